This is an optimization exercise on Yosys and OpenROAD, whose aim is small area and a short achievable clock period, not a production implementation.
RTL that was checked went through simulation tests only; none was proved equivalent to the original.
The runs stand in the order in which they began. Some may have run side by side, so a run need not build on the results above it, and the first need not be the original design.
Some runs may be left out. An edit can pass the tests and still lose a function that they never use.
Only the layout flow was run in runs 8 to 14, 20 and 21; the RTL was not checked for function there.
Power is estimated from default activity; no workload was simulated.

### flow/config.mk
export PLATFORM = sky130hd
export DESIGN_NAME = vector_sequencer
export DESIGN_NICKNAME = vector_sequencer
export VERILOG_FILES = /design/flow/design.v
export SDC_FILE = /design/flow/constraint.sdc
export NUM_CORES = 4
export LEC_CHECK = 0
export CAP_MARGIN = 20
export CORE_MARGIN = 2
export CORE_UTILIZATION = 40
export SLEW_MARGIN = 20
### flow/constraint.sdc
create_clock -name core_clock -period 9.0 [get_ports {clk_i}]
set_input_delay 1.8000 -clock core_clock [delete_from_list [all_inputs] [get_ports {clk_i}]]
set_output_delay 1.8000 -clock core_clock [all_outputs]
set_load 0.01 [all_outputs]
### flow/design.v
package seq_pkg;
  localparam int unsigned NrVInsn = 8;
  typedef logic [$clog2(NrVInsn)-1:0] vid_t;
  localparam int unsigned NrVRegs = 32;
  typedef logic [$clog2(NrVRegs)-1:0] vreg_t;
  typedef logic [NrVInsn-1:0] vmask_t;
  localparam vreg_t VMaskReg = vreg_t'(0);
  localparam int unsigned NrUnits = 5;
  typedef enum logic [2:0] {
    UNIT_ALU,
    UNIT_MFPU,
    UNIT_LOAD,
    UNIT_STORE,
    UNIT_SLIDE
  } unit_e;
  localparam int unsigned CntWidth = 3;
  localparam logic [NrUnits*CntWidth-1:0] UnitQueueDepth = {3'd2, 3'd2, 3'd2, 3'd4, 3'd4};
  typedef enum logic [3:0] {
    VADD       = 4'd0,
    VSUB       = 4'd1,
    VAND       = 4'd2,
    VMUL       = 4'd3,
    VFADD      = 4'd4,
    VLE        = 4'd5,
    VSE        = 4'd6,
    VSLIDEUP   = 4'd7,
    VSLIDEDOWN = 4'd8,
    VMVXS      = 4'd9
  } op_e;
  function automatic logic [2:0] unit_of(input op_e op);
    logic [2:0] sel;
    case (op)
      VADD, VSUB, VAND    : sel = UNIT_ALU;
      VMUL, VFADD         : sel = UNIT_MFPU;
      VLE                 : sel = UNIT_LOAD;
      VSE                 : sel = UNIT_STORE;
      VSLIDEUP, VSLIDEDOWN,
      VMVXS               : sel = UNIT_SLIDE;
      default             : sel = UNIT_ALU;
    endcase
    unit_of = sel;
  endfunction
  typedef struct packed {
    logic [15-$clog2(NrVRegs):0] pad;
    vreg_t                     vs1;
  } vs1_field_t;
  typedef union packed {
    vs1_field_t         vreg;
    logic signed [15:0] imm;
  } operand_u;
  typedef struct packed {
    op_e      op;
    vreg_t    vd;
    logic     use_vd;
    vreg_t    vs2;
    logic     use_vs2;
    operand_u operand;
    logic     use_vs1;
    logic     use_scalar;
    logic     vm;
  } seq_req_t;
  typedef struct packed {
    vid_t     id;
    op_e      op;
    unit_e    unit;
    vreg_t    vd;
    logic     use_vd;
    vreg_t    vs2;
    logic     use_vs2;
    operand_u operand;
    logic     use_vs1;
    logic     use_scalar;
    logic     vm;
    vmask_t   hazard_vs1;
    vmask_t   hazard_vs2;
    vmask_t   hazard_vm;
    vmask_t   hazard_vd;
  } pe_req_t;
  typedef struct packed {
    logic [31:0] resp;
    logic        error;
    logic [15:0] error_vl;
  } seq_resp_t;
endpackage
`timescale 1ns/1ps
import seq_pkg::*;
module vid_tracker (
  input  logic                                   clk_i,
  input  logic                                   rst_ni,
  input  logic                                   issue_i,
  input  seq_pkg::vid_t                          issue_vid_i,
  input  seq_pkg::unit_e                         issue_unit_i,
  input  logic [seq_pkg::NrUnits-1:0][seq_pkg::NrVInsn-1:0] pe_done_i,
  output seq_pkg::vid_t                          next_vid_o,
  output logic                                   vid_full_o,
  output seq_pkg::vmask_t                        running_o,
  output seq_pkg::vmask_t                        running_next_o,
  output logic                                   idle_o
);
  logic [NrUnits-1:0][NrVInsn-1:0] running_d, running_q;
  always_comb begin
    running_d      = running_q;
    running_o      = '0;
    running_next_o = '0;
    for (int u = 0; u < NrUnits; u++) begin
      running_d[u] &= ~pe_done_i[u];
    end
    if (issue_i) begin
      running_d[issue_unit_i][issue_vid_i] = 1'b1;
    end
    for (int u = 0; u < NrUnits; u++) begin
      running_o      |= running_q[u];
      running_next_o |= running_d[u];
    end
  end
  always_comb begin
    next_vid_o = '0;
    for (int i = NrVInsn - 1; i >= 0; i--) begin
      if (!running_o[i]) next_vid_o = i[$clog2(NrVInsn)-1:0];
    end
  end
  assign vid_full_o = &running_o;
  assign idle_o     = ~|running_o;
  always_ff @(posedge clk_i or negedge rst_ni) begin
    if (!rst_ni) begin
      running_q <= '0;
    end else begin
      running_q <= running_d;
    end
  end
endmodule
`timescale 1ns/1ps
import seq_pkg::*;
module vreg_hazard_checker (
  input  logic                                   clk_i,
  input  logic                                   rst_ni,
  input  seq_pkg::seq_req_t                      req_i,
  input  logic                                   issue_i,
  input  seq_pkg::vid_t                          issue_vid_i,
  input  seq_pkg::vmask_t                        running_i,
  input  seq_pkg::vmask_t                        running_next_i,
  output seq_pkg::vmask_t                        hazard_vs1_o,
  output seq_pkg::vmask_t                        hazard_vs2_o,
  output seq_pkg::vmask_t                        hazard_vm_o,
  output seq_pkg::vmask_t                        hazard_vd_o,
  output logic [seq_pkg::NrVInsn-1:0][seq_pkg::NrVInsn-1:0] hazard_table_o
);
  logic [NrVRegs-1:0][$clog2(NrVInsn)-1:0] read_vid_d, read_vid_q;
  logic [NrVRegs-1:0]                      read_valid_d, read_valid_q;
  logic [NrVRegs-1:0][$clog2(NrVInsn)-1:0] write_vid_d, write_vid_q;
  logic [NrVRegs-1:0]                      write_valid_d, write_valid_q;
  logic [NrVInsn-1:0][NrVInsn-1:0] tbl_d, tbl_q;
  logic   vs1_is_reg;
  seq_pkg::vreg_t  vs1_idx;
  seq_pkg::vmask_t war_hazard;
  function automatic seq_pkg::vmask_t live_mask(seq_pkg::vid_t vid, logic valid, seq_pkg::vmask_t running);
    live_mask      = '0;
    live_mask[vid] = valid & running[vid];
  endfunction
  assign vs1_is_reg = req_i.use_vs1 & ~req_i.use_scalar;
  assign vs1_idx    = req_i.operand.vreg.vs1;
  always_comb begin
    war_hazard = req_i.use_vd ? live_mask(read_vid_q[req_i.vd], read_valid_q[req_i.vd], running_i) : '0;
    hazard_vs1_o = war_hazard;
    hazard_vs2_o = war_hazard;
    hazard_vm_o  = war_hazard;
    if (vs1_is_reg) hazard_vs1_o |= live_mask(write_vid_q[vs1_idx], write_valid_q[vs1_idx], running_i);
    if (req_i.use_vs2) hazard_vs2_o |= live_mask(write_vid_q[req_i.vs2], write_valid_q[req_i.vs2], running_i);
    if (!req_i.vm) hazard_vm_o |= live_mask(write_vid_q[VMaskReg], write_valid_q[VMaskReg], running_i);
    hazard_vd_o = req_i.use_vd ? live_mask(write_vid_q[req_i.vd], write_valid_q[req_i.vd], running_i) : '0;
  end
  always_comb begin
    read_vid_d    = read_vid_q;
    read_valid_d  = read_valid_q;
    write_vid_d   = write_vid_q;
    write_valid_d = write_valid_q;
    tbl_d       = tbl_q;
    for (int v = 0; v < NrVRegs; v++) begin
      read_valid_d[v]  = read_valid_q[v] & running_i[read_vid_q[v]];
      write_valid_d[v] = write_valid_q[v] & running_i[write_vid_q[v]];
    end
    if (issue_i) begin
      if (req_i.use_vd) begin
        write_vid_d[req_i.vd]   = issue_vid_i;
        write_valid_d[req_i.vd] = 1'b1;
      end
      if (vs1_is_reg) begin
        read_vid_d[vs1_idx]   = issue_vid_i;
        read_valid_d[vs1_idx] = 1'b1;
      end
      if (req_i.use_vs2) begin
        read_vid_d[req_i.vs2]   = issue_vid_i;
        read_valid_d[req_i.vs2] = 1'b1;
      end
      if (!req_i.vm) begin
        read_vid_d[VMaskReg]   = issue_vid_i;
        read_valid_d[VMaskReg] = 1'b1;
      end
      tbl_d[issue_vid_i] = hazard_vs1_o | hazard_vs2_o | hazard_vm_o | hazard_vd_o;
    end
    for (int id = 0; id < NrVInsn; id++) begin
      tbl_d[id] &= running_next_i;
    end
  end
  always_ff @(posedge clk_i or negedge rst_ni) begin
    if (!rst_ni) begin
      read_vid_q    <= '0;
      read_valid_q  <= '0;
      write_vid_q   <= '0;
      write_valid_q <= '0;
      tbl_q       <= '0;
    end else begin
      read_vid_q    <= read_vid_d;
      read_valid_q  <= read_valid_d;
      write_vid_q   <= write_vid_d;
      write_valid_q <= write_valid_d;
      tbl_q       <= tbl_d;
    end
  end
  assign hazard_table_o = tbl_q;
endmodule
`timescale 1ns/1ps
import seq_pkg::*;
module unit_queue_counters (
  input  logic                                   clk_i,
  input  logic                                   rst_ni,
  input  logic                                   issue_i,
  input  seq_pkg::unit_e                         issue_unit_i,
  input  logic [seq_pkg::NrUnits-1:0][seq_pkg::NrVInsn-1:0] pe_done_i,
  output logic [seq_pkg::NrUnits-1:0]            unit_room_o
);
  logic [NrUnits-1:0][CntWidth-1:0] cnt_q;
  logic [NrUnits-1:0]               cnt_up, cnt_down;
  for (genvar u = 0; u < NrUnits; u++) begin : gen_cnt
    localparam logic [CntWidth-1:0] Depth = UnitQueueDepth[u*CntWidth +: CntWidth];
    assign cnt_up[u]   = issue_i & (issue_unit_i == CntWidth'(u));
    assign cnt_down[u] = |pe_done_i[u];
    always_ff @(posedge clk_i or negedge rst_ni) begin
      if (!rst_ni) begin
        cnt_q[u] <= '0;
      end else if (cnt_up[u] && !cnt_down[u]) begin
        cnt_q[u] <= cnt_q[u] + CntWidth'(1);
      end else if (cnt_down[u] && !cnt_up[u]) begin
        cnt_q[u] <= cnt_q[u] - CntWidth'(1);
      end
    end
    assign unit_room_o[u] = cnt_q[u] < Depth;
  end
endmodule
`timescale 1ns/1ps
import seq_pkg::*;
module issue_fsm (
  input  logic                        clk_i,
  input  logic                        rst_ni,
  input  seq_pkg::seq_req_t           seq_req_i,
  input  logic                        seq_req_valid_i,
  output logic                        seq_req_ready_o,
  output seq_pkg::seq_resp_t          seq_resp_o,
  output logic                        seq_resp_valid_o,
  output seq_pkg::pe_req_t            pe_req_o,
  output logic                        pe_req_valid_o,
  input  logic                        pe_req_ready_i,
  input  seq_pkg::vmask_t             hazard_vs1_i,
  input  seq_pkg::vmask_t             hazard_vs2_i,
  input  seq_pkg::vmask_t             hazard_vm_i,
  input  seq_pkg::vmask_t             hazard_vd_i,
  input  seq_pkg::vid_t               next_vid_i,
  input  logic                        vid_full_i,
  input  logic [seq_pkg::NrUnits-1:0] unit_room_i,
  output logic                        issue_o,
  output seq_pkg::vid_t               issue_vid_o,
  output seq_pkg::unit_e              issue_unit_o,
  input  logic                        addrgen_ack_i,
  input  logic                        addrgen_error_i,
  input  logic [15:0]                 addrgen_error_vl_i,
  input  logic [31:0]                 scalar_resp_i,
  input  logic                        scalar_resp_valid_i,
  output logic                        scalar_resp_ready_o
);
  typedef enum logic {IDLE, WAIT} state_e;
  state_e state_d, state_q;
  seq_pkg::pe_req_t pe_req_d;
  logic    pe_req_valid_d;
  logic    stalled;
  logic    no_vec_src;
  logic    any_hazard;
  logic    can_issue;
  logic    needs_answer;
  assign issue_vid_o  = next_vid_i;
  assign issue_unit_o = seq_pkg::unit_e'(seq_pkg::unit_of(seq_req_i.op));
  assign stalled = pe_req_valid_o & ~pe_req_ready_i;
  assign no_vec_src = ~(seq_req_i.use_vs1 & ~seq_req_i.use_scalar) &
                      ~seq_req_i.use_vs2 & seq_req_i.vm;
  assign any_hazard = |{hazard_vs1_i, hazard_vs2_i, hazard_vm_i, hazard_vd_i};
  assign can_issue = seq_req_valid_i & ~stalled & ~vid_full_i &
                     unit_room_i[issue_unit_o] & ~(no_vec_src & any_hazard);
  assign needs_answer = (issue_unit_o == UNIT_LOAD) | (issue_unit_o == UNIT_STORE) |
                        (seq_req_i.op == VMVXS);
  always_comb begin
    state_d             = state_q;
    pe_req_d            = pe_req_o;
    pe_req_valid_d      = stalled;
    seq_req_ready_o     = 1'b0;
    seq_resp_o          = '0;
    seq_resp_valid_o    = 1'b0;
    scalar_resp_ready_o = 1'b0;
    issue_o             = 1'b0;
    unique case (state_q)
      IDLE: begin
        seq_req_ready_o = ~stalled;
        if (seq_req_valid_i) begin
          seq_req_ready_o = can_issue & ~needs_answer;
          if (can_issue) begin
            issue_o        = 1'b1;
            pe_req_valid_d = 1'b1;
            pe_req_d.id         = next_vid_i;
            pe_req_d.op         = seq_req_i.op;
            pe_req_d.unit       = issue_unit_o;
            pe_req_d.vd         = seq_req_i.vd;
            pe_req_d.use_vd     = seq_req_i.use_vd;
            pe_req_d.vs2        = seq_req_i.vs2;
            pe_req_d.use_vs2    = seq_req_i.use_vs2;
            pe_req_d.operand    = seq_req_i.operand;
            pe_req_d.use_vs1    = seq_req_i.use_vs1;
            pe_req_d.use_scalar = seq_req_i.use_scalar;
            pe_req_d.vm         = seq_req_i.vm;
            pe_req_d.hazard_vs1 = hazard_vs1_i;
            pe_req_d.hazard_vs2 = hazard_vs2_i;
            pe_req_d.hazard_vm  = hazard_vm_i;
            pe_req_d.hazard_vd  = hazard_vd_i;
            if (needs_answer) state_d = WAIT;
          end
        end
      end
      WAIT: begin
        if ((pe_req_o.unit == UNIT_LOAD || pe_req_o.unit == UNIT_STORE) && addrgen_ack_i) begin
          state_d             = IDLE;
          seq_req_ready_o     = 1'b1;
          seq_resp_valid_o    = 1'b1;
          seq_resp_o.error    = addrgen_error_i;
          seq_resp_o.error_vl = addrgen_error_vl_i;
        end
        if (pe_req_o.op == VMVXS && scalar_resp_valid_i) begin
          state_d             = IDLE;
          seq_req_ready_o     = 1'b1;
          seq_resp_valid_o    = 1'b1;
          seq_resp_o.resp     = scalar_resp_i;
          scalar_resp_ready_o = 1'b1;
        end
      end
      default: state_d = IDLE;
    endcase
  end
  always_ff @(posedge clk_i or negedge rst_ni) begin
    if (!rst_ni) begin
      state_q        <= IDLE;
      pe_req_valid_o <= 1'b0;
    end else begin
      state_q        <= state_d;
      pe_req_valid_o <= pe_req_valid_d;
    end
  end
  always_ff @(posedge clk_i) begin
    pe_req_o <= pe_req_d;
  end
endmodule
`timescale 1ns/1ps
import seq_pkg::*;
module vector_sequencer (
  input  logic                                   clk_i,
  input  logic                                   rst_ni,
  input  seq_pkg::seq_req_t                      seq_req_i,
  input  logic                                   seq_req_valid_i,
  output logic                                   seq_req_ready_o,
  output seq_pkg::seq_resp_t                     seq_resp_o,
  output logic                                   seq_resp_valid_o,
  output seq_pkg::pe_req_t                       pe_req_o,
  output logic                                   pe_req_valid_o,
  input  logic                                   pe_req_ready_i,
  input  logic [seq_pkg::NrUnits-1:0][seq_pkg::NrVInsn-1:0] pe_done_i,
  input  logic                                   addrgen_ack_i,
  input  logic                                   addrgen_error_i,
  input  logic [15:0]                            addrgen_error_vl_i,
  input  logic [31:0]                            scalar_resp_i,
  input  logic                                   scalar_resp_valid_i,
  output logic                                   scalar_resp_ready_o,
  output logic                                   seq_idle_o,
  output seq_pkg::vmask_t                        running_o,
  output logic [seq_pkg::NrVInsn-1:0][seq_pkg::NrVInsn-1:0] global_hazard_table_o
);
  logic               issue;
  seq_pkg::vid_t               issue_vid;
  seq_pkg::unit_e              issue_unit;
  seq_pkg::vid_t               next_vid;
  logic               vid_full;
  seq_pkg::vmask_t             running_next;
  seq_pkg::vmask_t             hazard_vs1, hazard_vs2, hazard_vm, hazard_vd;
  logic [NrUnits-1:0] unit_room;
  vid_tracker u_vid_tracker (
    .clk_i          (clk_i),
    .rst_ni         (rst_ni),
    .issue_i        (issue),
    .issue_vid_i    (issue_vid),
    .issue_unit_i   (issue_unit),
    .pe_done_i      (pe_done_i),
    .next_vid_o     (next_vid),
    .vid_full_o     (vid_full),
    .running_o      (running_o),
    .running_next_o (running_next),
    .idle_o         (seq_idle_o)
  );
  vreg_hazard_checker u_hazard_checker (
    .clk_i          (clk_i),
    .rst_ni         (rst_ni),
    .req_i          (seq_req_i),
    .issue_i        (issue),
    .issue_vid_i    (issue_vid),
    .running_i      (running_o),
    .running_next_i (running_next),
    .hazard_vs1_o   (hazard_vs1),
    .hazard_vs2_o   (hazard_vs2),
    .hazard_vm_o    (hazard_vm),
    .hazard_vd_o    (hazard_vd),
    .hazard_table_o (global_hazard_table_o)
  );
  unit_queue_counters u_queue_counters (
    .clk_i        (clk_i),
    .rst_ni       (rst_ni),
    .issue_i      (issue),
    .issue_unit_i (issue_unit),
    .pe_done_i    (pe_done_i),
    .unit_room_o  (unit_room)
  );
  issue_fsm u_issue_fsm (
    .clk_i               (clk_i),
    .rst_ni              (rst_ni),
    .seq_req_i           (seq_req_i),
    .seq_req_valid_i     (seq_req_valid_i),
    .seq_req_ready_o     (seq_req_ready_o),
    .seq_resp_o          (seq_resp_o),
    .seq_resp_valid_o    (seq_resp_valid_o),
    .pe_req_o            (pe_req_o),
    .pe_req_valid_o      (pe_req_valid_o),
    .pe_req_ready_i      (pe_req_ready_i),
    .hazard_vs1_i        (hazard_vs1),
    .hazard_vs2_i        (hazard_vs2),
    .hazard_vm_i         (hazard_vm),
    .hazard_vd_i         (hazard_vd),
    .next_vid_i          (next_vid),
    .vid_full_i          (vid_full),
    .unit_room_i         (unit_room),
    .issue_o             (issue),
    .issue_vid_o         (issue_vid),
    .issue_unit_o        (issue_unit),
    .addrgen_ack_i       (addrgen_ack_i),
    .addrgen_error_i     (addrgen_error_i),
    .addrgen_error_vl_i  (addrgen_error_vl_i),
    .scalar_resp_i       (scalar_resp_i),
    .scalar_resp_valid_i (scalar_resp_valid_i),
    .scalar_resp_ready_o (scalar_resp_ready_o)
  );
endmodule
### flow/run.sh
#!/bin/bash
# synth_recipe.tcl (not shown) runs the flow's synth.tcl, then flattens the netlist and writes it again
# the make line also repeats each setting of config.mk as NAME=value (left out here)
make -C /OpenROAD-flow-scripts/flow DESIGN_CONFIG=/design/flow/config.mk WORK_HOME=/design/flow/orfs CLKGATE_MAP_FILE= SYNTH_SCRIPT=/design/flow/synth_recipe.tcl finish
==> out/metrics.yaml, run 1 <==
routing:
  drtIter0Drc: 3516
  via_count: 28400
  highest_layer: "met4"
  wl_per_cell_um: 32.4
  routed_wl_mm: 137
  ant_nets: 0
  route.layer.met1.wl_mm: 54.3
  viasPerCell: 6.69
  routed-wl-met3_mm: 11.7
  remaining_drc_errors: 0
  drtPass1Iterations: 6
  met2_length_mm: 64.0
timing:
  grt_setup_unrepaired: "no"
  min_period_over_period: 0.962
  clock.fmax_ghz: 0.116
  fin_crit_ns: 8.66
  slew_viol_final: 0
  finalHoldViolCount: 0
  maxSlewHeadroom: 0.245
  finClkSkew_ns: 0.0207
  tightest_slew_ns: 1.13
  setup_viol: 0
  fin_setup_tns_ns: 0
clock_network:
  ctsResizeCount: 0
  cts.clk_slew.worst_paths_ns: 0.06
  cts.path.max_buffers: 3
  cts-htree-levels: 2
  numCtsBuffers: 53
  insertion_delay_ns: 0.64
  cts_tree: "done"
  cts_root_buf: "clkbuf_16"
  cts_setup_buffers: 0
  cts_sinks: 450
  holdBufCountCts: 0
worst_setup_path:
  reg2reg_depth: 17
  slowest_stage: "clkdlybuf4s50_1"
  crit_top_cell: "clkdlybuf4s50_1"
  path_max_fanout: 13
  endpoint_kind: "output port"
  arrival_ns: 6.86
  rrSetupSlack_ns: 2.51
  start_kind: "primary input"
  rr_startpoint: "u_hazard_checker.read_vid_q[9]"
  crit_chain: "clkdlybuf4s50_1, and2_1, a22oi_1, nand3b_1, o211ai_1, ha_1, or3b_1, o31ai_1, or4_1, nor4_1, nand4b_1, o21ai_4, a311o_1, clkdlybuf4s50_1"
  cpPeakStageDelay_ns: 0.82
  path_class: "primary input to output port"
  reg2reg_to: "u_hazard_checker.read_vid_q[33]"
  critical_path_buf_inv_count: 2
  critPathRequiredTime_ns: 7.20
  cpLargestDelayFamily: "simple AND/OR/NAND/NOR gates"
finish:
  stdcell_count: 4240
  syn_to_final_growth_pct: 19.2
  layout-drive-gt1-share: 0.176
  final_nets: 3329
logic_synthesis:
  ys_warn_count: 4
  syn-cell-area_um2: 30700
  synth_edf_count: 73
  synth_area_leaders: "dfrtp_1 (31%), mux4_2 (13%), edfxtp_1 (7.1%), mux2i_1 (6.1%), mux2_2 (5.0%)"
  synth-seq-area-share: 0.379
  synth_top_cell_area_share: 0.308
  ys_types: 87
  synth_top_cell_by_area: "dfrtp_1"
  syn_area_per_cell_um2: 10.4
  async_reset_ff_frac: 0.838
  ys.flop_type: "dfrtp_1"
  postSynthCellCount: 2944
  ys_seq_elements: 450
floorplan:
  dieArea_um2: 78900
  ios: 329
  row_count: 101
  core_um2: 75900
  fp.dieW_um: 281
  initial_core_util: 0.404
  die_y_um: 281
global_route:
  grt_pass1_wl_mm: 197
  grt_pass1_vias: 28100
  grt_use_total: 0.343
  grt_max_degree: 138
  antenna_found_initial: 1
  overflow: 0
placed_design:
  place_inst: 4139
  place_hpwl_mm: 99.5
  place.gp.congestion: 1.04
  numPortBuffers: 328
status:
  outcome: "complete, no violations"
pwr:
  p_per_area_nw_per_um2: 190
  p_leak_nw: 14.3
  ir_drop_mv: 0.146
min_path:
  hold_start: "u_queue_counters.cnt_q[14]"
  hp-class: "flip-flop to flip-flop"
  holdPathEnd: "u_queue_counters.cnt_q[14]"
  hold_depth: 1
flow_run:
  cap_violations: 0
==> per-layer routing <==
| layer | up-vias | track usage |
|---|---|---|
| li1 | 11700 | - |
| met1 | 14500 | 0.447 |
| met2 | 1760 | 0.548 |
| met3 | 387 | 0.0643 |
| met4 | 0 | 0.165 |
| met5 | - | 0 |
==> kinds of logic (layout without fill, tap and decap cells) <==
| group | Yosys count | in the layout | synth area share |
|---|---|---|---|
| and+or+nand+nor | 862 | 862 | 0.143 |
| AOI/OAI and AO/OA | 733 | 733 | 0.159 |
| muxes | 525 | 525 | 0.251 |
| DFF | 450 | 450 | 0.379 |
| buffers and inverters | 309 | 573 | 0.0442 |
| adders and majority gates | 33 | 33 | 0.0147 |
| xor gates and xnor gates | 32 | 32 | 0.00914 |
| other | 0 | 2 | 0 |
==> metrics by stage <==
stage | hold WS, ns | setup slack (ns) | area, um2 | total power, mW | util
floorplan | 0.435 | 1.76 | 30700 | 3.83 | -
global placement | 0.454 | 0.577 | 34800 | 4.75 | 0.459
detailed placement | 0.471 | 0.530 | 34900 | 4.79 | 0.459
CTS | 0.482 | 0.521 | 36500 | 6.92 | 0.481
global route | 0.492 | 0.191 | 36600 | 7.18 | 0.481
finish | 0.475 | 0.343 | 36600 | 6.93 | 0.481
==> worst max-delay path by stage <==
| stage | cells past startpoint | slack [ns] | end | start |
|---|---|---|---|---|
| after floorplan | 18 | 1.76 | seq_req_ready_o | seq_req_i[26] |
| after global routing | 14 | 0.19 | seq_req_ready_o | seq_req_i[29] |
| after global placement | 14 | 0.58 | seq_req_ready_o | seq_req_i[29] |
| after CTS | 14 | 0.52 | seq_req_ready_o | seq_req_i[29] |
| after detailed placement | 14 | 0.53 | seq_req_ready_o | seq_req_i[29] |
| final | 14 | 0.34 | seq_req_ready_o | seq_req_i[29] |
==> cells in the final DEF (no fill, tap or decap), types with 54 or more instances in the layout <==
| master | n |
|---|---|
| nand2_1 | 222 |
| and3_1 | 54 |
| mux4_2 | 178 |
| edfxtp_1 | 73 |
| buf_4 | 79 |
| a21oi_1 | 104 |
| clkdlybuf4s50_1 | 322 |
| mux2i_1 | 188 |
| mux2_2 | 136 |
| o21ai_0 | 178 |
| nand3_1 | 129 |
| clkbuf_16 | 54 |
| dfrtp_1 | 376 |
| inv_1 | 60 |
| a22oi_1 | 102 |
| nand2b_1 | 60 |
| nor2_1 | 152 |
| o22ai_1 | 90 |
==> worst register-to-register path: stages (launching register included) <==
cell and delay, ns:
dfrtp_1 0.54, mux2i_1 0.14, a22oi_1 0.22, a311oi_1 0.14, or4_1 0.82, ha_1 0.59, or3b_1 0.23, o31ai_1 0.09
or4_1 0.51, nor4_1 0.28, nand4b_1 0.23, o21ai_4 0.31, buf_4 0.43, nand2_2 0.10, buf_4 0.34, inv_6 0.50
buf_4 0.51, mux2_2 0.40
==> sequential cells by signal, indices dropped and copies added (netlist names) <==
register / cells
u_hazard_checker.read_valid_q: 32
u_hazard_checker.write_valid_q: 32
u_issue_fsm.pe_req_o: 73
u_hazard_checker.write_vid_q: 96
u_hazard_checker.read_vid_q: 96
u_vid_tracker.running_q: 40
u_issue_fsm.state_q: 1
u_issue_fsm.pe_req_valid_o: 1
u_hazard_checker.tbl_q: 64
u_queue_counters.cnt_q: 15
==> Yosys cell counts, types with 7 or more instances <==
cell type	n
dfrtp_1	377
nand2_1	223
mux2i_1	188
mux4_2	178
o21ai_0	178
clkbuf_1	159
nor2_1	154
mux2_2	136
nand3_1	129
a21oi_1	108
a22oi_1	102
o22ai_1	93
edfxtp_1	73
inv_1	61
nand2b_1	60
and3_1	54
nor3_1	49
o211ai_1	49
a22o_1	48
buf_2	44
and2_1	37
nor2b_1	30
ha_1	28
a32oi_1	27
nand4_1	27
mux2_1	23
o31ai_1	21
or2_2	19
xnor2_1	17
buf_4	16
buf_1	15
xor2_1	15
or3_1	14
o21ai_1	12
or4_1	12
a21o_1	10
nand3b_1	10
o22a_1	9
a211oi_1	8
a31oi_1	7
buf_6	7
nor3_2	7
nor4_1	7
==> report_power, final <==
group | internal [mW] | switching, mW | total (mW)
Sequential | 2.31 | 0.257 | 2.57
Clock | 1.18 | 0.949 | 2.13
Combinational | 0.865 | 1.37 | 2.23
Total | 4.36 | 2.57 | 6.93
==> layout make-up <==
class / instances / area [um2]
Antenna cell: 2 / 5.00
Clock buffer: 72 / 1480
Clock inverter: 25 / 194
Fill cell: 6939 / 39400
Inverter: 66 / 253
Multi-Input combinational cell: 2185 / 17800
Sequential cell: 450 / 11600
Tap cell: 1030 / 1290
Timing Repair Buffer: 410 / 3940
==> run 2, diff against run 1 <==
==> flow/design.v (replaced) <==
package seq_pkg;
  localparam int unsigned NrVInsn = 8;
  typedef logic [$clog2(NrVInsn)-1:0] vid_t;
  localparam int unsigned NrVRegs = 32;
  typedef logic [$clog2(NrVRegs)-1:0] vreg_t;
  typedef logic [NrVInsn-1:0] vmask_t;
  localparam vreg_t VMaskReg = vreg_t'(0);
  localparam int unsigned NrUnits = 5;
  typedef enum logic [2:0] {
    UNIT_ALU,
    UNIT_MFPU,
    UNIT_LOAD,
    UNIT_STORE,
    UNIT_SLIDE
  } unit_e;
  localparam int unsigned CntWidth = 3;
  localparam logic [NrUnits*CntWidth-1:0] UnitQueueDepth = {3'd2, 3'd2, 3'd2, 3'd4, 3'd4};
  typedef enum logic [3:0] {
    VADD       = 4'd0,
    VSUB       = 4'd1,
    VAND       = 4'd2,
    VMUL       = 4'd3,
    VFADD      = 4'd4,
    VLE        = 4'd5,
    VSE        = 4'd6,
    VSLIDEUP   = 4'd7,
    VSLIDEDOWN = 4'd8,
    VMVXS      = 4'd9
  } op_e;
  function automatic logic [2:0] unit_of(input op_e op);
    logic [2:0] sel;
    case (op)
      VADD, VSUB, VAND    : sel = UNIT_ALU;
      VMUL, VFADD         : sel = UNIT_MFPU;
      VLE                 : sel = UNIT_LOAD;
      VSE                 : sel = UNIT_STORE;
      VSLIDEUP, VSLIDEDOWN,
      VMVXS               : sel = UNIT_SLIDE;
      default             : sel = UNIT_ALU;
    endcase
    unit_of = sel;
  endfunction
  typedef struct packed {
    logic [15-$clog2(NrVRegs):0] pad;
    vreg_t                     vs1;
  } vs1_field_t;
  typedef union packed {
    vs1_field_t         vreg;
    logic signed [15:0] imm;
  } operand_u;
  typedef struct packed {
    op_e      op;
    vreg_t    vd;
    logic     use_vd;
    vreg_t    vs2;
    logic     use_vs2;
    operand_u operand;
    logic     use_vs1;
    logic     use_scalar;
    logic     vm;
  } seq_req_t;
  typedef struct packed {
    vid_t     id;
    op_e      op;
    unit_e    unit;
    vreg_t    vd;
    logic     use_vd;
    vreg_t    vs2;
    logic     use_vs2;
    operand_u operand;
    logic     use_vs1;
    logic     use_scalar;
    logic     vm;
    vmask_t   hazard_vs1;
    vmask_t   hazard_vs2;
    vmask_t   hazard_vm;
    vmask_t   hazard_vd;
  } pe_req_t;
  typedef struct packed {
    logic [31:0] resp;
    logic        error;
    logic [15:0] error_vl;
  } seq_resp_t;
endpackage
`timescale 1ns/1ps
import seq_pkg::*;
module vector_sequencer (
  input  logic                                   clk_i,
  input  logic                                   rst_ni,
  input  seq_pkg::seq_req_t                      seq_req_i,
  input  logic                                   seq_req_valid_i,
  output logic                                   seq_req_ready_o,
  output seq_pkg::seq_resp_t                     seq_resp_o,
  output logic                                   seq_resp_valid_o,
  output seq_pkg::pe_req_t                       pe_req_o,
  output logic                                   pe_req_valid_o,
  input  logic                                   pe_req_ready_i,
  input  logic [seq_pkg::NrUnits-1:0][seq_pkg::NrVInsn-1:0] pe_done_i,
  input  logic                                   addrgen_ack_i,
  input  logic                                   addrgen_error_i,
  input  logic [15:0]                            addrgen_error_vl_i,
  input  logic [31:0]                            scalar_resp_i,
  input  logic                                   scalar_resp_valid_i,
  output logic                                   scalar_resp_ready_o,
  output logic                                   seq_idle_o,
  output seq_pkg::vmask_t                        running_o,
  output logic [seq_pkg::NrVInsn-1:0][seq_pkg::NrVInsn-1:0] global_hazard_table_o
);
  logic [3:0] op;
  logic [4:0] vd, vs2, vs1;
  logic       use_vd, rd1, rd2, rdm;
  assign op     = seq_req_i[34:31];
  assign vd     = seq_req_i[30:26];
  assign use_vd = seq_req_i[25];
  assign vs2    = seq_req_i[24:20];
  assign rd2    = seq_req_i[19];
  assign vs1    = seq_req_i[7:3];
  assign rd1    = seq_req_i[2] & ~seq_req_i[1];
  assign rdm    = ~seq_req_i[0];
  logic [2:0] unit, unit_q;
  logic [3:0] op_q;
  always_comb begin
    case (op)
      4'd3, 4'd4:       unit = 3'd1;
      4'd5:             unit = 3'd2;
      4'd6:             unit = 3'd3;
      4'd7, 4'd8, 4'd9: unit = 3'd4;
      default:          unit = 3'd0;
    endcase
    case (op_q)
      4'd3, 4'd4:       unit_q = 3'd1;
      4'd5:             unit_q = 3'd2;
      4'd6:             unit_q = 3'd3;
      4'd7, 4'd8, 4'd9: unit_q = 3'd4;
      default:          unit_q = 3'd0;
    endcase
  end
  logic [7:0] running_q, done_any, nv_oh, issue_oh;
  logic [2:0] next_vid;
  logic       issue, vid_full;
  always_comb begin
    for (int i = 0; i < 8; i++) begin
      done_any[i] = pe_done_i[0][i] | pe_done_i[1][i] | pe_done_i[2][i] |
                    pe_done_i[3][i] | pe_done_i[4][i];
    end
  end
  always_comb begin
    nv_oh    = '0;
    next_vid = '0;
    for (int i = 7; i >= 0; i--) begin
      if (!running_q[i]) begin
        nv_oh    = '0;
        nv_oh[i] = 1'b1;
        next_vid = i[2:0];
      end
    end
  end
  assign vid_full = &running_q;
  assign issue_oh = issue ? nv_oh : 8'h00;
  always_ff @(posedge clk_i or negedge rst_ni) begin
    if (!rst_ni) running_q <= '0;
    else         running_q <= (running_q & ~done_any) | issue_oh;
  end
  assign running_o  = running_q;
  assign seq_idle_o = ~|running_q;
  logic [7:0][4:0] rvd_q, rs1_q, rs2_q;
  logic [7:0]      wf_q, f1_q, f2_q, fm_q;
  logic [7:0]      haz_waw, haz_war, haz_r1, haz_r2, haz_rm;
  logic [7:0]      clr_w, clr_1, clr_2, clr_m;
  always_comb begin
    for (int j = 0; j < 8; j++) begin
      haz_waw[j] = running_q[j] & wf_q[j] & (rvd_q[j] == vd);
      haz_war[j] = running_q[j] & ((f1_q[j] & (rs1_q[j] == vd)) |
                                   (f2_q[j] & (rs2_q[j] == vd)) |
                                   (fm_q[j] & (vd == 5'd0)));
      haz_r1[j]  = running_q[j] & wf_q[j] & (rvd_q[j] == vs1);
      haz_r2[j]  = running_q[j] & wf_q[j] & (rvd_q[j] == vs2);
      haz_rm[j]  = running_q[j] & wf_q[j] & (rvd_q[j] == 5'd0);
      clr_w[j] = use_vd & (rvd_q[j] == vd);
      clr_1[j] = (rd1 & (rs1_q[j] == vs1)) | (rd2 & (rs1_q[j] == vs2)) |
                 (rdm & (rs1_q[j] == 5'd0));
      clr_2[j] = (rd1 & (rs2_q[j] == vs1)) | (rd2 & (rs2_q[j] == vs2)) |
                 (rdm & (rs2_q[j] == 5'd0));
      clr_m[j] = rdm | (rd1 & (vs1 == 5'd0)) | (rd2 & (vs2 == 5'd0));
    end
  end
  logic [7:0] war, hazard_vs1, hazard_vs2, hazard_vm, hazard_vd;
  assign war        = use_vd ? haz_war : 8'h00;
  assign hazard_vd  = use_vd ? haz_waw : 8'h00;
  assign hazard_vs1 = war | (rd1 ? haz_r1 : 8'h00);
  assign hazard_vs2 = war | (rd2 ? haz_r2 : 8'h00);
  assign hazard_vm  = war | (rdm ? haz_rm : 8'h00);
  always_ff @(posedge clk_i) begin
    for (int j = 0; j < 8; j++) begin
      if (!running_q[j]) begin
        rvd_q[j] <= vd;
        rs1_q[j] <= vs1;
        rs2_q[j] <= vs2;
        wf_q[j]  <= use_vd;
        f1_q[j]  <= rd1;
        f2_q[j]  <= rd2;
        fm_q[j]  <= rdm;
      end else if (issue) begin
        if (clr_w[j]) wf_q[j] <= 1'b0;
        if (clr_1[j]) f1_q[j] <= 1'b0;
        if (clr_2[j]) f2_q[j] <= 1'b0;
        if (clr_m[j]) fm_q[j] <= 1'b0;
      end
    end
  end
  logic [7:0][7:0] tbl_q;
  logic [7:0]      haz_all;
  assign haz_all = hazard_vs1 | hazard_vs2 | hazard_vm | hazard_vd;
  always_ff @(posedge clk_i or negedge rst_ni) begin
    if (!rst_ni) begin
      tbl_q <= '0;
    end else begin
      for (int i = 0; i < 8; i++) begin
        tbl_q[i] <= (issue_oh[i] ? haz_all : tbl_q[i]) & ~done_any;
      end
    end
  end
  assign global_hazard_table_o = tbl_q;
  logic [2:0] cnt0_q, cnt1_q;
  logic [1:0] cnt2_q, cnt3_q, cnt4_q;
  logic [4:0] up, down, room;
  always_comb begin
    for (int u = 0; u < 5; u++) begin
      up[u]   = issue & (unit == 3'(u));
      down[u] = |pe_done_i[u];
    end
  end
  always_ff @(posedge clk_i or negedge rst_ni) begin
    if (!rst_ni) begin
      cnt0_q <= '0;
      cnt1_q <= '0;
      cnt2_q <= '0;
      cnt3_q <= '0;
      cnt4_q <= '0;
    end else begin
      if (up[0] != down[0]) cnt0_q <= up[0] ? cnt0_q + 3'd1 : cnt0_q - 3'd1;
      if (up[1] != down[1]) cnt1_q <= up[1] ? cnt1_q + 3'd1 : cnt1_q - 3'd1;
      if (up[2] != down[2]) cnt2_q <= up[2] ? cnt2_q + 2'd1 : cnt2_q - 2'd1;
      if (up[3] != down[3]) cnt3_q <= up[3] ? cnt3_q + 2'd1 : cnt3_q - 2'd1;
      if (up[4] != down[4]) cnt4_q <= up[4] ? cnt4_q + 2'd1 : cnt4_q - 2'd1;
    end
  end
  assign room = {~cnt4_q[1], ~cnt3_q[1], ~cnt2_q[1], ~cnt1_q[2], ~cnt0_q[2]};
  logic wait_mem_q, wait_scal_q, idle_st, stalled, no_vec_src, blocked;
  logic is_mem, is_scal, pe_valid_q;
  assign idle_st    = ~wait_mem_q & ~wait_scal_q;
  assign stalled    = pe_valid_q & ~pe_req_ready_i;
  assign no_vec_src = ~rd1 & ~rd2 & ~rdm;
  assign blocked    = no_vec_src & use_vd & |(haz_war | haz_waw);
  assign is_mem     = (op == 4'd5) | (op == 4'd6);
  assign is_scal    = (op == 4'd9);
  assign issue = idle_st & seq_req_valid_i & ~stalled & ~vid_full &
                 room[unit] & ~blocked;
  logic mem_done, scal_done;
  assign mem_done  = wait_mem_q & addrgen_ack_i;
  assign scal_done = wait_scal_q & scalar_resp_valid_i;
  always_comb begin
    if (idle_st) seq_req_ready_o = seq_req_valid_i ? (issue & ~is_mem & ~is_scal) : ~stalled;
    else         seq_req_ready_o = mem_done | scal_done;
  end
  assign seq_resp_valid_o    = mem_done | scal_done;
  assign scalar_resp_ready_o = scal_done;
  assign seq_resp_o.resp     = wait_scal_q ? scalar_resp_i : 32'd0;
  assign seq_resp_o.error    = wait_mem_q & addrgen_error_i;
  assign seq_resp_o.error_vl = wait_mem_q ? addrgen_error_vl_i : 16'd0;
  always_ff @(posedge clk_i or negedge rst_ni) begin
    if (!rst_ni) begin
      wait_mem_q  <= 1'b0;
      wait_scal_q <= 1'b0;
      pe_valid_q  <= 1'b0;
    end else begin
      wait_mem_q  <= (wait_mem_q & ~addrgen_ack_i) | (issue & is_mem);
      wait_scal_q <= (wait_scal_q & ~scalar_resp_valid_i) | (issue & is_scal);
      pe_valid_q  <= stalled | issue;
    end
  end
  assign pe_req_valid_o = pe_valid_q;
  logic [2:0]  id_q;
  logic [30:0] fields_q;
  logic [31:0] haz_q;
  always_ff @(posedge clk_i) begin
    if (!stalled) begin
      id_q     <= next_vid;
      op_q     <= op;
      fields_q <= seq_req_i[30:0];
      haz_q    <= {hazard_vs1, hazard_vs2, hazard_vm, hazard_vd};
    end
  end
  assign pe_req_o = {id_q, op_q, unit_q, fields_q, haz_q};
endmodule
==> run 2 against run 1 <==
  * Still clean
  * Design area down 41%
  * Total power shrank 43%
  * Clock-buffer cell count decreased by 28
  * Non-clock buffer count decreased by 39
  * Clock skew is 0.013 ns higher
  * First-iteration DRC count decreased by 71%
  * Area after synthesis shrank 45%
  * Maximum frequency increased by 18%
  * Global-route usage down 8.9 points
  * Largest cell class is now flip-flops and latches
  * Highest routed layer unchanged
==> out/metrics.yaml, run 2 <==
timing:
  clock.fmax_ghz: 0.136  # +18%
  min_period_over_period: 0.817  # -0.145
  grt_setup_unrepaired: "no"
  setup_ws_ns: 1.64  # +1.30 ns
  fin_crit_ns: 7.36  # -1.30 ns
  setup_viol: 0  # unchanged
  finClkSkew_ns: 0.0339  # +0.0132 ns
  fin_setup_tns_ns: 0  # unchanged
  tightest_slew_ns: 1.09  # -0.0406 ns
  finalHoldViolCount: 0  # unchanged
  maxSlewHeadroom: 0.269  # +0.0237
  slew_viol_final: 0  # unchanged
clock_network:
  cts_sinks: 309  # -31%
  cts-htree-levels: 2  # unchanged
  insertion_delay_ns: 0.55  # -0.09 ns
  holdBufCountCts: 0  # unchanged
  cts_root_buf: "clkbuf_16"
  cts_tree: "done"
  ctsResizeCount: 0  # unchanged
  cts_setup_buffers: 0  # unchanged
  cts.clk_slew.worst_paths_ns: 0.05  # about the same
  numCtsBuffers: 35  # -34%
  cts.path.max_buffers: 3  # unchanged
pwr:
  p_per_area_nw_per_um2: 182  # -4.0%
  p_leak_nw: 8.29  # -42%
  p_total_mw: 3.93  # -43%
  ir_drop_mv: 0.144  # -1.4%
routing:
  routed_wl_mm: 56.1  # -59%
  route.layer.met1.wl_mm: 24.0  # -56%
  drtIter0Drc: 1003  # -71%
  wl_per_cell_um: 23.5  # -27%
  routed-wl-met3_mm: 4.48  # -62%
  remaining_drc_errors: 0  # unchanged
  ant_nets: 0  # unchanged
  drtPass1Iterations: 5  # -1
  highest_layer: "met4"
  via_count: 13100  # -54%
  met2_length_mm: 26.2  # -59%
  viasPerCell: 5.51  # -18%
min_path:
  hp-class: "flip-flop to flip-flop"
logic_synthesis:
  synth_top_cell_by_area: "edfxtp_1"
  ys.flop_type: "edfxtp_1"
  syn-cell-area_um2: 16800  # -45%
  synth-seq-area-share: 0.527  # +0.148
  ys_warn_count: 1  # -3
  syn_area_per_cell_um2: 11.2  # +7.1%
  async_reset_ff_frac: 0.282  # -0.556
  ys_seq_elements: 309  # -31%
  synth_most_common_cell: "edfxtp_1"
  synth_top_cell_area_share: 0.397  # +0.0897
  synth_top_cells_by_count: "edfxtp_1 (222), xor2_1 (213), xnor2_1 (148)"
  postSynthCellCount: 1504  # -49%
  synth_edf_count: 222  # +200%
  ys_types: 54  # -38%
  synth_area_leaders: "edfxtp_1 (40%), dfrtp_1 (13%), xor2_1 (11%), xnor2_1 (7.7%), mux2i_1 (3.1%)"
finish:
  fill_cells: 3680  # -47%
  layout-drive-gt1-share: 0.0671  # -0.109
  largest_reg_flops: 64
  final_nets: 1954  # -41%
  antenna_cells: 0  # -2
  final_common_cell: "clkdlybuf4s50_1"
  stdcell_count: 2386  # -44%
  mostFrequentLayoutCells: "clkdlybuf4s50_1 (312), edfxtp_1 (222), xor2_1 (213)"
  syn_to_final_growth_pct: 28.6
floorplan:
  die_y_um: 209  # -26%
  core_um2: 41700  # -45%
  initial_core_util: 0.403  # -0.00110
  fp.dieW_um: 209  # -26%
  ios: 329  # unchanged
  dieArea_um2: 43600  # -45%
  row_count: 75  # -26%
global_route:
  grt_max_degree: 56  # -59%
  grt_pass1_wl_mm: 83.9  # -57%
  antenna_found_initial: 0  # -1
  grt_pass1_vias: 13200  # -53%
  grt_use_total: 0.254  # -0.0887
  overflow: 0  # unchanged
worst_setup_path:
  slowest_stage: "clkdlybuf4s50_1"
  path_class: "primary input to output port"
  arrival_ns: 5.56  # -1.30 ns
  path_max_fanout: 28  # +15
  cpPeakStageDelay_ns: 0.58  # -0.24 ns
  cpLargestDelayFamily: "buffers and inverters"
  critPathRequiredTime_ns: 7.20  # about the same
  crit_chain: "buf_2, buf_4, xor2_1, nor4_1, a32oi_1, o21ai_0, nor4_1, a31o_1, nand2_4, o21ai_0, clkdlybuf4s50_1"
  start_kind: "primary input"
  endpoint_kind: "output port"
  critical_path_buf_inv_count: 3  # +1
placed_design:
  place_inst: 2324  # -44%
  place.gp.congestion: 0.877  # -16%
  dp_worst_setup_slack_ns: 1.68  # +1.15 ns
  place_hpwl_mm: 38.2  # -62%
  numPortBuffers: 328  # unchanged
status:
  outcome: "complete, no violations"
flow_run:
  cap_violations: 0  # unchanged
==> run 2: cells by family after synthesis <==
group / after synthesis / synth area share
AND/OR/NAND/NOR: 531 / 0.165
XOR/XNOR: 361 / 0.188
flip-flops: 309 / 0.527
AO/OA/AOI/OAI: 141 / 0.0519
buffers and inverters: 104 / 0.0319
multiplexers: 56 / 0.0337
adder cells (fa/ha/maj): 2 / 0.00194
==> run 2: power by group <==
group / total, mW / switching, mW / internal, mW
Clock: 1.35 / 0.588 / 0.765
Combinational: 0.746 / 0.390 / 0.356
Sequential: 1.83 / 0.125 / 1.70
==> run 2: cell type report <==
| cell class | instances | area [um2] | share of cell area |
|---|---|---|---|
| clock buffer | 44 | 931 | 0.0432 |
| clock inverter | 18 | 130 | 0.00603 |
| inverter | 14 | 52.6 | 0.00244 |
| multi-input combinational | 1091 | 7410 | 0.344 |
| sequential | 309 | 8840 | 0.410 |
| tap | 539 | 674 | 0.0313 |
| timing repair buffer | 371 | 3530 | 0.164 |
==> run 2: routing by layer <==
layer,global-route usage,vias to the layer above
li1,-,5980
met4,0.0815,0
met3,0.0544,96
met5,0,-
met1,0.336,6478
met2,0.416,588
==> run 2: final timing paths <==
kind / startpoint / end / cells past startpoint / slack (ns)
hold / removal: cnt3_q[1] / cnt3_q[1] / 1 / 0.48
setup reg to reg: running_q[6] / tbl_q[54] / 7 / 5.00
hold reg to reg: cnt3_q[1] / cnt3_q[1] / 1 / 0.48
max in group asynchronous: rst_ni / cnt1_q[1] / 2 / 6.72
min in group asynchronous: rst_ni / tbl_q[18] / 1 / 1.25
setup / recovery: seq_req_i[29] / seq_req_ready_o / 11 / 1.64
==> run 2: per-stage QoR <==
stage / hold WS, ns / util / instance area, um2
after floorplan: 0.441 / - / 16800
after global routing: 0.484 / 0.518 / 21600
after global placement: 0.463 / 0.492 / 20500
after detailed placement: 0.467 / 0.492 / 20500
after CTS: 0.474 / 0.518 / 21600
final: 0.476 / 0.518 / 21600
==> run 3, diff against run 2 <==
==> flow/flow/run.sh (new file) <==
#!/bin/bash
# Standard ORFS layout, with plain buffers on the ports instead of the
# delay buffers buffer_ports picks by default.
set -euo pipefail
export BUFFER_PORTS_ARGS="-buffer_cell sky130_fd_sc_hd__buf_2"
bash standard.sh finish > flow_standard.log 2>&1
==> flow/standard.sh (new file) <==
#!/bin/bash
# synth_recipe.tcl (not shown) runs the flow's synth.tcl, then flattens the netlist and writes it again
# the make line also repeats each setting of config.mk as NAME=value (left out here)
make -C /OpenROAD-flow-scripts/flow DESIGN_CONFIG=/design/flow/config.mk WORK_HOME=/design/flow/orfs CLKGATE_MAP_FILE= SYNTH_SCRIPT=/design/flow/synth_recipe.tcl "${@:-finish}"
--- a/flow/config.mk
+++ b/flow/config.mk
@@ -8,4 +8,5 @@
 export CAP_MARGIN = 20
 export CORE_MARGIN = 2
 export CORE_UTILIZATION = 40
+export SETUP_SLACK_MARGIN = 3.0
 export SLEW_MARGIN = 20
removed: flow/run.sh
==> run 3 against run 2 <==
  * Maximum frequency up 25%
  * Clock skew fell by 0.018 ns
  * First-iteration DRC count rose by 14%
  * Critical path depth shrank 1
  * Synthesized cell count did not move
  * Clock-buffer cell count up 13
  * Register-to-register slack gained 0.24 ns
  * Combinational power decreased by about 10%
  * Global-route usage decreased by 0.26 points
  * Largest power group unchanged
==> out/metrics.yaml, run 3 <==
timing:
  fin_crit_ns: 5.86  # -1.49 ns
  fin_setup_tns_ns: 0  # unchanged
  whs_ns: 0.477  # +0.000696 ns
  clock.fmax_ghz: 0.171  # +25%
  tightest_slew_ns: 1.06  # -0.0236 ns
  setup_viol: 0  # unchanged
  slew_viol_final: 0  # unchanged
  grt_setup_unrepaired: "no"
  finClkSkew_ns: 0.0161  # -0.0178 ns
  maxSlewHeadroom: 0.285  # +0.0159
  min_period_over_period: 0.651  # -0.166
  setup_ws_ns: 3.14  # +1.49 ns
  finalHoldViolCount: 0  # unchanged
logic_synthesis:
  ys_warn_count: 1  # unchanged
  synth_edf_count: 222  # unchanged
  synth_area_leaders: "edfxtp_1 (40%), dfrtp_1 (13%), xor2_1 (11%), xnor2_1 (7.7%), mux2i_1 (3.1%)"
  synth_top_cells_by_count: "edfxtp_1 (222), xor2_1 (213), xnor2_1 (148)"
  ys_types: 54  # unchanged
  synth_top_cell_area_share: 0.397  # unchanged
  synth-seq-area-share: 0.527  # unchanged
  syn_area_per_cell_um2: 11.2  # unchanged
  postSynthCellCount: 1504  # unchanged
  synth_top_cell_by_area: "edfxtp_1"
  ys.flop_type: "edfxtp_1"
  synth_most_common_cell: "edfxtp_1"
  ys_seq_elements: 309  # unchanged
  async_reset_ff_frac: 0.282  # unchanged
  syn-cell-area_um2: 16800  # unchanged
pwr:
  p_leak_nw: 8.72  # +5.3%
  ir_drop_mv: 0.146  # +1.1%
  p_per_area_nw_per_um2: 196  # +7.4%
floorplan:
  die_y_um: 209  # unchanged
  ios: 329  # unchanged
  fp.dieW_um: 209  # unchanged
  row_count: 75  # unchanged
  dieArea_um2: 43600  # unchanged
  initial_core_util: 0.403  # unchanged
  core_um2: 41700  # unchanged
worst_setup_path:
  critPathRequiredTime_ns: 7.20  # about the same
  rrSetupSlack_ns: 5.24  # +0.24 ns
  endpoint_kind: "output port"
  path_max_fanout: 26  # -7.1%
  start_kind: "primary input"
  path_class: "primary input to output port"
  arrival_ns: 4.06  # -1.50 ns
finish:
  fill_cells: 3792  # +3.0%
  largest_reg_flops: 64  # unchanged
  layout-drive-gt1-share: 0.242  # +0.175
  multiInputGateArea_um2: 7460  # +0.64%
  final_common_cell: "buf_2"
  syn_to_final_growth_pct: 20.9
  stdcell_count: 2395  # +0.38%
  mostFrequentLayoutCells: "buf_2 (322), edfxtp_1 (222), xor2_1 (213)"
  antenna_cells: 0  # unchanged
  ff_latch_area_um2: 8840  # unchanged
  final_nets: 1959  # +0.26%
  fin_area_um2: 20300  # -5.9%
placed_design:
  dp_worst_setup_slack_ns: 2.03  # +0.348 ns
  place_hpwl_mm: 37.4  # -2.0%
  place_inst: 2321  # -0.13%
  place_area_um2: 18900  # -7.7%
  place.gp.congestion: 0.944  # +7.6%
  numPortBuffers: 328  # unchanged
min_path:
  hp-class: "flip-flop to flip-flop"
global_route:
  grt_use_total: 0.251  # -0.00260
  met3_usage: 0.0532  # -0.00120
  met2_usage: 0.404  # -0.0120
  grt_pass1_wl_mm: 83.3  # -0.72%
  overflow: 0  # unchanged
  antenna_found_initial: 1  # +1
  grt_pass1_vias: 13400  # +1.6%
  grt_max_degree: 62  # +11%
  gr-max-usage-layer: "met2"
  met1_usage: 0.341  # +0.00431
clock_network:
  cts_tree: "done"
  cts_sinks: 309  # unchanged
  cts-htree-levels: 2  # unchanged
  numCtsBuffers: 37  # +5.7%
  cts.path.max_buffers: 3  # unchanged
  cts.clk_slew.worst_paths_ns: 0.06  # about the same
  cts_root_buf: "clkbuf_16"
  insertion_delay_ns: 0.56  # about the same
routing:
  drtPass1Iterations: 5  # unchanged
  ant_nets: 0  # unchanged
  remaining_drc_errors: 0  # unchanged
  viasPerCell: 5.59  # +1.5%
  routed_wl_mm: 55.7  # -0.62%
  drtIter0Drc: 1147  # +14%
  via_count: 13400  # +1.8%
  wl_per_cell_um: 23.3  # -1.0%
status:
  outcome: "complete, no violations"
flow_run:
  cap_violations: 0  # unchanged
==> run 3: cell counts after synthesis <==
No cell type changed its count.
==> run 3: area by class of cell <==
type,instances,share of cell area
clock inverters,11,0.00296
repair buffers,373,0.102
clock buffers,57,0.0556
well taps,539,0.0332
inverters,14,0.00259
flip-flops and latches,309,0.436
multi-input cells,1092,0.368
==> run 3: final timing paths <==
check                               from               to  cells after the start
setup / recovery           seq_req_i[28]  seq_req_ready_o                     10
hold / removal                 cnt3_q[1]        cnt3_q[1]                      1
max in group asynchronous         rst_ni        cnt0_q[0]                      2
hold reg to reg                cnt3_q[1]        cnt3_q[1]                      1
setup reg to reg            running_q[1]          wf_q[5]                      9
min in group asynchronous         rst_ni        tbl_q[18]                      1
==> run 3: per-stage QoR <==
step / total power [mW] / utilization
global placement: 2.49 / 0.455
CTS: 3.99 / 0.485
detailed placement: 2.51 / 0.455
global route: 4.12 / 0.487
finish: 3.97 / 0.487
floorplan: 2.24 / -
==> run 3: critical path: stages <==
cell and delay, ns:
buf_8 0.23, xor2_1 0.19, nor3_1 0.09, and3_1 0.16, a2111oi_0 0.46, and3_1 0.29
a31o_2 0.29, nand2_8 0.16, o21ai_2 0.22, buf_2 0.15
==> run 3: power by group <==
part	switching, mW	internal [mW]	total [mW]	leakage [nW]
clock	0.603	0.866	1.47	0.578
sequential	0.125	1.70	1.83	3.56
combinational	0.400	0.271	0.671	4.58
total	1.13	2.84	3.97	8.72
==> run 3: cells by family after synthesis <==
group,Yosys count,share of synthesized area
simple gates,531,0.165
mux,56,0.0337
flops,309,0.527
compound gates,141,0.0519
fa+ha+maj,2,0.00194
buf+inv,104,0.0319
xor+xnor,361,0.188
==> run 3: per-layer routing <==
| layer | up-vias | part of all wire |
|---|---|---|
| met5 | - | 0.00030 |
| met4 | 2 | 0.023 |
| met3 | 92 | 0.075 |
| met2 | 595 | 0.47 |
| met1 | 6702 | 0.43 |
| li1 | 5994 | - |
==> run 3: what timing repair did <==
| action | 4_1_cts | 5_1_grt |
|---|---|---|
| setup buffers | 3 | 2 |
| resized for setup | 20 | 12 |
| gates cloned | 0 | 1 |
| endpoints found under the setup margin | 1 | 1 |
| pin swaps | 2 | 2 |
| hold buffers | 0 | 0 |
==> run 4, diff against run 3 <==
--- a/flow/config.mk
+++ b/flow/config.mk
@@ -8,5 +8,5 @@
 export CAP_MARGIN = 20
 export CORE_MARGIN = 2
 export CORE_UTILIZATION = 40
-export SETUP_SLACK_MARGIN = 3.0
+export SETUP_SLACK_MARGIN = 3.6
 export SLEW_MARGIN = 20
==> run 4 against run 3 <==
  * Register-to-register slack got worse by 0.02 ns
  * Combinational power increased by 2%
  * Via count decreased by 0.27%
  * Global-route usage about the same
  * Clock-buffer cell count decreased by 5
  * Hold slack got worse by 0.00092 ns
  * First-iteration DRC count increased by 4.7%
  * Utilization increased by 1.1 points
  * Sequential power about the same
  * Still clean on timing, DRC and antenna
  * Clock skew decreased by 0.0021 ns
==> out/metrics.yaml, run 4 <==
status:
  outcome: "complete, no violations"
clock_network:
  cts.path.max_buffers: 3  # unchanged
  cts_tree: "done"
  insertion_delay_ns: 0.55  # about the same
  cts_sinks: 309  # unchanged
  numCtsBuffers: 36  # -2.7%
  cts_root_buf: "clkbuf_16"
  cts-htree-levels: 2  # unchanged
  cts.clk_slew.worst_paths_ns: 0.06  # about the same
placed_design:
  place.gp.congestion: 0.840  # -11%
  numPortBuffers: 328  # unchanged
  place_inst: 2318  # -0.13%
  place_hpwl_mm: 36.0  # -3.8%
  dp_worst_setup_slack_ns: 2.16  # +0.125 ns
logic_synthesis:
  synth_top_cell_area_share: 0.397  # unchanged
  synthAdderAreaFrac: 0.00194  # unchanged
  synth-seq-area-share: 0.527  # unchanged
  ys.flop_type: "edfxtp_1"
  ys_seq_elements: 309  # unchanged
  ys_types: 54  # unchanged
  synth_compound_area_frac: 0.0519  # unchanged
  synth_comb_area_leader: "XOR/XNOR gates"
  syn_area_per_cell_um2: 11.2  # unchanged
  synth_edf_count: 222  # unchanged
  synth_top_cells_by_count: "edfxtp_1 (222), xor2_1 (213), xnor2_1 (148)"
  synth-xor-area-share: 0.188  # unchanged
  synth.area.mux_share: 0.0337  # unchanged
  postSynthCellCount: 1504  # unchanged
  synth_area_leaders: "edfxtp_1 (40%), dfrtp_1 (13%), xor2_1 (11%), xnor2_1 (7.7%), mux2i_1 (3.1%)"
  synth_most_common_cell: "edfxtp_1"
  syn-cell-area_um2: 16800  # unchanged
  yosys.area_share.simple: 0.165  # unchanged
  synth_top_cell_by_area: "edfxtp_1"
  ys_warn_count: 1  # unchanged
  async_reset_ff_frac: 0.282  # unchanged
timing:
  min_period_over_period: 0.609  # -0.0424
  setup_viol: 0  # unchanged
  clock.fmax_ghz: 0.182  # +7.0%
  setup_ws_ns: 3.52  # +0.381 ns
  slew_viol_final: 0  # unchanged
  fin_setup_tns_ns: 0  # unchanged
  finClkSkew_ns: 0.0140  # -0.00210 ns
  finalHoldViolCount: 0  # unchanged
  fin_crit_ns: 5.48  # -0.381 ns
  grt_setup_unrepaired: "yes"
  maxSlewHeadroom: 0.185  # -0.100
  tightest_slew_ns: 1.21  # +0.149 ns
routing:
  routed_wl_mm: 55.7  # -0.12%
  drtIter0Drc: 1201  # +4.7%
  routed-wl-met3_mm: 4.28  # +2.9%
  drtPass1Iterations: 5  # unchanged
  met2_length_mm: 26.7  # +2.3%
  wl_per_cell_um: 23.1  # -0.58%
  highest_layer: "met4"
  route.layer.met1.wl_mm: 23.6  # -2.3%
  ant_nets: 0  # unchanged
  via_count: 13300  # -0.27%
  viasPerCell: 5.55  # -0.72%
  remaining_drc_errors: 0  # unchanged
worst_setup_path:
  critPathRequiredTime_ns: 7.20  # about the same
  endpoint_kind: "output port"
  start_kind: "primary input"
  path_max_fanout: 5  # -81%
  arrival_ns: 3.68  # -0.38 ns
  path_class: "primary input to output port"
finish:
  layout-drive-gt1-share: 0.264  # +0.0216
  fill_cells: 3789  # -0.079%
  final_common_cell: "buf_2"
  stdcell_count: 2406  # +0.46%
  mostFrequentLayoutCells: "buf_2 (321), edfxtp_1 (222), xor2_1 (209)"
  final_nets: 1972  # +0.66%
  syn_to_final_growth_pct: 23.7
  largest_reg_flops: 64  # unchanged
  antenna_cells: 0  # unchanged
floorplan:
  initial_core_util: 0.403  # unchanged
  ios: 329  # unchanged
  dieArea_um2: 43600  # unchanged
  core_um2: 41700  # unchanged
  fp.dieW_um: 209  # unchanged
  row_count: 75  # unchanged
  die_y_um: 209  # unchanged
flow_run:
  cap_violations: 0  # unchanged
pwr:
  p_total_mw: 3.98  # +0.36%
  p_leak_nw: 8.92  # +2.2%
  ir_drop_mv: 0.147  # +0.71%
  p_per_area_nw_per_um2: 192  # -1.9%
global_route:
  grt_use_total: 0.251  # about the same
  grt_pass1_wl_mm: 83.0  # -0.35%
  grt_max_degree: 57  # -8.1%
  overflow: 0  # unchanged
  grt_pass1_vias: 13300  # -1.0%
  antenna_found_initial: 0  # -1
min_path:
  hp-class: "flip-flop to flip-flop"
run 4: cell counts after synthesis:
Identical to the previous run, type by type.
run 4: area by class of cell:
cell class	count	area (um2)	area share
clock buffer	52	1050	0.0505
clock inverter	13	130	0.00627
inverter	14	52.6	0.00253
multi-input combinational	1092	7670	0.370
sequential	309	8840	0.426
tap	539	674	0.0325
timing repair buffer	387	2330	0.112
run 4: final timing paths:
kind	startpoint	to	slack (ns)	cells after the start
min	cnt3_q[1]	cnt3_q[1]	0.48	1
max	seq_req_i[30]	seq_req_ready_o	3.52	11
min in group asynchronous	rst_ni	tbl_q[19]	1.18	1
min reg2reg	cnt3_q[1]	cnt3_q[1]	0.48	1
max reg2reg	running_q[0]	wf_q[5]	5.22	10
max in group asynchronous	rst_ni	cnt0_q[1]	6.70	2
run 4: worst max-delay path, stage by stage:
cell	delay [ns]
buf_16	0.12
or4_4	0.54
nor2_4	0.13
buf_6	0.14
nand3_1	0.10
nand3_1	0.23
nor3b_2	0.09
a31o_4	0.26
nand2_8	0.07
o21ai_4	0.06
buf_6	0.13
run 4: power breakdown:
part / switching (mW) / internal [mW] / total (mW)
Sequential: 0.132 / 1.70 / 1.83
Combinational: 0.397 / 0.288 / 0.686
Clock: 0.592 / 0.869 / 1.46
run 4: per-layer routing:
layer / up-vias / global-route usage
met2: 595 / 0.419
met5: - / 0
li1: 6022 / -
met3: 90 / 0.0436
met1: 6642 / 0.339
met4: 0 / 0.0667
run 4: cell families after synthesis:
group	count (synthesis)
AOI/OAI and AO/OA	141
xor gates and xnor gates	361
adders and majority gates	2
buffers and inverters	104
DFF	309
muxes	56
and+or+nand+nor	531
run 4: what timing repair did:
item,in CTS,in global routing
resized for setup,44,25
setup buffers,13,5
hold endpoints to repair,0,0
setup endpoints to repair,1,1
hold buffers,0,0
cloned,4,1
pin swaps,6,15
run 4: through the flow:
stage          cell area (um2)  utilization  hold WS (ns)
6_report                 20700        0.498         0.476
5_1_grt                  20700        0.498         0.509
4_1_cts                  20500        0.493         0.482
3_5_place_dp             18900        0.455         0.466
3_3_place_gp             18900        0.454         0.469
2_1_floorplan            16800            -         0.441
==> run 5, diff against run 4 <==
--- a/flow/config.mk
+++ b/flow/config.mk
@@ -8,5 +8,5 @@
 export CAP_MARGIN = 20
 export CORE_MARGIN = 2
 export CORE_UTILIZATION = 40
-export SETUP_SLACK_MARGIN = 3.6
+export SETUP_SLACK_MARGIN = 4.2
 export SLEW_MARGIN = 20
==> run 5 against run 4 <==
  * Still clean on timing, DRC and antenna
  * Non-clock buffer count stayed put
  * Via count stayed put
  * Register-to-register slack hardly changed
  * Largest cell class unchanged
==> out/metrics.yaml, run 5 <==
status:
  outcome: "complete, no violations"
routing:
  drtIter0Drc: 1201  # unchanged
  viasPerCell: 5.55  # unchanged
  drtPass1Iterations: 5  # unchanged
  remaining_drc_errors: 0  # unchanged
  routed_wl_mm: 55.7  # unchanged
  ant_nets: 0  # unchanged
  wl_per_cell_um: 23.1  # unchanged
  via_count: 13300  # unchanged
timing:
  fin_crit_ns: 5.48  # unchanged
  setup_viol: 0  # unchanged
  maxSlewHeadroom: 0.185  # unchanged
  grt_setup_unrepaired: "yes"
  min_period_over_period: 0.609  # unchanged
  tightest_slew_ns: 1.21  # unchanged
  finalHoldViolCount: 0  # unchanged
  clock.fmax_ghz: 0.182  # unchanged
  slew_viol_final: 0  # unchanged
  setup_ws_ns: 3.52  # unchanged
  fin_setup_tns_ns: 0  # unchanged
  finClkSkew_ns: 0.0140  # unchanged
worst_setup_path:
  cp.depth: 11  # unchanged
  path_max_fanout: 5  # unchanged
  path_class: "primary input to output port"
  rr_startpoint: "running_q[0]"
  critPathRequiredTime_ns: 7.20  # about the same
  crit_chain: "buf_16, or4_4, nor2_4, buf_6, nand3_1, nand3_1, nor3b_2, a31o_4, nand2_8, o21ai_4, buf_6"
  cpLargestDelayFamily: "simple AND/OR/NAND/NOR gates"
  slowest_stage: "or4_4"
  rrSetupSlack_ns: 5.22  # about the same
  reg2reg_to: "wf_q[5]"
  endpoint_kind: "output port"
  startpoint: "seq_req_i[30]"
  crit_end: "seq_req_ready_o"
  cpPeakStageDelay_ns: 0.54  # about the same
  critical_path_buf_inv_count: 3  # unchanged
  arrival_ns: 3.68  # about the same
  reg2reg_depth: 10  # unchanged
  start_kind: "primary input"
global_route:
  grt_pass1_wl_mm: 83.0  # unchanged
  antenna_found_initial: 0  # unchanged
  grt_pass1_vias: 13300  # unchanged
  grt_use_total: 0.251  # unchanged
  grt_max_degree: 57  # unchanged
  overflow: 0  # unchanged
floorplan:
  ios: 329  # unchanged
  row_count: 75  # unchanged
  die_y_um: 209  # unchanged
  initial_core_util: 0.403  # unchanged
  fp.dieW_um: 209  # unchanged
  core_um2: 41700  # unchanged
  dieArea_um2: 43600  # unchanged
finish:
  antenna_cells: 0  # unchanged
  utilization: 0.498  # unchanged
  fill_cells: 3789  # unchanged
  layout-drive-gt1-share: 0.264  # unchanged
  mostFrequentLayoutCells: "buf_2 (321), edfxtp_1 (222), xor2_1 (209)"
  final_common_cell: "buf_2"
  final_nets: 1972  # unchanged
  syn_to_final_growth_pct: 23.7  # unchanged
  largest_reg_flops: 64  # unchanged
  stdcell_count: 2406  # unchanged
clock_network:
  cts_root_buf: "clkbuf_16"
  cts_tree: "done"
  cts.path.max_buffers: 3  # unchanged
  numCtsBuffers: 36  # unchanged
  holdBufCountCts: 0  # unchanged
  cts_sinks: 309  # unchanged
  insertion_delay_ns: 0.55  # about the same
  cts.clk_slew.worst_paths_ns: 0.06  # about the same
  cts-htree-levels: 2  # unchanged
logic_synthesis:
  synth_most_common_cell: "edfxtp_1"
  synth_area_leaders: "edfxtp_1 (40%), dfrtp_1 (13%), xor2_1 (11%), xnor2_1 (7.7%), mux2i_1 (3.1%)"
  ys.flop_type: "edfxtp_1"
  ys_warn_count: 1  # unchanged
  ys_seq_elements: 309  # unchanged
  syn-cell-area_um2: 16800  # unchanged
  syn_area_per_cell_um2: 11.2  # unchanged
  synth_top_cell_area_share: 0.397  # unchanged
  async_reset_ff_frac: 0.282  # unchanged
  postSynthCellCount: 1504  # unchanged
  synth-seq-area-share: 0.527  # unchanged
  ys_types: 54  # unchanged
  synth_edf_count: 222  # unchanged
  synth_top_cells_by_count: "edfxtp_1 (222), xor2_1 (213), xnor2_1 (148)"
  synth_top_cell_by_area: "edfxtp_1"
pwr:
  p_leak_nw: 8.92  # unchanged
  p_per_area_nw_per_um2: 192  # unchanged
  p_total_mw: 3.98  # unchanged
  ir_drop_mv: 0.147  # unchanged
placed_design:
  place_hpwl_mm: 36.0  # unchanged
  numPortBuffers: 328  # unchanged
  place.gp.congestion: 0.840  # unchanged
  dp_worst_setup_slack_ns: 2.16  # unchanged
  place_inst: 2318  # unchanged
min_path:
  hp-class: "flip-flop to flip-flop"
flow_run:
  cap_violations: 0  # unchanged
-- run 5: final cells by class --
cell class,instances,area [um2],share of cell area
inverters,14,52.6,0.00253
well taps,539,674,0.0325
clock inverters,13,130,0.00627
multi-input cells,1092,7670,0.370
repair buffers,387,2330,0.112
clock buffers,52,1050,0.0505
flip-flops and latches,309,8840,0.426
-- run 5: report_power, final --
group          internal [mW]  total, mW  switching (mW)  leakage, nW
sequential              1.70       1.83           0.132         3.56
clock                  0.869       1.46           0.592        0.576
combinational          0.288      0.686           0.397         4.78
-- run 5: stage by stage --
stage | cell area, um2 | hold slack (ns)
after floorplan | 16800 | 0.441
after global placement | 18900 | 0.469
after detailed placement | 18900 | 0.466
after CTS | 20500 | 0.482
after global routing | 20700 | 0.509
final | 20700 | 0.476
-- run 5: worst register-to-register path, stage by stage (launching register included) --
cell	delay, ns
dfrtp_1	0.69
nand2_1	0.35
nor2b_1	0.08
and3_4	0.19
a2111oi_4	0.31
and3_4	0.24
a31o_4	0.21
buf_4	0.15
buf_4	0.16
nand3_1	0.45
o41ai_1	0.58
-- run 5: cell families after synthesis --
kind of cell / count (synthesis) / synth area share
fa+ha+maj: 2 / 0.00194
simple gates: 531 / 0.165
buf+inv: 104 / 0.0319
compound gates: 141 / 0.0519
mux: 56 / 0.0337
flops: 309 / 0.527
xor+xnor: 361 / 0.188
-- run 5: worst min path at each step --
stage	from	endpoint	slack, ns	cells past startpoint
after floorplan	cnt3_q[1]	cnt3_q[1]	0.44	1
after global placement	cnt2_q[1]	cnt2_q[1]	0.47	1
after detailed placement	cnt4_q[1]	cnt4_q[1]	0.47	1
after CTS	cnt4_q[1]	cnt4_q[1]	0.48	1
after global routing	cnt4_q[1]	cnt4_q[1]	0.51	1
final	cnt3_q[1]	cnt3_q[1]	0.48	1
-- run 5: timing repair --
action                     4_1_cts  5_1_grt
setup endpoints to repair       91        1
pin swaps                        6       15
setup buffers                   13        5
cloned                           4        1
gates resized for setup         44       25
hold endpoints to repair         0        0
-- run 5: layer usage --
| metal | up-vias | global-route usage | routed length [um] |
|---|---|---|---|
| li1 | 6022 | - | - |
| met1 | 6642 | 0.339 | 23600 |
| met2 | 595 | 0.419 | 26700 |
| met3 | 90 | 0.0436 | 4280 |
| met4 | 0 | 0.0667 | 1090 |
| met5 | - | 0 | 0 |
==> run 6, diff against run 5 <==
==> flow/flow/run.sh (replaced) <==
#!/bin/bash
# Standard ORFS layout, with plain buffers on the ports instead of the
# delay buffers buffer_ports picks by default.
set -euo pipefail
export BUFFER_PORTS_ARGS="-buffer_cell sky130_fd_sc_hd__buf_1"
bash standard.sh finish > flow_standard.log 2>&1
--- a/flow/config.mk
+++ b/flow/config.mk
@@ -8,5 +8,6 @@
 export CAP_MARGIN = 20
 export CORE_MARGIN = 2
 export CORE_UTILIZATION = 40
-export SETUP_SLACK_MARGIN = 4.2
+export CTS_BUF_LIST = sky130_fd_sc_hd__clkbuf_4
+export SETUP_SLACK_MARGIN = 3.6
 export SLEW_MARGIN = 20
==> run 6 against run 5 <==
  * Still clean on timing, DRC and antenna
  * Design area down 2.3%
  * Clock-buffer cell count up 79
  * Utilization down 1.1 points
  * Worst setup slack worse by 0.087 ns
  * Clock skew up 0.024 ns
  * Critical path type unchanged
  * Highest routed layer unchanged
==> out/metrics.yaml, run 6 <==
routing:
  drtIter0Drc: 1057  # -12%
  drtPass1Iterations: 11  # +6
  viasPerCell: 5.50  # -0.85%
  routed_wl_mm: 56.3  # +1.2%
  remaining_drc_errors: 0  # unchanged
  ant_nets: 0  # unchanged
  via_count: 13800  # +3.4%
  wl_per_cell_um: 22.5  # -3.0%
global_route:
  grt_pass1_wl_mm: 84.5  # +1.8%
  antenna_found_initial: 1  # +1
  grt_max_degree: 55  # -3.5%
  overflow: 0  # unchanged
  grt_use_total: 0.256  # +0.00449
  grt_pass1_vias: 13800  # +4.1%
floorplan:
  ios: 329  # unchanged
  initial_core_util: 0.403  # unchanged
  fp.dieW_um: 209  # unchanged
  core_um2: 41700  # unchanged
  die_y_um: 209  # unchanged
  dieArea_um2: 43600  # unchanged
  row_count: 75  # unchanged
worst_setup_path:
  slowest_stage: "a2111oi_0"
  cpPeakStageDelay_ns: 0.37  # -0.17 ns
  start_kind: "primary input"
  arrival_ns: 3.77  # +0.09 ns
  critPathRequiredTime_ns: 7.20  # about the same
  crit_chain: "clkbuf_16, buf_4, xor2_1, nor3_1, and3_1, a2111oi_0, and3_1, a31o_4, nand2_8, o21ai_4, buf_2"
  endpoint_kind: "output port"
  path_class: "primary input to output port"
  critical_path_buf_inv_count: 3  # unchanged
  cpLargestDelayFamily: "compound AO/OA/AOI/OAI gates"
  crit_top_cell: "and3_1"
  path_max_fanout: 5  # unchanged
finish:
  final_nets: 2031  # +3.0%
  layout-drive-gt1-share: 0.135  # -0.128
  final_common_cell: "buf_1"
  syn_to_final_growth_pct: 20.9
  mostFrequentLayoutCells: "buf_1 (310), edfxtp_1 (222), xor2_1 (213)"
  largest_reg_flops: 64  # unchanged
  stdcell_count: 2508  # +4.2%
placed_design:
  dp_worst_setup_slack_ns: 2.21  # +0.0542 ns
  place_hpwl_mm: 37.0  # +2.7%
  place.gp.congestion: 0.867  # +3.2%
  numPortBuffers: 328  # unchanged
  place_inst: 2325  # +0.30%
pwr:
  p_leak_nw: 7.93  # -11%
  ir_drop_mv: 0.111  # -24%
  p_total_mw: 3.86  # -3.1%
  p_per_area_nw_per_um2: 190  # -0.91%
logic_synthesis:
  synth_top_cells_by_count: "edfxtp_1 (222), xor2_1 (213), xnor2_1 (148)"
  ys_warn_count: 1  # unchanged
  ys_seq_elements: 309  # unchanged
  synth-seq-area-share: 0.527  # unchanged
  synth_edf_count: 222  # unchanged
  synth_most_common_cell: "edfxtp_1"
  async_reset_ff_frac: 0.282  # unchanged
  synth_top_cell_by_area: "edfxtp_1"
  ys.flop_type: "edfxtp_1"
  syn-cell-area_um2: 16800  # unchanged
  synth_area_leaders: "edfxtp_1 (40%), dfrtp_1 (13%), xor2_1 (11%), xnor2_1 (7.7%), mux2i_1 (3.1%)"
  ys_types: 54  # unchanged
  synth_top_cell_area_share: 0.397  # unchanged
  postSynthCellCount: 1504  # unchanged
  syn_area_per_cell_um2: 11.2  # unchanged
timing:
  whs_ns: 0.477  # +0.000499 ns
  maxSlewHeadroom: 0.347  # +0.162
  fin_crit_ns: 5.57  # +0.0866 ns
  finalHoldViolCount: 0  # unchanged
  setup_viol: 0  # unchanged
  slew_viol_final: 0  # unchanged
  clock.fmax_ghz: 0.180  # -1.6%
  tightest_slew_ns: 0.972  # -0.241 ns
  min_period_over_period: 0.619  # +0.00962
  setup_ws_ns: 3.43  # -0.0866 ns
  grt_setup_unrepaired: "yes"
  finClkSkew_ns: 0.0376  # +0.0236 ns
  fin_setup_tns_ns: 0  # unchanged
clock_network:
  numCtsBuffers: 86  # +140%
  cts_sinks: 309  # unchanged
  cts_tree: "done"
  cts.path.max_buffers: 3  # unchanged
  cts-htree-levels: 3  # +1
  insertion_delay_ns: 0.78  # +0.23 ns
  cts_root_buf: "clkbuf_4"
  holdBufCountCts: 0  # unchanged
  cts.clk_slew.worst_paths_ns: 0.06  # about the same
status:
  outcome: "complete, no violations"
flow_run:
  cap_violations: 0  # unchanged
min_path:
  hp-class: "flip-flop to flip-flop"
[run 6: timing repair]
action,CTS,global route
endpoints found under the setup margin,1,1
resized for setup,46,5
cloned,5,0
endpoints found under the hold margin,0,0
pin swaps,7,0
setup buffers,20,0
[run 6: cell families after synthesis]
logic type	synth area share
simple gates	0.165
xor+xnor	0.188
flops	0.527
compound gates	0.0519
buf+inv	0.0319
mux	0.0337
fa+ha+maj	0.00194
[run 6: worst reg2reg max path: stages (launching register included)]
cell and delay [ns]:
dfrtp_1 0.36, buf_4 0.22, inv_1 0.60, o21ai_2 0.19, nor4_4 0.34, a31o_4 0.26, buf_4 0.16, buf_4 0.17
nand3_1 0.42, o31ai_1 0.53
[run 6: metal layers]
metal,vias up,share of wire,GRT usage
met1,6815,0.42,0.337
met2,656,0.47,0.419
met5,-,0,0
li1,6199,-,-
met4,0,0.029,0.0983
met3,127,0.073,0.0476
[run 6: per-stage QoR]
| stage | utilization | area [um2] |
|---|---|---|
| after floorplan | - | 16800 |
| after global placement | 0.446 | 18600 |
| after detailed placement | 0.446 | 18600 |
| after CTS | 0.486 | 20200 |
| after global routing | 0.487 | 20300 |
| final | 0.487 | 20300 |
[run 6: final cells by class]
| class | instances | area (um2) |
|---|---|---|
| fillers | 3846 | 21400 |
| flip-flops and latches | 309 | 8840 |
| multi-input cells | 1092 | 7560 |
| repair buffers | 396 | 1970 |
| clock buffers | 131 | 983 |
| well taps | 539 | 674 |
| clock inverters | 26 | 189 |
| inverters | 14 | 52.6 |
| diodes | 1 | 2.50 |
[run 6: where the power goes]
| part | internal (mW) | total (mW) | leakage (nW) | switching (mW) |
|---|---|---|---|---|
| sequential | 1.70 | 1.83 | 3.56 | 0.127 |
| clock | 0.750 | 1.36 | 0.688 | 0.613 |
| combinational | 0.261 | 0.665 | 3.68 | 0.403 |
[run 6: path summary, 6_finish.rpt]
kind / startpoint / end / slack [ns] / cells past startpoint
max in group asynchronous: rst_ni / tbl_q[33] / 6.88 / 2
worst max-delay path: seq_req_i[28] / seq_req_ready_o / 3.43 / 11
worst max register to register: running_q[1] / wf_q[7] / 5.40 / 9
worst min-delay path: cnt2_q[1] / cnt2_q[1] / 0.48 / 1
worst min register to register: cnt2_q[1] / cnt2_q[1] / 0.48 / 1
min in group asynchronous: rst_ni / pe_valid_q / 1.05 / 1
==> run 7, diff against run 6 <==
==> flow/flow/run.sh (replaced) <==
#!/bin/bash
# Standard ORFS layout, with plain buffers on the ports instead of the
# delay buffers buffer_ports picks by default.
set -euo pipefail
export BUFFER_PORTS_ARGS="-buffer_cell sky130_fd_sc_hd__buf_2"
bash standard.sh finish > flow_standard.log 2>&1
--- a/flow/config.mk
+++ b/flow/config.mk
@@ -8,6 +8,6 @@
 export CAP_MARGIN = 20
 export CORE_MARGIN = 2
 export CORE_UTILIZATION = 40
-export CTS_BUF_LIST = sky130_fd_sc_hd__clkbuf_4
+export CTS_BUF_LIST = sky130_fd_sc_hd__clkbuf_8
 export SETUP_SLACK_MARGIN = 3.6
 export SLEW_MARGIN = 20
==> run 7 against run 6 <==
  * Design area increased by 3.4%
  * Maximum frequency up 2.0%
  * Hold slack better by 0.0017 ns
  * First-iteration DRC count rose by 18%
  * Non-clock buffer count is 4 higher
  * Synthesized cell count unchanged
  * Sequential power hardly changed
  * Register-to-register slack worse by 0.29 ns
  * Worst setup slack better by 0.11 ns
  * Routed wire length grew 1.3%
  * Total power stayed put
  * Critical endpoint unchanged
  * Largest power group unchanged
==> out/metrics.yaml, run 7 <==
logic_synthesis:
  synthAdderAreaFrac: 0.00194  # unchanged
  ys_seq_elements: 309  # unchanged
  syn-cell-area_um2: 16800  # unchanged
  synth_compound_area_frac: 0.0519  # unchanged
  synth-xor-area-share: 0.188  # unchanged
  syn_area_per_cell_um2: 11.2  # unchanged
  synth_comb_area_leader: "XOR/XNOR gates"
  synth_area_leaders: "edfxtp_1 (40%), dfrtp_1 (13%), xor2_1 (11%), xnor2_1 (7.7%), mux2i_1 (3.1%)"
  synth-seq-area-share: 0.527  # unchanged
  ys_types: 54  # unchanged
  yosys.area_share.simple: 0.165  # unchanged
  synth_top_cell_by_area: "edfxtp_1"
  postSynthCellCount: 1504  # unchanged
  ys.flop_type: "edfxtp_1"
  async_reset_ff_frac: 0.282  # unchanged
  synth_top_cell_area_share: 0.397  # unchanged
  synth_most_common_cell: "edfxtp_1"
  synth.area.mux_share: 0.0337  # unchanged
  synth_top_cells_by_count: "edfxtp_1 (222), xor2_1 (213), xnor2_1 (148)"
  synth_edf_count: 222  # unchanged
  ys_warn_count: 1  # unchanged
global_route:
  grt_max_degree: 57  # +3.6%
  antenna_found_initial: 2  # +1
  grt_use_total: 0.253  # -0.00243
  overflow: 0  # unchanged
  grt_pass1_vias: 13500  # -2.0%
  grt_pass1_wl_mm: 83.8  # -0.84%
finish:
  fin_area_um2: 21000  # +3.4%
  syn_to_final_growth_pct: 25.0
  largest_reg_flops: 64  # unchanged
  layout-drive-gt1-share: 0.278  # +0.142
  final_common_cell: "buf_2"
  utilization: 0.503  # +0.0165
  mostFrequentLayoutCells: "buf_2 (321), edfxtp_1 (222), xor2_1 (209)"
  final_nets: 2004  # -1.3%
clock_network:
  cts_tree: "done"
  cts_root_buf: "clkbuf_8"
  cts-htree-levels: 2  # -1
  cts.path.max_buffers: 3  # unchanged
  insertion_delay_ns: 0.65  # -0.13 ns
  holdBufCountCts: 0  # unchanged
  cts.clk_slew.worst_paths_ns: 0.06  # about the same
  numCtsBuffers: 55  # -36%
  cts_sinks: 309  # unchanged
timing:
  maxSlewHeadroom: 0.204  # -0.143
  min_period_over_period: 0.606  # -0.0123
  setup_viol: 0  # unchanged
  fin_crit_ns: 5.46  # -0.111 ns
  slew_viol_final: 0  # unchanged
  clock.fmax_ghz: 0.183  # +2.0%
  finClkSkew_ns: 0.0230  # -0.0146 ns
  tightest_slew_ns: 1.18  # +0.213 ns
  fin_setup_tns_ns: 0  # unchanged
  setup_ws_ns: 3.54  # +0.111 ns
  finalHoldViolCount: 0  # unchanged
  grt_setup_unrepaired: "yes"
routing:
  drtIter0Drc: 1242  # +18%
  ant_nets: 0  # unchanged
  via_count: 13700  # -0.99%
  remaining_drc_errors: 0  # unchanged
  wl_per_cell_um: 23.2  # +3.4%
  viasPerCell: 5.56  # +1.1%
  routed_wl_mm: 57.1  # +1.3%
  drtPass1Iterations: 7  # -4
placed_design:
  numPortBuffers: 328  # unchanged
  place_area_um2: 18900  # +1.9%
  dp_worst_setup_slack_ns: 2.16  # -0.0542 ns
  place.gp.congestion: 0.840  # -3.1%
  place_hpwl_mm: 36.0  # -2.6%
floorplan:
  die_y_um: 209  # unchanged
  fp.dieW_um: 209  # unchanged
  core_um2: 41700  # unchanged
  dieArea_um2: 43600  # unchanged
  ios: 329  # unchanged
  initial_core_util: 0.403  # unchanged
  row_count: 75  # unchanged
worst_setup_path:
  rr_startpoint: "running_q[0]"
  path_class: "primary input to output port"
  path_max_fanout: 5  # unchanged
  reg2reg_depth: 11  # +2
  critPathRequiredTime_ns: 7.20  # about the same
  arrival_ns: 3.66  # -0.11 ns
  rrSetupSlack_ns: 5.11  # -0.29 ns
  reg2reg_to: "wf_q[5]"
  start_kind: "primary input"
  endpoint_kind: "output port"
min_path:
  hold_start: "cnt2_q[1]"
  hold_depth: 1  # unchanged
  holdPathEnd: "cnt2_q[1]"
  hp-class: "flip-flop to flip-flop"
pwr:
  clkPwrFrac: 0.342  # -0.011
  p_seq_frac: 0.476  # +0.002
  internal_power_mw: 2.72  # +0.14%
  ir_drop_mv: 0.113  # +1.5%
  power_switching_share: 0.295  # -0.00101
  p_leak_nw: 9.12  # +15%
  combPwrFrac: 0.182  # +0.010
  p_per_area_nw_per_um2: 184  # -3.3%
  p_sw_mw: 1.14  # -0.34%
flow_run:
  cap_violations: 0  # unchanged
status:
  outcome: "complete, no violations"
run 7: cell counts after synthesis:
No cell type changed its count.
run 7: worst max path at each step:
stage / endpoint / from
after detailed placement: seq_req_ready_o / seq_req_i[29]
after global placement: seq_req_ready_o / seq_req_i[30]
final: seq_req_ready_o / seq_req_i[28]
after CTS: seq_req_ready_o / seq_req_i[28]
after floorplan: seq_req_ready_o / seq_req_i[30]
after global routing: seq_req_ready_o / seq_req_i[26]
run 7: cell type report:
type,count,area [um2]
timing repair buffer,400,2580
antenna,2,5.00
inverter,14,52.6
sequential,309,8840
fill,3785,20700
tap,539,674
clock buffer,58,798
multi-input combinational,1092,7710
clock inverter,43,300
run 7: power by group through the flow:
stage	sequential [mW]	combinational [mW]	clock [mW]
floorplan	1.85	0.392	0
global placement	1.85	0.631	0
detailed placement	1.86	0.645	0
CTS	1.83	0.687	1.35
global route	1.85	0.759	1.41
finish	1.83	0.701	1.32
run 7: cells by family (layout without fill, tap and decap cells):
logic type / after synthesis / count (layout)
AOI/OAI and AO/OA: 141 / 141
xor gates and xnor gates: 361 / 361
other: 0 / 2
DFF: 309 / 309
muxes: 56 / 56
buffers and inverters: 104 / 515
adders and majority gates: 2 / 2
and+or+nand+nor: 531 / 532
run 7: worst max-delay path, stage by stage:
cell and delay [ns]:
buf_16 0.12, or4_4 0.54, nor2_4 0.11, buf_6 0.14, a32oi_2 0.06, o21ai_2 0.25, nor4_4 0.09, a31o_4 0.27
nand2_8 0.07, o21ai_4 0.06, buf_6 0.13
run 7: metal layers:
| metal | vias up | wire length [um] | GRT usage |
|---|---|---|---|
| li1 | 6093 | - | - |
| met2 | 645 | 27500 | 0.418 |
| met5 | - | 0 | 0 |
| met3 | 99 | 4660 | 0.0418 |
| met4 | 0 | 1330 | 0.0887 |
| met1 | 6823 | 23600 | 0.339 |
run 7: stage by stage:
stage | instances | total power [mW] | hold slack [ns]
2_1_floorplan | 1504 | 2.24 | 0.441
3_3_place_gp | 2318 | 2.48 | 0.469
3_5_place_dp | 2318 | 2.50 | 0.466
4_1_cts | 2439 | 3.87 | 0.482
5_1_grt | 2457 | 4.02 | 0.509
6_report | 2457 | 3.86 | 0.478
run 7: what timing repair did:
action / CTS / global route
pin swaps: 15 / 14
gates cloned: 5 / 4
endpoints found under the setup margin: 1 / 1
setup buffers: 15 / 12
gates resized for setup: 64 / 23
==> run 8, diff against run 7 <==
--- a/flow/design.v
+++ b/flow/design.v
@@ -211,12 +211,15 @@
   logic [7:0][7:0] tbl_q;
   logic [7:0]      haz_all;
   assign haz_all = hazard_vs1 | hazard_vs2 | hazard_vm | hazard_vd;
-  always_ff @(posedge clk_i or negedge rst_ni) begin
-    if (!rst_ni) begin
-      tbl_q <= '0;
-    end else begin
-      for (int i = 0; i < 8; i++) begin
-        tbl_q[i] <= (issue_oh[i] ? haz_all : tbl_q[i]) & ~done_any;
+  for (genvar i = 0; i < 8; i++) begin : gen_tbl_row
+    for (genvar j = 0; j < 8; j++) begin : gen_tbl_col
+      if (i == j) begin : gen_diag
+        assign tbl_q[i][j] = 1'b0;
+      end else begin : gen_bit
+        always_ff @(posedge clk_i or negedge rst_ni) begin
+          if (!rst_ni) tbl_q[i][j] <= 1'b0;
+          else         tbl_q[i][j] <= (issue_oh[i] ? haz_all[j] : tbl_q[i][j]) & ~done_any[j];
+        end
       end
     end
   end
@@ -251,7 +254,23 @@
   assign idle_st    = ~wait_mem_q & ~wait_scal_q;
   assign stalled    = pe_valid_q & ~pe_req_ready_i;
   assign no_vec_src = ~rd1 & ~rd2 & ~rdm;
-  assign blocked    = no_vec_src & use_vd & |(haz_war | haz_waw);
+  logic [7:0] en_w, en_1, en_2;
+  logic [7:0] hit_w, hit_1, hit_2;
+  logic       v0_busy, vd_zero, hit;
+  assign en_w    = running_q & wf_q;
+  assign en_1    = running_q & f1_q;
+  assign en_2    = running_q & f2_q;
+  assign v0_busy = |(running_q & fm_q);
+  assign vd_zero = (vd == 5'd0);
+  always_comb begin
+    for (int j = 0; j < 8; j++) begin
+      hit_w[j] = en_w[j] & (rvd_q[j] == vd);
+      hit_1[j] = en_1[j] & (rs1_q[j] == vd);
+      hit_2[j] = en_2[j] & (rs2_q[j] == vd);
+    end
+  end
+  assign hit     = |{hit_w, hit_1, hit_2} | (v0_busy & vd_zero);
+  assign blocked = no_vec_src & use_vd & hit;
   assign is_mem     = (op == 4'd5) | (op == 4'd6);
   assign is_scal    = (op == 4'd9);
   assign issue = idle_st & seq_req_valid_i & ~stalled & ~vid_full &
@@ -260,7 +279,8 @@
   assign mem_done  = wait_mem_q & addrgen_ack_i;
   assign scal_done = wait_scal_q & scalar_resp_valid_i;
   always_comb begin
-    if (idle_st) seq_req_ready_o = seq_req_valid_i ? (issue & ~is_mem & ~is_scal) : ~stalled;
+    if (idle_st) seq_req_ready_o = seq_req_valid_i ? (~stalled & ~vid_full & room[unit] & ~is_mem &
+                                                      ~is_scal & ~blocked) : ~stalled;
     else         seq_req_ready_o = mem_done | scal_done;
   end
   assign seq_resp_valid_o    = mem_done | scal_done;
==> flow/flow/run.sh (replaced) <==
#!/bin/bash
# Standard ORFS layout, with plain buffers on the ports instead of the
# delay buffers buffer_ports picks by default.
set -euo pipefail
export BUFFER_PORTS_ARGS="-buffer_cell sky130_fd_sc_hd__buf_1"
bash standard.sh finish > flow_standard.log 2>&1
--- a/flow/config.mk
+++ b/flow/config.mk
@@ -8,6 +8,6 @@
 export CAP_MARGIN = 20
 export CORE_MARGIN = 2
 export CORE_UTILIZATION = 40
-export CTS_BUF_LIST = sky130_fd_sc_hd__clkbuf_8
+export CTS_BUF_LIST = sky130_fd_sc_hd__clkbuf_4
 export SETUP_SLACK_MARGIN = 3.6
 export SLEW_MARGIN = 20
==> run 8 against run 7 <==
  * Still clean
  * Die area shrank 0.37%
  * First-iteration DRC count fell by 8.6%
  * Routed wire length shrank 5.4%
  * Non-clock buffer count increased by 21
  * Clock-buffer cell count up 65
  * Sequential share of layout area grew 0.27 points
  * Hold slack got worse by 0.0066 ns
  * Via count grew 0.98%
  * Area after synthesis down 0.38%
  * Critical path type unchanged
==> out/metrics.yaml, run 8 <==
worst_setup_path:
  reg2reg_to: "global_hazard_table_o[46]"
  rr_startpoint: "running_q[1]"
  cpPeakStageDelay_ns: 0.43  # -0.11 ns
  arrival_ns: 3.95  # +0.29 ns
  path_max_fanout: 7  # +2
  crit_top_cell: "buf_12"
  reg2reg_depth: 11  # unchanged
  crit_chain: "buf_12, buf_12, xnor2_4, nor2b_4, and3_4, a221o_1, a2111o_1, o32ai_4, nand3_2, nand2_2, buf_6"
  critical_path_buf_inv_count: 3  # unchanged
  slowest_stage: "a2111o_1"
  path_class: "primary input to output port"
  critPathRequiredTime_ns: 7.20  # about the same
  start_kind: "primary input"
  rrSetupSlack_ns: 4.93  # -0.18 ns
  cpLargestDelayFamily: "compound AO/OA/AOI/OAI gates"
  endpoint_kind: "output port"
logic_synthesis:
  synth_area_leaders: "edfxtp_1 (40%), dfrtp_1 (12%), xnor2_1 (11%), xor2_1 (7.6%), nand2_1 (2.9%)"
  synth-seq-area-share: 0.517  # -0.00997
  ys_seq_elements: 301  # -2.6%
  synth_top_cell_by_area: "edfxtp_1"
  synth_most_common_cell: "edfxtp_1"
  ys_types: 67  # +24%
  ys_warn_count: 8  # +7
  syn-cell-area_um2: 16700  # -0.38%
  ys.flop_type: "edfxtp_1"
  synth.area.mux_share: 0.0200  # -0.0137
  synth_edf_count: 222  # unchanged
  postSynthCellCount: 1530  # +1.7%
  synthAdderAreaFrac: 0.00210  # +0.000157
  async_reset_ff_frac: 0.262  # -0.0191
  syn_area_per_cell_um2: 10.9  # -2.1%
  synth_top_cell_area_share: 0.399  # +0.00152
  synth_top_cells_by_count: "edfxtp_1 (222), xnor2_1 (216), xor2_1 (145)"
  synth_comb_area_leader: "XOR/XNOR gates"
  synth-xor-area-share: 0.189  # +0.000720
  synth_compound_area_frac: 0.0675  # +0.0155
  yosys.area_share.simple: 0.167  # +0.00205
clock_network:
  holdBufCountCts: 0  # unchanged
  cts.path.max_buffers: 3  # unchanged
  insertion_delay_ns: 0.80  # +0.15 ns
  cts_sinks: 301  # -2.6%
  cts_root_buf: "clkbuf_4"
  cts_tree: "done"
  cts.clk_slew.worst_paths_ns: 0.05  # about the same
  cts-htree-levels: 3  # +1
  numCtsBuffers: 86  # +56%
finish:
  final_common_cell: "buf_1"
  fill_cells: 3794  # +0.24%
  ff_latch_area_um2: 8640  # -2.3%
  largest_reg_flops: 56  # -13%
  stdcell_count: 2543  # +3.5%
  layout-drive-gt1-share: 0.144  # -0.133
  utilization: 0.496  # -0.00675
  syn_to_final_growth_pct: 21.8
  multiInputGateArea_um2: 7640  # -0.89%
  final_nets: 2077  # +3.6%
  mostFrequentLayoutCells: "buf_1 (301), edfxtp_1 (222), xnor2_1 (215)"
min_path:
  hold_start: "cnt0_q[0]"
  hold_depth: 1  # unchanged
  holdPathEnd: "cnt0_q[0]"
  hp-class: "flip-flop to flip-flop"
timing:
  min_period_over_period: 0.639  # +0.0327
  setup_viol: 0  # unchanged
  finClkSkew_ns: 0.0654  # +0.0424 ns
  fin_setup_tns_ns: 0  # unchanged
  fin_crit_ns: 5.75  # +0.295 ns
  grt_setup_unrepaired: "yes"
  maxSlewHeadroom: 0.248  # +0.0440
  tightest_slew_ns: 1.12  # -0.0654 ns
  slew_viol_final: 0  # unchanged
  finalHoldViolCount: 0  # unchanged
  clock.fmax_ghz: 0.174  # -5.1%
  whs_ns: 0.472  # -0.00663 ns
global_route:
  grt_pass1_vias: 13400  # -0.70%
  grt_max_degree: 80  # +40%
  grt_pass1_wl_mm: 80.3  # -4.2%
  grt_use_total: 0.240  # -0.0129
  antenna_found_initial: 2  # unchanged
  overflow: 0  # unchanged
floorplan:
  row_count: 74  # -1.3%
  core_um2: 41000  # -1.6%
  die_y_um: 208  # -0.19%
  initial_core_util: 0.407  # +0.00481
  dieArea_um2: 43400  # -0.37%
  ios: 329  # unchanged
  fp.dieW_um: 208  # -0.19%
pwr:
  ir_drop_mv: 0.108  # -4.6%
  p_per_area_nw_per_um2: 197  # +6.9%
  p_leak_nw: 7.73  # -15%
routing:
  remaining_drc_errors: 0  # unchanged
  ant_nets: 0  # unchanged
  viasPerCell: 5.42  # -2.4%
  drtIter0Drc: 1135  # -8.6%
  routed_wl_mm: 54.0  # -5.4%
  wl_per_cell_um: 21.2  # -8.6%
  via_count: 13800  # +0.98%
  drtPass1Iterations: 5  # -2
placed_design:
  place_inst: 2328  # +0.43%
  place_hpwl_mm: 34.0  # -5.6%
  place.gp.congestion: 0.848  # +0.88%
  numPortBuffers: 320  # -2.4%
status:
  outcome: "complete, no violations"
flow_run:
  cap_violations: 0  # unchanged
## run 8: changes by cell type after synthesis, sizes merged, moves of 6 or more
cell   delta
a31oi    -10
and3      +6
buf      +10
dfrtp     -8
mux2i    -22
nand3    +18
nand4    +18
nor2     -23
nor3     +26
nor4     -35
o21a      +6
o21ai    +24
xnor2    +68
xor2     -68
## run 8: logic make-up (layout without fill, tap and decap cells)
group                    count (synthesis)  count (layout)
AO/OA/AOI/OAI                          176             176
multiplexers                            33              33
flip-flops                             301             301
buffers and inverters                  118             590
adder cells (fa/ha/maj)                  3               3
AND/OR/NAND/NOR                        537             537
XOR/XNOR                               361             361
other                                    1              10
## run 8: worst max path at each step
stage,startpoint,endpoint,depth (start not counted)
5_1_grt,seq_req_i[27],seq_req_ready_o,11
4_1_cts,seq_req_i[29],seq_req_ready_o,11
6_report,seq_req_i[29],seq_req_ready_o,11
3_5_place_dp,seq_req_i[30],seq_req_ready_o,11
2_1_floorplan,pe_req_ready_i,seq_req_ready_o,10
3_3_place_gp,seq_req_i[30],seq_req_ready_o,11
## run 8: cell type report
| type | instances | share of cell area |
|---|---|---|
| Multi-Input combinational cell | 1118 | 0.375 |
| Sequential cell | 301 | 0.424 |
| Antenna cell | 2 | 0.000246 |
| Timing Repair Buffer | 421 | 0.110 |
| Inverter | 17 | 0.00313 |
| Clock inverter | 29 | 0.00854 |
| Clock buffer | 123 | 0.0453 |
| Tap cell | 532 | 0.0327 |
## run 8: repair_timing
item | CTS | global route
setup endpoints to repair | 1 | 1
pin swaps | 6 | 17
resized for setup | 43 | 16
setup buffers | 12 | 43
cloned | 3 | 3
## run 8: per-layer routing
metal  up-vias  track usage  wire (um)
met5         -            0          0
met4         0       0.0923       1630
met3       112       0.0468       4240
met2       667        0.389      25200
met1      6719        0.320      22900
li1       6296            -          -
## run 8: metrics by stage
step	power (mW)	worst slack [ns]	cell area, um2
detailed placement	2.70	2.56	18400
floorplan	2.41	3.24	16800
CTS	4.01	3.25	19900
finish	4.00	3.25	20400
global placement	2.68	2.62	18400
global route	4.21	3.17	20400
## run 8: power breakdown
group	internal (mW)	switching [mW]
Clock	0.664	0.608
Combinational	0.343	0.516
Sequential	1.72	0.157
==> run 9, diff against run 8 <==
--- a/flow/design.v
+++ b/flow/design.v
@@ -254,23 +254,7 @@
   assign idle_st    = ~wait_mem_q & ~wait_scal_q;
   assign stalled    = pe_valid_q & ~pe_req_ready_i;
   assign no_vec_src = ~rd1 & ~rd2 & ~rdm;
-  logic [7:0] en_w, en_1, en_2;
-  logic [7:0] hit_w, hit_1, hit_2;
-  logic       v0_busy, vd_zero, hit;
-  assign en_w    = running_q & wf_q;
-  assign en_1    = running_q & f1_q;
-  assign en_2    = running_q & f2_q;
-  assign v0_busy = |(running_q & fm_q);
-  assign vd_zero = (vd == 5'd0);
-  always_comb begin
-    for (int j = 0; j < 8; j++) begin
-      hit_w[j] = en_w[j] & (rvd_q[j] == vd);
-      hit_1[j] = en_1[j] & (rs1_q[j] == vd);
-      hit_2[j] = en_2[j] & (rs2_q[j] == vd);
-    end
-  end
-  assign hit     = |{hit_w, hit_1, hit_2} | (v0_busy & vd_zero);
-  assign blocked = no_vec_src & use_vd & hit;
+  assign blocked    = no_vec_src & use_vd & |(haz_war | haz_waw);
   assign is_mem     = (op == 4'd5) | (op == 4'd6);
   assign is_scal    = (op == 4'd9);
   assign issue = idle_st & seq_req_valid_i & ~stalled & ~vid_full &
@@ -279,8 +263,7 @@
   assign mem_done  = wait_mem_q & addrgen_ack_i;
   assign scal_done = wait_scal_q & scalar_resp_valid_i;
   always_comb begin
-    if (idle_st) seq_req_ready_o = seq_req_valid_i ? (~stalled & ~vid_full & room[unit] & ~is_mem &
-                                                      ~is_scal & ~blocked) : ~stalled;
+    if (idle_st) seq_req_ready_o = seq_req_valid_i ? (issue & ~is_mem & ~is_scal) : ~stalled;
     else         seq_req_ready_o = mem_done | scal_done;
   end
   assign seq_resp_valid_o    = mem_done | scal_done;
--- a/flow/config.mk
+++ b/flow/config.mk
@@ -8,6 +8,8 @@
 export CAP_MARGIN = 20
 export CORE_MARGIN = 2
 export CORE_UTILIZATION = 40
-export CTS_BUF_LIST = sky130_fd_sc_hd__clkbuf_4
+export CTS_BUF_LIST = sky130_fd_sc_hd__clkbuf_16
+export CTS_CLUSTER_DIAMETER = 60
+export CTS_CLUSTER_SIZE = 30
 export SETUP_SLACK_MARGIN = 3.6
 export SLEW_MARGIN = 20
==> run 9 against run 8 <==
  * Sequential share of layout area grew 0.89 points
  * Area after synthesis shrank 0.61%
  * Final cell count shrank 7.4%
  * Critical path depth is the same
  * Largest cell class unchanged
==> out/metrics.yaml, run 9 <==
floorplan:
  row_count: 74  # unchanged
  initial_core_util: 0.406  # -0.00155
  core_um2: 40900  # -0.23%
  fp.dieW_um: 208  # -0.30%
  ios: 329  # unchanged
  die_y_um: 208  # -0.30%
  dieArea_um2: 43200  # -0.59%
worst_setup_path:
  rr_startpoint: "running_q[5]"
  reg2reg_to: "cnt1_q[2]"
  cpPeakStageDelay_ns: 0.33  # -0.10 ns
  reg2reg_depth: 14  # +3
  start_kind: "primary input"
  slowest_stage: "nor4_1"
  arrival_ns: 3.69  # -0.26 ns
  endpoint_kind: "output port"
  crit_chain: "clkbuf_4, buf_12, buf_4, xor2_1, nor4_1, nand4_1, o21ai_2, nor4_4, a31oi_4, o21ai_4, buf_6"
  path_class: "primary input to output port"
  rrSetupSlack_ns: 4.79  # -0.14 ns
  path_max_fanout: 8  # +1
  critPathRequiredTime_ns: 7.20  # about the same
placed_design:
  place.gp.congestion: 0.847  # -0.13%
  numPortBuffers: 320  # unchanged
  place_hpwl_mm: 32.4  # -4.6%
  dp_worst_setup_slack_ns: 2.90  # +0.337 ns
timing:
  fin_crit_ns: 5.49  # -0.262 ns
  setup_ws_ns: 3.51  # +0.262 ns
  maxSlewHeadroom: 0.288  # +0.0398
  finalHoldViolCount: 0  # unchanged
  setup_viol: 0  # unchanged
  tightest_slew_ns: 1.07  # -0.0502 ns
  finClkSkew_ns: 0.0371  # -0.0282 ns
  clock.fmax_ghz: 0.182  # +4.8%
  whs_ns: 0.471  # -0.000588 ns
  fin_setup_tns_ns: 0  # unchanged
  slew_viol_final: 0  # unchanged
  grt_setup_unrepaired: "yes"
  min_period_over_period: 0.610  # -0.0291
logic_synthesis:
  synth_top_cell_by_area: "edfxtp_1"
  synth_area_leaders: "edfxtp_1 (40%), xor2_1 (12%), dfrtp_1 (12%), xnor2_1 (6.8%), nor4_1 (2.5%)"
  ys_types: 57  # -15%
  synth_top_cell_area_share: 0.401  # +0.00243
  synth-seq-area-share: 0.520  # +0.00316
  synth_edf_count: 222  # unchanged
  postSynthCellCount: 1486  # -2.9%
  ys_warn_count: 8  # unchanged
  ys_seq_elements: 301  # unchanged
  ys.flop_type: "edfxtp_1"
  synth_most_common_cell: "xor2_1"
  syn_area_per_cell_um2: 11.2  # +2.3%
  async_reset_ff_frac: 0.262  # unchanged
  syn-cell-area_um2: 16600  # -0.61%
  synth_top_cells_by_count: "xor2_1 (234), edfxtp_1 (222), xnor2_1 (129)"
routing:
  wl_per_cell_um: 22.2  # +4.8%
  remaining_drc_errors: 0  # unchanged
  routed_wl_mm: 52.4  # -2.9%
  drtPass1Iterations: 5  # unchanged
  via_count: 13100  # -5.4%
  viasPerCell: 5.54  # +2.2%
  ant_nets: 0  # unchanged
  drtIter0Drc: 1145  # +0.88%
clock_network:
  holdBufCountCts: 0  # unchanged
  cts-htree-levels: 1  # -2
  cts_sinks: 301  # unchanged
  cts_tree: "done"
  insertion_delay_ns: 0.60  # -0.20 ns
  cts.path.max_buffers: 3  # unchanged
  numCtsBuffers: 31  # -64%
  cts_root_buf: "clkbuf_16"
  cts.clk_slew.worst_paths_ns: 0.06  # about the same
finish:
  largest_reg_flops: 56  # unchanged
  antenna_cells: 0  # -2
  layout-drive-gt1-share: 0.0971  # -0.0473
  final_nets: 1930  # -7.1%
  mostFrequentLayoutCells: "buf_1 (299), xor2_1 (234), edfxtp_1 (222)"
  final_common_cell: "buf_1"
  syn_to_final_growth_pct: 20.1
pwr:
  p_per_area_nw_per_um2: 205  # +4.1%
  p_total_mw: 4.08  # +2.0%
  p_leak_nw: 7.46  # -3.5%
  ir_drop_mv: 0.140  # +30%
global_route:
  grt_pass1_vias: 12800  # -4.7%
  antenna_found_initial: 0  # -2
  grt_max_degree: 77  # -3.8%
  grt_use_total: 0.234  # -0.00618
  grt_pass1_wl_mm: 78.9  # -1.7%
  overflow: 0  # unchanged
min_path:
  hold_depth: 1  # unchanged
  holdPathEnd: "cnt3_q[1]"
  hp-class: "flip-flop to flip-flop"
  hold_start: "cnt3_q[1]"
status:
  outcome: "complete, no violations"
flow_run:
  cap_violations: 0  # unchanged
[run 9: layer usage]
metal,share of wire,vias up,track usage
met5,0,-,0
met4,0.030,0,0.0778
met3,0.072,106,0.0330
met2,0.47,573,0.383
met1,0.43,6449,0.321
li1,-,5923,-
[run 9: logic make-up after synthesis]
group,share of synthesized area
other,0.000226
muxes,0.0219
xor gates and xnor gates,0.191
adders and majority gates,0.00218
DFF,0.520
buffers and inverters,0.0363
and+or+nand+nor,0.165
AOI/OAI and AO/OA,0.0629
[run 9: worst max path at each step]
stage	endpoint	depth (start not counted)	start	slack (ns)
after floorplan	seq_req_ready_o	10	seq_req_i[30]	3.56
after global placement	seq_req_ready_o	10	seq_req_i[28]	2.95
after detailed placement	seq_req_ready_o	10	seq_req_i[28]	2.90
after CTS	seq_req_ready_o	10	seq_req_i[28]	3.51
after global routing	seq_req_ready_o	10	seq_req_i[28]	3.42
final	seq_req_ready_o	11	seq_req_i[29]	3.51
[run 9: power by group]
| group | switching, mW | internal (mW) | total [mW] |
|---|---|---|---|
| combinational | 0.485 | 0.312 | 0.797 |
| sequential | 0.171 | 1.71 | 1.89 |
| clock | 0.667 | 0.732 | 1.40 |
[run 9: final cells by class]
type | instances | area, um2
sequential | 301 | 8640
clock buffer | 32 | 801
clock inverter | 26 | 320
timing repair buffer | 378 | 1920
inverter | 15 | 56.3
fill | 3709 | 21000
multi-input combinational | 1071 | 7530
tap | 532 | 666
[run 9: stage by stage]
step	cells	instance area, um2	util
2_1_floorplan	1493	16700	-
3_3_place_gp	2271	18300	0.446
3_5_place_dp	2271	18300	0.446
4_1_cts	2354	19900	0.486
5_1_grt	2355	19900	0.487
6_report	2355	19900	0.487
[run 9: repair_timing]
action | CTS | global route
gates resized for setup | 42 | 1
setup buffers | 21 | 0
endpoints found under the setup margin | 1 | 1
gates cloned | 4 | 0
pin swaps | 16 | 2
[run 9: worst max-delay path, delay by kind of cell]
family,cells,cell delay (ns)
XOR/XNOR,1,0.16
AO/OA/AOI/OAI,3,0.51
buffers and inverters,4,0.60
AND/OR/NAND/NOR,3,0.63
==> run 10, diff against run 9 <==
--- a/flow/config.mk
+++ b/flow/config.mk
@@ -8,8 +8,8 @@
 export CAP_MARGIN = 20
 export CORE_MARGIN = 2
 export CORE_UTILIZATION = 40
-export CTS_BUF_LIST = sky130_fd_sc_hd__clkbuf_16
-export CTS_CLUSTER_DIAMETER = 60
-export CTS_CLUSTER_SIZE = 30
+export CTS_BUF_LIST = sky130_fd_sc_hd__clkbuf_8
+export CTS_CLUSTER_DIAMETER = 50
+export CTS_CLUSTER_SIZE = 20
 export SETUP_SLACK_MARGIN = 3.6
 export SLEW_MARGIN = 20
==> run 10 against run 9 <==
  * Global-route usage rose by 0.15 points
  * Final cell count up 0.38%
  * Design area shrank 1.5%
  * First-iteration DRC count is 17% higher
  * Sequential share of layout area increased by 0.68 points
  * Clock-buffer cell count up 5
  * Die area did not move
  * Clock power fell by 22%
  * Via count increased by 0.25%
  * Hold slack improved by 0.0030 ns
  * Critical path type unchanged
  * Largest power group unchanged
  * Highest routed layer unchanged
==> out/metrics.yaml, run 10 <==
status:
  outcome: "complete, no violations"
worst_setup_path:
  path_class: "primary input to output port"
  slowest_stage: "or4_4"
  crit_chain: "clkbuf_16, buf_12, or4_4, nor2_4, a32oi_1, o21ai_2, nor4_4, a31oi_4, o21ai_4, buf_6"
  critPathRequiredTime_ns: 7.20  # about the same
  critical_path_buf_inv_count: 3  # -1
  endpoint_kind: "output port"
  cpPeakStageDelay_ns: 0.54  # +0.21 ns
  cpLargestDelayFamily: "simple AND/OR/NAND/NOR gates"
  path_max_fanout: 8  # unchanged
  arrival_ns: 3.68  # about the same
  start_kind: "primary input"
logic_synthesis:
  synth-seq-area-share: 0.520  # unchanged
  ys.flop_type: "edfxtp_1"
  synth_top_cells_by_count: "xor2_1 (234), edfxtp_1 (222), xnor2_1 (129)"
  syn_area_per_cell_um2: 11.2  # unchanged
  syn-cell-area_um2: 16600  # unchanged
  ys_warn_count: 8  # unchanged
  synth_area_leaders: "edfxtp_1 (40%), xor2_1 (12%), dfrtp_1 (12%), xnor2_1 (6.8%), nor4_1 (2.5%)"
  postSynthCellCount: 1486  # unchanged
  ys_types: 57  # unchanged
  synth_edf_count: 222  # unchanged
  synth_top_cell_area_share: 0.401  # unchanged
  ys_seq_elements: 301  # unchanged
  synth_top_cell_by_area: "edfxtp_1"
  synth_most_common_cell: "xor2_1"
  async_reset_ff_frac: 0.262  # unchanged
finish:
  layout-drive-gt1-share: 0.101  # +0.00389
  syn_to_final_growth_pct: 18.2
  utilization: 0.480  # -0.00755
  largest_reg_flops: 56  # unchanged
  fin_area_um2: 19600  # -1.5%
  final_common_cell: "buf_1"
  antenna_cells: 0  # unchanged
  final_nets: 1936  # +0.31%
  mostFrequentLayoutCells: "buf_1 (299), xor2_1 (234), edfxtp_1 (222)"
clock_network:
  cts-htree-levels: 2  # +1
  cts.path.max_buffers: 3  # unchanged
  holdBufCountCts: 0  # unchanged
  insertion_delay_ns: 0.63  # +0.03 ns
  cts_root_buf: "clkbuf_8"
  cts_sinks: 301  # unchanged
  numCtsBuffers: 37  # +19%
  cts_tree: "done"
  cts.clk_slew.worst_paths_ns: 0.08  # +0.02 ns
routing:
  via_count: 13100  # +0.25%
  drtIter0Drc: 1335  # +17%
  viasPerCell: 5.53  # -0.13%
  routed_wl_mm: 52.4  # about the same
  remaining_drc_errors: 0  # unchanged
  wl_per_cell_um: 22.2  # -0.39%
  drtPass1Iterations: 7  # +2
  ant_nets: 0  # unchanged
global_route:
  grt_max_degree: 77  # unchanged
  grt_pass1_vias: 12800  # -0.0078%
  overflow: 0  # unchanged
  antenna_found_initial: 0  # unchanged
  grt_use_total: 0.236  # +0.00147
  grt_pass1_wl_mm: 78.6  # -0.43%
pwr:
  p_leak_nw: 7.31  # -2.0%
  ir_drop_mv: 0.117  # -17%
  p_per_area_nw_per_um2: 192  # -6.2%
timing:
  min_period_over_period: 0.609  # -0.00118
  setup_viol: 0  # unchanged
  tightest_slew_ns: 1.09  # +0.0221 ns
  fin_crit_ns: 5.48  # -0.0106 ns
  grt_setup_unrepaired: "yes"
  finClkSkew_ns: 0.0563  # +0.0192 ns
  clock.fmax_ghz: 0.183  # +0.19%
  fin_setup_tns_ns: 0  # unchanged
  finalHoldViolCount: 0  # unchanged
  maxSlewHeadroom: 0.267  # -0.0210
  slew_viol_final: 0  # unchanged
floorplan:
  row_count: 74  # unchanged
  fp.dieW_um: 208  # unchanged
  core_um2: 40900  # unchanged
  initial_core_util: 0.406  # unchanged
  ios: 329  # unchanged
  dieArea_um2: 43200  # unchanged
  die_y_um: 208  # unchanged
placed_design:
  place_area_um2: 18300  # unchanged
  numPortBuffers: 320  # unchanged
  place_hpwl_mm: 32.4  # unchanged
  place.gp.congestion: 0.847  # unchanged
min_path:
  hp-class: "flip-flop to flip-flop"
flow_run:
  cap_violations: 0  # unchanged
-- run 10: cell counts after synthesis --
Identical to the previous run, type by type.
-- run 10: layer usage --
metal / GRT usage / share of wire / up-vias
met5: 0 / 0 / -
met4: 0.0964 / 0.031 / 0
met3: 0.0404 / 0.074 / 104
met2: 0.379 / 0.47 / 608
met1: 0.316 / 0.43 / 6442
li1: - / - / 5930
-- run 10: cells by family after synthesis --
logic type                 Yosys count  synth area share
AOI/OAI and AO/OA                  159            0.0629
xor gates and xnor gates           363             0.191
adders and majority gates            3           0.00218
buffers and inverters              121            0.0363
DFF                                301             0.520
muxes                               36            0.0219
other                                1          0.000226
and+or+nand+nor                    502             0.165
-- run 10: through the flow --
stage	hold WS, ns	cells	total power, mW	worst slack, ns
after detailed placement	0.460	2271	2.67	2.90
final	0.474	2364	3.77	3.52
after global placement	0.460	2271	2.65	2.95
after CTS	0.478	2363	3.79	3.51
after global routing	0.492	2364	3.94	3.42
after floorplan	0.441	1493	2.40	3.56
-- run 10: layout make-up --
| type | count | area [um2] |
|---|---|---|
| clock buffers | 37 | 509 |
| clock inverters | 30 | 303 |
| fillers | 3738 | 21300 |
| inverters | 15 | 56.3 |
| multi-input cells | 1071 | 7530 |
| flip-flops and latches | 301 | 8640 |
| well taps | 532 | 666 |
| repair buffers | 378 | 1920 |
-- run 10: worst paths after layout --
path	cells after the start	startpoint	slack (ns)	to
max	10	seq_req_i[28]	3.52	seq_req_ready_o
min	1	cnt3_q[1]	0.47	cnt3_q[1]
max reg2reg	14	running_q[5]	4.76	cnt1_q[2]
min reg2reg	1	cnt3_q[1]	0.47	cnt3_q[1]
max in group asynchronous	3	rst_ni	7.20	cnt0_q[1]
min in group asynchronous	1	rst_ni	0.98	global_hazard_table_o[40]
-- run 10: power breakdown --
part	leakage [nW]	internal, mW	total, mW	switching, mW
Sequential	3.43	1.71	1.89	0.172
Combinational	3.47	0.312	0.797	0.485
Clock	0.408	0.465	1.09	0.621
Total	7.31	2.49	3.77	1.28
-- run 10: timing repair --
item,in CTS,in global routing
gates resized for setup,42,1
endpoints found under the setup margin,1,1
setup buffers,21,0
pin swaps,16,2
gates cloned,4,0
==> run 11, diff against run 10 <==
--- a/flow/design.v
+++ b/flow/design.v
@@ -83,6 +83,49 @@
   } seq_resp_t;
 endpackage
 `timescale 1ns/1ps
+module seq_vd_nmatch (
+  input  logic [4:0] reg_i,
+  input  logic [4:0] vd_i,
+  input  logic       live_i,
+  output logic       nmatch_o
+);
+  assign nmatch_o = ~(live_i & (reg_i == vd_i));
+endmodule
+module seq_vd_nzero (
+  input  logic [4:0] vd_i,
+  input  logic       live_i,
+  output logic       nmatch_o
+);
+  assign nmatch_o = ~(live_i & (vd_i == 5'd0));
+endmodule
+module seq_any4 (
+  input  logic [3:0] nmatch_i,
+  output logic       any_o
+);
+  assign any_o = ~&nmatch_i;
+endmodule
+module seq_any7 (
+  input  logic [6:0] any_i,
+  output logic       any_o
+);
+  assign any_o = |any_i;
+endmodule
+module seq_ready (
+  input  logic idle_i,       
+  input  logic valid_i,      
+  input  logic stalled_i,    
+  input  logic accept_i,     
+  input  logic no_src_i,     
+  input  logic hit_i,        
+  input  logic answer_i,     
+  output logic ready_o
+);
+  always_comb begin
+    if (idle_i) ready_o = valid_i ? (~stalled_i & accept_i & ~(no_src_i & hit_i)) : ~stalled_i;
+    else        ready_o = answer_i;
+  end
+endmodule
+`timescale 1ns/1ps
 import seq_pkg::*;
 module vector_sequencer (
   input  logic                                   clk_i,
@@ -167,16 +210,30 @@
   logic [7:0]      wf_q, f1_q, f2_q, fm_q;
   logic [7:0]      haz_waw, haz_war, haz_r1, haz_r2, haz_rm;
   logic [7:0]      clr_w, clr_1, clr_2, clr_m;
+  logic [7:0] nm_w, nm_1, nm_2;
+  logic       nm_z, vd_hit;
+  logic [6:0] any_grp;
+  logic [23:0] nm_all;
+  for (genvar j = 0; j < 8; j++) begin : gen_vd_cmp
+    seq_vd_nmatch u_w (.reg_i(rvd_q[j]), .vd_i(vd), .live_i(running_q[j] & wf_q[j]), .nmatch_o(nm_w[j]));
+    seq_vd_nmatch u_1 (.reg_i(rs1_q[j]), .vd_i(vd), .live_i(running_q[j] & f1_q[j]), .nmatch_o(nm_1[j]));
+    seq_vd_nmatch u_2 (.reg_i(rs2_q[j]), .vd_i(vd), .live_i(running_q[j] & f2_q[j]), .nmatch_o(nm_2[j]));
+  end
+  seq_vd_nzero u_z (.vd_i(vd), .live_i(|(running_q & fm_q)), .nmatch_o(nm_z));
+  assign nm_all = {nm_2, nm_1, nm_w};
+  for (genvar g = 0; g < 6; g++) begin : gen_any
+    seq_any4 u_any (.nmatch_i(nm_all[4*g +: 4]), .any_o(any_grp[g]));
+  end
+  assign any_grp[6] = ~nm_z;
+  seq_any7 u_hit (.any_i(any_grp), .any_o(vd_hit));
   always_comb begin
     for (int j = 0; j < 8; j++) begin
-      haz_waw[j] = running_q[j] & wf_q[j] & (rvd_q[j] == vd);
-      haz_war[j] = running_q[j] & ((f1_q[j] & (rs1_q[j] == vd)) |
-                                   (f2_q[j] & (rs2_q[j] == vd)) |
-                                   (fm_q[j] & (vd == 5'd0)));
+      haz_waw[j] = ~nm_w[j];
+      haz_war[j] = ~nm_1[j] | ~nm_2[j] | (running_q[j] & fm_q[j] & (vd == 5'd0));
       haz_r1[j]  = running_q[j] & wf_q[j] & (rvd_q[j] == vs1);
       haz_r2[j]  = running_q[j] & wf_q[j] & (rvd_q[j] == vs2);
       haz_rm[j]  = running_q[j] & wf_q[j] & (rvd_q[j] == 5'd0);
-      clr_w[j] = use_vd & (rvd_q[j] == vd);
+      clr_w[j] = use_vd & ~nm_w[j];
       clr_1[j] = (rd1 & (rs1_q[j] == vs1)) | (rd2 & (rs1_q[j] == vs2)) |
                  (rdm & (rs1_q[j] == 5'd0));
       clr_2[j] = (rd1 & (rs2_q[j] == vs1)) | (rd2 & (rs2_q[j] == vs2)) |
@@ -224,8 +281,8 @@
     end
   end
   assign global_hazard_table_o = tbl_q;
-  logic [2:0] cnt0_q, cnt1_q;
-  logic [1:0] cnt2_q, cnt3_q, cnt4_q;
+  logic [3:0] occ0_q, occ1_q;
+  logic [1:0] occ2_q, occ3_q, occ4_q;
   logic [4:0] up, down, room;
   always_comb begin
     for (int u = 0; u < 5; u++) begin
@@ -235,26 +292,32 @@
   end
   always_ff @(posedge clk_i or negedge rst_ni) begin
     if (!rst_ni) begin
-      cnt0_q <= '0;
-      cnt1_q <= '0;
-      cnt2_q <= '0;
-      cnt3_q <= '0;
-      cnt4_q <= '0;
+      occ0_q <= '0;
+      occ1_q <= '0;
+      occ2_q <= '0;
+      occ3_q <= '0;
+      occ4_q <= '0;
     end else begin
-      if (up[0] != down[0]) cnt0_q <= up[0] ? cnt0_q + 3'd1 : cnt0_q - 3'd1;
-      if (up[1] != down[1]) cnt1_q <= up[1] ? cnt1_q + 3'd1 : cnt1_q - 3'd1;
-      if (up[2] != down[2]) cnt2_q <= up[2] ? cnt2_q + 2'd1 : cnt2_q - 2'd1;
-      if (up[3] != down[3]) cnt3_q <= up[3] ? cnt3_q + 2'd1 : cnt3_q - 2'd1;
-      if (up[4] != down[4]) cnt4_q <= up[4] ? cnt4_q + 2'd1 : cnt4_q - 2'd1;
+      occ0_q <= up[0] ? (down[0] ? occ0_q : {occ0_q[2:0], 1'b1}) : (down[0] ? {1'b0, occ0_q[3:1]} : occ0_q);
+      occ1_q <= up[1] ? (down[1] ? occ1_q : {occ1_q[2:0], 1'b1}) : (down[1] ? {1'b0, occ1_q[3:1]} : occ1_q);
+      occ2_q <= up[2] ? (down[2] ? occ2_q : {occ2_q[0], 1'b1})   : (down[2] ? {1'b0, occ2_q[1]}   : occ2_q);
+      occ3_q <= up[3] ? (down[3] ? occ3_q : {occ3_q[0], 1'b1})   : (down[3] ? {1'b0, occ3_q[1]}   : occ3_q);
+      occ4_q <= up[4] ? (down[4] ? occ4_q : {occ4_q[0], 1'b1})   : (down[4] ? {1'b0, occ4_q[1]}   : occ4_q);
     end
   end
-  assign room = {~cnt4_q[1], ~cnt3_q[1], ~cnt2_q[1], ~cnt1_q[2], ~cnt0_q[2]};
+  assign room = {~occ4_q[1], ~occ3_q[1], ~occ2_q[1], ~occ1_q[3], ~occ0_q[3]};
+  logic op_alu, op_mfpu, op_slide;
+  logic accept_room;
+  assign op_alu      = (op <= 4'd2) | (op >= 4'd10);
+  assign op_mfpu     = (op == 4'd3) | (op == 4'd4);
+  assign op_slide    = (op == 4'd7) | (op == 4'd8);
+  assign accept_room = (op_alu & room[0]) | (op_mfpu & room[1]) | (op_slide & room[4]);
   logic wait_mem_q, wait_scal_q, idle_st, stalled, no_vec_src, blocked;
   logic is_mem, is_scal, pe_valid_q;
   assign idle_st    = ~wait_mem_q & ~wait_scal_q;
   assign stalled    = pe_valid_q & ~pe_req_ready_i;
   assign no_vec_src = ~rd1 & ~rd2 & ~rdm;
-  assign blocked    = no_vec_src & use_vd & |(haz_war | haz_waw);
+  assign blocked    = no_vec_src & use_vd & vd_hit;
   assign is_mem     = (op == 4'd5) | (op == 4'd6);
   assign is_scal    = (op == 4'd9);
   assign issue = idle_st & seq_req_valid_i & ~stalled & ~vid_full &
@@ -262,10 +325,16 @@
   logic mem_done, scal_done;
   assign mem_done  = wait_mem_q & addrgen_ack_i;
   assign scal_done = wait_scal_q & scalar_resp_valid_i;
-  always_comb begin
-    if (idle_st) seq_req_ready_o = seq_req_valid_i ? (issue & ~is_mem & ~is_scal) : ~stalled;
-    else         seq_req_ready_o = mem_done | scal_done;
-  end
+  seq_ready u_ready (
+    .idle_i   (idle_st),
+    .valid_i  (seq_req_valid_i),
+    .stalled_i(stalled),
+    .accept_i (~vid_full & accept_room),
+    .no_src_i (no_vec_src & use_vd),
+    .hit_i    (vd_hit),
+    .answer_i (mem_done | scal_done),
+    .ready_o  (seq_req_ready_o)
+  );
   assign seq_resp_valid_o    = mem_done | scal_done;
   assign scalar_resp_ready_o = scal_done;
   assign seq_resp_o.resp     = wait_scal_q ? scalar_resp_i : 32'd0;
--- a/flow/config.mk
+++ b/flow/config.mk
@@ -8,8 +8,7 @@
 export CAP_MARGIN = 20
 export CORE_MARGIN = 2
 export CORE_UTILIZATION = 40
-export CTS_BUF_LIST = sky130_fd_sc_hd__clkbuf_8
-export CTS_CLUSTER_DIAMETER = 50
-export CTS_CLUSTER_SIZE = 20
-export SETUP_SLACK_MARGIN = 3.6
+export CTS_BUF_LIST = sky130_fd_sc_hd__clkbuf_4
+export SETUP_SLACK_MARGIN = 4.2
 export SLEW_MARGIN = 20
+export SYNTH_HIERARCHICAL = 1
==> run 11 against run 10 <==
  * Still clean on timing, DRC and antenna
  * Register-to-register slack worse by 0.34 ns
  * Global-route usage rose by 4.5 points
  * Final cell count up 7.7%
  * Maximum frequency is 4.0% lower
  * Utilization increased by 2.7 points
  * Clock power grew about 20%
  * Critical path depth is 1 higher
  * Sequential cell count grew 2
  * Via count increased by 9.3%
==> out/metrics.yaml, run 11 <==
floorplan:
  die_y_um: 208  # -0.11%
  dieArea_um2: 43100  # -0.22%
  row_count: 74  # unchanged
  core_um2: 40800  # -0.23%
  fp.dieW_um: 208  # -0.11%
  ios: 329  # unchanged
  initial_core_util: 0.406  # about the same
routing:
  remaining_drc_errors: 0  # unchanged
  ant_nets: 0  # unchanged
  via_count: 14300  # +9.3%
  drtIter0Drc: 1157  # -13%
  viasPerCell: 5.62  # +1.5%
  drtPass1Iterations: 5  # -2
  wl_per_cell_um: 24.3  # +9.6%
  routed_wl_mm: 61.8  # +18%
worst_setup_path:
  endpoint_kind: "output port"
  path_class: "primary input to output port"
  arrival_ns: 3.91  # +0.23 ns
  crit_chain: "clkbuf_16, buf_16, xor2_1, nor4_2, nand3_1, nand4_1, nor4_2, nand2_2, a21bo_4, a221oi_4, buf_2"
  cpPeakStageDelay_ns: 0.38  # -0.16 ns
  start_kind: "primary input"
  critPathRequiredTime_ns: 7.20  # about the same
  path_max_fanout: 18  # +10
  reg2reg_depth: 32  # +18
  crit_top_cell: "nor4_2"
  slowest_stage: "nor4_2"
global_route:
  grt_pass1_vias: 14400  # +13%
  antenna_found_initial: 4  # +4
  grt_max_degree: 82  # +6.5%
  overflow: 0  # unchanged
  grt_use_total: 0.281  # +0.0452
  grt_pass1_wl_mm: 90.7  # +15%
logic_synthesis:
  synth_area_leaders: "edfxtp_1 (40%), xor2_1 (14%), dfrtp_1 (12%), xnor2_1 (4.5%), nor4_1 (3.2%)"
  syn_area_per_cell_um2: 11.0  # -1.2%
  ys_warn_count: 15  # +7
  synth_top_cell_by_area: "edfxtp_1"
  ys_seq_elements: 303  # +0.66%
  synth_top_cell_area_share: 0.402  # +0.000909
  async_reset_ff_frac: 0.267  # +0.00487
  postSynthCellCount: 1501  # +1.0%
  synth_top_cells_by_count: "xor2_1 (266), edfxtp_1 (222), nand2_1 (100)"
  syn-cell-area_um2: 16600  # -0.23%
  ys_types: 61  # +7.0%
  ys.flop_type: "edfxtp_1"
  synth_most_common_cell: "xor2_1"
  synth-seq-area-share: 0.525  # +0.00420
  synth_edf_count: 222  # unchanged
timing:
  finClkSkew_ns: 0.0765  # +0.0202 ns
  clock.fmax_ghz: 0.175  # -4.0%
  fin_setup_tns_ns: 0  # unchanged
  finalHoldViolCount: 0  # unchanged
  maxSlewHeadroom: 0.299  # +0.0327
  slew_viol_final: 0  # unchanged
  grt_setup_unrepaired: "yes"
  tightest_slew_ns: 1.05  # -0.0397 ns
  fin_crit_ns: 5.71  # +0.227 ns
  setup_viol: 0  # unchanged
  setup_ws_ns: 3.29  # -0.227 ns
  whs_ns: 0.502  # +0.0284 ns
  min_period_over_period: 0.634  # +0.0252
finish:
  syn_to_final_growth_pct: 24.9
  final_nets: 2075  # +7.2%
  mostFrequentLayoutCells: "buf_1 (303), xor2_1 (263), edfxtp_1 (222)"
  fin_area_um2: 20700  # +5.4%
  stdcell_count: 2546  # +7.7%
  layout-drive-gt1-share: 0.152  # +0.0513
  final_common_cell: "buf_1"
  largest_reg_flops: 56  # unchanged
clock_network:
  numCtsBuffers: 85  # +130%
  insertion_delay_ns: 0.80  # +0.17 ns
  cts_root_buf: "clkbuf_4"
  holdBufCountCts: 0  # unchanged
  cts_sinks: 303  # +0.66%
  cts.clk_slew.worst_paths_ns: 0.06  # -0.02 ns
  cts.path.max_buffers: 3  # unchanged
  cts_tree: "done"
  cts-htree-levels: 3  # +1
placed_design:
  place_area_um2: 18400  # +0.88%
  numPortBuffers: 320  # unchanged
  place_hpwl_mm: 39.7  # +22%
  place.gp.congestion: 0.940  # +11%
  place_inst: 2314  # +1.9%
  dp_worst_setup_slack_ns: 2.72  # -0.179 ns
min_path:
  hp-class: "flip-flop to flip-flop"
  hold_depth: 2  # +1
flow_run:
  cap_violations: 0  # unchanged
pwr:
  p_per_area_nw_per_um2: 167  # -13%
  p_leak_nw: 8.35  # +14%
  ir_drop_mv: 0.0967  # -17%
status:
  outcome: "complete, no violations"
==> run 11: repair_timing <==
action                                  4_1_cts  5_1_grt
pin swaps                                    16       21
setup buffers                                62        8
endpoints found under the setup margin       38       21
resized for setup                            69       25
gates cloned                                  6        0
==> run 11: path summary, 6_finish.rpt <==
path | startpoint | endpoint | slack [ns]
max | seq_req_i[30] | seq_req_ready_o | 3.29
min | global_hazard_table_o[59] | global_hazard_table_o[59] | 0.50
max reg2reg | rs1_q[25] | global_hazard_table_o[37] | 4.42
min reg2reg | global_hazard_table_o[59] | global_hazard_table_o[59] | 0.50
max in group asynchronous | rst_ni | global_hazard_table_o[15] | 7.25
min in group asynchronous | rst_ni | occ3_q[0] | 1.17
==> run 11: final cells by class <==
class,instances,area (um2)
diodes,5,12.5
clock buffers,137,1030
clock inverters,14,93.8
fillers,3717,20100
inverters,30,116
multi-input cells,1093,7540
flip-flops and latches,303,8690
well taps,532,666
repair buffers,432,2550
==> run 11: logic make-up (layout without fill, tap and decap cells) <==
family,Yosys count,after routing,share of synthesized area
DFF,303,303,0.525
and+or+nand+nor,527,527,0.174
other,1,13,0.000226
muxes,29,29,0.0177
AOI/OAI and AO/OA,178,178,0.0686
buffers and inverters,112,613,0.0294
xor gates and xnor gates,351,351,0.186
==> run 11: critical path, delay by kind of cell <==
kind                   cells  cell delay [ns]
XOR/XNOR                   1             0.22
AND/OR/NAND/NOR            5             0.86
buffers and inverters      3             0.55
AO/OA/AOI/OAI              2             0.45
==> run 11: Yosys stat by module (local to each module, per instance) <==
| module | flops+latches | cells |
|---|---|---|
| seq_vd_nzero | 0 | 3 |
| seq_any7 | 0 | 3 |
| seq_vd_nmatch | 0 | 7 |
| vector_sequencer | 303 | 1317 |
| seq_any4 | 0 | 1 |
| seq_ready | 0 | 4 |
==> run 11: power breakdown <==
part           switching (mW)  internal, mW  total [mW]
sequential             0.0808          1.60        1.68
combinational           0.289         0.176       0.465
clock                   0.601         0.714        1.31
total                   0.971          2.49        3.46
==> run 11: metrics by stage <==
step	power, mW	util
after floorplan	1.94	-
after global placement	2.12	0.451
after detailed placement	2.13	0.451
after CTS	3.48	0.502
after global routing	3.60	0.507
final	3.46	0.507
==> run 11: per-layer routing <==
| layer | vias to the layer above | global-route usage | part of all wire |
|---|---|---|---|
| met3 | 171 | 0.0526 | 0.075 |
| met5 | - | 0 | 0.00026 |
| met1 | 7005 | 0.337 | 0.38 |
| li1 | 6342 | - | - |
| met4 | 2 | 0.188 | 0.068 |
| met2 | 782 | 0.462 | 0.48 |
==> run 12, diff against run 11 <==
--- a/flow/config.mk
+++ b/flow/config.mk
@@ -8,7 +8,9 @@
 export CAP_MARGIN = 20
 export CORE_MARGIN = 2
 export CORE_UTILIZATION = 40
-export CTS_BUF_LIST = sky130_fd_sc_hd__clkbuf_4
+export CTS_BUF_LIST = sky130_fd_sc_hd__clkbuf_16
+export CTS_CLUSTER_DIAMETER = 60
+export CTS_CLUSTER_SIZE = 30
 export SETUP_SLACK_MARGIN = 4.2
 export SLEW_MARGIN = 20
 export SYNTH_HIERARCHICAL = 1
==> run 12 against run 11 <==
  * Highest routed layer is now met4
  * Hold slack improved by 0.0049 ns
  * Critical path type unchanged
  * Largest power group unchanged
  * Still clean
  * Sequential share of layout area about the same
  * Critical endpoint unchanged
  * Register-to-register slack improved by 0.12 ns
  * Sequential power about the same
  * Design area increased by 0.11%
==> out/metrics.yaml, run 12 <==
finish:
  final_common_cell: "buf_1"
  largest_reg_flops: 56  # unchanged
  fin_area_um2: 20700  # +0.11%
  mostFrequentLayoutCells: "buf_1 (303), xor2_1 (265), edfxtp_1 (222)"
  final_nets: 2018  # -2.7%
  syn_to_final_growth_pct: 25.0
  layout-drive-gt1-share: 0.112  # -0.0405
routing:
  via_count: 14000  # -1.8%
  viasPerCell: 5.74  # +2.2%
  ant_nets: 0  # unchanged
  routed_wl_mm: 61.7  # -0.30%
  remaining_drc_errors: 0  # unchanged
  drtIter0Drc: 1150  # -0.61%
  drtPass1Iterations: 5  # unchanged
  wl_per_cell_um: 25.2  # +3.7%
logic_synthesis:
  syn-cell-area_um2: 16600  # unchanged
  synth_top_cells_by_count: "xor2_1 (266), edfxtp_1 (222), nand2_1 (100)"
  ys_types: 61  # unchanged
  syn_area_per_cell_um2: 11.0  # unchanged
  async_reset_ff_frac: 0.267  # unchanged
  ys.flop_type: "edfxtp_1"
  ys_warn_count: 15  # unchanged
  synth_area_leaders: "edfxtp_1 (40%), xor2_1 (14%), dfrtp_1 (12%), xnor2_1 (4.5%), nor4_1 (3.2%)"
  synth_edf_count: 222  # unchanged
  synth-seq-area-share: 0.525  # unchanged
  synth_most_common_cell: "xor2_1"
  synth_top_cell_area_share: 0.402  # unchanged
  postSynthCellCount: 1501  # unchanged
  synth_top_cell_by_area: "edfxtp_1"
  ys_seq_elements: 303  # unchanged
floorplan:
  initial_core_util: 0.406  # unchanged
  ios: 329  # unchanged
  core_um2: 40800  # unchanged
  dieArea_um2: 43100  # unchanged
  row_count: 74  # unchanged
  die_y_um: 208  # unchanged
  fp.dieW_um: 208  # unchanged
pwr:
  ir_drop_mv: 0.143  # +48%
  p_total_mw: 3.66  # +5.9%
  p_leak_nw: 8.23  # -1.3%
  p_per_area_nw_per_um2: 177  # +5.7%
worst_setup_path:
  rrSetupSlack_ns: 4.54  # +0.12 ns
  start_kind: "primary input"
  rr_startpoint: "rs2_q[29]"
  critPathRequiredTime_ns: 7.20  # about the same
  cpPeakStageDelay_ns: 0.34  # -0.04 ns
  crit_chain: "clkbuf_16, buf_16, xor2_1, nor4_1, nand3_1, nand4_1, nor4_2, nand2_2, a21bo_4, a221oi_4, buf_2"
  endpoint_kind: "output port"
  arrival_ns: 3.93  # +0.02 ns
  reg2reg_depth: 32  # unchanged
  reg2reg_to: "global_hazard_table_o[37]"
  slowest_stage: "nor4_2"
  path_class: "primary input to output port"
  path_max_fanout: 18  # unchanged
flow_run:
  cap_violations: 0  # unchanged
placed_design:
  place.gp.congestion: 0.940  # unchanged
  place_area_um2: 18400  # unchanged
  numPortBuffers: 320  # unchanged
  place_hpwl_mm: 39.7  # unchanged
global_route:
  overflow: 0  # unchanged
  grt_pass1_vias: 14000  # -2.8%
  antenna_found_initial: 1  # -3
  grt_max_degree: 82  # unchanged
  grt_use_total: 0.280  # -0.000920
  grt_pass1_wl_mm: 90.3  # -0.49%
clock_network:
  numCtsBuffers: 35  # -59%
  cts_sinks: 303  # unchanged
  cts.path.max_buffers: 3  # unchanged
  cts-htree-levels: 2  # -1
  cts_root_buf: "clkbuf_16"
  cts.clk_slew.worst_paths_ns: 0.07  # about the same
  cts_tree: "done"
  insertion_delay_ns: 0.57  # -0.23 ns
min_path:
  hp-class: "flip-flop to flip-flop"
  holdPathEnd: "global_hazard_table_o[59]"
  hold_depth: 2  # unchanged
  hold_start: "global_hazard_table_o[59]"
timing:
  finClkSkew_ns: 0.0384  # -0.0382 ns
  finalHoldViolCount: 0  # unchanged
  fin_crit_ns: 5.73  # +0.0255 ns
  tightest_slew_ns: 1.07  # +0.0229 ns
  slew_viol_final: 0  # unchanged
  min_period_over_period: 0.637  # +0.00284
  setup_viol: 0  # unchanged
  maxSlewHeadroom: 0.280  # -0.0196
  fin_setup_tns_ns: 0  # unchanged
  clock.fmax_ghz: 0.174  # -0.45%
  grt_setup_unrepaired: "yes"
status:
  outcome: "complete, no violations"
-- run 12: changes by cell type in the layout (fill, tap and decap cells not counted), sizes merged --
cell / change
clkbuf: -100
clkinvlp: -1
inv: +15
clkinv: -5
diode: -3
bufinv: +3
buf: -7
-- run 12: through the flow --
step / hold WS [ns] / utilization / setup WS [ns] / cells
global placement: 0.485 / 0.451 / 2.68 / 2314
global route: 0.537 / 0.507 / 3.21 / 2447
finish: 0.507 / 0.507 / 3.27 / 2448
detailed placement: 0.489 / 0.451 / 2.72 / 2314
floorplan: 0.470 / - / 4.11 / 1508
CTS: 0.506 / 0.504 / 3.38 / 2440
-- run 12: worst max path at each step --
stage,startpoint,endpoint,depth (start not counted)
final,seq_req_i[30],seq_req_ready_o,11
after global routing,seq_req_i[28],seq_req_ready_o,12
after CTS,seq_req_i[27],seq_req_ready_o,12
after detailed placement,seq_req_i[30],seq_req_ready_o,11
after global placement,seq_req_i[30],seq_req_ready_o,11
after floorplan,seq_req_i[32],seq_req_ready_o,6
-- run 12: metal layers --
metal  track usage  vias to the layer above  routed length, um
met5             0                        -                  0
met4         0.192                        0               4600
met3        0.0487                      191               4470
met2         0.461                      763              29400
met1         0.336                     6915              23200
li1              -                     6179                  -
-- run 12: worst max-delay path: cells and delay by family --
family	cells	cell delay, ns
xor+xnor	1	0.16
simple gates	5	0.90
compound gates	2	0.48
buf+inv	3	0.56
-- run 12: layout make-up --
class                           instances  area [um2]
Sequential cell                       303        8690
Multi-Input combinational cell       1093        7550
Timing Repair Buffer                  425        2470
Clock inverter                         26         294
Fill cell                            3656       20100
Tap cell                              532         666
Antenna cell                            2        5.00
Inverter                               30         113
Clock buffer                           37         926
-- run 12: timing repair --
action | in CTS | in global routing
setup buffers | 57 | 6
setup endpoints to repair | 99 | 38
resized for setup | 69 | 21
gates cloned | 6 | 0
pin swaps | 13 | 21
hold buffers | 0 | 0
-- run 12: logic make-up (layout without fill, tap and decap cells) --
kind of cell    count (synthesis)  after routing  synth area share
compound gates                178            178            0.0686
simple gates                  527            527             0.174
other cells                     1             10          0.000226
mux                            29             29            0.0177
buf+inv                       112            518            0.0294
flops                         303            303             0.525
xor+xnor                      351            351             0.186
-- run 12: report_power, final --
group,switching (mW),internal (mW)
logic,0.290,0.176
registers,0.0810,1.60
clock network,0.632,0.884
total,1.00,2.66
-- run 12: per-module statistics from Yosys, one instance, submodules excluded --
module | copies in the design | cell area, um2 | flip-flops and latches
seq_vd_nzero | 1 | 22.5 | 0
vector_sequencer | 1 | 15100 | 303
seq_ready | 1 | 35.0 | 0
seq_any4 | 6 | 6.26 | 0
seq_any7 | 1 | 15.0 | 0
seq_vd_nmatch | 24 | 55.1 | 0
==> run 13, diff against run 12 <==
==> flow/design.v: back to that of run 9 <==
--- a/flow/flow/run.sh
+++ b/flow/flow/run.sh
@@ -3,4 +3,5 @@
 # delay buffers buffer_ports picks by default.
 set -euo pipefail
 export BUFFER_PORTS_ARGS="-buffer_cell sky130_fd_sc_hd__buf_1"
+
 bash standard.sh finish > flow_standard.log 2>&1
==> flow/config.mk (replaced) <==
export PLATFORM = sky130hd
export DESIGN_NAME = vector_sequencer
export DESIGN_NICKNAME = vector_sequencer
export VERILOG_FILES = /design/flow/design.v
export SDC_FILE = /design/flow/constraint.sdc
export NUM_CORES = 4
export LEC_CHECK = 0
export CAP_MARGIN = 20
export CORE_MARGIN = 2
export CORE_UTILIZATION = 60
export CTS_BUF_LIST = sky130_fd_sc_hd__clkbuf_8
export CTS_CLUSTER_DIAMETER = 50
export CTS_CLUSTER_SIZE = 20
export PLACE_DENSITY = 0.7
export SETUP_SLACK_MARGIN = 3.6
export SLEW_MARGIN = 20
==> run 13 against run 12 <==
  * Still clean
  * Via count shrank 5.6%
  * Clock-buffer cell count shrank 2
  * Non-clock buffer count shrank 51
  * Utilization grew 21 points
  * Critical path depth shrank 1
  * Design area shrank 6.4%
  * Global-route usage grew 5.3 points
  * First-iteration DRC count grew 26%
  * Final cell count shrank 10%
  * Register-to-register slack gained 0.32 ns
  * Sequential cell count shrank 2
  * Largest cell class unchanged
==> out/metrics.yaml, run 13 <==
status:
  outcome: "complete, no violations"
logic_synthesis:
  synth_compound_area_frac: 0.0629  # -0.00573
  synth-xor-area-share: 0.191  # +0.00591
  synth_edf_count: 222  # unchanged
  synth.area.mux_share: 0.0219  # +0.00425
  synth_top_cell_area_share: 0.401  # -0.000909
  synth_comb_area_leader: "XOR/XNOR gates"
  synth-seq-area-share: 0.520  # -0.00420
  syn-cell-area_um2: 16600  # +0.23%
  synth_most_common_cell: "xor2_1"
  synth_area_leaders: "edfxtp_1 (40%), xor2_1 (12%), dfrtp_1 (12%), xnor2_1 (6.8%), nor4_1 (2.5%)"
  syn_area_per_cell_um2: 11.2  # +1.2%
  synthAdderAreaFrac: 0.00218  # +0.00218
  yosys.area_share.simple: 0.165  # -0.00936
  ys.flop_type: "edfxtp_1"
  ys_seq_elements: 301  # -0.66%
  postSynthCellCount: 1486  # -1.0%
  synth_top_cells_by_count: "xor2_1 (234), edfxtp_1 (222), xnor2_1 (129)"
  ys_types: 57  # -6.6%
  synth_top_cell_by_area: "edfxtp_1"
  ys_warn_count: 8  # -7
  async_reset_ff_frac: 0.262  # -0.00487
timing:
  clock.fmax_ghz: 0.182  # +4.2%
  min_period_over_period: 0.611  # -0.0256
  tightest_slew_ns: 1.12  # +0.0483 ns
  finClkSkew_ns: 0.0365  # -0.00188 ns
  whs_ns: 0.482  # -0.0254 ns
  setup_viol: 0  # unchanged
  setup_ws_ns: 3.50  # +0.231 ns
  fin_setup_tns_ns: 0  # unchanged
  slew_viol_final: 0  # unchanged
  grt_setup_unrepaired: "yes"
  fin_crit_ns: 5.50  # -0.231 ns
  maxSlewHeadroom: 0.245  # -0.0343
  finalHoldViolCount: 0  # unchanged
worst_setup_path:
  path_class: "primary input to output port"
  start_kind: "primary input"
  endpoint_kind: "output port"
  arrival_ns: 3.70  # -0.23 ns
  path_max_fanout: 8  # -10
  reg2reg_depth: 11  # -66%
  critPathRequiredTime_ns: 7.20  # about the same
pwr:
  ir_drop_mv: 0.153  # +7.2%
  p_per_area_nw_per_um2: 193  # +9.3%
  clkPwrFrac: 0.284  # -0.130
  p_seq_frac: 0.506  # +0.048
  p_sw_mw: 1.21  # +21%
  internal_power_mw: 2.53  # -4.7%
  combPwrFrac: 0.210  # +0.083
  p_leak_nw: 7.30  # -11%
  power_switching_share: 0.324  # +0.0496
placed_design:
  place_hpwl_mm: 30.2  # -24%
  place.gp.congestion: 0.893  # -5.0%
  dp_worst_setup_slack_ns: 2.91  # +0.193 ns
  numPortBuffers: 320  # unchanged
  place_inst: 2108  # -8.9%
finish:
  mostFrequentLayoutCells: "buf_1 (298), xor2_1 (234), edfxtp_1 (222)"
  largest_reg_flops: 56  # unchanged
  stdcell_count: 2193  # -10%
  layout-drive-gt1-share: 0.0972  # -0.0146
  antenna_cells: 0  # -2
  syn_to_final_growth_pct: 16.7
  final_common_cell: "buf_1"
  final_nets: 1929  # -4.4%
floorplan:
  fp.dieW_um: 170  # -18%
  core_um2: 27100  # -34%
  row_count: 60  # -19%
  ios: 329  # unchanged
  die_y_um: 170  # -18%
  initial_core_util: 0.613  # +0.207
  dieArea_um2: 29000  # -33%
routing:
  highest_layer: "met4"
  met2_length_mm: 23.0  # -22%
  viasPerCell: 6.05  # +5.4%
  drtIter0Drc: 1445  # +26%
  via_count: 13300  # -5.6%
  wl_per_cell_um: 22.3  # -11%
  remaining_drc_errors: 0  # unchanged
  ant_nets: 0  # unchanged
  routed-wl-met3_mm: 4.00  # -11%
  drtPass1Iterations: 5  # unchanged
  routed_wl_mm: 49.0  # -21%
  route.layer.met1.wl_mm: 20.3  # -12%
global_route:
  grt_max_degree: 80  # -2.4%
  grt_pass1_vias: 12600  # -10%
  overflow: 0  # unchanged
  grt_pass1_wl_mm: 73.1  # -19%
  grt_use_total: 0.333  # +0.0529
  antenna_found_initial: 0  # -1
clock_network:
  numCtsBuffers: 34  # -2.9%
  cts.clk_slew.worst_paths_ns: 0.08  # about the same
  insertion_delay_ns: 0.57  # about the same
  cts.path.max_buffers: 3  # unchanged
  holdBufCountCts: 0  # unchanged
  cts_tree: "done"
  cts_sinks: 301  # -0.66%
  cts_root_buf: "clkbuf_8"
  cts-htree-levels: 2  # unchanged
min_path:
  hold_depth: 1  # -1
  hp-class: "flip-flop to flip-flop"
flow_run:
  cap_violations: 0  # unchanged
## run 13: changes by cell type in the layout (fill, tap and decap cells not counted), sizes merged, moves of 14 or more
cell / before / now
and2: 76 / 58
nor4: 85 / 71
nand3: 99 / 67
buf: 407 / 353
xor2: 266 / 234
o21ai: 74 / 48
xnor2: 85 / 129
nor3: 6 / 26
inv: 45 / 23
## run 13: worst max-delay path: stages
cell,delay (ns)
clkbuf_16,0.14
buf_12,0.13
or4_4,0.54
nor2_4,0.26
nand3_1,0.11
nand3_1,0.18
nor4_4,0.08
a31oi_4,0.25
o21ai_4,0.07
buf_6,0.13
## run 13: kinds of logic after synthesis
group,Yosys count
AO/OA/AOI/OAI,159
XOR/XNOR,363
adder cells (fa/ha/maj),3
buffers and inverters,121
flip-flops,301
multiplexers,36
other,1
AND/OR/NAND/NOR,502
## run 13: final timing paths
check	startpoint	slack, ns	end
min in group asynchronous	rst_ni	1.21	global_hazard_table_o[13]
setup / recovery	seq_req_i[28]	3.50	seq_req_ready_o
hold / removal	cnt3_q[1]	0.48	cnt3_q[1]
setup reg to reg	running_q[3]	4.86	cnt1_q[2]
hold reg to reg	cnt3_q[1]	0.48	cnt3_q[1]
max in group asynchronous	rst_ni	7.17	cnt2_q[1]
## run 13: power groups by stage
stage | Clock [mW] | Sequential [mW] | Combinational [mW]
2_1_floorplan | 0 | 1.89 | 0.501
3_5_place_dp | 0 | 1.92 | 0.748
6_report | 1.06 | 1.89 | 0.788
4_1_cts | 1.07 | 1.89 | 0.783
3_3_place_gp | 0 | 1.91 | 0.726
5_1_grt | 1.12 | 1.91 | 0.853
## run 13: layer usage
metal | vias up | track usage
met5 | - | 0
met4 | 0 | 0.132
met3 | 122 | 0.0526
met2 | 753 | 0.535
met1 | 6469 | 0.457
li1 | 5919 | -
## run 13: layout make-up
class                      instances  area, um2
inverter                          15       56.3
multi-input combinational       1071       7540
fill                            1985       7710
sequential                       301       8640
clock inverter                    25        310
timing repair buffer             374       1890
clock buffer                      35        482
tap                              372        465
## run 13: repair_timing
item / CTS / global route
gates cloned: 3 / 0
setup buffers: 21 / 0
resized for setup: 38 / 6
pin swaps: 19 / 4
endpoints found under the setup margin: 1 / 1
## run 13: stage by stage
step,area (um2),total power [mW],util
global placement,18000,2.64,0.665
global route,19400,3.88,0.716
detailed placement,18000,2.67,0.665
floorplan,16700,2.40,-
finish,19400,3.74,0.716
CTS,19300,3.74,0.713
==> run 14, diff against run 13 <==
--- a/flow/flow/run.sh
+++ b/flow/flow/run.sh
@@ -3,5 +3,5 @@
 # delay buffers buffer_ports picks by default.
 set -euo pipefail
 export BUFFER_PORTS_ARGS="-buffer_cell sky130_fd_sc_hd__buf_1"
-
+export CTS_ARGS="-sink_clustering_enable -repair_clock_nets -dont_use_dummy_load -buf_list sky130_fd_sc_hd__clkbuf_8 -sink_clustering_size 20 -sink_clustering_max_diameter 50"
 bash standard.sh finish > flow_standard.log 2>&1
--- a/flow/config.mk
+++ b/flow/config.mk
@@ -8,9 +8,6 @@
 export CAP_MARGIN = 20
 export CORE_MARGIN = 2
 export CORE_UTILIZATION = 60
-export CTS_BUF_LIST = sky130_fd_sc_hd__clkbuf_8
-export CTS_CLUSTER_DIAMETER = 50
-export CTS_CLUSTER_SIZE = 20
 export PLACE_DENSITY = 0.7
 export SETUP_SLACK_MARGIN = 3.6
 export SLEW_MARGIN = 20
==> run 14 against run 13 <==
  * Sequential cell count is the same
  * Sequential power is essentially flat
  * Design area fell by 1.4%
  * Clock-buffer cell count decreased by 1
  * Non-clock buffer count grew 5
==> out/metrics.yaml, run 14 <==
floorplan:
  initial_core_util: 0.613  # unchanged
  core_um2: 27100  # unchanged
  fp.dieW_um: 170  # unchanged
  die_y_um: 170  # unchanged
  row_count: 60  # unchanged
  dieArea_um2: 29000  # unchanged
  ios: 329  # unchanged
routing:
  highest_layer: "met4"
  drtPass1Iterations: 6  # +1
  routed-wl-met3_mm: 4.32  # +8.2%
  routed_wl_mm: 48.7  # -0.55%
  route.layer.met1.wl_mm: 20.1  # -1.3%
  wl_per_cell_um: 22.4  # +0.41%
  met2_length_mm: 22.5  # -2.3%
  viasPerCell: 6.08  # +0.45%
  drtIter0Drc: 1456  # +0.76%
  ant_nets: 0  # unchanged
  via_count: 13200  # -0.51%
  remaining_drc_errors: 0  # unchanged
logic_synthesis:
  synth_edf_count: 222  # unchanged
  postSynthCellCount: 1486  # unchanged
  synth_area_leaders: "edfxtp_1 (40%), xor2_1 (12%), dfrtp_1 (12%), xnor2_1 (6.8%), nor4_1 (2.5%)"
  synth-seq-area-share: 0.520  # unchanged
  synth_top_cell_area_share: 0.401  # unchanged
  synth_top_cells_by_count: "xor2_1 (234), edfxtp_1 (222), xnor2_1 (129)"
  syn-cell-area_um2: 16600  # unchanged
  ys_types: 57  # unchanged
  synth_most_common_cell: "xor2_1"
  syn_area_per_cell_um2: 11.2  # unchanged
  ys_warn_count: 8  # unchanged
  ys_seq_elements: 301  # unchanged
  async_reset_ff_frac: 0.262  # unchanged
  synth_top_cell_by_area: "edfxtp_1"
  ys.flop_type: "edfxtp_1"
min_path:
  hp-class: "flip-flop to flip-flop"
  hold_depth: 1  # unchanged
worst_setup_path:
  start_kind: "primary input"
  crit_chain: "clkbuf_16, buf_12, or4_4, nor2_4, a32oi_2, o21ai_2, nor4_4, a31oi_4, o21ai_4, buf_6"
  endpoint_kind: "output port"
  slowest_stage: "or4_4"
  path_class: "primary input to output port"
  critPathRequiredTime_ns: 7.20  # about the same
  cpPeakStageDelay_ns: 0.54  # about the same
  arrival_ns: 3.71  # about the same
  reg2reg_depth: 12  # +1
  path_max_fanout: 8  # unchanged
timing:
  clock.fmax_ghz: 0.181  # -0.17%
  finalHoldViolCount: 0  # unchanged
  tightest_slew_ns: 1.13  # +0.0119 ns
  setup_ws_ns: 3.49  # -0.00961 ns
  fin_crit_ns: 5.51  # +0.00961 ns
  fin_setup_tns_ns: 0  # unchanged
  finClkSkew_ns: 0.0791  # +0.0426 ns
  slew_viol_final: 0  # unchanged
  setup_viol: 0  # unchanged
  min_period_over_period: 0.612  # +0.00107
  grt_setup_unrepaired: "yes"
  maxSlewHeadroom: 0.237  # -0.00801
placed_design:
  place_inst: 2108  # unchanged
  place_hpwl_mm: 30.2  # unchanged
  dp_worst_setup_slack_ns: 2.91  # unchanged
  place_area_um2: 18000  # unchanged
  place.gp.congestion: 0.893  # unchanged
  numPortBuffers: 320  # unchanged
clock_network:
  cts_tree: "done"
  cts.path.max_buffers: 3  # unchanged
  cts_root_buf: "clkbuf_8"
  cts-htree-levels: 2  # unchanged
  numCtsBuffers: 34  # unchanged
  cts_sinks: 301  # unchanged
  insertion_delay_ns: 0.56  # about the same
  cts.clk_slew.worst_paths_ns: 0.07  # about the same
finish:
  mostFrequentLayoutCells: "buf_1 (298), xor2_1 (234), edfxtp_1 (222)"
  layout-drive-gt1-share: 0.0889  # -0.00831
  stdcell_count: 2172  # -0.96%
  antenna_cells: 0  # unchanged
  largest_reg_flops: 56  # unchanged
  utilization: 0.705  # -0.0102
  final_common_cell: "buf_1"
  final_nets: 1934  # +0.26%
  syn_to_final_growth_pct: 15.1
  fin_area_um2: 19100  # -1.4%
status:
  outcome: "complete, no violations"
pwr:
  ir_drop_mv: 0.135  # -12%
  p_per_area_nw_per_um2: 181  # -6.0%
  p_leak_nw: 7.16  # -1.9%
global_route:
  antenna_found_initial: 0  # unchanged
  grt_max_degree: 80  # unchanged
  grt_use_total: 0.332  # -0.00131
  grt_pass1_wl_mm: 72.8  # -0.52%
  overflow: 0  # unchanged
  grt_pass1_vias: 12500  # -0.68%
flow_run:
  cap_violations: 0  # unchanged
run 14: cell counts after synthesis:
No cell type changed its count.
run 14: metrics by stage:
step	hold WS, ns	total power [mW]
after detailed placement	0.470	2.67
final	0.481	3.47
after CTS	0.487	3.46
after global routing	0.497	3.61
after global placement	0.466	2.64
after floorplan	0.441	2.40
run 14: worst max-delay path: cells and delay by family:
kind | cells | cell delay (ns)
compound gates | 4 | 0.65
buf+inv | 3 | 0.40
simple gates | 3 | 0.86
run 14: what timing repair did:
item	4_1_cts	5_1_grt
hold buffers	0	0
setup endpoints to repair	1	1
gates resized for setup	38	7
gates cloned	4	0
setup buffers	24	1
pin swaps	10	6
run 14: report_power, final:
| part | internal (mW) | switching, mW | leakage [nW] | total [mW] |
|---|---|---|---|---|
| Combinational | 0.310 | 0.485 | 3.49 | 0.795 |
| Clock | 0.337 | 0.442 | 0.244 | 0.779 |
| Sequential | 1.72 | 0.178 | 3.43 | 1.89 |
| Total | 2.36 | 1.10 | 7.16 | 3.47 |
run 14: cell type report:
type	instances	area, um2
repair buffers	379	1930
multi-input cells	1071	7550
fillers	2018	7990
inverters	15	56.3
clock buffers	34	468
well taps	372	465
flip-flops and latches	301	8640
run 14: routing by layer:
layer,GRT usage,vias up
met2,0.534,774
li1,-,5887
met3,0.0495,138
met5,0,-
met1,0.459,6396
met4,0.124,0
run 14: path summary, 6_finish.rpt:
check	end	startpoint	slack [ns]
max	seq_req_ready_o	seq_req_i[28]	3.49
min reg2reg	cnt3_q[1]	cnt3_q[1]	0.48
max in group asynchronous	cnt2_q[1]	rst_ni	7.11
min	cnt3_q[1]	cnt3_q[1]	0.48
max reg2reg	cnt1_q[2]	running_q[3]	4.75
min in group asynchronous	global_hazard_table_o[16]	rst_ni	1.21
run 14: cell families (layout without fill, tap and decap cells):
| logic type | after synthesis | after routing | share of synthesized area |
|---|---|---|---|
| other cells | 1 | 8 | 0.000226 |
| fa+ha+maj | 3 | 3 | 0.00218 |
| buf+inv | 121 | 428 | 0.0363 |
| simple gates | 502 | 502 | 0.165 |
| xor+xnor | 363 | 363 | 0.191 |
| flops | 301 | 301 | 0.520 |
| mux | 36 | 36 | 0.0219 |
| compound gates | 159 | 159 | 0.0629 |
==> run 15, diff against run 14 <==
--- a/flow/design.v
+++ b/flow/design.v
@@ -83,6 +83,100 @@
   } seq_resp_t;
 endpackage
 `timescale 1ns/1ps
+module seq_g_xor2 (input logic a, b, output logic y);
+  assign y = a ^ b;
+endmodule
+module seq_g_nor2 (input logic a, b, output logic y);
+  assign y = ~(a | b);
+endmodule
+module seq_g_nor3 (input logic a, b, c, output logic y);
+  assign y = ~(a | b | c);
+endmodule
+module seq_g_nand2 (input logic a, b, output logic y);
+  assign y = ~(a & b);
+endmodule
+module seq_g_nand3 (input logic a, b, c, output logic y);
+  assign y = ~(a & b & c);
+endmodule
+module seq_g_nand4 (input logic a, b, c, d, output logic y);
+  assign y = ~(a & b & c & d);
+endmodule
+module seq_vd_nmatch (
+  input  logic [4:0] reg_i,
+  input  logic [4:0] vd_i,
+  input  logic       live_n_i,
+  output logic       nmatch_o
+);
+  logic [4:0] diff;
+  logic       lo_same, hi_same;
+  for (genvar b = 0; b < 5; b++) begin : gen_diff
+    seq_g_xor2 u_x (.a(reg_i[b]), .b(vd_i[b]), .y(diff[b]));
+  end
+  seq_g_nor3  u_lo (.a(diff[0]), .b(diff[1]), .c(diff[2]), .y(lo_same));
+  seq_g_nor3  u_hi (.a(diff[3]), .b(diff[4]), .c(live_n_i), .y(hi_same));
+  seq_g_nand2 u_m  (.a(lo_same), .b(hi_same), .y(nmatch_o));
+endmodule
+module seq_vd_nzero (
+  input  logic [4:0] vd_i,
+  input  logic       live_n_i,
+  output logic       nmatch_o
+);
+  logic lo_zero, hi_zero;
+  seq_g_nor3  u_lo (.a(vd_i[0]), .b(vd_i[1]), .c(vd_i[2]), .y(lo_zero));
+  seq_g_nor3  u_hi (.a(vd_i[3]), .b(vd_i[4]), .c(live_n_i), .y(hi_zero));
+  seq_g_nand2 u_m  (.a(lo_zero), .b(hi_zero), .y(nmatch_o));
+endmodule
+module seq_vd_hit (
+  input  logic [24:0] nmatch_i,
+  output logic        hit_o
+);
+  logic [7:0] grp;
+  logic [3:0] pair_n;
+  seq_g_nand4 u_g0 (.a(nmatch_i[0]), .b(nmatch_i[1]), .c(nmatch_i[2]), .d(nmatch_i[3]), .y(grp[0]));
+  for (genvar g = 1; g < 8; g++) begin : gen_grp
+    seq_g_nand3 u_g (.a(nmatch_i[3*g+1]), .b(nmatch_i[3*g+2]), .c(nmatch_i[3*g+3]), .y(grp[g]));
+  end
+  for (genvar p = 0; p < 4; p++) begin : gen_pair
+    seq_g_nor2 u_p (.a(grp[2*p]), .b(grp[2*p+1]), .y(pair_n[p]));
+  end
+  seq_g_nand4 u_hit (.a(pair_n[0]), .b(pair_n[1]), .c(pair_n[2]), .d(pair_n[3]), .y(hit_o));
+endmodule
+module seq_ready (
+  input  logic take_i,
+  input  logic no_src_i,
+  input  logic hit_i,
+  input  logic other_n_i,
+  output logic ready_o
+);
+  logic free, take_n;
+  seq_g_nand2 u_free (.a(no_src_i), .b(hit_i), .y(free));
+  seq_g_nand2 u_take (.a(take_i), .b(free), .y(take_n));
+  seq_g_nand2 u_out  (.a(take_n), .b(other_n_i), .y(ready_o));
+endmodule
+module seq_take (
+  input  logic [3:0] op_i,
+  input  logic       valid_i,
+  input  logic       pe_ready_i,
+  input  logic       pe_valid_i,
+  input  logic       idle_i,
+  input  logic       vid_full_i,
+  input  logic       room_alu_i,
+  input  logic       room_mfpu_i,
+  input  logic       room_slide_i,
+  output logic       take_o
+);
+  logic room_ok;
+  always_comb begin
+    case (op_i)
+      4'd3, 4'd4:             room_ok = room_mfpu_i;
+      4'd7, 4'd8:             room_ok = room_slide_i;
+      4'd5, 4'd6, 4'd9:       room_ok = 1'b0;
+      default:                room_ok = room_alu_i;
+    endcase
+  end
+  assign take_o = room_ok & valid_i & idle_i & ~vid_full_i & (pe_ready_i | ~pe_valid_i);
+endmodule
+`timescale 1ns/1ps
 import seq_pkg::*;
 module vector_sequencer (
   input  logic                                   clk_i,
@@ -167,16 +261,23 @@
   logic [7:0]      wf_q, f1_q, f2_q, fm_q;
   logic [7:0]      haz_waw, haz_war, haz_r1, haz_r2, haz_rm;
   logic [7:0]      clr_w, clr_1, clr_2, clr_m;
+  logic [7:0] nm_w, nm_1, nm_2;
+  logic       nm_z, vd_hit;
+  for (genvar j = 0; j < 8; j++) begin : gen_vd_cmp
+    seq_vd_nmatch u_w (.reg_i(rvd_q[j]), .vd_i(vd), .live_n_i(~(running_q[j] & wf_q[j])), .nmatch_o(nm_w[j]));
+    seq_vd_nmatch u_1 (.reg_i(rs1_q[j]), .vd_i(vd), .live_n_i(~(running_q[j] & f1_q[j])), .nmatch_o(nm_1[j]));
+    seq_vd_nmatch u_2 (.reg_i(rs2_q[j]), .vd_i(vd), .live_n_i(~(running_q[j] & f2_q[j])), .nmatch_o(nm_2[j]));
+  end
+  seq_vd_nzero u_z (.vd_i(vd), .live_n_i(~|(running_q & fm_q)), .nmatch_o(nm_z));
+  seq_vd_hit u_hit (.nmatch_i({nm_z, nm_2, nm_1, nm_w}), .hit_o(vd_hit));
   always_comb begin
     for (int j = 0; j < 8; j++) begin
-      haz_waw[j] = running_q[j] & wf_q[j] & (rvd_q[j] == vd);
-      haz_war[j] = running_q[j] & ((f1_q[j] & (rs1_q[j] == vd)) |
-                                   (f2_q[j] & (rs2_q[j] == vd)) |
-                                   (fm_q[j] & (vd == 5'd0)));
+      haz_waw[j] = ~nm_w[j];
+      haz_war[j] = ~nm_1[j] | ~nm_2[j] | (running_q[j] & fm_q[j] & (vd == 5'd0));
       haz_r1[j]  = running_q[j] & wf_q[j] & (rvd_q[j] == vs1);
       haz_r2[j]  = running_q[j] & wf_q[j] & (rvd_q[j] == vs2);
       haz_rm[j]  = running_q[j] & wf_q[j] & (rvd_q[j] == 5'd0);
-      clr_w[j] = use_vd & (rvd_q[j] == vd);
+      clr_w[j] = use_vd & ~nm_w[j];
       clr_1[j] = (rd1 & (rs1_q[j] == vs1)) | (rd2 & (rs1_q[j] == vs2)) |
                  (rdm & (rs1_q[j] == 5'd0));
       clr_2[j] = (rd1 & (rs2_q[j] == vs1)) | (rd2 & (rs2_q[j] == vs2)) |
@@ -224,8 +325,8 @@
     end
   end
   assign global_hazard_table_o = tbl_q;
-  logic [2:0] cnt0_q, cnt1_q;
-  logic [1:0] cnt2_q, cnt3_q, cnt4_q;
+  logic [3:0] occ0_q, occ1_q;
+  logic [1:0] occ2_q, occ3_q, occ4_q;
   logic [4:0] up, down, room;
   always_comb begin
     for (int u = 0; u < 5; u++) begin
@@ -235,37 +336,53 @@
   end
   always_ff @(posedge clk_i or negedge rst_ni) begin
     if (!rst_ni) begin
-      cnt0_q <= '0;
-      cnt1_q <= '0;
-      cnt2_q <= '0;
-      cnt3_q <= '0;
-      cnt4_q <= '0;
+      occ0_q <= '0;
+      occ1_q <= '0;
+      occ2_q <= '0;
+      occ3_q <= '0;
+      occ4_q <= '0;
     end else begin
-      if (up[0] != down[0]) cnt0_q <= up[0] ? cnt0_q + 3'd1 : cnt0_q - 3'd1;
-      if (up[1] != down[1]) cnt1_q <= up[1] ? cnt1_q + 3'd1 : cnt1_q - 3'd1;
-      if (up[2] != down[2]) cnt2_q <= up[2] ? cnt2_q + 2'd1 : cnt2_q - 2'd1;
-      if (up[3] != down[3]) cnt3_q <= up[3] ? cnt3_q + 2'd1 : cnt3_q - 2'd1;
-      if (up[4] != down[4]) cnt4_q <= up[4] ? cnt4_q + 2'd1 : cnt4_q - 2'd1;
+      occ0_q <= up[0] ? (down[0] ? occ0_q : {occ0_q[2:0], 1'b1}) : (down[0] ? {1'b0, occ0_q[3:1]} : occ0_q);
+      occ1_q <= up[1] ? (down[1] ? occ1_q : {occ1_q[2:0], 1'b1}) : (down[1] ? {1'b0, occ1_q[3:1]} : occ1_q);
+      occ2_q <= up[2] ? (down[2] ? occ2_q : {occ2_q[0], 1'b1})   : (down[2] ? {1'b0, occ2_q[1]}   : occ2_q);
+      occ3_q <= up[3] ? (down[3] ? occ3_q : {occ3_q[0], 1'b1})   : (down[3] ? {1'b0, occ3_q[1]}   : occ3_q);
+      occ4_q <= up[4] ? (down[4] ? occ4_q : {occ4_q[0], 1'b1})   : (down[4] ? {1'b0, occ4_q[1]}   : occ4_q);
     end
   end
-  assign room = {~cnt4_q[1], ~cnt3_q[1], ~cnt2_q[1], ~cnt1_q[2], ~cnt0_q[2]};
+  assign room = {~occ4_q[1], ~occ3_q[1], ~occ2_q[1], ~occ1_q[3], ~occ0_q[3]};
   logic wait_mem_q, wait_scal_q, idle_st, stalled, no_vec_src, blocked;
   logic is_mem, is_scal, pe_valid_q;
   assign idle_st    = ~wait_mem_q & ~wait_scal_q;
+  logic mem_done, scal_done;
+  assign mem_done  = wait_mem_q & addrgen_ack_i;
+  assign scal_done = wait_scal_q & scalar_resp_valid_i;
   assign stalled    = pe_valid_q & ~pe_req_ready_i;
   assign no_vec_src = ~rd1 & ~rd2 & ~rdm;
-  assign blocked    = no_vec_src & use_vd & |(haz_war | haz_waw);
+  assign blocked    = no_vec_src & use_vd & vd_hit;
   assign is_mem     = (op == 4'd5) | (op == 4'd6);
   assign is_scal    = (op == 4'd9);
   assign issue = idle_st & seq_req_valid_i & ~stalled & ~vid_full &
                  room[unit] & ~blocked;
-  logic mem_done, scal_done;
-  assign mem_done  = wait_mem_q & addrgen_ack_i;
-  assign scal_done = wait_scal_q & scalar_resp_valid_i;
-  always_comb begin
-    if (idle_st) seq_req_ready_o = seq_req_valid_i ? (issue & ~is_mem & ~is_scal) : ~stalled;
-    else         seq_req_ready_o = mem_done | scal_done;
-  end
+  logic take;
+  seq_take u_take (
+    .op_i         (op),
+    .valid_i      (seq_req_valid_i),
+    .pe_ready_i   (pe_req_ready_i),
+    .pe_valid_i   (pe_valid_q),
+    .idle_i       (idle_st),
+    .vid_full_i   (vid_full),
+    .room_alu_i   (room[0]),
+    .room_mfpu_i  (room[1]),
+    .room_slide_i (room[4]),
+    .take_o       (take)
+  );
+  seq_ready u_ready (
+    .take_i    (take),
+    .no_src_i  (no_vec_src & use_vd),
+    .hit_i     (vd_hit),
+    .other_n_i (~((idle_st & ~seq_req_valid_i & ~stalled) | mem_done | scal_done)),
+    .ready_o   (seq_req_ready_o)
+  );
   assign seq_resp_valid_o    = mem_done | scal_done;
   assign scalar_resp_ready_o = scal_done;
   assign seq_resp_o.resp     = wait_scal_q ? scalar_resp_i : 32'd0;
==> flow/flow/run.sh (replaced) <==
#!/bin/bash
# Standard ORFS layout, with plain buffers on the ports instead of the
# delay buffers buffer_ports picks by default, and a clock tree without
# dummy loads.
set -euo pipefail
export BUFFER_PORTS_ARGS="-buffer_cell sky130_fd_sc_hd__buf_1"
export CTS_ARGS="-sink_clustering_enable -repair_clock_nets -dont_use_dummy_load -buf_list sky130_fd_sc_hd__clkbuf_8 -sink_clustering_size 20 -sink_clustering_max_diameter 50"
bash standard.sh finish > flow_standard.log 2>&1
--- a/flow/config.mk
+++ b/flow/config.mk
@@ -9,5 +9,6 @@
 export CORE_MARGIN = 2
 export CORE_UTILIZATION = 60
 export PLACE_DENSITY = 0.7
-export SETUP_SLACK_MARGIN = 3.6
+export SETUP_SLACK_MARGIN = 4.0
 export SLEW_MARGIN = 20
+export SYNTH_HIERARCHICAL = 1
==> run 15 against run 14 <==
  * Critical endpoint unchanged
  * Sequential cell count grew 2
  * Non-clock buffer count grew 16
  * Maximum frequency grew 4.9%
  * Largest cell class unchanged
  * Clock skew shrank 0.015 ns
  * Total power shrank 14%
==> out/metrics.yaml, run 15 <==
timing:
  setup_viol: 0  # unchanged
  finClkSkew_ns: 0.0643  # -0.0148 ns
  tightest_slew_ns: 1.02  # -0.119 ns
  fin_setup_tns_ns: 0  # unchanged
  fin_crit_ns: 5.25  # -0.256 ns
  maxSlewHeadroom: 0.321  # +0.0835
  slew_viol_final: 0  # unchanged
  setup_ws_ns: 3.75  # +0.256 ns
  min_period_over_period: 0.584  # -0.0285
  clock.fmax_ghz: 0.190  # +4.9%
  grt_setup_unrepaired: "yes"
  finalHoldViolCount: 0  # unchanged
global_route:
  antenna_found_initial: 0  # unchanged
  overflow: 0  # unchanged
  grt_max_degree: 82  # +2.5%
  grt_pass1_wl_mm: 76.8  # +5.5%
  grt_use_total: 0.346  # +0.0144
  grt_pass1_vias: 13200  # +5.3%
logic_synthesis:
  postSynthCellCount: 1516  # +2.0%
  synth_top_cells_by_count: "xor2_1 (292), edfxtp_1 (222), nand2_1 (115)"
  async_reset_ff_frac: 0.267  # +0.00487
  ys_seq_elements: 303  # +0.66%
  syn-cell-area_um2: 16900  # +1.6%
  synth-seq-area-share: 0.515  # -0.00537
  synth_area_leaders: "edfxtp_1 (39%), xor2_1 (15%), dfrtp_1 (12%), xnor2_1 (3.4%), nor3_2 (3.0%)"
  ys_types: 68  # +19%
  synth_most_common_cell: "xor2_1"
  synth_edf_count: 222  # unchanged
  ys.flop_type: "edfxtp_1"
  ys_warn_count: 15  # +7
  synth_top_cell_area_share: 0.395  # -0.00643
  synth_top_cell_by_area: "edfxtp_1"
  syn_area_per_cell_um2: 11.1  # -0.38%
floorplan:
  die_y_um: 172  # +0.79%
  dieArea_um2: 29500  # +1.6%
  fp.dieW_um: 172  # +0.79%
  ios: 329  # unchanged
  core_um2: 27700  # +2.2%
  row_count: 61  # +1.7%
  initial_core_util: 0.609  # -0.00361
routing:
  wl_per_cell_um: 23.1  # +2.9%
  drtPass1Iterations: 5  # -1
  viasPerCell: 6.10  # +0.34%
  ant_nets: 0  # unchanged
  drtIter0Drc: 1408  # -3.3%
  via_count: 13700  # +3.8%
  remaining_drc_errors: 0  # unchanged
  routed_wl_mm: 51.8  # +6.4%
clock_network:
  numCtsBuffers: 36  # +5.9%
  cts_tree: "done"
  cts-htree-levels: 2  # unchanged
  cts_sinks: 303  # +0.66%
  cts.path.max_buffers: 3  # unchanged
  cts_root_buf: "clkbuf_8"
  holdBufCountCts: 0  # unchanged
  cts.clk_slew.worst_paths_ns: 0.05  # -0.02 ns
  insertion_delay_ns: 0.57  # about the same
finish:
  utilization: 0.719  # +0.0133
  layout-drive-gt1-share: 0.133  # +0.0439
  largest_reg_flops: 56  # unchanged
  final_nets: 2000  # +3.4%
  syn_to_final_growth_pct: 17.9
  antenna_cells: 0  # unchanged
  stdcell_count: 2246  # +3.4%
  final_common_cell: "buf_1"
  mostFrequentLayoutCells: "buf_1 (303), xor2_1 (261), edfxtp_1 (222)"
worst_setup_path:
  cp.depth: 14  # +4
  path_class: "primary input to output port"
  start_kind: "primary input"
  reg2reg_depth: 15  # +3
  reg2reg_to: "fm_q[1]"
  cpLargestDelayFamily: "simple AND/OR/NAND/NOR gates"
  path_max_fanout: 6  # -2
  rrSetupSlack_ns: 4.84  # +0.09 ns
  endpoint_kind: "output port"
  arrival_ns: 3.45  # -0.26 ns
  critical_path_buf_inv_count: 5  # +2
  critPathRequiredTime_ns: 7.20  # about the same
  crit_chain: "clkbuf_16, buf_12, buf_12, xor2_2, nor3_2, nand2_1, nand4_1, nor2_4, nand4_1, buf_6, nand2_4, nand2_2, nand2_1, buf_2"
  slowest_stage: "nand4_1"
  cpPeakStageDelay_ns: 0.19  # -0.35 ns
  rr_startpoint: "running_q[7]"
pwr:
  clkPwrFrac: 0.274  # +0.049
  ir_drop_mv: 0.159  # +18%
  p_seq_frac: 0.566  # +0.020
  p_per_area_nw_per_um2: 149  # -18%
  internal_power_mw: 2.14  # -9.7%
  p_sw_uw: 835  # -24%
  p_total_mw: 2.97  # -14%
  power_switching_share: 0.281  # -0.0373
  combPwrFrac: 0.160  # -0.069
  p_leak_nw: 7.73  # +7.9%
placed_design:
  place.gp.congestion: 0.915  # +2.4%
  place_inst: 2165  # +2.7%
  numPortBuffers: 320  # unchanged
  place_hpwl_mm: 32.2  # +6.4%
  dp_worst_setup_slack_ns: 2.98  # +0.0738 ns
min_path:
  hold_depth: 2  # +1
  hold_start: "occ0_q[3]"
  holdPathEnd: "occ0_q[3]"
  hp-class: "flip-flop to flip-flop"
flow_run:
  cap_violations: 0  # unchanged
status:
  outcome: "complete, no violations"
## run 15: changes by cell type in the layout (fill, tap and decap cells not counted), sizes merged, moves of 19 or more
cell / delta
xnor2: -63
xor2: +58
o21ai: +42
nor3: +34
mux2i: -32
nand3: +32
buf: +24
nor4: -22
a21oi: -19
## run 15: final cells by class
type | instances | area [um2]
Fill cell | 2049 | 7800
Sequential cell | 303 | 8690
Multi-Input combinational cell | 1105 | 8000
Timing Repair Buffer | 395 | 2140
Clock buffer | 36 | 495
Tap cell | 378 | 473
Inverter | 29 | 109
## run 15: per-stage QoR
| stage | instance area (um2) | hold WS, ns |
|---|---|---|
| 5_1_grt | 19900 | 0.509 |
| 3_3_place_gp | 18400 | 0.467 |
| 4_1_cts | 19600 | 0.490 |
| 6_report | 19900 | 0.492 |
| 2_1_floorplan | 16900 | 0.450 |
| 3_5_place_dp | 18400 | 0.480 |
## run 15: worst register-to-register path, stage by stage, from the launching register on
cell,delay [ns]
dfrtp_1,0.63
a22o_1,0.34
a221oi_1,0.29
and3_1,0.26
nor3_2,0.05
nand2_1,0.06
nand3_1,0.08
nor2_1,0.10
nand4_1,0.11
buf_6,0.15
buf_4,0.13
a211oi_4,0.75
nand3_1,0.16
buf_4,0.31
a31o_2,0.34
nand2_1,0.10
## run 15: cell families (layout without fill, tap and decap cells)
group,after synthesis,after routing,share of synthesized area
xor+xnor,358,358,0.186
other cells,1,8,0.000222
simple gates,541,541,0.189
mux,2,2,0.00126
compound gates,196,196,0.0772
buf+inv,115,460,0.0316
flops,303,303,0.515
## run 15: power groups by stage
stage | Clock [mW] | Sequential [mW] | Combinational (mW)
finish | 0.814 | 1.68 | 0.476
CTS | 0.827 | 1.68 | 0.461
floorplan | 0 | 1.70 | 0.257
global placement | 0 | 1.70 | 0.413
global route | 0.874 | 1.69 | 0.510
detailed placement | 0 | 1.70 | 0.424
## run 15: modules after synthesis, one instance, submodules excluded, excerpt
module | flops+latches | area [um2]
seq_g_nand3 | 0 | 5.00
seq_take | 0 | 101
seq_g_nand4 | 0 | 6.26
seq_g_nor2 | 0 | 3.75
vector_sequencer | 303 | 15100
seq_g_nor3 | 0 | 10.0
seq_g_nand2 | 0 | 3.75
seq_g_xor2 | 0 | 8.76
## run 15: metal layers
| metal | routed length (um) | GRT usage | vias up | part of all wire |
|---|---|---|---|---|
| met2 | 24300 | 0.562 | 717 | 0.47 |
| met4 | 1940 | 0.140 | 0 | 0.038 |
| met3 | 4550 | 0.0626 | 143 | 0.088 |
| met5 | 0 | 0 | - | 0 |
| li1 | - | - | 6094 | - |
| met1 | 21000 | 0.463 | 6737 | 0.41 |
## run 15: worst max path at each step
| stage | start | end | slack (ns) |
|---|---|---|---|
| 2_1_floorplan | pe_req_ready_i | seq_req_ready_o | 4.11 |
| 5_1_grt | seq_req_i[28] | seq_req_ready_o | 3.67 |
| 6_report | seq_req_i[28] | seq_req_ready_o | 3.75 |
| 3_5_place_dp | seq_req_i[29] | seq_req_ready_o | 2.98 |
| 3_3_place_gp | seq_req_i[29] | seq_req_ready_o | 3.06 |
| 4_1_cts | seq_req_i[28] | seq_req_ready_o | 3.73 |
## run 15: timing repair
action,CTS,global route
resized for setup,51,47
setup buffers,33,7
cloned,5,0
endpoints found under the setup margin,33,8
pin swaps,26,22
==> run 16, diff against run 15 <==
--- a/flow/config.mk
+++ b/flow/config.mk
@@ -9,6 +9,6 @@
 export CORE_MARGIN = 2
 export CORE_UTILIZATION = 60
 export PLACE_DENSITY = 0.7
-export SETUP_SLACK_MARGIN = 4.0
+export SETUP_SLACK_MARGIN = 4.5
 export SLEW_MARGIN = 20
 export SYNTH_HIERARCHICAL = 1
==> run 16 against run 15 <==
  * Register-to-register slack gained 0.09 ns
  * Total power shrank 0.17%
  * Die area is the same
  * Sequential cell count is the same
  * Design area shrank 0.60%
  * Critical path depth is the same
  * Combinational power is essentially flat
  * Sequential power is essentially flat
  * Maximum frequency grew 1.5%
  * Sequential share of layout area grew 0.27 points
  * Routed wire length shrank 0.96%
==> out/metrics.yaml, run 16 <==
status:
  outcome: "complete, no violations"
logic_synthesis:
  synth-xor-area-share: 0.186  # unchanged
  ys_warn_count: 15  # unchanged
  synth_top_cell_by_area: "edfxtp_1"
  syn-cell-area_um2: 16900  # unchanged
  synth-seq-area-share: 0.515  # unchanged
  synth_most_common_cell: "xor2_1"
  synth_top_cell_area_share: 0.395  # unchanged
  synth_comb_area_leader: "simple AND/OR/NAND/NOR gates"
  synth_edf_count: 222  # unchanged
  synth.area.mux_share: 0.00126  # unchanged
  synth_compound_area_frac: 0.0772  # unchanged
  synthAdderAreaFrac: 0  # unchanged
  ys_types: 68  # unchanged
  yosys.area_share.simple: 0.189  # unchanged
  postSynthCellCount: 1516  # unchanged
  synth_area_leaders: "edfxtp_1 (39%), xor2_1 (15%), dfrtp_1 (12%), xnor2_1 (3.4%), nor3_2 (3.0%)"
  ys.flop_type: "edfxtp_1"
  synth_top_cells_by_count: "xor2_1 (292), edfxtp_1 (222), nand2_1 (115)"
  syn_area_per_cell_um2: 11.1  # unchanged
  ys_seq_elements: 303  # unchanged
  async_reset_ff_frac: 0.267  # unchanged
finish:
  fill_cells: 2118  # +3.4%
  final_common_cell: "buf_1"
  mostFrequentLayoutCells: "buf_1 (303), xor2_1 (269), edfxtp_1 (222)"
  stdcell_count: 2236  # -0.45%
  syn_to_final_growth_pct: 17.2
  largest_reg_flops: 56  # unchanged
  fin_area_um2: 19800  # -0.60%
  antenna_cells: 0  # unchanged
  final_nets: 1990  # -0.50%
  layout-drive-gt1-share: 0.125  # -0.00790
global_route:
  antenna_found_initial: 0  # unchanged
  overflow: 0  # unchanged
  grt_pass1_wl_mm: 76.0  # -1.0%
  grt_pass1_vias: 13100  # -0.59%
  grt_max_degree: 82  # unchanged
  grt_use_total: 0.342  # -0.00373
clock_network:
  cts.path.max_buffers: 3  # unchanged
  cts_root_buf: "clkbuf_8"
  holdBufCountCts: 0  # unchanged
  cts_sinks: 303  # unchanged
  numCtsBuffers: 36  # unchanged
  cts_tree: "done"
  insertion_delay_ns: 0.59  # +0.02 ns
  cts.clk_slew.worst_paths_ns: 0.05  # about the same
  cts-htree-levels: 2  # unchanged
timing:
  whs_ns: 0.493  # +0.00101 ns
  min_period_over_period: 0.575  # -0.00862
  fin_setup_tns_ns: 0  # unchanged
  tightest_slew_ns: 1.09  # +0.0715 ns
  slew_viol_final: 0  # unchanged
  setup_viol: 0  # unchanged
  finalHoldViolCount: 0  # unchanged
  clock.fmax_ghz: 0.193  # +1.5%
  grt_setup_unrepaired: "yes"
  maxSlewHeadroom: 0.273  # -0.0478
  fin_crit_ns: 5.18  # -0.0776 ns
  finClkSkew_ns: 0.0844  # +0.0201 ns
placed_design:
  numPortBuffers: 320  # unchanged
  place_area_um2: 18400  # about the same
  place.gp.congestion: 0.861  # -5.9%
  place_inst: 2164  # -0.046%
  place_hpwl_mm: 31.2  # -3.0%
floorplan:
  initial_core_util: 0.609  # unchanged
  row_count: 61  # unchanged
  core_um2: 27700  # unchanged
  die_y_um: 172  # unchanged
  fp.dieW_um: 172  # unchanged
  ios: 329  # unchanged
  dieArea_um2: 29500  # unchanged
pwr:
  clkPwrFrac: 0.274  # about the same
  p_total_mw: 2.97  # -0.17%
  p_leak_nw: 7.64  # -1.1%
  p_sw_uw: 833  # -0.25%
  p_seq_frac: 0.566  # about the same
  combPwrFrac: 0.160  # about the same
  ir_drop_mv: 0.156  # -2.4%
  p_per_area_nw_per_um2: 150  # +0.43%
  internal_power_mw: 2.13  # -0.14%
  power_switching_share: 0.281  # about the same
routing:
  drtPass1Iterations: 5  # unchanged
  routed_wl_mm: 51.3  # -0.96%
  ant_nets: 0  # unchanged
  via_count: 13600  # -0.63%
  drtIter0Drc: 1341  # -4.8%
  wl_per_cell_um: 22.9  # -0.51%
  remaining_drc_errors: 0  # unchanged
  viasPerCell: 6.08  # -0.18%
worst_setup_path:
  start_kind: "primary input"
  path_max_fanout: 6  # unchanged
  critPathRequiredTime_ns: 7.20  # about the same
  crit_end: "seq_req_ready_o"
  slowest_stage: "nor2_2"
  cpPeakStageDelay_ns: 0.18  # about the same
  arrival_ns: 3.38  # -0.07 ns
  reg2reg_to: "global_hazard_table_o[7]"
  rrSetupSlack_ns: 4.93  # +0.09 ns
  path_class: "primary input to output port"
  reg2reg_depth: 23  # +8
  endpoint_kind: "output port"
  startpoint: "seq_req_i[30]"
  crit_chain: "buf_8, buf_12, buf_12, xor2_2, nor3_2, nand2_1, nand4_1, nor2_2, nand4_1, buf_6, nand2_4, nand2_2, nand2_1, buf_2"
  rr_startpoint: "running_q[7]"
min_path:
  hp-class: "flip-flop to flip-flop"
flow_run:
  cap_violations: 0  # unchanged
run 16: cell counts after synthesis:
Identical to the previous run, type by type.
run 16: kinds of logic after synthesis:
family	count (synthesis)
AND/OR/NAND/NOR	541
buffers and inverters	115
multiplexers	2
XOR/XNOR	358
flip-flops	303
other	1
AO/OA/AOI/OAI	196
run 16: worst min path at each step:
stage          startpoint        end  slack [ns]  depth (start not counted)
6_report        occ0_q[3]  occ0_q[3]        0.49                          2
5_1_grt         occ2_q[0]  occ2_q[0]        0.53                          1
4_1_cts         occ0_q[3]  occ0_q[3]        0.49                          2
3_3_place_gp    occ0_q[3]  occ0_q[3]        0.47                          2
3_5_place_dp    occ0_q[3]  occ0_q[3]        0.48                          2
2_1_floorplan   occ0_q[3]  occ0_q[3]        0.45                          2
run 16: power groups by stage:
| stage | logic, mW | clock network (mW) | registers (mW) |
|---|---|---|---|
| floorplan | 0.257 | 0 | 1.70 |
| global placement | 0.414 | 0 | 1.70 |
| detailed placement | 0.425 | 0 | 1.70 |
| CTS | 0.455 | 0.819 | 1.67 |
| global route | 0.509 | 0.868 | 1.69 |
| finish | 0.474 | 0.813 | 1.68 |
run 16: layout make-up:
class | instances | area, um2 | area share
Clock buffer | 36 | 495 | 0.0250
Inverter | 29 | 113 | 0.00569
Multi-Input combinational cell | 1105 | 7960 | 0.402
Sequential cell | 303 | 8690 | 0.439
Tap cell | 378 | 473 | 0.0239
Timing Repair Buffer | 385 | 2050 | 0.104
run 16: modules after synthesis, one instance, submodules excluded, excerpt:
module            area (um2)  cells
seq_g_nor3              10.0      1
seq_g_xor2              8.76      1
seq_g_nor2              3.75      1
seq_g_nand4             6.26      1
vector_sequencer       15100   1291
seq_take                 101     14
seq_g_nand2             3.75      1
seq_g_nand3             5.00      1
run 16: worst max-delay path, delay by kind of cell:
kind | cells | cell delay [ns]
simple gates | 8 | 0.72
buf+inv | 5 | 0.67
xor+xnor | 1 | 0.16
run 16: per-layer routing:
layer | track usage | vias to the layer above | part of all wire
li1 | - | 6077 | -
met1 | 0.472 | 6664 | 0.41
met2 | 0.542 | 729 | 0.46
met3 | 0.0541 | 135 | 0.093
met4 | 0.147 | 0 | 0.037
met5 | 0 | - | 0
run 16: per-stage QoR:
| stage | util | setup slack (ns) |
|---|---|---|
| floorplan | - | 4.54 |
| global placement | 0.664 | 3.07 |
| detailed placement | 0.664 | 3.02 |
| CTS | 0.704 | 3.75 |
| global route | 0.714 | 3.77 |
| finish | 0.714 | 3.82 |
run 16: timing repair:
action | CTS | global route
resized for setup | 51 | 40
setup buffers | 21 | 6
pin swaps | 8 | 27
cloned | 7 | 2
endpoints found under the setup margin | 114 | 37
==> run 17, diff against run 16 <==
--- a/flow/design.v
+++ b/flow/design.v
@@ -126,32 +126,29 @@
   seq_g_nor3  u_hi (.a(vd_i[3]), .b(vd_i[4]), .c(live_n_i), .y(hi_zero));
   seq_g_nand2 u_m  (.a(lo_zero), .b(hi_zero), .y(nmatch_o));
 endmodule
-module seq_vd_hit (
+module seq_vd_grp (
   input  logic [24:0] nmatch_i,
-  output logic        hit_o
+  output logic [7:0]  grp_o
 );
-  logic [7:0] grp;
-  logic [3:0] pair_n;
-  seq_g_nand4 u_g0 (.a(nmatch_i[0]), .b(nmatch_i[1]), .c(nmatch_i[2]), .d(nmatch_i[3]), .y(grp[0]));
+  seq_g_nand4 u_g0 (.a(nmatch_i[0]), .b(nmatch_i[1]), .c(nmatch_i[2]), .d(nmatch_i[3]), .y(grp_o[0]));
   for (genvar g = 1; g < 8; g++) begin : gen_grp
-    seq_g_nand3 u_g (.a(nmatch_i[3*g+1]), .b(nmatch_i[3*g+2]), .c(nmatch_i[3*g+3]), .y(grp[g]));
+    seq_g_nand3 u_g (.a(nmatch_i[3*g+1]), .b(nmatch_i[3*g+2]), .c(nmatch_i[3*g+3]), .y(grp_o[g]));
   end
-  for (genvar p = 0; p < 4; p++) begin : gen_pair
-    seq_g_nor2 u_p (.a(grp[2*p]), .b(grp[2*p+1]), .y(pair_n[p]));
-  end
-  seq_g_nand4 u_hit (.a(pair_n[0]), .b(pair_n[1]), .c(pair_n[2]), .d(pair_n[3]), .y(hit_o));
 endmodule
 module seq_ready (
-  input  logic take_i,
-  input  logic no_src_i,
-  input  logic hit_i,
-  input  logic other_n_i,
-  output logic ready_o
+  input  logic [7:0] grp_i,
+  input  logic       take_n_i,
+  input  logic       other_take_n_i,
+  output logic       ready_o
 );
-  logic free, take_n;
-  seq_g_nand2 u_free (.a(no_src_i), .b(hit_i), .y(free));
-  seq_g_nand2 u_take (.a(take_i), .b(free), .y(take_n));
-  seq_g_nand2 u_out  (.a(take_n), .b(other_n_i), .y(ready_o));
+  logic [3:0] quiet;
+  logic       take_clear_n;
+  seq_g_nor2  u_q0 (.a(grp_i[0]), .b(grp_i[1]), .y(quiet[0]));
+  seq_g_nor2  u_q1 (.a(grp_i[2]), .b(grp_i[3]), .y(quiet[1]));
+  seq_g_nor2  u_q2 (.a(grp_i[4]), .b(grp_i[5]), .y(quiet[2]));
+  seq_g_nor3  u_q3 (.a(grp_i[6]), .b(grp_i[7]), .c(take_n_i), .y(quiet[3]));
+  seq_g_nand4 u_tc (.a(quiet[0]), .b(quiet[1]), .c(quiet[2]), .d(quiet[3]), .y(take_clear_n));
+  seq_g_nand2 u_out (.a(take_clear_n), .b(other_take_n_i), .y(ready_o));
 endmodule
 module seq_take (
   input  logic [3:0] op_i,
@@ -263,13 +260,15 @@
   logic [7:0]      clr_w, clr_1, clr_2, clr_m;
   logic [7:0] nm_w, nm_1, nm_2;
   logic       nm_z, vd_hit;
+  logic [7:0] vd_grp;
   for (genvar j = 0; j < 8; j++) begin : gen_vd_cmp
     seq_vd_nmatch u_w (.reg_i(rvd_q[j]), .vd_i(vd), .live_n_i(~(running_q[j] & wf_q[j])), .nmatch_o(nm_w[j]));
     seq_vd_nmatch u_1 (.reg_i(rs1_q[j]), .vd_i(vd), .live_n_i(~(running_q[j] & f1_q[j])), .nmatch_o(nm_1[j]));
     seq_vd_nmatch u_2 (.reg_i(rs2_q[j]), .vd_i(vd), .live_n_i(~(running_q[j] & f2_q[j])), .nmatch_o(nm_2[j]));
   end
   seq_vd_nzero u_z (.vd_i(vd), .live_n_i(~|(running_q & fm_q)), .nmatch_o(nm_z));
-  seq_vd_hit u_hit (.nmatch_i({nm_z, nm_2, nm_1, nm_w}), .hit_o(vd_hit));
+  seq_vd_grp u_grp (.nmatch_i({nm_z, nm_2, nm_1, nm_w}), .grp_o(vd_grp));
+  assign vd_hit = |vd_grp;
   always_comb begin
     for (int j = 0; j < 8; j++) begin
       haz_waw[j] = ~nm_w[j];
@@ -377,11 +376,11 @@
     .take_o       (take)
   );
   seq_ready u_ready (
-    .take_i    (take),
-    .no_src_i  (no_vec_src & use_vd),
-    .hit_i     (vd_hit),
-    .other_n_i (~((idle_st & ~seq_req_valid_i & ~stalled) | mem_done | scal_done)),
-    .ready_o   (seq_req_ready_o)
+    .grp_i          (vd_grp),
+    .take_n_i       (~take),
+    .other_take_n_i (~((idle_st & ~seq_req_valid_i & ~stalled) | mem_done | scal_done |
+                       (take & ~(no_vec_src & use_vd)))),
+    .ready_o        (seq_req_ready_o)
   );
   assign seq_resp_valid_o    = mem_done | scal_done;
   assign scalar_resp_ready_o = scal_done;
==> run 17 against run 16 <==
  * Synthesized cell count up 0.20%
  * Combinational power up 6.3%
  * Area after synthesis up 0.31%
  * Final cell count up 2.0%
  * Register-to-register slack better by 0.15 ns
  * Clock skew down 0.0097 ns
  * Critical path type unchanged
  * Largest cell class unchanged
==> out/metrics.yaml, run 17 <==
logic_synthesis:
  ys_types: 60  # -12%
  ys_warn_count: 15  # unchanged
  synth_most_common_cell: "xor2_1"
  synth_edf_count: 222  # unchanged
  syn_area_per_cell_um2: 11.1  # +0.11%
  syn-cell-area_um2: 16900  # +0.31%
  synth-xor-area-share: 0.188  # +0.00253
  synth_compound_area_frac: 0.0642  # -0.0129
  synth_comb_area_leader: "XOR/XNOR gates"
  ys.flop_type: "edfxtp_1"
  postSynthCellCount: 1519  # +0.20%
  synth.area.mux_share: 0.0215  # +0.0202
  async_reset_ff_frac: 0.267  # unchanged
  synthAdderAreaFrac: 0  # unchanged
  ys_seq_elements: 303  # unchanged
  synth_top_cell_area_share: 0.394  # -0.00123
  synth_top_cells_by_count: "xor2_1 (305), edfxtp_1 (222), nand2_1 (143)"
  yosys.area_share.simple: 0.181  # -0.00753
  synth-seq-area-share: 0.513  # -0.00160
  synth_area_leaders: "edfxtp_1 (39%), xor2_1 (16%), dfrtp_1 (12%), nand2_1 (3.2%), nor3_2 (3.1%)"
  synth_top_cell_by_area: "edfxtp_1"
pwr:
  p_per_area_nw_per_um2: 144  # -3.8%
  power_switching_share: 0.282  # +0.000942
  internal_power_mw: 2.14  # +0.19%
  ir_drop_mv: 0.136  # -12%
  p_seq_frac: 0.566  # about the same
  p_sw_uw: 838  # +0.66%
  p_leak_nw: 8.17  # +6.9%
  combPwrFrac: 0.169  # +0.009
  clkPwrFrac: 0.264  # -0.010
  p_total_mw: 2.97  # +0.32%
timing:
  setup_viol: 0  # unchanged
  fin_crit_ns: 4.99  # -0.188 ns
  maxSlewHeadroom: 0.241  # -0.0316
  finClkSkew_ns: 0.0747  # -0.00968 ns
  slew_viol_final: 0  # unchanged
  fin_setup_tns_ns: 0  # unchanged
  grt_setup_unrepaired: "yes"
  tightest_slew_ns: 1.13  # +0.0418 ns
  clock.fmax_ghz: 0.200  # +3.8%
  min_period_over_period: 0.554  # -0.0209
  finalHoldViolCount: 0  # unchanged
worst_setup_path:
  path_max_fanout: 5  # -1
  cpLargestDelayFamily: "simple AND/OR/NAND/NOR gates"
  slowest_stage: "xor2_1"
  arrival_ns: 3.19  # -0.19 ns
  crit_chain: "clkbuf_16, buf_12, xor2_1, nor3_2, nand2_1, nand3_2, nor3_2, nand4_1, nand2_1, buf_6"
  path_class: "primary input to output port"
  critPathRequiredTime_ns: 7.20  # about the same
  critical_path_buf_inv_count: 3  # -2
  endpoint_kind: "output port"
  start_kind: "primary input"
  cpPeakStageDelay_ns: 0.19  # about the same
finish:
  largest_reg_flops: 56  # unchanged
  final_common_cell: "buf_1"
  final_nets: 2033  # +2.2%
  mostFrequentLayoutCells: "buf_1 (297), xor2_1 (268), edfxtp_1 (222)"
  fill_cells: 1981  # -6.5%
  layout-drive-gt1-share: 0.160  # +0.0351
  syn_to_final_growth_pct: 21.9
placed_design:
  numPortBuffers: 320  # unchanged
  place.gp.congestion: 0.915  # +6.2%
  place_hpwl_mm: 32.6  # +4.4%
global_route:
  grt_pass1_wl_mm: 79.6  # +4.8%
  grt_pass1_vias: 13200  # +0.71%
  antenna_found_initial: 2  # +2
  overflow: 0  # unchanged
  grt_use_total: 0.364  # +0.0213
  grt_max_degree: 82  # unchanged
routing:
  drtPass1Iterations: 6  # +1
  via_count: 13900  # +1.9%
  routed_wl_mm: 54.5  # +6.2%
  remaining_drc_errors: 0  # unchanged
  ant_nets: 0  # unchanged
  viasPerCell: 6.08  # about the same
  drtIter0Drc: 1571  # +17%
  wl_per_cell_um: 23.9  # +4.1%
floorplan:
  fp.dieW_um: 172  # +0.15%
  core_um2: 27800  # +0.28%
  dieArea_um2: 29600  # +0.30%
  ios: 329  # unchanged
  die_y_um: 172  # +0.15%
  row_count: 61  # unchanged
  initial_core_util: 0.609  # about the same
clock_network:
  cts_sinks: 303  # unchanged
  cts_tree: "done"
  cts_root_buf: "clkbuf_8"
  cts.clk_slew.worst_paths_ns: 0.09  # +0.04 ns
  insertion_delay_ns: 0.55  # -0.04 ns
  cts-htree-levels: 2  # unchanged
  cts.path.max_buffers: 3  # unchanged
  numCtsBuffers: 34  # -5.6%
status:
  outcome: "complete, no violations"
flow_run:
  cap_violations: 0  # unchanged
min_path:
  hp-class: "flip-flop to flip-flop"
-- run 17: metrics by stage --
step                setup slack, ns  hold WS, ns   util  cells  instance area [um2]
floorplan                      4.32        0.474      -   1526                17000
global placement               3.36        0.481  0.666   2171                18500
detailed placement             3.22        0.490  0.666   2171                18500
CTS                            4.05        0.464  0.733   2263                20400
global route                   3.90        0.478  0.743   2280                20600
finish                         4.01        0.466  0.743   2280                20600
-- run 17: worst paths after layout --
kind | start | end | slack (ns) | cells past startpoint
max reg2reg | running_q[7] | global_hazard_table_o[35] | 5.08 | 14
max in group asynchronous | rst_ni | occ1_q[1] | 7.00 | 2
max | seq_req_i[30] | seq_req_ready_o | 4.01 | 10
min | occ1_q[1] | occ1_q[2] | 0.47 | 1
min in group asynchronous | rst_ni | global_hazard_table_o[30] | 1.38 | 2
min reg2reg | occ1_q[1] | occ1_q[2] | 0.47 | 1
-- run 17: cell families (layout without fill, tap and decap cells) --
kind of cell,after synthesis,after routing
mux,36,36
flops,303,303
other cells,1,9
buf+inv,113,487
compound gates,163,163
simple gates,539,540
xor+xnor,364,364
-- run 17: final cells by class --
cell class / count / area [um2] / area share
antenna: 1 / 2.50 / 0.000121
inverter: 30 / 113 / 0.00546
tap: 378 / 473 / 0.0229
timing repair buffer: 423 / 2620 / 0.127
multi-input combinational: 1111 / 8270 / 0.401
clock buffer: 34 / 468 / 0.0227
sequential: 303 / 8700 / 0.421
-- run 17: metal layers --
layer	part of all wire	track usage	wire length, um	vias up
met2	0.47	0.591	25600	835
met4	0.048	0.171	2600	2
met3	0.095	0.0645	5170	193
met1	0.39	0.478	21100	6718
li1	-	-	-	6119
met5	0.00015	0	8	-
-- run 17: Yosys stat by module, one instance, submodules excluded, a selection --
module | cell area (um2) | flops+latches | times used | cells
seq_g_nand4 | 6.26 | 0 | 2 | 1
seq_take | 101 | 0 | 1 | 14
seq_g_nor3 | 10.0 | 0 | 51 | 1
seq_g_xor2 | 8.76 | 0 | 120 | 1
seq_g_nor2 | 3.75 | 0 | 3 | 1
seq_g_nand3 | 5.00 | 0 | 7 | 1
vector_sequencer | 15100 | 303 | 1 | 1296
seq_g_nand2 | 3.75 | 0 | 26 | 1
-- run 17: power by group through the flow --
stage | Clock (mW) | Sequential [mW] | Combinational (mW)
detailed placement | 0 | 1.71 | 0.423
CTS | 0.796 | 1.68 | 0.484
global route | 0.843 | 1.69 | 0.540
finish | 0.786 | 1.69 | 0.504
floorplan | 0 | 1.70 | 0.259
global placement | 0 | 1.70 | 0.412
-- run 17: repair_timing --
action                     in CTS  in global routing
hold buffers                    0                  0
setup endpoints to repair     109                113
gates cloned                   20                  0
pin swaps                      38                 18
setup buffers                  38                 16
gates resized for setup       125                 34
==> run 18, diff against run 17 <==
--- a/flow/flow/run.sh
+++ b/flow/flow/run.sh
@@ -5,4 +5,5 @@
 set -euo pipefail
 export BUFFER_PORTS_ARGS="-buffer_cell sky130_fd_sc_hd__buf_1"
 export CTS_ARGS="-sink_clustering_enable -repair_clock_nets -dont_use_dummy_load -buf_list sky130_fd_sc_hd__clkbuf_8 -sink_clustering_size 20 -sink_clustering_max_diameter 50"
+
 bash standard.sh finish > flow_standard.log 2>&1
--- a/flow/config.mk
+++ b/flow/config.mk
@@ -9,6 +9,6 @@
 export CORE_MARGIN = 2
 export CORE_UTILIZATION = 60
 export PLACE_DENSITY = 0.7
-export SETUP_SLACK_MARGIN = 4.5
+export SETUP_SLACK_MARGIN = 4.2
 export SLEW_MARGIN = 20
 export SYNTH_HIERARCHICAL = 1
==> run 18 against run 17 <==
  * Global-route usage rose by 1.1 points
  * Critical path depth unchanged
  * Clock power is 3.4% higher
  * Area after synthesis unchanged
  * Sequential cell count is the same
  * Largest cell class unchanged
  * Highest routed layer is now met4
==> out/metrics.yaml, run 18 <==
logic_synthesis:
  syn_area_per_cell_um2: 11.1  # unchanged
  ys_types: 60  # unchanged
  ys_seq_elements: 303  # unchanged
  async_reset_ff_frac: 0.267  # unchanged
  synth_most_common_cell: "xor2_1"
  ys.flop_type: "edfxtp_1"
  postSynthCellCount: 1519  # unchanged
  synth_top_cell_by_area: "edfxtp_1"
  synth_top_cell_area_share: 0.394  # unchanged
  synth_edf_count: 222  # unchanged
  synth-seq-area-share: 0.513  # unchanged
  synth_area_leaders: "edfxtp_1 (39%), xor2_1 (16%), dfrtp_1 (12%), nand2_1 (3.2%), nor3_2 (3.1%)"
  synth_top_cells_by_count: "xor2_1 (305), edfxtp_1 (222), nand2_1 (143)"
  ys_warn_count: 15  # unchanged
  syn-cell-area_um2: 16900  # unchanged
finish:
  mostFrequentLayoutCells: "buf_1 (297), xor2_1 (256), edfxtp_1 (222)"
  final_nets: 2072  # +1.9%
  syn_to_final_growth_pct: 25.1
  ff_latch_area_um2: 8700  # about the same
  final_common_cell: "buf_1"
  multiInputGateArea_um2: 8430  # +2.0%
  layout-drive-gt1-share: 0.184  # +0.0241
  largest_reg_flops: 56  # unchanged
  fill_cells: 1888  # -4.7%
worst_setup_path:
  crit_chain: "clkbuf_16, buf_12, xor2_2, nor3_2, nand2_1, nand4_1, nor2_1, nand4_1, nand2_1, buf_6"
  crit_end: "seq_req_ready_o"
  cpPeakStageDelay_ns: 0.24  # +0.05 ns
  rr_startpoint: "running_q[0]"
  rrSetupSlack_ns: 4.59  # -0.49 ns
  path_class: "primary input to output port"
  slowest_stage: "nor3_2"
  reg2reg_to: "global_hazard_table_o[32]"
  startpoint: "seq_req_i[29]"
  start_kind: "primary input"
  endpoint_kind: "output port"
  path_max_fanout: 5  # unchanged
  arrival_ns: 3.28  # +0.09 ns
  critPathRequiredTime_ns: 7.20  # about the same
  reg2reg_depth: 13  # -1
timing:
  slew_viol_final: 0  # unchanged
  finalHoldViolCount: 0  # unchanged
  setup_viol: 0  # unchanged
  finClkSkew_ns: 0.0723  # -0.00239 ns
  tightest_slew_ns: 1.07  # -0.0549 ns
  whs_ns: 0.501  # +0.0349 ns
  fin_setup_tns_ns: 0  # unchanged
  min_period_over_period: 0.564  # +0.0100
  clock.fmax_ghz: 0.197  # -1.8%
  fin_crit_ns: 5.08  # +0.0904 ns
  maxSlewHeadroom: 0.281  # +0.0398
  grt_setup_unrepaired: "yes"
global_route:
  overflow: 0  # unchanged
  grt_use_total: 0.375  # +0.0112
  antenna_found_initial: 3  # +1
  grt_max_degree: 82  # unchanged
  grt_pass1_wl_mm: 82.2  # +3.2%
  grt_pass1_vias: 13600  # +3.1%
routing:
  ant_nets: 0  # unchanged
  viasPerCell: 6.17  # +1.4%
  drtPass1Iterations: 6  # unchanged
  wl_per_cell_um: 24.5  # +2.4%
  drtIter0Drc: 1508  # -4.0%
  remaining_drc_errors: 0  # unchanged
  routed_wl_mm: 56.7  # +4.2%
  via_count: 14300  # +3.1%
floorplan:
  die_y_um: 172  # unchanged
  core_um2: 27800  # unchanged
  row_count: 61  # unchanged
  fp.dieW_um: 172  # unchanged
  initial_core_util: 0.609  # unchanged
  ios: 329  # unchanged
  dieArea_um2: 29600  # unchanged
pwr:
  p_per_area_nw_per_um2: 142  # -1.5%
  ir_drop_mv: 0.156  # +14%
  p_leak_nw: 8.41  # +2.9%
placed_design:
  numPortBuffers: 320  # unchanged
  place_hpwl_mm: 32.1  # -1.5%
  place.gp.congestion: 0.929  # +1.6%
clock_network:
  cts.clk_slew.worst_paths_ns: 0.08  # about the same
  cts.path.max_buffers: 3  # unchanged
  cts_root_buf: "clkbuf_8"
  cts_sinks: 303  # unchanged
  numCtsBuffers: 35  # +2.9%
  insertion_delay_ns: 0.59  # +0.04 ns
  cts-htree-levels: 2  # unchanged
  holdBufCountCts: 0  # unchanged
  cts_tree: "done"
min_path:
  hp-class: "flip-flop to flip-flop"
status:
  outcome: "complete, no violations"
flow_run:
  cap_violations: 0  # unchanged
-- run 18: cell families after synthesis --
kind of cell,after synthesis,synth area share
compound gates,163,0.0642
simple gates,539,0.181
mux,36,0.0215
flops,303,0.513
other cells,1,0.000221
xor+xnor,364,0.188
buf+inv,113,0.0309
-- run 18: through the flow --
| step | power (mW) | util | area [um2] | worst slack [ns] | instances |
|---|---|---|---|---|---|
| finish | 3.01 | 0.763 | 21200 | 3.92 | 2319 |
| global route | 3.10 | 0.762 | 21200 | 3.89 | 2318 |
| CTS | 2.98 | 0.745 | 20700 | 4.05 | 2311 |
| detailed placement | 2.13 | 0.665 | 18500 | 3.17 | 2170 |
| global placement | 2.12 | 0.665 | 18500 | 3.25 | 2170 |
| floorplan | 1.96 | - | 17000 | 4.25 | 1526 |
-- run 18: power by group --
group	switching (mW)	total, mW	internal (mW)	leakage (nW)
clock	0.466	0.813	0.347	0.252
sequential	0.0912	1.69	1.60	3.49
combinational	0.312	0.506	0.194	4.67
-- run 18: worst min-delay path by stage --
stage                                            to  cells past startpoint  slack, ns                 startpoint
after floorplan                           occ1_q[2]                      1       0.47                  occ1_q[1]
after global placement    global_hazard_table_o[55]                      2       0.48  global_hazard_table_o[55]
after detailed placement  global_hazard_table_o[51]                      2       0.49  global_hazard_table_o[51]
after CTS                 global_hazard_table_o[51]                      2       0.51  global_hazard_table_o[51]
after global routing                      occ0_q[1]                      1       0.53                  occ0_q[0]
final                     global_hazard_table_o[51]                      2       0.50  global_hazard_table_o[51]
-- run 18: area by class of cell --
type | count | area share
timing repair buffer | 460 | 0.141
sequential | 303 | 0.410
multi-input combinational | 1112 | 0.398
inverter | 30 | 0.00532
clock buffer | 35 | 0.0227
tap | 378 | 0.0223
antenna | 1 | 0.000118
-- run 18: worst max-delay path: cells and delay by family --
family                    cells  cell delay (ns)
and+or+nand+nor               6             0.82
buffers and inverters         3             0.44
xor gates and xnor gates      1             0.19
-- run 18: what timing repair did --
action                     4_1_cts  5_1_grt
setup buffers                   88        7
gates resized for setup        133       97
pin swaps                       49       16
setup endpoints to repair      101      106
cloned                          18        0
-- run 18: metal layers --
layer / vias up / part of all wire / GRT usage
met1: 6954 / 0.38 / 0.490
met3: 239 / 0.10 / 0.0673
met4: 0 / 0.054 / 0.183
met2: 933 / 0.46 / 0.608
li1: 6173 / - / -
met5: - / 0 / 0
-- run 18: per-module statistics from Yosys (local to each module, per instance), excerpt --
module            cell area, um2  flops+latches
seq_take                     101              0
seq_g_nor3                  10.0              0
seq_g_xor2                  8.76              0
seq_g_nand4                 6.26              0
vector_sequencer           15100            303
seq_g_nor2                  3.75              0
seq_g_nand3                 5.00              0
seq_g_nand2                 3.75              0
==> run 19, diff against run 18 <==
--- a/flow/flow/run.sh
+++ b/flow/flow/run.sh
@@ -5,5 +5,5 @@
 set -euo pipefail
 export BUFFER_PORTS_ARGS="-buffer_cell sky130_fd_sc_hd__buf_1"
 export CTS_ARGS="-sink_clustering_enable -repair_clock_nets -dont_use_dummy_load -buf_list sky130_fd_sc_hd__clkbuf_8 -sink_clustering_size 20 -sink_clustering_max_diameter 50"
-
+export SETUP_MOVE_SEQUENCE="unbuffer,sizeup,swap,clone,split"
 bash standard.sh finish > flow_standard.log 2>&1
--- a/flow/config.mk
+++ b/flow/config.mk
@@ -9,6 +9,6 @@
 export CORE_MARGIN = 2
 export CORE_UTILIZATION = 60
 export PLACE_DENSITY = 0.7
-export SETUP_SLACK_MARGIN = 4.2
+export SETUP_SLACK_MARGIN = 4.5
 export SLEW_MARGIN = 20
 export SYNTH_HIERARCHICAL = 1
==> run 19 against run 18 <==
  * Worst setup slack improved by 0.092 ns
  * Register-to-register slack improved by 0.17 ns
  * Area after synthesis unchanged
  * Clock-buffer cell count decreased by 1
  * Clock skew increased by 0.0063 ns
  * Die area unchanged
  * Routed wire length decreased by 6.3%
  * Global-route usage decreased by 1.9 points
  * Critical path type unchanged
  * Sequential cell count unchanged
  * Design area decreased by 4.6%
  * Combinational power decreased by 2%
==> out/metrics.yaml, run 19 <==
finish:
  syn_to_final_growth_pct: 19.4
  layout-drive-gt1-share: 0.139  # -0.0455
  fin_area_um2: 20200  # -4.6%
  final_common_cell: "buf_1"
  final_nets: 1980  # -4.4%
  mostFrequentLayoutCells: "buf_1 (298), xor2_1 (254), edfxtp_1 (222)"
  multiInputGateArea_um2: 8260  # -2.1%
  utilization: 0.728  # -0.0350
  ff_latch_area_um2: 8700  # about the same
  largest_reg_flops: 56  # unchanged
  fill_cells: 2017  # +6.8%
routing:
  drtIter0Drc: 1368  # -9.3%
  ant_nets: 0  # unchanged
  via_count: 13700  # -4.5%
  viasPerCell: 6.13  # -0.53%
  routed_wl_mm: 53.2  # -6.3%
  remaining_drc_errors: 0  # unchanged
  drtPass1Iterations: 7  # +1
  wl_per_cell_um: 23.9  # -2.4%
min_path:
  hp-class: "flip-flop to flip-flop"
  hold_start: "occ1_q[1]"
  hold_depth: 1  # -1
timing:
  min_period_over_period: 0.554  # -0.0103
  slew_viol_final: 0  # unchanged
  tightest_slew_ns: 1.10  # +0.0221 ns
  finalHoldViolCount: 0  # unchanged
  fin_crit_ns: 4.99  # -0.0923 ns
  finClkSkew_ns: 0.0786  # +0.00625 ns
  grt_setup_unrepaired: "yes"
  whs_ns: 0.470  # -0.0315 ns
  setup_viol: 0  # unchanged
  maxSlewHeadroom: 0.263  # -0.0178
  fin_setup_tns_ns: 0  # unchanged
  clock.fmax_ghz: 0.201  # +1.8%
worst_setup_path:
  arrival_ns: 3.19  # -0.09 ns
  cp.depth: 10  # unchanged
  cpPeakStageDelay_ns: 0.25  # about the same
  crit_chain: "clkbuf_16, buf_16, xor2_2, nor3_2, nand2_2, nand3_2, nor3_2, nand4_1, nand2_1, buf_6"
  endpoint_kind: "output port"
  path_class: "primary input to output port"
  path_max_fanout: 6  # +1
  start_kind: "primary input"
  slowest_stage: "nor3_2"
  critPathRequiredTime_ns: 7.20  # about the same
  reg2reg_depth: 12  # -1
  startpoint: "seq_req_i[28]"
  crit_top_cell: "nor3_2"
  cpLargestDelayFamily: "simple AND/OR/NAND/NOR gates"
  critical_path_buf_inv_count: 3  # unchanged
  rr_startpoint: "running_q[0]"
pwr:
  internal_power_mw: 2.13  # -0.30%
  p_sw_uw: 842  # -3.2%
  combPwrFrac: 0.168  # about the same
  p_seq_frac: 0.567  # +0.006
  ir_drop_mv: 0.135  # -13%
  p_leak_nw: 7.90  # -6.0%
  power_switching_share: 0.283  # -0.00592
  p_per_area_nw_per_um2: 147  # +3.6%
  p_total_mw: 2.97  # -1.1%
  clkPwrFrac: 0.266  # -0.004
clock_network:
  cts_sinks: 303  # unchanged
  cts_tree: "done"
  cts.clk_slew.worst_paths_ns: 0.09  # about the same
  holdBufCountCts: 0  # unchanged
  cts_root_buf: "clkbuf_8"
  numCtsBuffers: 34  # -2.9%
  cts.path.max_buffers: 3  # unchanged
  insertion_delay_ns: 0.56  # -0.03 ns
  cts_setup_buffers: 0  # -100%
  cts-htree-levels: 2  # unchanged
logic_synthesis:
  ys_warn_count: 15  # unchanged
  ys_types: 60  # unchanged
  postSynthCellCount: 1519  # unchanged
  synth_top_cell_by_area: "edfxtp_1"
  synth_edf_count: 222  # unchanged
  async_reset_ff_frac: 0.267  # unchanged
  synth_top_cells_by_count: "xor2_1 (305), edfxtp_1 (222), nand2_1 (143)"
  synth_top_cell_area_share: 0.394  # unchanged
  synth_area_leaders: "edfxtp_1 (39%), xor2_1 (16%), dfrtp_1 (12%), nand2_1 (3.2%), nor3_2 (3.1%)"
  ys_seq_elements: 303  # unchanged
  ys.flop_type: "edfxtp_1"
  syn_area_per_cell_um2: 11.1  # unchanged
  synth-seq-area-share: 0.513  # unchanged
  synth_most_common_cell: "xor2_1"
  syn-cell-area_um2: 16900  # unchanged
floorplan:
  ios: 329  # unchanged
  core_um2: 27800  # unchanged
  row_count: 61  # unchanged
  initial_core_util: 0.609  # unchanged
  fp.dieW_um: 172  # unchanged
  dieArea_um2: 29600  # unchanged
  die_y_um: 172  # unchanged
placed_design:
  place.gp.congestion: 0.915  # -1.5%
  place_area_um2: 18500  # about the same
  numPortBuffers: 320  # unchanged
  place_hpwl_mm: 32.6  # +1.5%
global_route:
  antenna_found_initial: 2  # -1
  overflow: 0  # unchanged
  grt_pass1_wl_mm: 77.7  # -5.5%
  grt_use_total: 0.356  # -0.0191
  grt_pass1_vias: 12800  # -5.7%
  grt_max_degree: 82  # unchanged
status:
  outcome: "complete, no violations"
flow_run:
  cap_violations: 0  # unchanged
run 19: changes by cell type in the layout (fill, tap and decap cells not counted), moves of 3 or more:
cell and change:
buf_6 -50, buf_4 -45, o21ai_0 +13, o21ai_1 -10, nand3_2 +4, buf_16 +3
nand3_4 -3, xor2_2 +3
run 19: routing by layer:
layer | share of wire | vias to the layer above | track usage
met3 | 0.087 | 166 | 0.0595
met2 | 0.48 | 794 | 0.581
met4 | 0.040 | 2 | 0.155
met1 | 0.40 | 6695 | 0.473
met5 | 0.00015 | - | 0
li1 | - | 6002 | -
run 19: final timing paths:
path / to / slack (ns)
worst max-delay path: seq_req_ready_o / 4.01
worst min-delay path: occ1_q[2] / 0.47
worst max register to register: global_hazard_table_o[35] / 4.76
worst min register to register: occ1_q[2] / 0.47
max in group asynchronous: occ1_q[1] / 6.98
min in group asynchronous: global_hazard_table_o[56] / 1.37
run 19: logic make-up (layout without fill, tap and decap cells):
family | Yosys count | in the layout | share of synthesized area
compound gates | 163 | 163 | 0.0642
buf+inv | 113 | 434 | 0.0309
mux | 36 | 36 | 0.0215
simple gates | 539 | 540 | 0.181
flops | 303 | 303 | 0.513
xor+xnor | 364 | 364 | 0.188
other cells | 1 | 9 | 0.000221
run 19: through the flow:
stage,setup slack [ns],cells
4_1_cts,4.05,2225
6_report,4.01,2227
2_1_floorplan,4.32,1526
3_3_place_gp,3.36,2171
3_5_place_dp,3.22,2171
5_1_grt,3.96,2227
run 19: layout make-up:
type                            instances  share of cell area
Inverter                               30             0.00557
Sequential cell                       303               0.430
Antenna cell                            1            0.000124
Multi-Input combinational cell       1111               0.409
Timing Repair Buffer                  370               0.109
Tap cell                              378              0.0234
Clock buffer                           34              0.0232
run 19: repair_timing:
item / in CTS / in global routing
setup endpoints to repair: 109 / 114
gates resized for setup: 116 / 29
cloned: 20 / 1
pin swaps: 38 / 17
run 19: Yosys stat by module (local to each module, per instance), a selection:
module / area [um2] / cells inside
seq_g_nor2: 3.75 / 1
seq_g_nand2: 3.75 / 1
seq_g_nor3: 10.0 / 1
seq_g_nand4: 6.26 / 1
seq_g_nand3: 5.00 / 1
vector_sequencer: 15100 / 1296
seq_take: 101 / 14
seq_g_xor2: 8.76 / 1
run 19: power by group through the flow:
stage	Clock, mW	Sequential, mW	Combinational [mW]
after floorplan	0	1.70	0.259
after global placement	0	1.70	0.412
after detailed placement	0	1.71	0.423
after CTS	0.796	1.68	0.484
after global routing	0.845	1.70	0.533
final	0.790	1.69	0.498
==> run 20, diff against run 19 <==
--- a/flow/design.v
+++ b/flow/design.v
@@ -173,6 +173,43 @@
   end
   assign take_o = room_ok & valid_i & idle_i & ~vid_full_i & (pe_ready_i | ~pe_valid_i);
 endmodule
+module seq_cand (
+  input  logic [3:0] op_i,
+  input  logic       valid_i,
+  input  logic       pe_ready_i,
+  input  logic       pe_valid_i,
+  input  logic       idle_i,
+  input  logic       vid_full_i,
+  input  logic [4:0] room_i,
+  output logic       cand_o
+);
+  logic room_ok;
+  always_comb begin
+    case (op_i)
+      4'd3, 4'd4:       room_ok = room_i[1];
+      4'd5:             room_ok = room_i[2];
+      4'd6:             room_ok = room_i[3];
+      4'd7, 4'd8, 4'd9: room_ok = room_i[4];
+      default:          room_ok = room_i[0];
+    endcase
+  end
+  assign cand_o = room_ok & valid_i & idle_i & ~vid_full_i & (pe_ready_i | ~pe_valid_i);
+endmodule
+module seq_issue (
+  input  logic [7:0] grp_i,
+  input  logic       cand_n_i,
+  input  logic       cand_free_n_i,
+  output logic       issue_o
+);
+  logic [3:0] quiet;
+  logic       cand_clear_n;
+  seq_g_nor2  u_q0 (.a(grp_i[0]), .b(grp_i[1]), .y(quiet[0]));
+  seq_g_nor2  u_q1 (.a(grp_i[2]), .b(grp_i[3]), .y(quiet[1]));
+  seq_g_nor2  u_q2 (.a(grp_i[4]), .b(grp_i[5]), .y(quiet[2]));
+  seq_g_nor3  u_q3 (.a(grp_i[6]), .b(grp_i[7]), .c(cand_n_i), .y(quiet[3]));
+  seq_g_nand4 u_cc (.a(quiet[0]), .b(quiet[1]), .c(quiet[2]), .d(quiet[3]), .y(cand_clear_n));
+  seq_g_nand2 u_out (.a(cand_clear_n), .b(cand_free_n_i), .y(issue_o));
+endmodule
 `timescale 1ns/1ps
 import seq_pkg::*;
 module vector_sequencer (
@@ -248,18 +285,26 @@
   end
   assign vid_full = &running_q;
   assign issue_oh = issue ? nv_oh : 8'h00;
+  logic [7:0] running_d;
+  logic       idle_q;
+  assign running_d = (running_q & ~done_any) | issue_oh;
   always_ff @(posedge clk_i or negedge rst_ni) begin
-    if (!rst_ni) running_q <= '0;
-    else         running_q <= (running_q & ~done_any) | issue_oh;
+    if (!rst_ni) begin
+      running_q <= '0;
+      idle_q    <= 1'b1;
+    end else begin
+      running_q <= running_d;
+      idle_q    <= ~|running_d;
+    end
   end
   assign running_o  = running_q;
-  assign seq_idle_o = ~|running_q;
+  assign seq_idle_o = idle_q;
   logic [7:0][4:0] rvd_q, rs1_q, rs2_q;
   logic [7:0]      wf_q, f1_q, f2_q, fm_q;
   logic [7:0]      haz_waw, haz_war, haz_r1, haz_r2, haz_rm;
   logic [7:0]      clr_w, clr_1, clr_2, clr_m;
   logic [7:0] nm_w, nm_1, nm_2;
-  logic       nm_z, vd_hit;
+  logic       nm_z;
   logic [7:0] vd_grp;
   for (genvar j = 0; j < 8; j++) begin : gen_vd_cmp
     seq_vd_nmatch u_w (.reg_i(rvd_q[j]), .vd_i(vd), .live_n_i(~(running_q[j] & wf_q[j])), .nmatch_o(nm_w[j]));
@@ -268,7 +313,6 @@
   end
   seq_vd_nzero u_z (.vd_i(vd), .live_n_i(~|(running_q & fm_q)), .nmatch_o(nm_z));
   seq_vd_grp u_grp (.nmatch_i({nm_z, nm_2, nm_1, nm_w}), .grp_o(vd_grp));
-  assign vd_hit = |vd_grp;
   always_comb begin
     for (int j = 0; j < 8; j++) begin
       haz_waw[j] = ~nm_w[j];
@@ -349,7 +393,7 @@
     end
   end
   assign room = {~occ4_q[1], ~occ3_q[1], ~occ2_q[1], ~occ1_q[3], ~occ0_q[3]};
-  logic wait_mem_q, wait_scal_q, idle_st, stalled, no_vec_src, blocked;
+  logic wait_mem_q, wait_scal_q, idle_st, stalled, no_vec_src;
   logic is_mem, is_scal, pe_valid_q;
   assign idle_st    = ~wait_mem_q & ~wait_scal_q;
   logic mem_done, scal_done;
@@ -357,11 +401,25 @@
   assign scal_done = wait_scal_q & scalar_resp_valid_i;
   assign stalled    = pe_valid_q & ~pe_req_ready_i;
   assign no_vec_src = ~rd1 & ~rd2 & ~rdm;
-  assign blocked    = no_vec_src & use_vd & vd_hit;
   assign is_mem     = (op == 4'd5) | (op == 4'd6);
   assign is_scal    = (op == 4'd9);
-  assign issue = idle_st & seq_req_valid_i & ~stalled & ~vid_full &
-                 room[unit] & ~blocked;
+  logic cand;
+  seq_cand u_cand (
+    .op_i       (op),
+    .valid_i    (seq_req_valid_i),
+    .pe_ready_i (pe_req_ready_i),
+    .pe_valid_i (pe_valid_q),
+    .idle_i     (idle_st),
+    .vid_full_i (vid_full),
+    .room_i     (room),
+    .cand_o     (cand)
+  );
+  seq_issue u_issue (
+    .grp_i         (vd_grp),
+    .cand_n_i      (~cand),
+    .cand_free_n_i (~(cand & ~(no_vec_src & use_vd))),
+    .issue_o       (issue)
+  );
   logic take;
   seq_take u_take (
     .op_i         (op),
==> run 20 against run 19 <==
  * Maximum frequency shrank 0.14%
  * Via count grew 2.0%
  * Sequential share of layout area decreased by 0.93 points
  * Die area rose by 1.7%
  * Critical path depth unchanged
  * Critical path type unchanged
  * Largest cell class unchanged
==> out/metrics.yaml, run 20 <==
routing:
  drtPass1Iterations: 8  # +1
  routed_wl_mm: 57.0  # +7.2%
  wl_per_cell_um: 25.1  # +5.2%
  ant_nets: 0  # unchanged
  viasPerCell: 6.14  # about the same
  remaining_drc_errors: 0  # unchanged
  via_count: 13900  # +2.0%
  drtIter0Drc: 1259  # -8.0%
global_route:
  grt_pass1_wl_mm: 84.1  # +8.2%
  grt_use_total: 0.374  # +0.0178
  grt_max_degree: 83  # +1.2%
  grt_pass1_vias: 13700  # +7.0%
  gr-max-usage-layer: "met2"
  met1_usage: 0.480  # +0.00700
  antenna_found_initial: 3  # +1
  overflow: 0  # unchanged
  met3_usage: 0.0664  # +0.00694
  met2_usage: 0.611  # +0.0299
logic_synthesis:
  synth-seq-area-share: 0.506  # -0.00705
  synth_top_cell_by_area: "edfxtp_1"
  ys_seq_elements: 304  # +0.33%
  syn_area_per_cell_um2: 11.1  # -0.27%
  async_reset_ff_frac: 0.270  # +0.00241
  synth_area_leaders: "edfxtp_1 (39%), dfrtp_1 (12%), xor2_1 (10%), xnor2_1 (8.2%), nor3_2 (3.2%)"
  synth_top_cells_by_count: "edfxtp_1 (222), xor2_1 (204), xnor2_1 (162)"
  ys_warn_count: 16  # +1
  syn-cell-area_um2: 17200  # +1.7%
  synth_edf_count: 222  # unchanged
  synth_most_common_cell: "edfxtp_1"
  ys.flop_type: "edfxtp_1"
  ys_types: 69  # +15%
  synth_top_cell_area_share: 0.387  # -0.00658
  postSynthCellCount: 1549  # +2.0%
floorplan:
  core_um2: 28500  # +2.5%
  initial_core_util: 0.605  # -0.00462
  die_y_um: 173  # +0.83%
  fp.dieW_um: 173  # +0.83%
  row_count: 62  # +1.6%
  dieArea_um2: 30100  # +1.7%
  ios: 329  # unchanged
worst_setup_path:
  path_class: "primary input to output port"
  endpoint_kind: "output port"
  reg2reg_depth: 13  # +1
  cpLargestDelayFamily: "simple AND/OR/NAND/NOR gates"
  start_kind: "primary input"
  cp.depth: 10  # unchanged
  rrSetupSlack_ns: 4.89  # +0.13 ns
  critPathRequiredTime_ns: 7.20  # about the same
  path_max_fanout: 7  # +1
  arrival_ns: 3.19  # about the same
  slowest_stage: "xor2_1"
  cpPeakStageDelay_ns: 0.18  # -0.07 ns
  critical_path_buf_inv_count: 3  # unchanged
  crit_chain: "clkbuf_16, buf_16, xor2_1, nor3_2, nand2_1, nand3_2, nor2_1, nand4_1, nand2_2, buf_6"
timing:
  setup_viol: 0  # unchanged
  finClkSkew_ns: 0.0562  # -0.0224 ns
  fin_setup_tns_ns: 0  # unchanged
  grt_setup_unrepaired: "yes"
  finalHoldViolCount: 0  # unchanged
  clock.fmax_ghz: 0.200  # -0.14%
  fin_crit_ns: 4.99  # +0.00674 ns
  min_period_over_period: 0.555  # +0.000749
  slew_viol_final: 0  # unchanged
  tightest_slew_ns: 1.06  # -0.0370 ns
  maxSlewHeadroom: 0.294  # +0.0301
placed_design:
  place_hpwl_mm: 35.5  # +9.0%
  place.gp.congestion: 0.921  # +0.69%
  numPortBuffers: 320  # unchanged
clock_network:
  cts-htree-levels: 2  # unchanged
  cts.clk_slew.worst_paths_ns: 0.04  # -0.05 ns
  cts.path.max_buffers: 3  # unchanged
  cts_sinks: 304  # +0.33%
  insertion_delay_ns: 0.56  # about the same
  numCtsBuffers: 36  # +5.9%
  holdBufCountCts: 0  # unchanged
  cts_tree: "done"
  cts_root_buf: "clkbuf_8"
flow_run:
  cap_violations: 0  # unchanged
status:
  outcome: "complete, no violations"
finish:
  syn_to_final_growth_pct: 20.3
  largest_reg_flops: 56  # unchanged
  layout-drive-gt1-share: 0.169  # +0.0304
  mostFrequentLayoutCells: "buf_1 (298), edfxtp_1 (222), xnor2_1 (162)"
  final_nets: 2015  # +1.8%
  final_common_cell: "buf_1"
  utilization: 0.727  # about the same
pwr:
  p_leak_nw: 7.46  # -5.5%
  p_per_area_nw_per_um2: 153  # +3.7%
  ir_drop_mv: 0.144  # +6.3%
min_path:
  hold_depth: 2  # +1
  hp-class: "flip-flop to flip-flop"
[run 20: repair_timing]
item / 4_1_cts / 5_1_grt
hold endpoints to repair: 0 / 0
setup buffers: 0 / 0
resized for setup: 134 / 17
cloned: 23 / 1
endpoints found under the setup margin: 55 / 24
pin swaps: 58 / 17
[run 20: final timing paths]
kind	from	endpoint
worst min-delay path	occ2_q[1]	occ2_q[1]
min in group asynchronous	rst_ni	global_hazard_table_o[51]
worst min register to register	occ2_q[1]	occ2_q[1]
worst max register to register	running_q[0]	global_hazard_table_o[57]
max in group asynchronous	rst_ni	global_hazard_table_o[12]
worst max-delay path	seq_req_i[27]	seq_req_ready_o
[run 20: logic make-up (layout without fill, tap and decap cells)]
kind of cell	after synthesis	after routing	share of synthesized area
flops	304	304	0.506
other cells	1	10	0.000218
compound gates	169	169	0.0773
mux	3	3	0.00189
xor+xnor	366	366	0.186
buf+inv	121	447	0.0343
simple gates	585	586	0.194
[run 20: area by class of cell]
cell class | count | area (um2)
clock buffer | 36 | 495
timing repair buffer | 383 | 2400
fill | 2062 | 7760
inverter | 28 | 105
antenna | 2 | 5.00
sequential | 304 | 8720
tap | 384 | 480
multi-input combinational | 1132 | 8500
[run 20: layer usage]
layer  up-vias  part of all wire
met1      6845              0.38
met5         -                 0
met4         0             0.058
met2       771              0.47
met3       189             0.088
li1       6124                 -
[run 20: worst reg2reg max path: stages (launching register included)]
cell,delay (ns)
dfrtp_1,0.67
a22o_1,0.37
a2111oi_0,0.61
nor3_2,0.06
nand2_1,0.13
nand3_4,0.12
nor3_2,0.19
nand4_1,0.11
nand2_1,0.11
nand4_1,0.12
or2_2,0.46
nor4_4,0.67
o21ai_0,0.23
a21oi_1,0.19
[run 20: power by group]
group,switching (mW),internal (mW)
clock network,0.458,0.356
logic,0.365,0.244
registers,0.106,1.63
total,0.929,2.23
[run 20: modules after synthesis, one instance, submodules excluded, a selection]
module            cells  times used  area (um2)
vector_sequencer   1305           1       15300
seq_g_nor3            1          52        10.0
seq_g_nand3           1           7        5.00
seq_g_nand2           1          27        3.75
seq_g_nor2            1           6        3.75
seq_g_xor2            1         120        8.76
seq_g_nand4           1           3        6.26
seq_cand             15           1         106
seq_take             14           1         101
[run 20: through the flow]
step | cells | area [um2] | total power, mW | worst slack (ns) | hold WS (ns)
detailed placement | 2207 | 18800 | 2.28 | 3.43 | 0.472
global placement | 2206 | 18800 | 2.27 | 3.51 | 0.463
CTS | 2266 | 20600 | 3.15 | 4.06 | 0.483
floorplan | 1556 | 17300 | 2.08 | 4.42 | 0.449
global route | 2269 | 20700 | 3.28 | 3.98 | 0.492
finish | 2269 | 20700 | 3.16 | 4.01 | 0.491
==> run 21, diff against run 20 <==
--- a/flow/config.mk
+++ b/flow/config.mk
@@ -9,6 +9,6 @@
 export CORE_MARGIN = 2
 export CORE_UTILIZATION = 60
 export PLACE_DENSITY = 0.7
-export SETUP_SLACK_MARGIN = 4.5
+export SETUP_SLACK_MARGIN = 4.0
 export SLEW_MARGIN = 20
 export SYNTH_HIERARCHICAL = 1
==> run 21 against run 20 <==
  * Area after synthesis stayed put
  * Hold slack got worse by 0.0035 ns
  * Design area fell by 0.95%
  * Combinational power shrank 1%
  * Clock-buffer cell count grew 1
  * Via count is 0.94% higher
  * Sequential share of layout area is 0.40 points higher
  * Register-to-register slack got worse by 0.25 ns
  * Die area did not move
  * Critical path type unchanged
  * Routed wire length shrank 0.13%
  * Highest routed layer unchanged
  * Worst setup slack got worse by 0.11 ns
==> out/metrics.yaml, run 21 <==
timing:
  min_period_over_period: 0.567  # +0.0117
  finClkSkew_ns: 0.0582  # +0.00197 ns
  clock.fmax_ghz: 0.196  # -2.1%
  fin_crit_ns: 5.10  # +0.105 ns
  setup_ws_ns: 3.90  # -0.105 ns
  maxSlewHeadroom: 0.310  # +0.0163
  setup_viol: 0  # unchanged
  fin_setup_tns_ns: 0  # unchanged
  slew_viol_final: 0  # unchanged
  tightest_slew_ns: 1.03  # -0.0278 ns
  finalHoldViolCount: 0  # unchanged
  grt_setup_unrepaired: "yes"
floorplan:
  ios: 329  # unchanged
  row_count: 62  # unchanged
  core_um2: 28500  # unchanged
  dieArea_um2: 30100  # unchanged
  die_y_um: 173  # unchanged
  fp.dieW_um: 173  # unchanged
  initial_core_util: 0.605  # unchanged
finish:
  layout-drive-gt1-share: 0.163  # -0.00541
  fill_cells: 2116  # +2.6%
  multiInputGateArea_um2: 8420  # -0.90%
  antenna_cells: 0  # -2
  ff_latch_area_um2: 8720  # unchanged
  syn_to_final_growth_pct: 19.1
  final_nets: 2010  # -0.25%
  final_common_cell: "buf_1"
  mostFrequentLayoutCells: "buf_1 (298), edfxtp_1 (222), xnor2_1 (162), xor2_1 (162), nor2_1 (111)"
  largest_reg_flops: 56  # unchanged
logic_synthesis:
  ys_types: 69  # unchanged
  synth-seq-area-share: 0.506  # unchanged
  yosys.area_share.simple: 0.194  # unchanged
  async_reset_ff_frac: 0.270  # unchanged
  synth_top_cells_by_count: "edfxtp_1 (222), xor2_1 (204), xnor2_1 (162)"
  synthAdderAreaFrac: 0  # unchanged
  ys_warn_count: 16  # unchanged
  synth_top_cell_area_share: 0.387  # unchanged
  synth_compound_area_frac: 0.0773  # unchanged
  syn-cell-area_um2: 17200  # unchanged
  synth_most_common_cell: "edfxtp_1"
  synth_edf_count: 222  # unchanged
  ys.flop_type: "edfxtp_1"
  synth-xor-area-share: 0.186  # unchanged
  postSynthCellCount: 1549  # unchanged
  syn_area_per_cell_um2: 11.1  # unchanged
  ys_seq_elements: 304  # unchanged
  synth.area.mux_share: 0.00189  # unchanged
  synth_comb_area_leader: "simple AND/OR/NAND/NOR gates"
  synth_top_cell_by_area: "edfxtp_1"
  synth_area_leaders: "edfxtp_1 (39%), dfrtp_1 (12%), xor2_1 (10%), xnor2_1 (8.2%), nor3_2 (3.2%)"
global_route:
  overflow: 0  # unchanged
  grt_pass1_vias: 14000  # +2.0%
  grt_max_degree: 83  # unchanged
  grt_use_total: 0.374  # +0.000771
  grt_pass1_wl_mm: 85.2  # +1.3%
  antenna_found_initial: 0  # -3
routing:
  drtPass1Iterations: 5  # -3
  met2_length_mm: 27.3  # +1.5%
  viasPerCell: 6.22  # +1.3%
  wl_per_cell_um: 25.2  # +0.18%
  highest_layer: "met4"
  ant_nets: 0  # unchanged
  route.layer.met1.wl_mm: 22.0  # +1.1%
  via_count: 14100  # +0.94%
  routed-wl-met3_mm: 5.17  # +2.5%
  routed_wl_mm: 56.9  # -0.13%
  remaining_drc_errors: 0  # unchanged
  drtIter0Drc: 1554  # +23%
clock_network:
  insertion_delay_ns: 0.56  # about the same
  numCtsBuffers: 37  # +2.8%
  cts-htree-levels: 2  # unchanged
  cts.path.max_buffers: 3  # unchanged
  holdBufCountCts: 0  # unchanged
  cts_tree: "done"
  cts_root_buf: "clkbuf_8"
  cts_setup_buffers: 0  # unchanged
  cts.clk_slew.worst_paths_ns: 0.04  # about the same
  cts_sinks: 304  # unchanged
placed_design:
  dp_worst_setup_slack_ns: 3.42  # -0.0111 ns
  numPortBuffers: 320  # unchanged
  place_hpwl_mm: 35.2  # -0.89%
  place.gp.congestion: 1.00  # +8.6%
pwr:
  clkPwrFrac: 0.263  # +0.005
  combPwrFrac: 0.190  # -0.003
  p_seq_frac: 0.547  # -0.003
  internal_power_mw: 2.23  # about the same
  ir_drop_mv: 0.142  # -1.0%
  p_per_area_nw_per_um2: 155  # +1.4%
  p_leak_nw: 7.38  # -1.0%
  power_switching_share: 0.296  # +0.00223
  p_sw_uw: 940  # +1.2%
worst_setup_path:
  rrSetupSlack_ns: 4.64  # -0.25 ns
  endpoint_kind: "output port"
  path_max_fanout: 5  # -2
  critPathRequiredTime_ns: 7.20  # about the same
  arrival_ns: 3.30  # +0.11 ns
  path_class: "primary input to output port"
  start_kind: "primary input"
min_path:
  hp-class: "flip-flop to flip-flop"
flow_run:
  cap_violations: 0  # unchanged
status:
  outcome: "complete, no violations"
## run 21: final cells by class
cell class / instances / area share
Clock buffer: 37 / 0.0248
Inverter: 28 / 0.00512
Multi-Input combinational cell: 1131 / 0.411
Sequential cell: 304 / 0.425
Tap cell: 384 / 0.0234
Timing Repair Buffer: 378 / 0.111
## run 21: kinds of logic after synthesis
family | count (synthesis)
compound gates | 169
xor+xnor | 366
buf+inv | 121
flops | 304
mux | 3
other cells | 1
simple gates | 585
## run 21: through the flow
step           power [mW]  instances  area, um2  hold slack (ns)  utilization
2_1_floorplan        2.08       1556      17300            0.449            -
4_1_cts              3.16       2260      20300            0.489        0.713
6_report             3.17       2262      20500            0.488        0.721
3_5_place_dp         2.29       2206      18800            0.474        0.660
5_1_grt              3.29       2262      20500            0.514        0.721
3_3_place_gp         2.27       2206      18800            0.465        0.660
## run 21: final timing paths
check,from,end,depth (start not counted)
worst max-delay path,seq_req_i[30],seq_req_ready_o,10
worst min-delay path,occ2_q[1],occ2_q[1],2
worst max register to register,running_q[0],f1_q[7],12
worst min register to register,occ2_q[1],occ2_q[1],2
max in group asynchronous,rst_ni,global_hazard_table_o[14],2
min in group asynchronous,rst_ni,global_hazard_table_o[37],2
## run 21: per-layer routing
layer,vias up,global-route usage
met1,6988,0.492
li1,6105,-
met5,-,0
met4,0,0.175
met2,779,0.605
met3,188,0.0715
## run 21: repair_timing
| action | in CTS | in global routing |
|---|---|---|
| cloned | 17 | 2 |
| pin swaps | 32 | 9 |
| endpoints found under the setup margin | 1 | 1 |
| gates resized for setup | 116 | 24 |
## run 21: modules after synthesis, one instance, submodules excluded, excerpt
module	copies in the design	area, um2	cells	flops+latches
seq_take	1	101	14	0
seq_g_nand2	27	3.75	1	0
seq_g_nand4	3	6.26	1	0
seq_g_nor3	52	10.0	1	0
seq_g_nor2	6	3.75	1	0
seq_g_nand3	7	5.00	1	0
vector_sequencer	1	15300	1305	304
seq_cand	1	106	15	0
seq_g_xor2	120	8.76	1	0
## run 21: worst max-delay path: stages
cell       delay (ns)
clkbuf_16        0.17
buf_12           0.16
xor2_2           0.20
nor3_2           0.07
nand2_1          0.13
nand3_2          0.14
nor3_2           0.13
nand4_1          0.20
nand2_2          0.17
buf_6            0.11
## run 21: power by group through the flow
stage | registers [mW] | clock network [mW] | logic [mW]
global placement | 1.76 | 0 | 0.514
global route | 1.75 | 0.897 | 0.641
floorplan | 1.75 | 0 | 0.323
detailed placement | 1.76 | 0 | 0.528
finish | 1.74 | 0.836 | 0.603
CTS | 1.73 | 0.843 | 0.587
==> run 22, diff against run 21 <==
==> flow/design.v: back to that of run 17 <==
==> run 22 against run 21 <==
  * Still clean
  * Design area fell by 2.1%
  * Worst setup slack improved by 0.048 ns
  * First-iteration DRC count fell by 18%
  * Total power fell by 6.0%
  * Critical endpoint unchanged
  * Largest power group unchanged
  * Highest routed layer is now met5
==> out/metrics.yaml, run 22 <==
floorplan:
  initial_core_util: 0.609  # +0.00462
  row_count: 61  # -1.6%
  die_y_um: 172  # -0.82%
  fp.dieW_um: 172  # -0.82%
  dieArea_um2: 29600  # -1.6%
  ios: 329  # unchanged
  core_um2: 27800  # -2.4%
worst_setup_path:
  path_class: "primary input to output port"
  reg2reg_depth: 13  # +1
  cpLargestDelayFamily: "simple AND/OR/NAND/NOR gates"
  path_max_fanout: 4  # -1
  cpPeakStageDelay_ns: 0.21  # about the same
  arrival_ns: 3.25  # -0.05 ns
  rr_startpoint: "running_q[7]"
  crit_chain: "clkbuf_16, buf_16, xor2_1, nor3_2, nand2_2, nand3_2, nor3_4, nand4_1, nand2_1, buf_6"
  rrSetupSlack_ns: 4.79  # +0.15 ns
  critPathRequiredTime_ns: 7.20  # about the same
  start_kind: "primary input"
  endpoint_kind: "output port"
  reg2reg_to: "global_hazard_table_o[32]"
  critical_path_buf_inv_count: 3  # unchanged
  slowest_stage: "xor2_1"
timing:
  setup_ws_ns: 3.95  # +0.0478 ns
  fin_crit_ns: 5.05  # -0.0478 ns
  finalHoldViolCount: 0  # unchanged
  fin_setup_tns_ns: 0  # unchanged
  setup_viol: 0  # unchanged
  maxSlewHeadroom: 0.281  # -0.0292
  slew_viol_final: 0  # unchanged
  clock.fmax_ghz: 0.198  # +0.95%
  tightest_slew_ns: 1.07  # +0.0434 ns
  finClkSkew_ns: 0.0784  # +0.0202 ns
  min_period_over_period: 0.561  # -0.00531
  grt_setup_unrepaired: "yes"
finish:
  antenna_cells: 0  # unchanged
  mostFrequentLayoutCells: "buf_1 (298), xor2_1 (253), edfxtp_1 (222)"
  final_common_cell: "buf_1"
  fill_cells: 2083  # -1.6%
  utilization: 0.723  # +0.00254
  final_nets: 1978  # -1.6%
  fin_area_um2: 20100  # -2.1%
  layout-drive-gt1-share: 0.133  # -0.0302
  stdcell_count: 2224  # -1.7%
  largest_reg_flops: 56  # unchanged
  syn_to_final_growth_pct: 18.6
pwr:
  p_per_area_nw_per_um2: 148  # -4.0%
  ir_drop_mv: 0.155  # +9.1%
  p_leak_nw: 7.84  # +6.2%
clock_network:
  cts_tree: "done"
  numCtsBuffers: 35  # -5.4%
  cts_sinks: 303  # -0.33%
  cts-htree-levels: 2  # unchanged
  cts_setup_buffers: 0  # unchanged
  insertion_delay_ns: 0.59  # +0.03 ns
  cts.clk_slew.worst_paths_ns: 0.08  # +0.04 ns
  cts.path.max_buffers: 3  # unchanged
  cts_root_buf: "clkbuf_8"
  holdBufCountCts: 0  # unchanged
routing:
  wl_per_cell_um: 23.8  # -5.5%
  routed_wl_mm: 52.9  # -7.1%
  drtIter0Drc: 1273  # -18%
  drtPass1Iterations: 5  # unchanged
  ant_nets: 0  # unchanged
  viasPerCell: 6.03  # -2.9%
  via_count: 13400  # -4.6%
  remaining_drc_errors: 0  # unchanged
logic_synthesis:
  ys_warn_count: 15  # -1
  ys_types: 60  # -13%
  synth_edf_count: 222  # unchanged
  synth_top_cells_by_count: "xor2_1 (305), edfxtp_1 (222), nand2_1 (143)"
  synth_top_cell_by_area: "edfxtp_1"
  postSynthCellCount: 1519  # -1.9%
  synth_area_leaders: "edfxtp_1 (39%), xor2_1 (16%), dfrtp_1 (12%), nand2_1 (3.2%), nor3_2 (3.1%)"
  synth_top_cell_area_share: 0.394  # +0.00658
  synth-seq-area-share: 0.513  # +0.00705
  synth_most_common_cell: "xor2_1"
  ys.flop_type: "edfxtp_1"
  syn_area_per_cell_um2: 11.1  # +0.27%
  ys_seq_elements: 303  # -0.33%
  syn-cell-area_um2: 16900  # -1.7%
  async_reset_ff_frac: 0.267  # -0.00241
status:
  outcome: "complete, no violations"
global_route:
  grt_max_degree: 82  # -1.2%
  antenna_found_initial: 1  # +1
  grt_pass1_wl_mm: 77.2  # -9.4%
  grt_use_total: 0.353  # -0.0209
  overflow: 0  # unchanged
  grt_pass1_vias: 12800  # -8.8%
flow_run:
  cap_violations: 0  # unchanged
placed_design:
  dp_worst_setup_slack_ns: 3.17  # -0.252 ns
  place_hpwl_mm: 32.1  # -8.8%
  numPortBuffers: 320  # unchanged
  place_area_um2: 18500  # -1.8%
  place.gp.congestion: 0.929  # -7.1%
  place_inst: 2170  # -1.6%
min_path:
  hold_depth: 2  # unchanged
  hp-class: "flip-flop to flip-flop"
  hold_start: "global_hazard_table_o[51]"
  holdPathEnd: "global_hazard_table_o[51]"
run 22: cell types whose count changed after synthesis, sizes merged, moves of 24 or more:
cell    before  now
nor3        99   64
nor2       113   55
mux2i        1   33
a211oi      39    1
nor4        26   50
xor2       204  305
nand3       23   71
nand4       51   12
xnor2      162   59
run 22: power breakdown:
group	internal (mW)	switching, mW
registers	1.60	0.0882
clock network	0.347	0.458
logic	0.191	0.302
total	2.13	0.848
run 22: layout make-up:
cell class                 count  area, um2  area share
inverter                      30        113     0.00561
tap                          378        473      0.0235
multi-input combinational   1112       8250       0.410
sequential                   303       8700       0.433
clock buffer                  35        482      0.0240
timing repair buffer         366       2080       0.104
run 22: logic make-up (layout without fill, tap and decap cells):
| family | Yosys count | after routing | synth area share |
|---|---|---|---|
| AND/OR/NAND/NOR | 539 | 541 | 0.181 |
| other | 1 | 8 | 0.000221 |
| buffers and inverters | 113 | 431 | 0.0309 |
| multiplexers | 36 | 36 | 0.0215 |
| XOR/XNOR | 364 | 364 | 0.188 |
| AO/OA/AOI/OAI | 163 | 163 | 0.0642 |
| flip-flops | 303 | 303 | 0.513 |
run 22: worst max-delay path by stage:
stage	start	end	depth (start not counted)
6_report	seq_req_i[30]	seq_req_ready_o	10
5_1_grt	seq_req_i[27]	seq_req_ready_o	10
4_1_cts	seq_req_i[29]	seq_req_ready_o	10
3_5_place_dp	seq_req_i[29]	global_hazard_table_o[16]	12
3_3_place_gp	seq_req_i[28]	global_hazard_table_o[32]	12
2_1_floorplan	pe_req_ready_i	seq_req_ready_o	4
run 22: tightest hold or removal path, cell delays in order (launching register included):
cell and delay (ns):
dfrtp_1 0.34, nand3_1 0.06, o21ai_0 0.07
run 22: per-stage QoR:
stage | hold slack (ns) | power [mW]
CTS | 0.508 | 2.97
floorplan | 0.474 | 1.96
detailed placement | 0.490 | 2.13
global route | 0.532 | 3.08
global placement | 0.481 | 2.12
finish | 0.503 | 2.98
run 22: modules after synthesis, one instance, submodules excluded, a selection:
| module | cells inside | times used | flops+latches |
|---|---|---|---|
| seq_g_nand2 | 1 | 26 | 0 |
| seq_g_nand3 | 1 | 7 | 0 |
| seq_g_nand4 | 1 | 2 | 0 |
| seq_g_nor2 | 1 | 3 | 0 |
| seq_g_nor3 | 1 | 51 | 0 |
| seq_g_xor2 | 1 | 120 | 0 |
| seq_take | 14 | 1 | 0 |
| vector_sequencer | 1296 | 1 | 303 |
run 22: per-layer routing:
layer / vias to the layer above / track usage / part of all wire
met5: - / 0 / 0.00021
met4: 2 / 0.147 / 0.042
met3: 155 / 0.0803 / 0.094
met2: 713 / 0.582 / 0.47
met1: 6570 / 0.454 / 0.39
li1: 5980 / - / -
run 22: repair_timing:
action / in CTS / in global routing
gates resized for setup: 97 / 34
pin swaps: 24 / 16
endpoints found under the hold margin: 0 / 0
setup endpoints to repair: 47 / 41
gates cloned: 16 / 3
==> run 23, diff against run 22 <==
--- a/flow/config.mk
+++ b/flow/config.mk
@@ -9,6 +9,6 @@
 export CORE_MARGIN = 2
 export CORE_UTILIZATION = 60
 export PLACE_DENSITY = 0.7
-export SETUP_SLACK_MARGIN = 4.0
+export SETUP_SLACK_MARGIN = 4.3
 export SLEW_MARGIN = 20
 export SYNTH_HIERARCHICAL = 1
==> run 23 against run 22 <==
  * Critical endpoint unchanged
  * Highest routed layer unchanged
  * Non-clock buffer count grew 4
  * Area after synthesis is the same
  * Global-route usage is 0.17 points higher
  * Critical path type unchanged
==> out/metrics.yaml, run 23 <==
status:
  outcome: "complete, no violations"
floorplan:
  ios: 329  # unchanged
  row_count: 61  # unchanged
  core_um2: 27800  # unchanged
  dieArea_um2: 29600  # unchanged
  fp.dieW_um: 172  # unchanged
  initial_core_util: 0.609  # unchanged
  die_y_um: 172  # unchanged
pwr:
  ir_drop_mv: 0.136  # -13%
  p_leak_nw: 7.90  # +0.75%
  p_per_area_nw_per_um2: 147  # -0.94%
worst_setup_path:
  rrSetupSlack_ns: 4.90  # +0.11 ns
  rr_startpoint: "running_q[0]"
  endpoint_kind: "output port"
  reg2reg_to: "global_hazard_table_o[35]"
  critPathRequiredTime_ns: 7.20  # about the same
  startpoint: "seq_req_i[28]"
  reg2reg_depth: 12  # -1
  start_kind: "primary input"
  path_max_fanout: 6  # +2
  arrival_ns: 3.20  # -0.05 ns
  crit_end: "seq_req_ready_o"
  path_class: "primary input to output port"
clock_network:
  cts_setup_buffers: 0  # unchanged
  insertion_delay_ns: 0.56  # -0.03 ns
  cts-htree-levels: 2  # unchanged
  numCtsBuffers: 34  # -2.9%
  cts.path.max_buffers: 3  # unchanged
  cts_sinks: 303  # unchanged
  cts_root_buf: "clkbuf_8"
  cts.clk_slew.worst_paths_ns: 0.09  # about the same
  cts_tree: "done"
  holdBufCountCts: 0  # unchanged
placed_design:
  numPortBuffers: 320  # unchanged
  place_hpwl_mm: 32.6  # +1.5%
  place_area_um2: 18500  # about the same
  place.gp.congestion: 0.915  # -1.5%
timing:
  min_period_over_period: 0.556  # -0.00532
  finClkSkew_ns: 0.0821  # +0.00367 ns
  fin_crit_ns: 5.00  # -0.0479 ns
  grt_setup_unrepaired: "yes"
  clock.fmax_ghz: 0.200  # +0.96%
  slew_viol_final: 0  # unchanged
  finalHoldViolCount: 0  # unchanged
  tightest_slew_ns: 1.10  # +0.0253 ns
  fin_setup_tns_ns: 0  # unchanged
  maxSlewHeadroom: 0.261  # -0.0199
  setup_viol: 0  # unchanged
min_path:
  hold_start: "occ1_q[1]"
  hp-class: "flip-flop to flip-flop"
routing:
  wl_per_cell_um: 23.9  # +0.43%
  routed_wl_mm: 53.2  # +0.56%
  via_count: 13600  # +0.97%
  viasPerCell: 6.08  # +0.83%
  ant_nets: 0  # unchanged
  drtPass1Iterations: 5  # unchanged
  remaining_drc_errors: 0  # unchanged
  drtIter0Drc: 1345  # +5.7%
finish:
  fin_area_um2: 20200  # +0.66%
  final_nets: 1980  # +0.10%
  fill_cells: 2016  # -3.2%
  largest_reg_flops: 56  # unchanged
  mostFrequentLayoutCells: "buf_1 (298), xor2_1 (254), edfxtp_1 (222)"
  final_common_cell: "buf_1"
  utilization: 0.728  # +0.00477
  layout-drive-gt1-share: 0.139  # +0.00527
  syn_to_final_growth_pct: 19.4
global_route:
  met1_usage: 0.471  # +0.0174
  grt_pass1_vias: 12800  # +0.38%
  grt_max_degree: 82  # unchanged
  grt_use_total: 0.355  # +0.00175
  gr-max-usage-layer: "met2"
  antenna_found_initial: 2  # +1
  met3_usage: 0.0597  # -0.0206
  overflow: 0  # unchanged
  met2_usage: 0.580  # -0.00140
  grt_pass1_wl_mm: 77.6  # +0.55%
logic_synthesis:
  ys_seq_elements: 303  # unchanged
  synth_top_cell_area_share: 0.394  # unchanged
  synth_top_cells_by_count: "xor2_1 (305), edfxtp_1 (222), nand2_1 (143)"
  syn-cell-area_um2: 16900  # unchanged
  ys_types: 60  # unchanged
  ys.flop_type: "edfxtp_1"
  syn_area_per_cell_um2: 11.1  # unchanged
  synth_top_cell_by_area: "edfxtp_1"
  synth_edf_count: 222  # unchanged
  synth-seq-area-share: 0.513  # unchanged
  async_reset_ff_frac: 0.267  # unchanged
  synth_area_leaders: "edfxtp_1 (39%), xor2_1 (16%), dfrtp_1 (12%), nand2_1 (3.2%), nor3_2 (3.1%)"
  synth_most_common_cell: "xor2_1"
  postSynthCellCount: 1519  # unchanged
  ys_warn_count: 15  # unchanged
flow_run:
  cap_violations: 0  # unchanged
## run 23: cell counts after synthesis
Identical to the previous run, type by type.
## run 23: final cells by class
| type | instances | area (um2) | area share |
|---|---|---|---|
| sequential | 303 | 8700 | 0.430 |
| multi-input combinational | 1111 | 8270 | 0.409 |
| timing repair buffer | 370 | 2200 | 0.109 |
| tap | 378 | 473 | 0.0234 |
| clock buffer | 34 | 468 | 0.0231 |
| inverter | 30 | 113 | 0.00557 |
| antenna | 1 | 2.50 | 0.000124 |
## run 23: worst min path at each step
stage,endpoint,cells past startpoint
final,occ1_q[2],1
after global routing,occ1_q[2],1
after CTS,occ1_q[2],1
after detailed placement,global_hazard_table_o[59],2
after global placement,global_hazard_table_o[43],2
after floorplan,occ1_q[2],1
## run 23: metal layers
layer | part of all wire | vias up
li1 | - | 6009
met1 | 0.40 | 6598
met2 | 0.48 | 779
met3 | 0.089 | 162
met4 | 0.040 | 2
met5 | 0.00015 | -
## run 23: cells by family after synthesis
| logic type | synth area share |
|---|---|
| other | 0.000221 |
| AO/OA/AOI/OAI | 0.0642 |
| AND/OR/NAND/NOR | 0.181 |
| XOR/XNOR | 0.188 |
| multiplexers | 0.0215 |
| buffers and inverters | 0.0309 |
| flip-flops | 0.513 |
## run 23: what timing repair did
item,in CTS,in global routing
resized for setup,114,32
setup endpoints to repair,102,104
gates cloned,20,1
pin swaps,37,18
## run 23: metrics by stage
step	total power, mW	hold slack, ns	setup slack, ns	instances
after floorplan	1.96	0.474	4.32	1526
after global placement	2.12	0.481	3.36	2171
after detailed placement	2.13	0.490	3.22	2171
after CTS	2.96	0.464	4.05	2225
after global routing	3.07	0.478	3.96	2227
final	2.97	0.464	4.00	2227
## run 23: power by group
part,switching [mW],internal [mW],total [mW]
logic,0.301,0.198,0.499
clock network,0.453,0.337,0.790
registers,0.0882,1.60,1.69
total,0.842,2.13,2.97
## run 23: per-module statistics from Yosys, one instance, submodules excluded, a selection
module | flip-flops and latches | cell area (um2) | times used
seq_g_xor2 | 0 | 8.76 | 120
seq_g_nand2 | 0 | 3.75 | 26
seq_g_nand4 | 0 | 6.26 | 2
seq_g_nand3 | 0 | 5.00 | 7
seq_g_nor3 | 0 | 10.0 | 51
seq_g_nor2 | 0 | 3.75 | 3
vector_sequencer | 303 | 15100 | 1
seq_take | 0 | 101 | 1
## run 23: worst max-delay path: stages
cell and delay, ns:
clkbuf_16 0.17, buf_16 0.16, xor2_2 0.18, nor3_2 0.25
nand2_2 0.12, nand3_2 0.10, nor3_2 0.05, nand4_1 0.12
nand2_1 0.09, buf_6 0.13
==> run 24, diff against run 23 <==
--- a/flow/config.mk
+++ b/flow/config.mk
@@ -7,8 +7,8 @@
 export LEC_CHECK = 0
 export CAP_MARGIN = 20
 export CORE_MARGIN = 2
-export CORE_UTILIZATION = 60
-export PLACE_DENSITY = 0.7
-export SETUP_SLACK_MARGIN = 4.3
+export CORE_UTILIZATION = 70
+export PLACE_DENSITY = 0.8
+export SETUP_SLACK_MARGIN = 4.5
 export SLEW_MARGIN = 20
 export SYNTH_HIERARCHICAL = 1
==> run 24 against run 23 <==
  * Highest routed layer unchanged
  * Routed wire length rose by 7.0%
  * Hold slack better by 0.021 ns
  * Combinational power is 2% higher
  * Sequential power about the same
  * Critical path depth unchanged
  * Non-clock buffer count is 14 lower
  * Maximum frequency is 3.3% lower
  * Sequential cell count unchanged
  * Global-route usage up 7.8 points
  * Synthesized cell count is the same
  * Final cell count shrank 3.4%
  * Register-to-register slack worse by 0.08 ns
==> out/metrics.yaml, run 24 <==
finish:
  mostFrequentLayoutCells: "buf_1 (298), xor2_1 (261), edfxtp_1 (222)"
  largest_reg_flops: 56  # unchanged
  utilization: 0.837  # +0.109
  final_common_cell: "buf_1"
  layout-drive-gt1-share: 0.123  # -0.0151
  syn_to_final_growth_pct: 16.7
  final_nets: 1963  # -0.86%
clock_network:
  cts_tree: "done"
  cts_setup_buffers: 0  # unchanged
  insertion_delay_ns: 0.66  # +0.10 ns
  numCtsBuffers: 30  # -12%
  cts_sinks: 303  # unchanged
  cts.clk_slew.worst_paths_ns: 0.10  # about the same
  holdBufCountCts: 0  # unchanged
  cts_root_buf: "clkbuf_8"
  cts.path.max_buffers: 3  # unchanged
  cts-htree-levels: 1  # -1
timing:
  clock.fmax_ghz: 0.193  # -3.3%
  slew_viol_final: 0  # unchanged
  min_period_over_period: 0.575  # +0.0191
  finalHoldViolCount: 0  # unchanged
  maxSlewHeadroom: 0.234  # -0.0272
  grt_setup_unrepaired: "yes"
  setup_viol: 0  # unchanged
  tightest_slew_ns: 1.15  # +0.0502 ns
  finClkSkew_ns: 0.0989  # +0.0169 ns
  setup_ws_ns: 3.82  # -0.172 ns
  fin_setup_tns_ns: 0  # unchanged
  fin_crit_ns: 5.18  # +0.172 ns
worst_setup_path:
  rrSetupSlack_ns: 4.82  # -0.08 ns
  path_max_fanout: 9  # +3
  arrival_ns: 3.38  # +0.18 ns
  crit_chain: "clkbuf_8, buf_12, xor2_4, nor3_2, nand2_1, nand4_1, nor2_1, nand4_1, nand2_1, buf_6"
  rr_startpoint: "running_q[7]"
  cpPeakStageDelay_ns: 0.22  # -0.03 ns
  critPathRequiredTime_ns: 7.20  # about the same
  endpoint_kind: "output port"
  startpoint: "seq_req_i[27]"
  reg2reg_to: "global_hazard_table_o[39]"
  reg2reg_depth: 12  # unchanged
  slowest_stage: "nand4_1"
  path_class: "primary input to output port"
  crit_end: "seq_req_ready_o"
  start_kind: "primary input"
pwr:
  p_leak_nw: 7.69  # -2.6%
  p_per_area_nw_per_um2: 149  # +1.3%
  ir_drop_mv: 0.207  # +53%
logic_synthesis:
  synth-seq-area-share: 0.513  # unchanged
  ys_types: 60  # unchanged
  syn_area_per_cell_um2: 11.1  # unchanged
  ys.flop_type: "edfxtp_1"
  synth_top_cells_by_count: "xor2_1 (305), edfxtp_1 (222), nand2_1 (143)"
  syn-cell-area_um2: 16900  # unchanged
  synth_top_cell_area_share: 0.394  # unchanged
  ys_seq_elements: 303  # unchanged
  synth_area_leaders: "edfxtp_1 (39%), xor2_1 (16%), dfrtp_1 (12%), nand2_1 (3.2%), nor3_2 (3.1%)"
  postSynthCellCount: 1519  # unchanged
  synth_most_common_cell: "xor2_1"
  ys_warn_count: 15  # unchanged
  synth_top_cell_by_area: "edfxtp_1"
  async_reset_ff_frac: 0.267  # unchanged
  synth_edf_count: 222  # unchanged
routing:
  wl_per_cell_um: 26.5  # +11%
  remaining_drc_errors: 0  # unchanged
  via_count: 14400  # +6.4%
  routed_wl_mm: 56.9  # +7.0%
  viasPerCell: 6.70  # +10%
  drtPass1Iterations: 5  # unchanged
  ant_nets: 0  # unchanged
  drtIter0Drc: 1971  # +47%
floorplan:
  ios: 329  # unchanged
  die_y_um: 160  # -7.2%
  core_um2: 23600  # -15%
  row_count: 56  # -8.2%
  dieArea_um2: 25400  # -14%
  initial_core_util: 0.717  # +0.108
  fp.dieW_um: 160  # -7.2%
global_route:
  met1_usage: 0.561  # +0.0898
  met2_usage: 0.689  # +0.109
  grt_use_total: 0.433  # +0.0780
  met3_usage: 0.0880  # +0.0283
  antenna_found_initial: 4  # +2
  grt_max_degree: 82  # unchanged
  grt_pass1_wl_mm: 84.0  # +8.3%
  overflow: 0  # unchanged
  grt_pass1_vias: 14300  # +11%
  gr-max-usage-layer: "met2"
placed_design:
  place_hpwl_mm: 33.7  # +3.4%
  dp_worst_setup_slack_ns: 3.39  # +0.169 ns
  place.gp.congestion: 1.03  # +12%
  numPortBuffers: 320  # unchanged
flow_run:
  cap_violations: 0  # unchanged
min_path:
  hp-class: "flip-flop to flip-flop"
status:
  outcome: "complete, no violations"
## run 24: cell count changes in the layout (fill, tap and decap cells not counted), sizes merged
cell    change
buf        -14
clkbuf      -4
diode       +1
nand4       +1
## run 24: how the worst min path moves through the flow
| stage | from | end | slack, ns | cells past startpoint |
|---|---|---|---|---|
| after CTS | occ1_q[2] | occ1_q[3] | 0.49 | 1 |
| after floorplan | occ1_q[1] | occ1_q[2] | 0.47 | 1 |
| after detailed placement | global_hazard_table_o[11] | global_hazard_table_o[11] | 0.49 | 2 |
| after global routing | occ1_q[2] | occ1_q[3] | 0.51 | 1 |
| after global placement | global_hazard_table_o[59] | global_hazard_table_o[59] | 0.48 | 2 |
| final | occ1_q[2] | occ1_q[3] | 0.48 | 1 |
## run 24: logic make-up (layout without fill, tap and decap cells)
logic type / Yosys count / in the layout / share of synthesized area
DFF: 303 / 303 / 0.513
and+or+nand+nor: 539 / 541 / 0.181
xor gates and xnor gates: 364 / 364 / 0.188
AOI/OAI and AO/OA: 163 / 163 / 0.0642
buffers and inverters: 113 / 416 / 0.0309
other: 1 / 10 / 0.000221
muxes: 36 / 36 / 0.0215
## run 24: critical path, delay by kind of cell
kind / cells / cell delay [ns]
XOR/XNOR: 1 / 0.19
buffers and inverters: 3 / 0.49
AND/OR/NAND/NOR: 6 / 0.88
## run 24: power by group
part / total, mW / internal, mW / leakage [nW] / switching, mW
clock network: 0.748 / 0.295 / 0.216 / 0.453
logic: 0.509 / 0.187 / 3.99 / 0.322
registers: 1.69 / 1.60 / 3.49 / 0.0899
total: 2.94 / 2.08 / 7.69 / 0.865
## run 24: per-module statistics from Yosys, one instance, submodules excluded, a selection
module            cell area, um2  flip-flops and latches
vector_sequencer           15100                     303
seq_take                     101                       0
seq_g_nor3                  10.0                       0
seq_g_xor2                  8.76                       0
seq_g_nand4                 6.26                       0
seq_g_nand3                 5.00                       0
seq_g_nand2                 3.75                       0
seq_g_nor2                  3.75                       0
## run 24: per-stage QoR
step	hold slack, ns	instances	cell area [um2]	power, mW
2_1_floorplan	0.474	1526	17000	1.96
6_report	0.485	2152	19800	2.94
4_1_cts	0.490	2147	19600	2.89
3_5_place_dp	0.489	2104	18400	2.13
3_3_place_gp	0.480	2104	18400	2.11
5_1_grt	0.508	2151	19800	3.02
## run 24: per-layer routing
| metal | vias up | share of wire |
|---|---|---|
| met5 | - | 0.00039 |
| met4 | 4 | 0.064 |
| met3 | 311 | 0.12 |
| met2 | 1217 | 0.46 |
| met1 | 6912 | 0.35 |
| li1 | 5969 | - |
## run 24: layout make-up
cell class              instances  area [um2]
flip-flops and latches        303        8700
multi-input cells            1112        8220
fillers                      1292        3840
repair buffers                356        1920
clock buffers                  30         413
well taps                     319         399
inverters                      30         113
diodes                          2        5.00
## run 24: repair_timing
item | in CTS | in global routing
gates cloned | 13 | 3
endpoints found under the setup margin | 102 | 104
pin swaps | 17 | 8
gates resized for setup | 101 | 19

-- separate check: timing with driven ports --
In the flow no input, the clock included, has a driving cell. The finished layouts below were timed again as built, in two steps. Step 1 (the two cells are an assumption about what drives the block):
set clk [get_ports {clk_i}]
set_driving_cell -lib_cell sky130_fd_sc_hd__clkbuf_16 $clk
set_driving_cell -lib_cell sky130_fd_sc_hd__buf_2 [delete_from_list [all_inputs] $clk]
Step 2, shift: input delay + t, output delay - t, t = (earliest + latest rising clock arrival at the registers) / 2. This alone moves slack from input paths to output paths. a / b / c = no drivers / after step 1 / after step 2; a / b = the first two.
run | t, ns | setup slack, ns | worst setup path at the end
run 1 | 0.695 | 0.343 / 0.311 / 0.311 | input to output
run 2 | 0.591 | 1.643 / 1.621 / 1.621 | input to output
run 3 | 0.597 | 3.137 / 3.083 / 3.083 | input to output
run 4 | 0.599 | 3.518 / 3.395 / 3.395 | input to output
run 5 | 0.599 | 3.518 / 3.395 / 3.395 | input to output
run 6 | 0.810 | 3.431 / 3.287 / 3.287 | input to output
run 7 | 0.688 | 3.543 / 3.380 / 3.380 | input to output
run 8 | 0.821 | 3.248 / 3.168 / 3.168 | input to output
run 9 | 0.630 | 3.510 / 3.482 / 3.482 | input to output
run 10 | 0.650 | 3.521 / 3.474 / 3.474 | input to output
run 11 | 0.806 | 3.294 / 3.215 / 2.718 | input to register
run 12 | 0.600 | 3.268 / 3.193 / 2.834 | input to register
run 13 | 0.593 | 3.499 / 3.458 / 3.458 | input to output
run 14 | 0.569 | 3.489 / 3.448 / 3.448 | input to output
run 15 | 0.587 | 3.746 / 3.698 / 3.562 | input to register
run 16 | 0.594 | 3.823 / 3.781 / 3.602 | input to register
run 17 | 0.562 | 4.011 / 3.958 / 3.563 | input to register
run 18 | 0.600 | 3.921 / 3.879 / 3.531 | input to register
run 19 | 0.563 | 4.013 / 3.957 / 3.637 | input to register
run 20 | 0.587 | 4.006 / 3.955 / 3.955 | input to output
run 21 | 0.585 | 3.901 / 3.826 / 3.826 | input to output
run 22 | 0.595 | 3.949 / 3.904 / 3.649 | input to register
run 23 | 0.563 | 3.997 / 3.942 / 3.791 | input to register
run 24 | 0.654 | 3.825 / 3.775 / 3.688 | input to register
After both steps setup and hold are still met in every run listed. For run 11, which loses most, drivers alone change the setup slack by -0.079 ns; drivers and shift together by -0.576 ns.
